This design comes from an exercise in tuning for small area, a short achievable clock period and few clock cycles per item on the open sky130 flow, not from production work. In this exercise RTL edits were held to simulation tests only and were not proved equivalent to the original. Order is by start time. A run may have started before the one above it ended, and the first run may already hold edits. Not every run is shown, and edits may drop behaviour that the tests do not exercise.

[design.v]
module sha256_stream (
   input  logic         clk,
   input  logic         rst,
   input  logic         tvalid,
   output logic         tready,
   input  logic         tlast,
   input  logic [31:0]  tid,
   input  logic [7:0]   tdata,
   output logic         ovalid,
   output logic [31:0]  oid,
   output logic [60:0]  olen,
   output logic [255:0] osha
);
   function automatic logic [31:0] kconst(input logic [5:0] t);
      case (t)
         6'd0: kconst = 32'h428a2f98;
         6'd1: kconst = 32'h71374491;
         6'd2: kconst = 32'hb5c0fbcf;
         6'd3: kconst = 32'he9b5dba5;
         6'd4: kconst = 32'h3956c25b;
         6'd5: kconst = 32'h59f111f1;
         6'd6: kconst = 32'h923f82a4;
         6'd7: kconst = 32'hab1c5ed5;
         6'd8: kconst = 32'hd807aa98;
         6'd9: kconst = 32'h12835b01;
         6'd10: kconst = 32'h243185be;
         6'd11: kconst = 32'h550c7dc3;
         6'd12: kconst = 32'h72be5d74;
         6'd13: kconst = 32'h80deb1fe;
         6'd14: kconst = 32'h9bdc06a7;
         6'd15: kconst = 32'hc19bf174;
         6'd16: kconst = 32'he49b69c1;
         6'd17: kconst = 32'hefbe4786;
         6'd18: kconst = 32'h0fc19dc6;
         6'd19: kconst = 32'h240ca1cc;
         6'd20: kconst = 32'h2de92c6f;
         6'd21: kconst = 32'h4a7484aa;
         6'd22: kconst = 32'h5cb0a9dc;
         6'd23: kconst = 32'h76f988da;
         6'd24: kconst = 32'h983e5152;
         6'd25: kconst = 32'ha831c66d;
         6'd26: kconst = 32'hb00327c8;
         6'd27: kconst = 32'hbf597fc7;
         6'd28: kconst = 32'hc6e00bf3;
         6'd29: kconst = 32'hd5a79147;
         6'd30: kconst = 32'h06ca6351;
         6'd31: kconst = 32'h14292967;
         6'd32: kconst = 32'h27b70a85;
         6'd33: kconst = 32'h2e1b2138;
         6'd34: kconst = 32'h4d2c6dfc;
         6'd35: kconst = 32'h53380d13;
         6'd36: kconst = 32'h650a7354;
         6'd37: kconst = 32'h766a0abb;
         6'd38: kconst = 32'h81c2c92e;
         6'd39: kconst = 32'h92722c85;
         6'd40: kconst = 32'ha2bfe8a1;
         6'd41: kconst = 32'ha81a664b;
         6'd42: kconst = 32'hc24b8b70;
         6'd43: kconst = 32'hc76c51a3;
         6'd44: kconst = 32'hd192e819;
         6'd45: kconst = 32'hd6990624;
         6'd46: kconst = 32'hf40e3585;
         6'd47: kconst = 32'h106aa070;
         6'd48: kconst = 32'h19a4c116;
         6'd49: kconst = 32'h1e376c08;
         6'd50: kconst = 32'h2748774c;
         6'd51: kconst = 32'h34b0bcb5;
         6'd52: kconst = 32'h391c0cb3;
         6'd53: kconst = 32'h4ed8aa4a;
         6'd54: kconst = 32'h5b9cca4f;
         6'd55: kconst = 32'h682e6ff3;
         6'd56: kconst = 32'h748f82ee;
         6'd57: kconst = 32'h78a5636f;
         6'd58: kconst = 32'h84c87814;
         6'd59: kconst = 32'h8cc70208;
         6'd60: kconst = 32'h90befffa;
         6'd61: kconst = 32'ha4506ceb;
         6'd62: kconst = 32'hbef9a3f7;
         6'd63: kconst = 32'hc67178f2;
         default: kconst = 32'h0;
      endcase
   endfunction
   localparam logic [255:0] IV = {32'h6a09e667, 32'hbb67ae85, 32'h3c6ef372, 32'ha54ff53a,
                                  32'h510e527f, 32'h9b05688c, 32'h1f83d9ab, 32'h5be0cd19};
   function automatic logic [31:0] bsig0(input logic [31:0] x);
      bsig0 = {x[1:0], x[31:2]} ^ {x[12:0], x[31:13]} ^ {x[21:0], x[31:22]};
   endfunction
   function automatic logic [31:0] bsig1(input logic [31:0] x);
      bsig1 = {x[5:0], x[31:6]} ^ {x[10:0], x[31:11]} ^ {x[24:0], x[31:25]};
   endfunction
   function automatic logic [31:0] ssig0(input logic [31:0] x);
      ssig0 = {x[6:0], x[31:7]} ^ {x[17:0], x[31:18]} ^ {3'b000, x[31:3]};
   endfunction
   function automatic logic [31:0] ssig1(input logic [31:0] x);
      ssig1 = {x[16:0], x[31:17]} ^ {x[18:0], x[31:19]} ^ {10'b0, x[31:10]};
   endfunction
   function automatic logic [63:0] csa(input logic [31:0] x, input logic [31:0] y,
                                       input logic [31:0] z);
      logic [31:0] s, c;
      s = x ^ y ^ z;
      c = {((x[30:0] & y[30:0]) | (x[30:0] & z[30:0]) | (y[30:0] & z[30:0])), 1'b0};
      csa = {s, c};
   endfunction
   logic [511:0] bb;           
   logic [6:0]   cnt;          
   logic         padm;         
   logic         mk;           
   logic         lenok;        
   logic         started;      
   logic         first_blk;    
   logic         bfirst, bfinal;
   logic [31:0]  tid_in;
   logic [60:0]  len;
   logic [7:0]   bin;
   logic [63:0]  bitlen;
   logic         full, take, shift, fin_shift;
   logic         run;          
   logic [6:0]   k;
   logic         cfirst, cfinal;
   logic         go;
   logic [15:0][31:0] w;       
   logic [7:0][31:0]  v;       
   logic [7:0][31:0]  hh;      
   logic [31:0]  p;            
   logic [31:0]  t1s, t1c, as1, ac1, as2, ac2, es, ec, anew, enew;
   logic [31:0]  ws1, wc1, ws2, wc2, wnew;
   logic [31:0]  px, py, pk, ps, pc, pnew;
   logic [1:0]   lane;
   logic [31:0]  basea, basee, suma, sume;
   logic [7:0][31:0]  vinit;
   logic [31:0]  h7init;
   assign full      = cnt[6];
   assign tready    = !padm && !full;
   assign take      = tvalid && tready;
   assign shift     = take || (padm && !full);
   assign bitlen    = {len, 3'b000};
   assign fin_shift = padm && mk && lenok && (cnt[5:0] == 6'd63);
   always_comb begin
      if (!padm)      bin = tdata;
      else if (!mk)   bin = 8'h80;
      else if (lenok && cnt[5:3] == 3'b111)
         bin = bitlen[8 * (7 - cnt[2:0]) +: 8];
      else            bin = 8'h00;
   end
   always_ff @(posedge clk) begin
      if (shift) bb <= {bb[503:0], bin};
      if (take) begin
         if (!started) begin
            tid_in <= tid;
            len    <= 61'd1;
         end else begin
            len    <= len + 61'd1;
         end
      end
   end
   always_ff @(posedge clk or negedge rst) begin
      if (!rst) begin
         cnt       <= '0;
         padm      <= 1'b0;
         mk        <= 1'b0;
         lenok     <= 1'b0;
         started   <= 1'b0;
         first_blk <= 1'b1;
         bfirst    <= 1'b0;
         bfinal    <= 1'b0;
      end else begin
         if (go)         cnt <= '0;
         else if (shift) cnt <= cnt + 7'd1;
         if (take) begin
            started <= !tlast;
            if (tlast) padm <= 1'b1;
         end
         if (padm && !full && !mk) begin
            mk    <= 1'b1;
            lenok <= (cnt[5:3] != 3'b111);
         end
         if (shift && cnt[5:0] == 6'd63) begin
            bfirst    <= first_blk;
            bfinal    <= fin_shift;
            first_blk <= fin_shift;
            if (padm) lenok <= 1'b1;
            if (fin_shift) begin
               padm  <= 1'b0;
               mk    <= 1'b0;
               lenok <= 1'b0;
            end
         end
      end
   end
   assign go = full && (!run || k[6]);
   assign lane  = 2'd0 - k[1:0];
   assign basea = cfirst ? IV[255 - 32 * lane -: 32] : hh[lane];
   assign basee = cfirst ? IV[127 - 32 * lane -: 32] : hh[4 + lane];
   assign suma  = basea + v[0];
   assign sume  = basee + v[4];
   always_comb begin
      for (int i = 0; i < 8; i++) vinit[i] = hh[i];
      if (run && k[6]) begin
         vinit[0] = suma;
         vinit[4] = sume;
      end
      if (bfirst) for (int i = 0; i < 8; i++) vinit[i] = IV[255 - 32 * i -: 32];
      h7init = vinit[7];
   end
   always_comb begin
      {t1s, t1c} = csa(p, bsig1(v[4]), (v[4] & v[5]) ^ (~v[4] & v[6]));
      {as1, ac1} = csa(t1s, t1c, bsig0(v[0]));
      {as2, ac2} = csa(as1, ac1, (v[0] & v[1]) | (v[0] & v[2]) | (v[1] & v[2]));
      anew       = as2 + ac2;
      {es, ec}   = csa(t1s, t1c, v[3]);
      enew       = es + ec;
      {ws1, wc1} = csa(ssig1(w[14]), w[9], ssig0(w[1]));
      {ws2, wc2} = csa(ws1, wc1, w[0]);
      wnew       = ws2 + wc2;
      px         = go ? h7init : v[6];
      py         = go ? bb[511:480] : w[1];
      pk         = go ? kconst(6'd0) : kconst(k[5:0] + 6'd1);
      {ps, pc}   = csa(px, py, pk);
      pnew       = ps + pc;
   end
   always_ff @(posedge clk) begin
      if (go) begin
         for (int i = 0; i < 16; i++) w[i] <= bb[511 - 32 * i -: 32];
         v <= vinit;
      end else begin
         for (int i = 0; i < 15; i++) w[i] <= w[i + 1];
         w[15] <= wnew;
         v[0] <= anew;
         v[1] <= v[0];
         v[2] <= v[1];
         v[3] <= v[2];
         v[4] <= enew;
         v[5] <= v[4];
         v[6] <= v[5];
         v[7] <= v[6];
      end
      p <= pnew;
      if (run && k >= 7'd61) begin
         hh[lane]     <= suma;
         hh[4 + lane] <= sume;
      end
      if (run && k == 7'd0 && cfinal) begin
         oid  <= tid_in;
         olen <= len;
      end
   end
   always_ff @(posedge clk or negedge rst) begin
      if (!rst) begin
         run    <= 1'b0;
         k      <= '0;
         cfirst <= 1'b0;
         cfinal <= 1'b0;
         ovalid <= 1'b0;
      end else begin
         ovalid <= run && k[6] && cfinal;
         if (go) begin
            run    <= 1'b1;
            k      <= '0;
            cfirst <= bfirst;
            cfinal <= bfinal;
         end else if (run) begin
            if (k[6]) run <= 1'b0;
            else      k   <= k + 7'd1;
         end
      end
   end
   assign osha = {hh[0], hh[1], hh[2], hh[3], hh[4], hh[5], hh[6], hh[7]};
endmodule
[run.sh]
#!/bin/bash
# synth_recipe.tcl (not shown) runs the flow's synth.tcl, then flattens the netlist and writes it again
# the make line also repeats each setting of config.mk as NAME=value (left out here)
make -C /OpenROAD-flow-scripts/flow DESIGN_CONFIG=/design/flow/config.mk WORK_HOME=/design/flow/orfs CLKGATE_MAP_FILE= SYNTH_SCRIPT=/design/flow/synth_recipe.tcl finish
[config.mk]
export PLATFORM = sky130hd
export DESIGN_NAME = sha256_stream
export DESIGN_NICKNAME = sha256_stream
export VERILOG_FILES = /design/flow/design.v
export SDC_FILE = /design/flow/constraint.sdc
export NUM_CORES = 4
export LEC_CHECK = 0
export CAP_MARGIN = 20
export CELL_PAD_IN_SITES_DETAIL_PLACEMENT = 1
export CORE_MARGIN = 2
export CORE_UTILIZATION = 35
export SLEW_MARGIN = 20
[constraint.sdc]
create_clock -name core_clock -period 10.0 [get_ports {clk}]
set_input_delay 2.0000 -clock core_clock [delete_from_list [all_inputs] [get_ports {clk}]]
set_output_delay 2.0000 -clock core_clock [all_outputs]
set_load 0.01 [all_outputs]
==> results of run 1 <==
-- flip-flops by register name, summed over array words and instances, names as in the netlist --
name / flops
bb: 512
w: 512
hh: 256
v: 224
len: 61
olen: 61
oid: 32
p: 32
tid_in: 32
cnt: 7
k: 7
bfinal: 1
bfirst: 1
cfinal: 1
cfirst: 1
first_blk: 1
lenok: 1
mk: 1
ovalid: 1
padm: 1
run: 1
started: 1
-- worst register-to-register path: stages, from the launching register on --
cell and delay (ns):
dfrtp_1 0.33, buf_4 0.31, inv_1 0.34, ha_4 0.74
buf_4 0.70, a21oi_1 0.18, or4_1 0.48, a311oi_1 0.69
fa_1 0.60, fa_1 0.47, a21o_1 0.19, a21oi_1 0.23
o21bai_1 0.13, a31o_2 0.28, a211o_1 0.41, a211oi_1 0.43
o21ai_0 0.20, a31o_2 0.26, a21oi_1 0.18, xnor2_1 0.15
-- kinds of logic after synthesis --
kind of cell	after synthesis	synth area share, %
and+or+nand+nor	2870	14.3
adders and majority gates	455	8.74
buffers and inverters	861	3.89
xor gates and xnor gates	486	5.15
muxes	150	2.80
DFF	1747	53.7
AOI/OAI and AO/OA	1450	11.4
-- synth_stat cells (all sizes together) (54+ instances only) --
cell type / n / area share [%]
mux2i: 54 / 0.65
a21o: 114 / 1.0
a211oi: 62 / 0.56
o22ai: 133 / 1.0
clkbuf: 431 / 1.9
xor2: 134 / 1.4
nand2: 2108 / 9.5
o21ai: 333 / 2.0
o31ai: 64 / 0.58
dfxtp: 768 / 18
nor3: 69 / 0.42
ha: 205 / 3.1
xnor2: 352 / 3.7
o2bb2ai: 62 / 0.65
inv: 391 / 1.8
o221ai: 86 / 0.91
fa: 219 / 5.3
nor2: 275 / 1.2
nand3: 84 / 0.51
mux4: 63 / 1.7
a21oi: 325 / 2.0
and2: 66 / 0.50
edfxtp: 954 / 34
-- worst max path at each step --
stage / from / to / slack (ns) / depth (start not counted)
after floorplan: tvalid / padm / -1.16 / 6
after global placement: k[0] / p[31] / 2.77 / 19
after detailed placement: k[0] / p[31] / 2.83 / 19
after CTS: k[0] / p[31] / 2.77 / 19
after global routing: k[2] / p[31] / 2.35 / 19
final: k[2] / p[31] / 2.62 / 19
-- layer usage --
metal	GRT usage (%)	part of all wire (%)
met2	40.7	44
met5	0	0.018
met3	6.12	8.9
met4	13.5	5.7
met1	36.3	42
-- layout make-up --
cell class,instances,area (µm²)
fill,26000,139000
timing repair buffer,507,4890
antenna,10,25.0
multi-input combinational,5411,35500
sequential,1747,44700
clock buffer,268,5460
inverter,397,1490
tap,3150,3940
clock inverter,89,1010
-- metrics by stage --
stage | util (%) | worst slack (ns) | std cells
after floorplan | - | -1.16 | 8019
after global placement | 38.4 | 2.77 | 11200
after detailed placement | 38.4 | 2.83 | 11200
after CTS | 41.1 | 2.77 | 11600
after global routing | 41.1 | 2.35 | 11600
final | 41.1 | 2.62 | 11600
==> run summary, run 1 <==
* Slew @ Worst Pin at around 1.3 ns
* DR vias at 65,200
* Vias in the first global route at 66,700
* Ports at 395
* Setup violators final at 0
* Commonest non-fill, non-tap cell in the layout: nand2_1
* Clk root buf: clkbuf_16
* DRT iter0 DRCs at 7,165
* CP Class: reg2reg
* Crit-path cells: buf_4, inv_1, ha_4, buf_4, a21oi_1, or4_1, a311oi_1, fa_1, fa_1, a21o_1, a21oi_1, o21bai_1, a31o_2, a211o_1, a211oi_1, o21ai_0, a31o_2, a21oi_1, xnor2_1
* Final Cycle Share at 73.8%
* DR vias/cell at between 5 and 6
* CTS Hold Bufs at 0
* Buf/Inv on CP at 3
* Antenna violations before repair at 23
* Clock skew at 0.112 ns
* RSZ-0062 raised after global routing: no
* Hold EP: w[190]
* Worst EP required at 10.78 ns
* Vert. Die Dim at 491 µm
* Critical Path Fanout Max at 66
* CTS sink count at 1,747
* Die width at 491 µm
* Worst hold path class: reg2reg
* CP max-delay cell: ha_4
* Largest net degree at the start of global routing at 178
* Worst reg2reg startpoint: k[2]
* Worst reg2reg path depth at 19
* EDFF count, synth at 954
* Hold path start: w[222]
* Placed cell area at ~90,000 µm²
* Final hold slack at around 0.37 ns
* Worst-path clk slew at 0.06 ns
* Post-CTS resize count at 0
* FFs w/ async S/R, synth at 1.43%
* Syn_nets at 8,487
* Synth Register Bits at roughly 1,700
* DP Wirelength at 240,000 µm
* CTS Buf Count at approximately 190
* CTS tree: done
* Overflow after GRT at 0
* CP arrival at 8.15 ns
* CP peak stage delay at ~0.74 ns
* Post-route cell area at between 90,000 and 100,000 µm²
* Hold path cells at 2
* Post-synth cell types at 85
* Hold Vio Cnt, Final at 0
* Critical Path Start Type: flop
* Wire length per cell at 28.8 µm
* Layout area overhead at 16.7%
* Fraction of layout cells with a size suffix above 1 at 7.07%
* Part of the Yosys area used for sequential elements at approximately 54%
* Fmax at around 140 MHz
* Status: complete, no violations
* Worst slew margin at 16.5%
* Clk buf depth at 3
* Main flop type after synthesis: edfxtp_1
* Synth warn at 1
* Die footprint at around 240,000 µm²
* Clk latency of the worst-skew pair at 0.90 ns
* GPL Wtd Cong at 0.991
* Row count at 178
* Port bufs at 394
* Initial Util at 35.3%
* Final net count at 8,721
* Most frequent cells in the layout: nand2_1, edfxtp_1, dfxtp_1
* Final slew viol count at 0
* Cell Area, Synth at 83,100 µm²
* Setup Fix Bufs, Post-CTS at 0
* Setup TNS Final at 0 ns
* Worst r2r dst: p[31]
* Crit end category: flop
* Detailed Route WL at 334,000 µm
* ANT nets after route at 0
* Core ar. at 236,000 µm²
* DRC at 0
* CTS H-Tree Depth at 4
* Drt pass-1 iters at 7
* Mapped Cells at about 8,000
* Global-route wire length before repair at 479,000 µm
* R2R setup slack at around 2.6 ns
* Cell mode on critical path: a21oi_1
* Synthesized area per cell at 10.4 µm²
* Crit path time final at 7.38 ns
* Gr usage total at 27.0%
* CP top delay family: compound AO/OA/AOI/OAI gates
* Max Cap Violations at 0
Testbench counts, summed over its fixed seeds: cycles 33,873, bytes 25,402.
Power of run 1 is left out: the tool's default activity adds up to more than one toggle a clock period on the data nets, which glitch-free logic cannot reach.
==> run 2: changes to the inputs <==
--- a/design.v
+++ b/design.v
@@ -11,73 +11,71 @@
    output logic [60:0]  olen,
    output logic [255:0] osha
 );
-   function automatic logic [31:0] kconst(input logic [5:0] t);
+   function automatic logic [31:0] knext2(input logic [5:0] t);
       case (t)
-         6'd0: kconst = 32'h428a2f98;
-         6'd1: kconst = 32'h71374491;
-         6'd2: kconst = 32'hb5c0fbcf;
-         6'd3: kconst = 32'he9b5dba5;
-         6'd4: kconst = 32'h3956c25b;
-         6'd5: kconst = 32'h59f111f1;
-         6'd6: kconst = 32'h923f82a4;
-         6'd7: kconst = 32'hab1c5ed5;
-         6'd8: kconst = 32'hd807aa98;
-         6'd9: kconst = 32'h12835b01;
-         6'd10: kconst = 32'h243185be;
-         6'd11: kconst = 32'h550c7dc3;
-         6'd12: kconst = 32'h72be5d74;
-         6'd13: kconst = 32'h80deb1fe;
-         6'd14: kconst = 32'h9bdc06a7;
-         6'd15: kconst = 32'hc19bf174;
-         6'd16: kconst = 32'he49b69c1;
-         6'd17: kconst = 32'hefbe4786;
-         6'd18: kconst = 32'h0fc19dc6;
-         6'd19: kconst = 32'h240ca1cc;
-         6'd20: kconst = 32'h2de92c6f;
-         6'd21: kconst = 32'h4a7484aa;
-         6'd22: kconst = 32'h5cb0a9dc;
-         6'd23: kconst = 32'h76f988da;
-         6'd24: kconst = 32'h983e5152;
-         6'd25: kconst = 32'ha831c66d;
-         6'd26: kconst = 32'hb00327c8;
-         6'd27: kconst = 32'hbf597fc7;
-         6'd28: kconst = 32'hc6e00bf3;
-         6'd29: kconst = 32'hd5a79147;
-         6'd30: kconst = 32'h06ca6351;
-         6'd31: kconst = 32'h14292967;
-         6'd32: kconst = 32'h27b70a85;
-         6'd33: kconst = 32'h2e1b2138;
-         6'd34: kconst = 32'h4d2c6dfc;
-         6'd35: kconst = 32'h53380d13;
-         6'd36: kconst = 32'h650a7354;
-         6'd37: kconst = 32'h766a0abb;
-         6'd38: kconst = 32'h81c2c92e;
-         6'd39: kconst = 32'h92722c85;
-         6'd40: kconst = 32'ha2bfe8a1;
-         6'd41: kconst = 32'ha81a664b;
-         6'd42: kconst = 32'hc24b8b70;
-         6'd43: kconst = 32'hc76c51a3;
-         6'd44: kconst = 32'hd192e819;
-         6'd45: kconst = 32'hd6990624;
-         6'd46: kconst = 32'hf40e3585;
-         6'd47: kconst = 32'h106aa070;
-         6'd48: kconst = 32'h19a4c116;
-         6'd49: kconst = 32'h1e376c08;
-         6'd50: kconst = 32'h2748774c;
-         6'd51: kconst = 32'h34b0bcb5;
-         6'd52: kconst = 32'h391c0cb3;
-         6'd53: kconst = 32'h4ed8aa4a;
-         6'd54: kconst = 32'h5b9cca4f;
-         6'd55: kconst = 32'h682e6ff3;
-         6'd56: kconst = 32'h748f82ee;
-         6'd57: kconst = 32'h78a5636f;
-         6'd58: kconst = 32'h84c87814;
-         6'd59: kconst = 32'h8cc70208;
-         6'd60: kconst = 32'h90befffa;
-         6'd61: kconst = 32'ha4506ceb;
-         6'd62: kconst = 32'hbef9a3f7;
-         6'd63: kconst = 32'hc67178f2;
-         default: kconst = 32'h0;
+         6'd0: knext2 = 32'hb5c0fbcf;
+         6'd1: knext2 = 32'he9b5dba5;
+         6'd2: knext2 = 32'h3956c25b;
+         6'd3: knext2 = 32'h59f111f1;
+         6'd4: knext2 = 32'h923f82a4;
+         6'd5: knext2 = 32'hab1c5ed5;
+         6'd6: knext2 = 32'hd807aa98;
+         6'd7: knext2 = 32'h12835b01;
+         6'd8: knext2 = 32'h243185be;
+         6'd9: knext2 = 32'h550c7dc3;
+         6'd10: knext2 = 32'h72be5d74;
+         6'd11: knext2 = 32'h80deb1fe;
+         6'd12: knext2 = 32'h9bdc06a7;
+         6'd13: knext2 = 32'hc19bf174;
+         6'd14: knext2 = 32'he49b69c1;
+         6'd15: knext2 = 32'hefbe4786;
+         6'd16: knext2 = 32'h0fc19dc6;
+         6'd17: knext2 = 32'h240ca1cc;
+         6'd18: knext2 = 32'h2de92c6f;
+         6'd19: knext2 = 32'h4a7484aa;
+         6'd20: knext2 = 32'h5cb0a9dc;
+         6'd21: knext2 = 32'h76f988da;
+         6'd22: knext2 = 32'h983e5152;
+         6'd23: knext2 = 32'ha831c66d;
+         6'd24: knext2 = 32'hb00327c8;
+         6'd25: knext2 = 32'hbf597fc7;
+         6'd26: knext2 = 32'hc6e00bf3;
+         6'd27: knext2 = 32'hd5a79147;
+         6'd28: knext2 = 32'h06ca6351;
+         6'd29: knext2 = 32'h14292967;
+         6'd30: knext2 = 32'h27b70a85;
+         6'd31: knext2 = 32'h2e1b2138;
+         6'd32: knext2 = 32'h4d2c6dfc;
+         6'd33: knext2 = 32'h53380d13;
+         6'd34: knext2 = 32'h650a7354;
+         6'd35: knext2 = 32'h766a0abb;
+         6'd36: knext2 = 32'h81c2c92e;
+         6'd37: knext2 = 32'h92722c85;
+         6'd38: knext2 = 32'ha2bfe8a1;
+         6'd39: knext2 = 32'ha81a664b;
+         6'd40: knext2 = 32'hc24b8b70;
+         6'd41: knext2 = 32'hc76c51a3;
+         6'd42: knext2 = 32'hd192e819;
+         6'd43: knext2 = 32'hd6990624;
+         6'd44: knext2 = 32'hf40e3585;
+         6'd45: knext2 = 32'h106aa070;
+         6'd46: knext2 = 32'h19a4c116;
+         6'd47: knext2 = 32'h1e376c08;
+         6'd48: knext2 = 32'h2748774c;
+         6'd49: knext2 = 32'h34b0bcb5;
+         6'd50: knext2 = 32'h391c0cb3;
+         6'd51: knext2 = 32'h4ed8aa4a;
+         6'd52: knext2 = 32'h5b9cca4f;
+         6'd53: knext2 = 32'h682e6ff3;
+         6'd54: knext2 = 32'h748f82ee;
+         6'd55: knext2 = 32'h78a5636f;
+         6'd56: knext2 = 32'h84c87814;
+         6'd57: knext2 = 32'h8cc70208;
+         6'd58: knext2 = 32'h90befffa;
+         6'd59: knext2 = 32'ha4506ceb;
+         6'd60: knext2 = 32'hbef9a3f7;
+         6'd61: knext2 = 32'hc67178f2;
+         default: knext2 = 32'h428a2f98;
       endcase
    endfunction
    localparam logic [255:0] IV = {32'h6a09e667, 32'hbb67ae85, 32'h3c6ef372, 32'ha54ff53a,
@@ -124,8 +122,10 @@
    logic [31:0]  p;            
    logic [31:0]  t1s, t1c, as1, ac1, as2, ac2, es, ec, anew, enew;
    logic [31:0]  ws1, wc1, ws2, wc2, wnew;
-   logic [31:0]  px, py, pk, ps, pc, pnew;
-   logic [1:0]   lane;
+   logic [31:0]  px, py, ps, pc, pnew;
+   logic [3:0]   ln;           
+   logic [31:0]  kq;           
+   logic         olat;         
    logic [31:0]  basea, basee, suma, sume;
    logic [7:0][31:0]  vinit;
    logic [31:0]  h7init;
@@ -188,14 +188,21 @@
       end
    end
    assign go = full && (!run || k[6]);
-   assign lane  = 2'd0 - k[1:0];
-   assign basea = cfirst ? IV[255 - 32 * lane -: 32] : hh[lane];
-   assign basee = cfirst ? IV[127 - 32 * lane -: 32] : hh[4 + lane];
+   always_comb begin
+      basea = '0;
+      basee = '0;
+      for (int j = 0; j < 4; j++) begin
+         if (ln[j]) begin
+            basea = basea | (cfirst ? IV[255 - 32 * j -: 32] : hh[j]);
+            basee = basee | (cfirst ? IV[127 - 32 * j -: 32] : hh[4 + j]);
+         end
+      end
+   end
    assign suma  = basea + v[0];
    assign sume  = basee + v[4];
    always_comb begin
       for (int i = 0; i < 8; i++) vinit[i] = hh[i];
-      if (run && k[6]) begin
+      if (ln[0]) begin
          vinit[0] = suma;
          vinit[4] = sume;
       end
@@ -214,8 +221,7 @@
       wnew       = ws2 + wc2;
       px         = go ? h7init : v[6];
       py         = go ? bb[511:480] : w[1];
-      pk         = go ? kconst(6'd0) : kconst(k[5:0] + 6'd1);
-      {ps, pc}   = csa(px, py, pk);
+      {ps, pc}   = csa(px, py, kq);
       pnew       = ps + pc;
    end
    always_ff @(posedge clk) begin
@@ -235,11 +241,16 @@
          v[7] <= v[6];
       end
       p <= pnew;
-      if (run && k >= 7'd61) begin
-         hh[lane]     <= suma;
-         hh[4 + lane] <= sume;
-      end
-      if (run && k == 7'd0 && cfinal) begin
+      for (int j = 0; j < 4; j++) begin
+         if (ln[j]) begin
+            hh[j]     <= suma;
+            hh[4 + j] <= sume;
+         end
+      end
+      if (go)        kq <= 32'h71374491;
+      else if (k[6]) kq <= 32'h428a2f98;
+      else           kq <= knext2(k[5:0]);
+      if (olat) begin
          oid  <= tid_in;
          olen <= len;
       end
@@ -247,12 +258,16 @@
    always_ff @(posedge clk or negedge rst) begin
       if (!rst) begin
          run    <= 1'b0;
-         k      <= '0;
+         k      <= 7'd64;
          cfirst <= 1'b0;
          cfinal <= 1'b0;
          ovalid <= 1'b0;
+         ln     <= '0;
+         olat   <= 1'b0;
       end else begin
-         ovalid <= run && k[6] && cfinal;
+         ovalid <= ln[0] && cfinal;
+         ln     <= {run && k == 7'd60, ln[3:1]};
+         olat   <= go && bfinal;
          if (go) begin
             run    <= 1'b1;
             k      <= '0;
--- a/config.mk
+++ b/config.mk
@@ -9,4 +9,5 @@
 export CELL_PAD_IN_SITES_DETAIL_PLACEMENT = 1
 export CORE_MARGIN = 2
 export CORE_UTILIZATION = 35
+export SETUP_SLACK_MARGIN = 5
 export SLEW_MARGIN = 20
==> run 2 against run 1 <==
Effect of this change: utilization grew 0.66 points; sequential share of layout area grew 1.8 points; design area shrank 3.1%; highest routed layer unchanged; setup slack gained 2.4 ns; critical path type unchanged; via count shrank 12%; routed wire length shrank 19%; worst hold slack gained 0.018 ns.
==> run summary, run 2 <==
* Main flop type after synthesis: edfxtp_1
* CTS Buf Count at 187
* Setup violators final at 0
* Antenna violations before repair at 11
* Initial Util at 35.2%
* RSZ-0062 raised after global routing: yes
* CP arrival at 5.74 ns
* DP Wirelength at 191,000 µm
* Synth Register Bits at 1,784
* Largest regs: bb x512, w x512, hh x256
* Critical Path Start Type: flop
* Die footprint at roughly 230,000 µm²
* Die width at 479 µm
* Core ar. at approximately 220,000 µm²
* Hold Vio Cnt, Final at 0
* Final net count at 8,233
* Crit path time final at about 4.9 ns
* Fill cell count at 24,400
* Layout area overhead at 18.8%
* Status: complete, no violations
* GPL Wtd Cong at 0.964
* Largest net degree at the start of global routing at 194
* Vert. Die Dim at about 480 µm
* Fmax at ~200 MHz
* FFs w/ async S/R, synth at 1.68%
* Crit end category: flop
* Commonest non-fill, non-tap cell in the layout: nand2_1
* Detailed Route WL at between 200,000 and 300,000 µm
* Max Cap Violations at 0
* Ports at 395
* DRT iter0 DRCs at 5,196
* ANT nets after route at 0
* Wire length per cell at 24.7 µm
* CTS H-Tree Depth at 4
* Final core occ at 41.8%
* Synthesized area per cell at 10.6 µm²
* Global-route wire length before repair at 398,000 µm
* EDFF count, synth at 890
* Crit-path cells: mux2_2, fa_1, inv_1, fa_1, inv_1, ha_2, a2111oi_4, o21ai_2, a211oi_2, o21ai_2, o31ai_2, buf_4, o21ai_0, a21o_1, a21oi_1, xnor2_1, a22o_1
* Mapped Cells at 7,437
* Synth warn at 1
* Clock skew at 0.0556 ns
* CP top delay family: compound AO/OA/AOI/OAI gates
* Worst EP required at 10.81 ns
* Most frequent cells after synthesis: nand2_1, edfxtp_1, dfxtp_1
* Overflow after GRT at 0
* Final Cycle Share at between 40 and 50%
* CTS Hold Bufs at 0
* Largest area contributor in the synthesized netlist: edfxtp_1
* Vias in the first global route at approximately 60,000
* Post-synth cell types at 91
* CP peak stage delay at 0.60 ns
* Row count at between 150 and 200
* Synth top area share at 33.8%
* Worst hold path class: reg2reg
* Part of the Yosys area used for sequential elements at 56.6%
* Buf/Inv on CP at 3
* Clk latency of the worst-skew pair at between 0.8 and 0.9 ns
* Clk buf depth at 3
* Final slew viol count at 0
* Top-count cell post-synth: nand2_1
* DR vias/cell at 5.28
* Area contributors post-synth: edfxtp_1, dfxtp_1, nand2_1
* Worst-path clk slew at around 0.070 ns
* Worst slew margin at 18.5%
* Drt pass-1 iters at 6
* Gr usage total at roughly 23%
* CTS sink count at 1,784
* CP Class: reg2reg
* CTS tree: done
* CP max-delay cell: fa_1
* Slew @ Worst Pin at 1.22 ns
* DRC at 0
* Clk root buf: clkbuf_16
* DR vias at 57,600
* Port bufs at 394
* Syn_nets at 7,922
* Most frequent cells in the layout: nand2_1, edfxtp_1, dfxtp_1
* Fraction of layout cells with a size suffix above 1 at a little under a tenth
* Cell Area, Synth at 79,100 µm²
* Critical Path Fanout Max at 6
* Setup ws final at 5.07 ns
* Pre-CTS setup slack at 3.68 ns
-- run 2: worst register-to-register path, cell delays in order (launching register included) --
cell	delay (ns)
dfxtp_4	0.42
mux2_2	0.41
fa_1	0.60
inv_1	0.11
fa_1	0.49
inv_1	0.05
ha_2	0.34
a2111oi_4	0.42
o21ai_2	0.14
a211oi_2	0.29
o21ai_2	0.12
o31ai_2	0.24
buf_4	0.17
o21ai_0	0.19
a21o_1	0.24
a21oi_1	0.17
xnor2_1	0.26
a22o_1	0.19
-- run 2: path summary, 6_finish.rpt --
check | start | end | slack, ns | cells after the start
max in group asynchronous | rst | olat | 8.23 | 2
min in group asynchronous | rst | ovalid | 1.22 | 2
hold reg to reg | tid_in[5] | oid[5] | 0.38 | 0
hold / removal | tid_in[5] | oid[5] | 0.38 | 0
setup reg to reg | v[135] | v[151] | 5.07 | 17
setup / recovery | v[135] | v[151] | 5.07 | 17
-- run 2: cell families after synthesis --
group / Yosys count / synth area share, %
compound gates: 1188 / 9.42
xor+xnor: 471 / 5.22
fa+ha+maj: 472 / 9.48
buf+inv: 734 / 3.49
flops: 1784 / 56.6
mux: 129 / 2.02
simple gates: 2659 / 13.8
-- run 2: cell type report --
| type | count | area (µm²) | share of cell area, % |
|---|---|---|---|
| diodes | 4 | 10.0 | 0.0107 |
| well taps | 2992 | 3740 | 3.99 |
| clock buffers | 264 | 5280 | 5.62 |
| multi-input cells | 4922 | 32400 | 34.5 |
| inverters | 344 | 1300 | 1.38 |
| flip-flops and latches | 1784 | 44900 | 47.8 |
| repair buffers | 509 | 5150 | 5.48 |
| clock inverters | 92 | 1170 | 1.24 |
-- run 2: timing repair --
item / 4_1_cts / 5_1_grt
setup endpoints to repair: 266 / 149
setup buffers: 16 / 35
gates resized for setup: 123 / 127
cloned: 7 / 1
pin swaps: 25 / 48
-- run 2: stage by stage --
stage          TNS [ns]  area, µm²  hold WS, ns  cells
6_report              0      93900        0.384  10900
5_1_grt               0      93900        0.391  10900
4_1_cts               0      93100        0.371  10900
3_5_place_dp          0      85900        0.406  10500
3_3_place_gp          0      85900        0.401  10500
2_1_floorplan    -58.44      79100        0.399   7437
-- run 2: layer usage --
| metal | up-vias | global-route usage (%) | part of all wire (%) |
|---|---|---|---|
| li1 | 25900 | - | - |
| met1 | 29300 | 30.3 | 43 |
| met2 | 1917 | 36.9 | 47 |
| met3 | 527 | 3.46 | 5.7 |
| met4 | 10 | 10.1 | 4.7 |
| met5 | - | 0 | 0.022 |
Testbench counts for the RTL of run 2, summed over its fixed seeds: cycles 33,873, bytes 25,402.
Power of run 2 is left out for the same reason.
==> run 3: changes to the inputs <==
--- a/config.mk
+++ b/config.mk
@@ -8,6 +8,6 @@
 export CAP_MARGIN = 20
 export CELL_PAD_IN_SITES_DETAIL_PLACEMENT = 1
 export CORE_MARGIN = 2
-export CORE_UTILIZATION = 35
+export CORE_UTILIZATION = 55
 export SETUP_SLACK_MARGIN = 5
 export SLEW_MARGIN = 20
==> run 3 against run 2 <==
Effect of this change: die area fell by 36%; maximum frequency fell by 1.3%; via count rose by 2.3%; utilization rose by 22 points; highest routed layer unchanged; synthesized area did not move; still clean on timing, DRC and antenna; clock-buffer cell count rose by 7; setup slack got worse by 0.063 ns; critical path depth rose by 4; clock skew rose by 0.031 ns.
==> run summary, run 3 <==
* Final core occ at 64.2%
* CP Class: reg2reg
* Synth top area share at 33.8%
* CP peak stage delay at 0.55 ns
* XOR/XNOR share of the synthesized area at around 5.2%
* Hold path cells at 2
* Largest family of logic cells by synthesized area: simple AND/OR/NAND/NOR gates
* Detailed Route WL at 280,000 µm
* DP Wirelength at between 150,000 and 200,000 µm
* Status: complete, no violations
* CTS Buf Count at 181
* CTS sink count at 1,784
* Overflow after GRT at 0
* EDFF count, synth at 890
* DR vias/cell at 6.02
* Hold path start: w[278]
* Final net count at between 8,000 and 9,000
* Hold Vio Cnt, Final at 0
* Crit path time final at 4.99 ns
* Synthesized area per cell at 10.6 µm²
* Most frequent cells in the layout: nand2_1, edfxtp_1, dfxtp_1
* Fill cell count at 14,700
* Critical Path Fanout Max at 6
* Footprint of the multi-input gates at around 32,000 µm²
* Most frequent cells after synthesis: nand2_1, edfxtp_1, dfxtp_1
* Clk latency of the worst-skew pair at 0.86 ns
* Top-count cell post-synth: nand2_1
* Die width at 383 µm
* Wire length per cell at 28.6 µm
* ANT nets after route at 0
* R2R setup slack at between 5 and 6 ns
* Crit end category: flop
* Ports at 395
* Worst EP required at 10.70 ns
* Largest net degree at the start of global routing at around 170
* Crit-path cells: xnor2_4, xnor2_4, fa_1, inv_2, fa_1, fa_1, inv_1, ha_2, inv_1, fa_2, nand2b_4, a211oi_4, o2111a_2, o31ai_4, a21oi_4, buf_4, a31oi_4, o21ai_2, a21oi_2, xnor2_1, a22o_1
* Main flop type after synthesis: edfxtp_1
* Mux cell area share after synthesis at roughly 2%
* Synth warn at 1
* Hold EP: w[246]
* CP arrival at 5.69 ns
* Critical Path Start Type: flop
* Clock skew at 0.0870 ns
* Sequential Area at about 45,000 µm²
* Cell Area, Synth at 79,100 µm²
* CTS tree: done
* Antenna violations before repair at 8
* Vert. Die Dim at 383 µm
* Max Cap Violations at 0
* Worst r2r dst: v[31]
* Compound-Gate Fraction of Synth Area at 9.42%
* FFs w/ async S/R, synth at under 10%
* CTS Hold Bufs at 0
* Worst reg2reg path depth at 21
* Slew @ Worst Pin at 1.25 ns
* Commonest non-fill, non-tap cell in the layout: nand2_1
* Fmax at 200 MHz
* Worst hold path class: reg2reg
* Final slew viol count at 0
* Post-synth cell types at 91
* Row count at 139
* CTS H-Tree Depth at 4
* Synth Register Bits at between 1,500 and 2,000
* Global-route wire length before repair at 409,000 µm
* Part of the Yosys area used for sequential elements at 56.6%
* Adder-Cell Fraction of Synth Area at about a tenth
* Inst Count DP at 9,402
* Mapped Cells at between 7,000 and 8,000
* Post-synthesis simple-gate area fraction at 13.8%
* Clk root buf: clkbuf_16
* DRC at 0
* RSZ-0062 raised after global routing: yes
* CP max-delay cell: fa_1
* Initial Util at 55.2%
* Drt pass-1 iters at 6
* Vias in the first global route at 62,200
* Gr usage total at 37.6%
* Largest area contributor in the synthesized netlist: edfxtp_1
* CP top delay family: adder cells
* Largest regs: bb x512, w x512, hh x256
* Clk buf depth at 3
* Port bufs at a little under 400
* Final hold slack at 0.392 ns
* Layout area overhead at 16.2%
* GPL Wtd Cong at 1.01
* Final Cycle Share at 49.9%
* Syn_nets at 7,922
* Worst slew margin at between 10% and 20%
* DRT iter0 DRCs at 6,016
* Cell mode on critical path: fa_1
* DR vias at 58,900
* Fraction of layout cells with a size suffix above 1 at under 10%
* Area contributors post-synth: edfxtp_1, dfxtp_1, nand2_1
* Die footprint at 147,000 µm²
* Buf/Inv on CP at 4
* Final Non-Filler Cells at 9,794
* Worst-path clk slew at 0.07 ns
* Setup violators final at 0
* Core ar. at 143,000 µm²
* Worst reg2reg startpoint: v[140]
run 3: repair_timing:
action                     4_1_cts  5_1_grt
pin swaps                       16       32
setup endpoints to repair      119       53
gates cloned                     4        1
gates resized for setup         99      128
hold endpoints to repair         0        0
setup buffers                   15       22
run 3: cells by family (layout without fill, tap and decap cells):
logic type | count (synthesis) | count (layout)
compound gates | 1188 | 1188
xor+xnor | 471 | 471
fa+ha+maj | 472 | 472
buf+inv | 734 | 1177
flops | 1784 | 1784
mux | 129 | 129
other cells | 0 | 10
simple gates | 2659 | 2660
run 3: worst register-to-register path: stages (launching register included):
cell	delay [ns]
dfxtp_4	0.39
xnor2_4	0.24
xnor2_4	0.13
fa_1	0.55
inv_2	0.06
fa_1	0.50
fa_1	0.42
inv_1	0.09
ha_2	0.20
inv_1	0.07
fa_2	0.36
nand2b_4	0.17
a211oi_4	0.23
o2111a_2	0.32
o31ai_4	0.09
a21oi_4	0.20
buf_4	0.16
a31oi_4	0.10
o21ai_2	0.22
a21oi_2	0.08
xnor2_1	0.13
a22o_1	0.18
run 3: cell type report:
| class | count | area share, % |
|---|---|---|
| Antenna cell | 10 | 0.0272 |
| Clock buffer | 271 | 5.65 |
| Clock inverter | 69 | 0.861 |
| Inverter | 344 | 1.42 |
| Multi-Input combinational cell | 4920 | 35.1 |
| Sequential cell | 1784 | 48.9 |
| Tap cell | 1903 | 2.59 |
| Timing Repair Buffer | 493 | 5.48 |
run 3: worst max-delay path by stage:
stage | startpoint | endpoint | depth (start not counted)
2_1_floorplan | tvalid | cnt[5] | 5
3_3_place_gp | k[6] | p[30] | 17
3_5_place_dp | k[6] | p[30] | 17
4_1_cts | k[6] | p[30] | 17
5_1_grt | v[140] | v[31] | 21
6_report | v[140] | v[31] | 21
run 3: metal layers:
metal | wire length (µm) | vias up | track usage, %
li1 | - | 25800 | -
met1 | 106000 | 29800 | 45.9
met2 | 137000 | 2630 | 63.1
met3 | 18500 | 682 | 6.01
met4 | 19100 | 2 | 22.1
met5 | 13 | - | 0
run 3: per-stage QoR:
stage	instance area (µm²)	worst slack (ns)	setup TNS, ns
6_report	91900	5.01	0
5_1_grt	91900	4.87	0
4_1_cts	91200	4.90	0
3_5_place_dp	84500	3.95	0
3_3_place_gp	84500	4.16	0
2_1_floorplan	79100	-1.07	-58.44
Power of run 3 is left out for the same reason.
==> run 4: changes to the inputs <==
--- a/design.v
+++ b/design.v
@@ -99,7 +99,7 @@
       c = {((x[30:0] & y[30:0]) | (x[30:0] & z[30:0]) | (y[30:0] & z[30:0])), 1'b0};
       csa = {s, c};
    endfunction
-   logic [511:0] bb;           
+   logic [15:0][31:0] bb;      
    logic [6:0]   cnt;          
    logic         padm;         
    logic         mk;           
@@ -126,6 +126,8 @@
    logic [3:0]   ln;           
    logic [31:0]  kq;           
    logic         olat;         
+   logic [15:0]  rs;           
+   logic [31:0]  bw;           
    logic [31:0]  basea, basee, suma, sume;
    logic [7:0][31:0]  vinit;
    logic [31:0]  h7init;
@@ -143,7 +145,8 @@
       else            bin = 8'h00;
    end
    always_ff @(posedge clk) begin
-      if (shift) bb <= {bb[503:0], bin};
+      for (int i = 0; i < 64; i++)
+         if (shift && cnt[5:0] == 6'(i)) bb[i / 4][8 * (3 - i % 4) +: 8] <= bin;
       if (take) begin
          if (!started) begin
             tid_in <= tid;
@@ -210,6 +213,10 @@
       h7init = vinit[7];
    end
    always_comb begin
+      bw = '0;
+      for (int j = 0; j < 16; j++) if (rs[j]) bw = bw | bb[j];
+   end
+   always_comb begin
       {t1s, t1c} = csa(p, bsig1(v[4]), (v[4] & v[5]) ^ (~v[4] & v[6]));
       {as1, ac1} = csa(t1s, t1c, bsig0(v[0]));
       {as2, ac2} = csa(as1, ac1, (v[0] & v[1]) | (v[0] & v[2]) | (v[1] & v[2]));
@@ -220,17 +227,17 @@
       {ws2, wc2} = csa(ws1, wc1, w[0]);
       wnew       = ws2 + wc2;
       px         = go ? h7init : v[6];
-      py         = go ? bb[511:480] : w[1];
+      py         = go ? bb[0] : w[15];
       {ps, pc}   = csa(px, py, kq);
       pnew       = ps + pc;
    end
    always_ff @(posedge clk) begin
+      for (int i = 0; i < 14; i++) w[i] <= w[i + 1];
+      w[14] <= go ? bb[0] : w[15];
+      w[15] <= (rs == 16'd0) ? wnew : bw;
       if (go) begin
-         for (int i = 0; i < 16; i++) w[i] <= bb[511 - 32 * i -: 32];
          v <= vinit;
       end else begin
-         for (int i = 0; i < 15; i++) w[i] <= w[i + 1];
-         w[15] <= wnew;
          v[0] <= anew;
          v[1] <= v[0];
          v[2] <= v[1];
@@ -264,7 +271,11 @@
          ovalid <= 1'b0;
          ln     <= '0;
          olat   <= 1'b0;
+         rs     <= 16'd2;
       end else begin
+         if (go)                  rs <= 16'd4;
+         else if (run && !k[6])   rs <= {rs[14:0], 1'b0} | {14'd0, ln[1], 1'b0};
+         else                     rs <= 16'd2;
          ovalid <= ln[0] && cfinal;
          ln     <= {run && k == 7'd60, ln[3:1]};
          olat   <= go && bfinal;
--- a/config.mk
+++ b/config.mk
@@ -8,6 +8,6 @@
 export CAP_MARGIN = 20
 export CELL_PAD_IN_SITES_DETAIL_PLACEMENT = 1
 export CORE_MARGIN = 2
-export CORE_UTILIZATION = 55
+export CORE_UTILIZATION = 35
 export SETUP_SLACK_MARGIN = 5
 export SLEW_MARGIN = 20
==> run 4 against run 3 <==
Effect of this change: still clean on timing, DRC and antenna; cell count up 1.3%; global-route usage down 13 points; synthesized area down 2.0%; critical path depth down 7; clock-buffer cell count down 10; design area up 0.14%; worst hold slack worse by 0.10 ns; register-to-register slack better by 0.04 ns; sequential cell count up 15; die area up 53%.
==> run summary, run 4 <==
* Status: complete, no violations
* Part of the Yosys area used for sequential elements at 58.3%
* Worst slew margin at approximately 23%
* Worst-path clk slew at 0.06 ns
* Detailed Route WL at 282,000 µm
* Cell Area, Synth at around 77,000 µm²
* CP arrival at 5.64 ns
* Syn_nets at approximately 7,000
* DR vias/cell at 5.60
* Setup ws final at 5.04 ns
* Die footprint at 225,000 µm²
* Critical Path Fanout Max at 6
* Setup TNS Final at 0 ns
* Final core occ at a little over two fifths
* Final net count at 7,281
* Setup violators final at 0
* Clk root buf: clkbuf_16
* CTS sink count at approximately 1,800
* Slew @ Worst Pin at about 1.2 ns
* Vias in the first global route at roughly 56,000
* GPL Wtd Cong at 0.969
* ANT nets after route at 0
* CTS Buf Count at 187
* Critical Path Start Type: flop
* Clock skew at 0.0631 ns
* Max Cap Violations at 0
* Area contributors post-synth: edfxtp_1, dfxtp_1, fa_1
* DR vias at 55,500
* Synth warn at 1
* Overflow after GRT at 0
* CTS H-Tree Depth at 4
* Antenna violations before repair at 13
* Gr usage total at 24.3%
* Commonest non-fill, non-tap cell in the layout: edfxtp_1
* Mapped Cells at 6,472
* Ports at slightly below 400
* Crit path time final at about 5 ns
* DP Wirelength at approximately 200,000 µm
* Most frequent cells after synthesis: edfxtp_1, dfxtp_1, nand2_1
* CTS Hold Bufs at 0
* CP Class: reg2reg
* CTS tree: done
* Row count at roughly 170
* DRT iter0 DRCs at 6,442
* Fraction of layout cells with a size suffix above 1 at 9.73%
* Most frequent cells in the layout: edfxtp_1, dfxtp_1, nand2_1
* Main flop type after synthesis: edfxtp_1
* Fmax at between 200 and 250 MHz
* Synth top area share at 34.5%
* EDFF count, synth at 890
* R2R setup slack at 5.04 ns
* Vert. Die Dim at roughly 470 µm
* Clk latency of the worst-skew pair at between 0.8 and 0.9 ns
* Largest net degree at the start of global routing at 98
* Layout area overhead at 18.7%
* Die width at ~470 µm
* RSZ-0062 raised after global routing: yes
* Final Cycle Share at 49.6%
* Final slew viol count at 0
* Clk buf depth at 3
* Port bufs at between 300 and 400
* FFs w/ async S/R, synth at roughly 2.5%
* Global-route wire length before repair at 402,000 µm
* Top-count cell post-synth: edfxtp_1
* Largest area contributor in the synthesized netlist: edfxtp_1
* Worst hold path class: reg2reg
* Pre-CTS setup slack at 4.03 ns
* Synthesized area per cell at about 12 µm²
* Core ar. at roughly 220,000 µm²
* Largest regs: bb x512, w x512, hh x256
* Wire length per cell at 28.4 µm
* Hold Vio Cnt, Final at 0
* Worst EP required at about 11 ns
* Crit end category: flop
* Drt pass-1 iters at 6
* Synth Register Bits at ~1,800
* Initial Util at 35.2%
* Post-synth cell types at 111
* DRC at 0
## run 4: stage by stage
step	hold slack, ns	instances	cell area, µm²
CTS	0.292	9893	91300
detailed placement	0.313	9532	84600
global route	0.299	9917	92000
floorplan	0.310	6472	77500
global placement	0.310	9532	84500
finish	0.290	9920	92000
## run 4: cell families after synthesis
logic type	share of synthesized area, %
AND/OR/NAND/NOR	9.15
AO/OA/AOI/OAI	12.7
adder cells (fa/ha/maj)	9.72
multiplexers	2.08
buffers and inverters	3.01
XOR/XNOR	5.09
flip-flops	58.3
## run 4: layout make-up
type	instances	area, µm²
Tap cell	2958	3700
Inverter	242	911
Clock buffer	261	5280
Sequential cell	1799	45300
Multi-Input combinational cell	4055	30700
Antenna cell	4	10.0
Clock inverter	92	1160
Timing Repair Buffer	509	4970
Fill cell	23300	128000
## run 4: worst max-delay path, stage by stage (launching register included)
cell and delay [ns]:
dfxtp_1 0.41, xnor2_1 0.42, xnor2_1 0.15, fa_1 0.62, fa_1 0.46, ha_1 0.39, and3_1 0.22, a221o_1 0.38
a21oi_1 0.29, a31oi_1 0.23, o2111ai_1 0.29, a31oi_2 0.20, o21a_1 0.23, o21a_1 0.17, o31ai_1 0.37
## run 4: repair_timing
action                                  in CTS  in global routing
endpoints found under the setup margin      94                 83
pin swaps                                    6                 19
resized for setup                           64                110
setup buffers                                8                 18
gates cloned                                 0                  4
## run 4: final timing paths
kind,startpoint,endpoint,cells past startpoint
hold reg to reg,w[397],w[365],0
setup reg to reg,w[448],w[508],14
max in group asynchronous,rst,k[3],2
setup / recovery,w[448],w[508],14
hold / removal,w[397],w[365],0
min in group asynchronous,rst,ovalid,2
## run 4: metal layers
metal  vias to the layer above  share of wire (%)  GRT usage [%]
li1                      24000                  -              -
met1                     28600                 43           34.1
met2                      2459                 45           37.3
met3                       453                7.9           4.35
met4                         8                4.2           9.57
met5                         -              0.018              0
Testbench counts for the RTL of run 4, summed over its fixed seeds: cycles 33,873, bytes 25,402.
Power of run 4 is left out for the same reason.
==> run 5: changes to the inputs <==
==> flow/run.sh (new file) <==
#!/bin/bash
set -euo pipefail
bash standard.sh SETUP_SLACK_MARGIN=6 finish > standard_make.log 2>&1
==> standard.sh (new file) <==
#!/bin/bash
# synth_recipe.tcl (not shown) runs the flow's synth.tcl, then flattens the netlist and writes it again
# the make line also repeats each setting of config.mk as NAME=value (left out here)
make -C /OpenROAD-flow-scripts/flow DESIGN_CONFIG=/design/flow/config.mk WORK_HOME=/design/flow/orfs CLKGATE_MAP_FILE= SYNTH_SCRIPT=/design/flow/synth_recipe.tcl "${@:-finish}"
--- a/config.mk
+++ b/config.mk
@@ -9,5 +9,4 @@
 export CELL_PAD_IN_SITES_DETAIL_PLACEMENT = 1
 export CORE_MARGIN = 2
 export CORE_UTILIZATION = 35
-export SETUP_SLACK_MARGIN = 5
 export SLEW_MARGIN = 20
removed: run.sh
==> run 5 against run 4 <==
Effect of this change: cell count is 3.4% higher; setup slack better by 0.16 ns; clock-buffer cell count is 18 lower; still clean; utilization is 3.2 points higher; global-route usage is 1.5 points higher; clock skew is 0.024 ns higher.
==> run summary, run 5 <==
* Final slew viol count at 0
* Clk root buf: clkbuf_16
* Antenna violations before repair at 11
* Cell Area, Synth at 77,500 µm²
* CP max-delay cell: fa_1
* Largest area contributor in the synthesized netlist: edfxtp_1
* Core ar. at 220,000 µm²
* Part of the Yosys area used for sequential elements at 58.3%
* Drt pass-1 iters at 9
* Critical Path Fanout Max at 6
* Setup TNS Final at 0 ns
* Largest regs: bb x512, w x512, hh x256
* Status: complete, no violations
* Row count at 172
* Setup violators final at 0
* Clk latency of the worst-skew pair at 0.90 ns
* Layout area overhead at 27.7%
* Commonest non-fill, non-tap cell in the layout: edfxtp_1
* Worst EP required at 10.69 ns
* Hold path cells at 0
* Wire length per cell at 29.8 µm
* Busiest grt layer: met2
* Fmax at 208 MHz
* R2R setup slack at approximately 5.2 ns
* Max Cap Violations at 0
* Ports at 395
* CTS tree: done
* CTS sink count at 1,799
* Gr usage total at 25.8%
* Clock skew at 0.0870 ns
* Worst-path clk slew at 0.07 ns
* Area contributors post-synth: edfxtp_1, dfxtp_1, fa_1
* Worst reg2reg path depth at 20
* Die footprint at between 200,000 and 250,000 µm²
* CTS Hold Bufs at 0
* GPL Wtd Cong at 0.960
* CP peak stage delay at 0.52 ns
* DR vias/cell at 5.72
* FFs w/ async S/R, synth at 2.50%
* CP arrival at 5.49 ns
* Post-synth cell types at 111
* DRT iter0 DRCs at 6,885
* Die width at 475 µm
* Post-route cell area at 99,000 µm²
* CTS H-Tree Depth at 4
* RSZ-0062 raised after global routing: yes
* Syn_nets at 6,959
* Worst r2r dst: v[25]
* Port bufs at 394
* Worst reg2reg startpoint: v[140]
* Final core occ at 45.0%
* Placed cell area at 84,600 µm²
* ANT nets after route at 0
* Worst hold path class: reg2reg
* Most frequent cells after synthesis: edfxtp_1, dfxtp_1, nand2_1
* GR Util met1 at between 30 and 40%
* Crit path time final at 4.80 ns
* CP Class: reg2reg
* Hold path start: w[74]
* Synthesized area per cell at 12.0 µm²
* Mapped Cells at 6,472
* Synth Register Bits at 1,799
* Most frequent cells in the layout: edfxtp_1, dfxtp_1, nand2_1
* Main flop type after synthesis: edfxtp_1
* DR vias at 58,700
* Met2 global-route usage at 39.2%
* Global-route wire length before repair at between 400,000 and 500,000 µm
* Slew @ Worst Pin at approximately 1.1 ns
* Largest net degree at the start of global routing at 92
* Fraction of layout cells with a size suffix above 1 at 20.3%
* Crit-path cells: xor2_4, xnor2_2, fa_1, fa_1, inv_2, fa_1, ha_2, inv_2, fa_2, nand2b_4, a21oi_4, o21ai_4, a211oi_4, a211oi_4, buf_12, o21ai_4, buf_4, buf_6, xnor2_2, a2bb2oi_2
* CTS Buf Count at ~190
* Synth top area share at 34.5%
* DRC at 0
* Cell mode on critical path: fa_1
* Hold EP: w[42]
* Critical Path Start Type: flop
* Hold Vio Cnt, Final at 0
* EDFF count, synth at between 800 and 900
* Synth warn at 1
* Final net count at about 7,600
* Crit end category: flop
* Grt met3 use at between 5 and 6%
* Vert. Die Dim at 475 µm
* Vias in the first global route at 59,600
* Top-count cell post-synth: edfxtp_1
* Overflow after GRT at 0
* Worst slew margin at a little under a quarter
* Initial Util at 35.2%
* Clk buf depth at 3
* Final Cycle Share at a little under half
* Detailed Route WL at 306,000 µm
* DP Wirelength at 198,000 µm
## run 5: critical path, delay by kind of cell, from the launching register on
kind,cells,cell delay (ns)
adder cells (fa/ha/maj),5,2.01
AO/OA/AOI/OAI,6,1.02
buffers and inverters,5,0.49
XOR/XNOR,3,0.48
flip-flops,1,0.39
AND/OR/NAND/NOR,1,0.16
## run 5: how the worst max path moves through the flow
stage,depth (start not counted),from,endpoint
floorplan,19,v[140],v[29]
global placement,18,k[6],p[30]
detailed placement,18,k[6],p[30]
CTS,14,v[136],v[31]
global route,17,v[142],v[27]
finish,20,v[140],v[25]
## run 5: per-stage QoR
stage	hold WS [ns]	setup WS (ns)	instances
CTS	0.294	5.31	10100
floorplan	0.310	5.67	6472
global route	0.307	5.05	10300
detailed placement	0.313	4.20	9525
finish	0.303	5.20	10300
global placement	0.310	4.31	9525
## run 5: metal layers
layer | share of wire (%) | vias up | routed length [µm]
li1 | - | 24600 | -
met4 | 5.7 | 8 | 17500
met3 | 9.1 | 740 | 27900
met5 | 0.015 | - | 45
met1 | 40 | 30200 | 124000
met2 | 45 | 3068 | 137000
## run 5: logic make-up (layout without fill, tap and decap cells)
logic type	count (synthesis)	after routing	synth area share (%)
AO/OA/AOI/OAI	1473	1473	12.7
XOR/XNOR	449	449	5.09
adder cells (fa/ha/maj)	475	475	9.72
buffers and inverters	618	1437	3.01
flip-flops	1799	1799	58.3
multiplexers	133	133	2.08
other	0	2	0
AND/OR/NAND/NOR	1525	1527	9.15
## run 5: cell type report
class / count / area [µm²]
repair buffers: 847 / 8700
flip-flops and latches: 1799 / 45400
repair inverters: 1 / 8.76
inverters: 242 / 928
diodes: 2 / 5.00
multi-input cells: 4057 / 34000
clock buffers: 243 / 5080
well taps: 2958 / 3700
clock inverters: 104 / 1200
fillers: 22800 / 121000
## run 5: what timing repair did
item / CTS / global route
setup buffers: 217 / 139
endpoints found under the hold margin: 0 / 0
resized for setup: 698 / 326
pin swaps: 191 / 238
gates cloned: 20 / 2
endpoints found under the setup margin: 442 / 217
Power of run 5 is left out for the same reason.
==> run 6: changes to the inputs <==
==> run.sh (new file) <==
#!/bin/bash
# synth_recipe.tcl (not shown) runs the flow's synth.tcl, then flattens the netlist and writes it again
# the make line also repeats each setting of config.mk as NAME=value (left out here)
make -C /OpenROAD-flow-scripts/flow DESIGN_CONFIG=/design/flow/config.mk WORK_HOME=/design/flow/orfs CLKGATE_MAP_FILE= SYNTH_SCRIPT=/design/flow/synth_recipe.tcl finish
--- a/config.mk
+++ b/config.mk
@@ -8,5 +8,7 @@
 export CAP_MARGIN = 20
 export CELL_PAD_IN_SITES_DETAIL_PLACEMENT = 1
 export CORE_MARGIN = 2
-export CORE_UTILIZATION = 35
+export CORE_UTILIZATION = 60
+export CTS_BUF_LIST = sky130_fd_sc_hd__clkbuf_4 sky130_fd_sc_hd__clkbuf_8
+export SETUP_SLACK_MARGIN = 5
 export SLEW_MARGIN = 20
removed: flow/run.sh
removed: standard.sh
==> run 6 against run 5 <==
Effect of this change: the flow now stops in global routing (5_1_grt); synthesized cell count did not move; synthesized area did not move.
==> run summary, run 6 <==
* FFs w/ async S/R, synth at 2.50%
* Clk root buf: clkbuf_8
* Status: stopped before the end
* Error message: [ERROR GRT-0232] Routing congestion too high. Check the congestion heatmap in the GUI.
* Die width at 363 µm
* Post-synth cell types at ~110
* EDFF count, synth at 890
* Synth Register Bits at 1,799
* Cell Area, Synth at 77,500 µm²
* Row count at 131
* Initial Util at between 60 and 70%
* Clk buf depth at 4
* Synth top area share at between 30% and 40%
* Synth warn at 1
* CTS H-Tree Depth at 5
* GPL Wtd Cong at slightly below 1
* Largest net degree at the start of global routing at 95
* CTS sink count at about 1,800
* Synthesized area per cell at 12.0 µm²
* Worst endpoint type: register input
* Port bufs at 394
* GR repair worst EP: v[31]$_DFF_P_/D
* Gr usage total at approximately 75%
* Placed cell area at a little over 80,000 µm²
* Most frequent cells after synthesis: edfxtp_1, dfxtp_1, nand2_1
* Inst Count DP at 8,233
* CTS Buf Count at 303
* Antenna violations before repair at 73
* Halt Stage: global routing (5_1_grt)
* Main flop type after synthesis: edfxtp_1
* Largest area contributor in the synthesized netlist: edfxtp_1
* Overflow after GRT at 53
* Vert. Die Dim at 363 µm
* Area contributors post-synth: edfxtp_1, dfxtp_1, fa_1
* Part of the Yosys area used for sequential elements at around three fifths
* DP Wirelength at 201,000 µm
* Mapped Cells at ~6,500
* Top-count cell post-synth: edfxtp_1
* Syn_nets at 6,959
* Ports at 395
[run 6: repair_timing]
item / in CTS
hold buffers: 0
cloned: 3
hold endpoints to repair: 0
setup buffers: 20
pin swaps: 10
resized for setup: 151
setup endpoints to repair: 129
[run 6: worst max path at each step]
| stage | cells after the start | slack [ns] | from | endpoint |
|---|---|---|---|---|
| 4_1_cts | 18 | 4.97 | k[6] | p[30] |
| 2_1_floorplan | 15 | 5.00 | ln[1] | v[154] |
| 3_5_place_dp | 15 | 3.57 | k[6] | p[30] |
| 3_3_place_gp | 17 | 4.04 | k[6] | p[30] |
[run 6: kinds of logic after synthesis]
logic type,after synthesis,share of synthesized area [%]
buf+inv,618,3.01
simple gates,1525,9.15
compound gates,1473,12.7
xor+xnor,449,5.09
flops,1799,58.3
mux,133,2.08
fa+ha+maj,475,9.72
[run 6: per-layer routing]
layer  GRT usage (%)  overflow
met1            75.7         6
met2            89.8        17
met3            62.1         5
met4            67.1        25
met5            43.3         0
[run 6: metrics by stage]
step                      hold WS (ns)  setup WS (ns)
after detailed placement         0.313           3.57
after floorplan                  0.310           5.00
after CTS                        0.276           4.97
after global placement           0.310           4.04
==> run 7: changes to the inputs <==
--- a/design.v
+++ b/design.v
@@ -114,25 +114,30 @@
    logic         full, take, shift, fin_shift;
    logic         run;          
    logic [6:0]   k;
-   logic         cfirst, cfinal;
+   logic         cfirst, cfinal;    
+   logic         cfa, cfla;         
    logic         go;
+   logic         lda;          
+   logic [3:0]   lne;          
+   logic [3:0]   lna;          
+   logic         olat, olat2, stall;
+   logic         upd;          
    logic [15:0][31:0] w;       
-   logic [7:0][31:0]  v;       
+   logic [31:0]  ra, rb, rc;   
+   logic [31:0]  re, rf, rg;   
+   logic [31:0]  t1;           
    logic [7:0][31:0]  hh;      
    logic [31:0]  p;            
-   logic [31:0]  t1s, t1c, as1, ac1, as2, ac2, es, ec, anew, enew;
+   logic [31:0]  t1s, t1c, es, ec, as, ac, anew, enew, t1new;
    logic [31:0]  ws1, wc1, ws2, wc2, wnew;
    logic [31:0]  px, py, ps, pc, pnew;
-   logic [3:0]   ln;           
    logic [31:0]  kq;           
-   logic         olat;         
    logic [15:0]  rs;           
    logic [31:0]  bw;           
-   logic [31:0]  basea, basee, suma, sume;
-   logic [7:0][31:0]  vinit;
-   logic [31:0]  h7init;
+   logic [31:0]  basea, basee, suma, sume, dsel;
+   logic [31:0]  e0, f0, g0, h0;
    assign full      = cnt[6];
-   assign tready    = !padm && !full;
+   assign tready    = !padm && !full && !stall;
    assign take      = tvalid && tready;
    assign shift     = take || (padm && !full);
    assign bitlen    = {len, 3'b000};
@@ -195,39 +200,33 @@
       basea = '0;
       basee = '0;
       for (int j = 0; j < 4; j++) begin
-         if (ln[j]) begin
-            basea = basea | (cfirst ? IV[255 - 32 * j -: 32] : hh[j]);
-            basee = basee | (cfirst ? IV[127 - 32 * j -: 32] : hh[4 + j]);
-         end
-      end
-   end
-   assign suma  = basea + v[0];
-   assign sume  = basee + v[4];
-   always_comb begin
-      for (int i = 0; i < 8; i++) vinit[i] = hh[i];
-      if (ln[0]) begin
-         vinit[0] = suma;
-         vinit[4] = sume;
+         if (lna[j]) basea = basea | (cfa ? IV[255 - 32 * j -: 32] : hh[j]);
+         if (lne[j]) basee = basee | (cfirst ? IV[127 - 32 * j -: 32] : hh[4 + j]);
       end
-      if (bfirst) for (int i = 0; i < 8; i++) vinit[i] = IV[255 - 32 * i -: 32];
-      h7init = vinit[7];
    end
+   assign suma = basea + ra;
+   assign sume = basee + re;
+   assign e0 = bfirst ? IV[127:96] : (lne[0] ? sume : hh[4]);
+   assign f0 = bfirst ? IV[95:64]  : hh[5];
+   assign g0 = bfirst ? IV[63:32]  : hh[6];
+   assign h0 = bfirst ? IV[31:0]   : hh[7];
+   assign dsel = lda ? (cfirst ? IV[159:128] : hh[3]) : rc;
    always_comb begin
       bw = '0;
       for (int j = 0; j < 16; j++) if (rs[j]) bw = bw | bb[j];
    end
    always_comb begin
-      {t1s, t1c} = csa(p, bsig1(v[4]), (v[4] & v[5]) ^ (~v[4] & v[6]));
-      {as1, ac1} = csa(t1s, t1c, bsig0(v[0]));
-      {as2, ac2} = csa(as1, ac1, (v[0] & v[1]) | (v[0] & v[2]) | (v[1] & v[2]));
-      anew       = as2 + ac2;
-      {es, ec}   = csa(t1s, t1c, v[3]);
+      {t1s, t1c} = csa(p, bsig1(re), (re & rf) ^ (~re & rg));
+      t1new      = t1s + t1c;
+      {es, ec}   = csa(t1s, t1c, dsel);
       enew       = es + ec;
+      {as, ac}   = csa(t1, bsig0(ra), (ra & rb) | (ra & rc) | (rb & rc));
+      anew       = as + ac;
       {ws1, wc1} = csa(ssig1(w[14]), w[9], ssig0(w[1]));
       {ws2, wc2} = csa(ws1, wc1, w[0]);
       wnew       = ws2 + wc2;
-      px         = go ? h7init : v[6];
-      py         = go ? bb[0] : w[15];
+      px         = upd ? h0 : rg;
+      py         = upd ? bb[0] : w[15];
       {ps, pc}   = csa(px, py, kq);
       pnew       = ps + pc;
    end
@@ -236,28 +235,33 @@
       w[14] <= go ? bb[0] : w[15];
       w[15] <= (rs == 16'd0) ? wnew : bw;
       if (go) begin
-         v <= vinit;
+         re <= e0;
+         rf <= f0;
+         rg <= g0;
+      end else begin
+         re <= enew;
+         rf <= re;
+         rg <= rf;
+      end
+      t1 <= t1new;
+      if (lda) begin
+         ra <= cfirst ? IV[255:224] : (lna[0] ? suma : hh[0]);
+         rb <= cfirst ? IV[223:192] : hh[1];
+         rc <= cfirst ? IV[191:160] : hh[2];
       end else begin
-         v[0] <= anew;
-         v[1] <= v[0];
-         v[2] <= v[1];
-         v[3] <= v[2];
-         v[4] <= enew;
-         v[5] <= v[4];
-         v[6] <= v[5];
-         v[7] <= v[6];
+         ra <= anew;
+         rb <= ra;
+         rc <= rb;
       end
       p <= pnew;
       for (int j = 0; j < 4; j++) begin
-         if (ln[j]) begin
-            hh[j]     <= suma;
-            hh[4 + j] <= sume;
-         end
+         if (lna[j]) hh[j]     <= suma;
+         if (lne[j]) hh[4 + j] <= sume;
       end
       if (go)        kq <= 32'h71374491;
       else if (k[6]) kq <= 32'h428a2f98;
       else           kq <= knext2(k[5:0]);
-      if (olat) begin
+      if (olat || olat2) begin
          oid  <= tid_in;
          olen <= len;
       end
@@ -268,17 +272,31 @@
          k      <= 7'd64;
          cfirst <= 1'b0;
          cfinal <= 1'b0;
+         cfa    <= 1'b0;
+         cfla   <= 1'b0;
+         lda    <= 1'b0;
          ovalid <= 1'b0;
-         ln     <= '0;
+         lne    <= '0;
+         lna    <= '0;
          olat   <= 1'b0;
+         olat2  <= 1'b0;
+         stall  <= 1'b0;
          rs     <= 16'd2;
+         upd    <= 1'b1;
       end else begin
+         upd    <= go ? 1'b0 : (!run || k[6] || k == 7'd63);
+         cfa    <= cfirst;
+         cfla   <= cfinal;
+         lda    <= go;
+         ovalid <= lna[0] && cfla;
+         lne    <= {run && k == 7'd60, lne[3:1]};
+         lna    <= lne;
+         olat   <= go && bfinal && !(run && cfinal);
+         stall  <= go && bfinal && run && cfinal;
+         olat2  <= stall;
          if (go)                  rs <= 16'd4;
-         else if (run && !k[6])   rs <= {rs[14:0], 1'b0} | {14'd0, ln[1], 1'b0};
+         else if (run && !k[6])   rs <= {rs[14:0], 1'b0} | {14'd0, lne[1], 1'b0};
          else                     rs <= 16'd2;
-         ovalid <= ln[0] && cfinal;
-         ln     <= {run && k == 7'd60, ln[3:1]};
-         olat   <= go && bfinal;
          if (go) begin
             run    <= 1'b1;
             k      <= '0;
--- a/config.mk
+++ b/config.mk
@@ -8,7 +8,6 @@
 export CAP_MARGIN = 20
 export CELL_PAD_IN_SITES_DETAIL_PLACEMENT = 1
 export CORE_MARGIN = 2
-export CORE_UTILIZATION = 60
-export CTS_BUF_LIST = sky130_fd_sc_hd__clkbuf_4 sky130_fd_sc_hd__clkbuf_8
+export CORE_UTILIZATION = 35
 export SETUP_SLACK_MARGIN = 5
 export SLEW_MARGIN = 20
==> run 7 against run 6 <==
Effect of this change: the run now finishes clean; synthesized area about the same; synthesized cell count is 2.1% lower.
==> run summary, run 7 <==
* Synth Register Bits at 1,806
* DRC at 0
* CP arrival at approximately 5.7 ns
* Core ar. at between 200,000 and 250,000 µm²
* Placed cell area at 84,400 µm²
* Top-count cell post-synth: edfxtp_1
* Max Cap Violations at 0
* Worst r2r dst: re[24]
* Vias in the first global route at 56,400
* CP Class: reg2reg
* Clk latency of the worst-skew pair at 0.86 ns
* Post-route cell area at 91,200 µm²
* Mapped Cells at 6,337
* Overflow after GRT at 0
* Commonest non-fill, non-tap cell in the layout: edfxtp_1
* Post-synth cell types at 96
* Hold path cells at 0
* Setup TNS Final at 0 ns
* Main flop type after synthesis: edfxtp_1
* Port bufs at 394
* Clock skew at 0.0447 ns
* Final slew viol count at 0
* Global-route wire length before repair at 397,000 µm
* Buf/Inv on CP at 1
* Initial Util at 35.2%
* CTS sink count at 1,806
* ANT nets after route at 0
* Worst EP required at approximately 11 ns
* Worst slew margin at between 10% and 20%
* Critical Path Fanout Max at 51
* Vert. Die Dim at 474 µm
* CP top delay family: compound AO/OA/AOI/OAI gates
* Fmax at 201 MHz
* Clk buf depth at 3
* Setup violators final at 0
* FFs w/ async S/R, synth at about 2.9%
* Crit end category: flop
* CTS H-Tree Depth at 4
* Final core occ at between 40% and 50%
* Die footprint at 225,000 µm²
* Setup ws final at slightly above 5 ns
* Pre-CTS setup slack at 4.35 ns
* CP max-delay cell: dfrtp_2
* EDFF count, synth at 890
* Synth top area share at 34.5%
* Synthesized area per cell at 12.2 µm²
* R2R setup slack at 5.03 ns
* Crit path time final at 4.97 ns
* Antenna violations before repair at 7
* GPL Wtd Cong at 0.960
* Crit-path cells: buf_6, a22oi_1, o211ai_1, ha_1, a21oi_1, o21ai_0, a21oi_2, o31ai_2, a21oi_1, o21ai_0, a31oi_1, xnor2_1, mux2_2, a2bb2oi_1
* CP peak stage delay at 0.67 ns
* Die width at 474 µm
* Ports at about 400
* Worst-path clk slew at 0.06 ns
* DRT iter0 DRCs at 5,796
* Synth warn at 1
* Area contributors post-synth: edfxtp_1, dfxtp_1, fa_1
* Final net count at 7,134
* Worst reg2reg path depth at 14
* DR vias/cell at 5.62
* Most frequent cells after synthesis: edfxtp_1, dfxtp_1, nand2_1
* Most frequent cells in the layout: edfxtp_1, dfxtp_1, nand2_1
* Wire length per cell at 28.1 µm
* Largest net degree at the start of global routing at around 110
* Gr usage total at 23.8%
* Largest area contributor in the synthesized netlist: edfxtp_1
* Critical Path Start Type: flop
* Footprint of the multi-input gates at 30,500 µm²
* Fill cell count at 23,000
* Syn_nets at 6,824
* Hold path start: w[82]
* Fraction of layout cells with a size suffix above 1 at 9.13%
* Layout area overhead at 17.8%
* CTS tree: done
* Worst reg2reg startpoint: lne[3]
* Hold EP: w[50]
* Final Cycle Share at 49.7%
* Clk root buf: clkbuf_16
* Status: complete, no violations
* Part of the Yosys area used for sequential elements at 58.5%
* DP Wirelength at 194,000 µm
* Drt pass-1 iters at 9
* CTS Buf Count at between 150 and 200
* Detailed Route WL at ~270,000 µm
* Sequential Area at roughly 45,000 µm²
* Cell Area, Synth at 77,400 µm²
* Worst hold path class: reg2reg
* DR vias at 54,900
* Slew @ Worst Pin at about 1.2 ns
* Hold Vio Cnt, Final at 0
* RSZ-0062 raised after global routing: yes
* Row count at 172
* Largest regs: bb x512, w x512, hh x256
[run 7: through the flow]
step / hold slack [ns] / std cells
2_1_floorplan: 0.310 / 6337
3_3_place_gp: 0.310 / 9398
3_5_place_dp: 0.313 / 9399
4_1_cts: 0.308 / 9746
5_1_grt: 0.311 / 9764
6_report: 0.313 / 9768
[run 7: cell families after synthesis]
logic type / synth area share (%)
DFF: 58.5
adders and majority gates: 9.43
muxes: 2.23
and+or+nand+nor: 8.20
buffers and inverters: 2.57
xor gates and xnor gates: 5.62
AOI/OAI and AO/OA: 13.4
[run 7: how the worst max path moves through the flow]
stage / end / from / cells past startpoint / slack, ns
after CTS: re[24] / lne[3] / 15 / 4.97
after floorplan: ra[31] / lna[2] / 17 / 5.02
after global routing: re[24] / lna[2] / 16 / 4.91
after detailed placement: p[30] / upd / 15 / 4.35
final: re[24] / lne[3] / 14 / 5.03
after global placement: p[30] / upd / 15 / 4.40
[run 7: repair_timing]
| action | in CTS | in global routing |
|---|---|---|
| hold endpoints to repair | 0 | 0 |
| resized for setup | 35 | 74 |
| hold buffers | 0 | 0 |
| endpoints found under the setup margin | 57 | 49 |
| pin swaps | 0 | 9 |
| gates cloned | 1 | 0 |
| setup buffers | 3 | 16 |
[run 7: cell type report]
type	count	share of cell area, %
tap	2958	4.06
timing repair buffer	481	5.23
sequential	1806	49.8
antenna	5	0.0137
multi-input combinational	4001	33.5
clock inverter	88	1.00
inverter	174	0.721
clock buffer	255	5.75
[run 7: per-layer routing]
metal	part of all wire, %	wire length, µm	GRT usage, %	vias up
li1	-	-	-	23800
met1	42	115000	32.0	28200
met2	46	126000	37.9	2406
met3	8.0	21900	4.62	504
met4	4.1	11200	8.96	8
met5	0.021	57	0	-
Testbench counts for the RTL of run 7, summed over its fixed seeds: cycles 33,905, bytes 25,402.
Power of run 7 is left out for the same reason.
==> run 8: changes to the inputs <==
==> flow/run.sh (new file) <==
#!/bin/bash
# The standard layout (standard.sh), with two changes to how it is built:
#  - the port buffers are the library's smallest plain buffer (buf_1) rather
#    than the delay cell buffer_ports picks by default;
#  - clock tree synthesis adds no dummy loads.
# Constraints, synthesis and every other step are the standard ones.
set -euo pipefail
bash standard.sh \
  "BUFFER_PORTS_ARGS=-buffer_cell sky130_fd_sc_hd__buf_1" \
  "CTS_ARGS=-sink_clustering_enable -repair_clock_nets -dont_use_dummy_load" \
  finish > flow_make.log 2>&1
==> standard.sh (new file) <==
#!/bin/bash
# synth_recipe.tcl (not shown) runs the flow's synth.tcl, then flattens the netlist and writes it again
# the make line also repeats each setting of config.mk as NAME=value (left out here)
make -C /OpenROAD-flow-scripts/flow DESIGN_CONFIG=/design/flow/config.mk WORK_HOME=/design/flow/orfs CLKGATE_MAP_FILE= SYNTH_SCRIPT=/design/flow/synth_recipe.tcl "${@:-finish}"
removed: run.sh
==> run 8 against run 7 <==
Effect of this change: largest cell class unchanged; via count decreased by 1.6%; cell count is 1.7% lower; die area stayed put; critical endpoint is now p[29]; utilization is 1.8 points lower; maximum frequency about the same; synthesized cell count unchanged; synthesized area is the same; design area is 4.4% lower; critical path type unchanged.
==> run summary, run 8 <==
* Synth warn at 1
* Initial Util at 35.2%
* Worst r2r dst: p[29]
* Area contributors post-synth: edfxtp_1, dfxtp_1, fa_1
* CP Class: reg2reg
* Final net count at 7,132
* Top-count cell post-synth: edfxtp_1
* CP peak stage delay at 0.71 ns
* Slew @ Worst Pin at 1.14 ns
* CTS Hold Bufs at 0
* Layout area overhead at 12.6%
* ANT nets after route at 0
* Hold Vio Cnt, Final at 0
* Crit-path cells: buf_4, nand2b_1, buf_4, o22ai_1, fa_1, inv_1, ha_1, and3_1, a21oi_1, o2111ai_1, nand4_1, a31oi_2, or4_1, a31o_2, a21oi_1, xnor2_1
* Synthesized area per cell at 12.2 µm²
* Vias in the first global route at 55,800
* Synth Register Bits at 1,806
* Pre-CTS setup slack at 3.99 ns
* Gr usage total at 23.4%
* R2R setup slack at 5.03 ns
* Status: complete, no violations
* Crit path time final at about 5.0 ns
* Worst reg2reg path depth at 16
* Critical Path Fanout Max at 15
* CTS sink count at about 1,800
* Part of the Yosys area used for sequential elements at 58.5%
* Mapped Cells at 6,337
* CP max-delay cell: dfstp_4
* Ports at 395
* Wire length per cell at 28.0 µm
* Clk root buf: clkbuf_16
* CTS Buf Count at 183
* Die width at 474 µm
* CP endpoint: p[29]
* Commonest non-fill, non-tap cell in the layout: edfxtp_1
* DR vias at roughly 54,000
* Worst reg2reg startpoint: upd
* Clock skew at about 0.073 ns
* Syn_nets at 6,824
* Critical Path Source: upd
* Worst-path clk slew at 0.06 ns
* Crit end category: flop
* Worst slew margin at 24.0%
* CTS tree: done
* GPL Wtd Cong at about 0.97
* Port bufs at 394
* Setup ws final at 5.03 ns
* Worst EP required at 10.76 ns
* Max Cap Violations at 0
* Final Cycle Share at 49.7%
* Setup TNS Final at 0 ns
* Worst hold path class: reg2reg
* RSZ-0062 raised after global routing: yes
* Largest regs: bb x512, w x512, hh x256
* FFs w/ async S/R, synth at 2.88%
* Row count at 172
* Fmax at 201 MHz
* Clk buf depth at 3
* CP top delay family: compound AO/OA/AOI/OAI gates
* CTS H-Tree Depth at 4
* Levels on crit path at 16
* Detailed Route WL at 269,000 µm
* Post-synth cell types at 96
* Setup violators final at 0
* DR vias/cell at 5.62
* DRT iter0 DRCs at 5,012
* Buf/Inv on CP at 3
* EDFF count, synth at 890
* Largest area contributor in the synthesized netlist: edfxtp_1
* Synth top area share at about a third
* Core ar. at 220,000 µm²
* Fraction of layout cells with a size suffix above 1 at around 7.6%
* Drt pass-1 iters at 8
* Overflow after GRT at 0
* Main flop type after synthesis: edfxtp_1
* Cell Area, Synth at 77,400 µm²
* Antenna violations before repair at 7
* Most frequent cells after synthesis: edfxtp_1, dfxtp_1, nand2_1
* Largest net degree at the start of global routing at 98
* Most frequent cells in the layout: edfxtp_1, dfxtp_1, nand2_1
* Clk latency of the worst-skew pair at 0.84 ns
* CP arrival at 5.73 ns
* Die footprint at between 200,000 and 250,000 µm²
* Global-route wire length before repair at 390,000 µm
* DRC at 0
* Final slew viol count at 0
* Critical Path Start Type: flop
* DP Wirelength at 193,000 µm
* Vert. Die Dim at 474 µm
[run 8: cell count changes in the layout (fill, tap and decap cells not counted), sizes merged]
cell,delta
clkinvlp,-10
diode,-4
inv,-10
clkbuf,-72
clkdlybuf4s50,-393
buf,+392
bufbuf,-1
clkinv,-60
bufinv,-8
[run 8: worst min-delay path by stage]
stage | from | endpoint | slack (ns) | cells after the start
after floorplan | w[132] | w[100] | 0.31 | 0
after global placement | w[366] | w[334] | 0.31 | 0
after detailed placement | w[167] | w[135] | 0.31 | 0
after CTS | w[148] | w[116] | 0.28 | 0
after global routing | w[330] | w[298] | 0.29 | 0
final | w[148] | w[116] | 0.28 | 0
[run 8: cell type report]
class,count,area [µm²]
inverters,174,661
fillers,23400,133000
multi-input cells,4001,30500
repair buffers,479,2340
well taps,2958,3700
clock buffers,183,4580
diodes,1,2.50
flip-flops and latches,1806,45400
[run 8: cell families after synthesis]
family,Yosys count,synth area share (%)
AO/OA/AOI/OAI,1544,13.4
XOR/XNOR,497,5.62
adder cells (fa/ha/maj),473,9.43
buffers and inverters,530,2.57
flip-flops,1806,58.5
multiplexers,141,2.23
AND/OR/NAND/NOR,1346,8.20
[run 8: timing repair]
item                       CTS  global route
gates resized for setup     49            69
cloned                       0             0
setup endpoints to repair   79            41
setup buffers                5             8
pin swaps                    1             6
[run 8: layer usage]
layer	wire, µm	global-route usage (%)
met1	113000	31.2
met3	21500	4.61
met5	44	0
met2	124000	37.6
met4	10700	8.69
[run 8: worst register-to-register path, cell delays in order, from the launching register on]
cell and delay (ns):
dfstp_4 0.71, buf_4 0.26, nand2b_1 0.08, buf_4 0.25, o22ai_1 0.69, fa_1 0.55, inv_1 0.08, ha_1 0.30
and3_1 0.20, a21oi_1 0.21, o2111ai_1 0.19, nand4_1 0.20, a31oi_2 0.15, or4_1 0.47, a31o_2 0.25, a21oi_1 0.17
xnor2_1 0.14
[run 8: metrics by stage]
step | utilization, % | instance area (µm²) | hold slack, ns | instances
global route | 39.7 | 87200 | 0.290 | 9601
CTS | 39.5 | 86800 | 0.280 | 9593
detailed placement | 37.3 | 82000 | 0.313 | 9405
finish | 39.7 | 87200 | 0.283 | 9602
floorplan | - | 77400 | 0.310 | 6337
global placement | 37.3 | 82000 | 0.310 | 9405
Power of run 8 is left out for the same reason.
==> run 9: changes to the inputs <==
==> flow/run.sh (replaced) <==
#!/bin/bash
set -euo pipefail
bash standard.sh \
  "BUFFER_PORTS_ARGS=-buffer_cell sky130_fd_sc_hd__buf_1" \
  "CTS_ARGS=-sink_clustering_enable -repair_clock_nets -dont_use_dummy_load" \
  "SETUP_SLACK_MARGIN=5.7" \
  finish > flow_make.log 2>&1
--- a/config.mk
+++ b/config.mk
@@ -9,5 +9,4 @@
 export CELL_PAD_IN_SITES_DETAIL_PLACEMENT = 1
 export CORE_MARGIN = 2
 export CORE_UTILIZATION = 35
-export SETUP_SLACK_MARGIN = 5
 export SLEW_MARGIN = 20
==> run 9 against run 8 <==
Effect of this change: cell count increased by 1.5%; global-route usage increased by 0.48 points; largest cell class unchanged; critical path type unchanged; still clean on timing, DRC and antenna; register-to-register slack improved by 0.53 ns.
==> run summary, run 9 <==
* DRT iter0 DRCs at 6,039
* Core ar. at roughly 220,000 µm²
* Wire length per cell at between 20 and 30 µm
* FFs w/ async S/R, synth at 2.88%
* DRC at 0
* Synth warn at 1
* DR vias at approximately 56,000
* Top-count cell post-synth: edfxtp_1
* Mapped Cells at 6,337
* Drt pass-1 iters at 8
* Layout area overhead at 16.5%
* Die footprint at 225,000 µm²
* Clock skew at ~0.07 ns
* Largest area contributor in the synthesized netlist: edfxtp_1
* ANT nets after route at 0
* Largest regs: bb x512, w x512, hh x256
* Most frequent cells after synthesis: edfxtp_1, dfxtp_1, nand2_1
* Mux cell area share after synthesis at 2.23%
* Most frequent cells in the layout: edfxtp_1, dfxtp_1, nand2_1
* Initial Util at 35.2%
* Clk latency of the worst-skew pair at 0.83 ns
* CP Class: reg2reg
* Fraction of layout cells with a size suffix above 1 at 13.2%
* CTS H-Tree Depth at 4
* EDFF count, synth at just under 900
* DR vias/cell at between 5 and 6
* RSZ-0062 raised after global routing: yes
* Post-synthesis simple-gate area fraction at 8.20%
* Setup TNS Final at 0 ns
* CTS tree: done
* Final net count at 7,269
* Compound-Gate Fraction of Synth Area at 13.4%
* Row count at 172
* Hold path cells at 0
* Commonest non-fill, non-tap cell in the layout: edfxtp_1
* Synth top area share at 34.5%
* Crit path time final at between 4 and 5 ns
* Port bufs at 394
* Critical Path Fanout Max at 6
* Setup ws final at between 5 and 6 ns
* Global-route wire length before repair at 398,000 µm
* Antenna violations before repair at 5
* Vias in the first global route at roughly 57,000
* CP max-delay cell: fa_1
* Clk root buf: clkbuf_16
* XOR/XNOR share of the synthesized area at 5.62%
* Post-route cell area at 90,200 µm²
* Placed cell area at 82,000 µm²
* Cell mode on critical path: buf_4
* Main flop type after synthesis: edfxtp_1
* Worst hold path class: reg2reg
* Critical Path Start Type: flop
* DP Wirelength at 194,000 µm
* Cell Area, Synth at 77,400 µm²
* Final Cycle Share at 44.4%
* CTS sink count at 1,806
* Clk buf depth at 3
* Hold Vio Cnt, Final at 0
* CP peak stage delay at 0.60 ns
* Vert. Die Dim at 474 µm
* Slew @ Worst Pin at 1.11 ns
* Worst slew margin at around a quarter
* Pre-CTS setup slack at 4.53 ns
* Final slew viol count at 0
* Gr usage total at roughly a quarter
* Synthesized area per cell at around 12 µm²
* Final core occ at 41.0%
* Adder-Cell Fraction of Synth Area at 9.43%
* Status: complete, no violations
* CTS Hold Bufs at 0
* Fmax at 225 MHz
* Fill cell count at 23,200
* Setup violators final at 0
* Largest family of logic cells by synthesized area: compound AO/OA/AOI/OAI gates
* Part of the Yosys area used for sequential elements at 58.5%
* Ports at 395
* Area contributors post-synth: edfxtp_1, dfxtp_1, fa_1
* Die width at 474 µm
* CTS Buf Count at 180
* Worst reg2reg path depth at 17
* Post-synth cell types at 96
* Largest net degree at the start of global routing at 95
* Detailed Route WL at ~280,000 µm
* Max Cap Violations at 0
* Syn_nets at 6,824
* GPL Wtd Cong at 0.963
* Crit-path cells: buf_4, nand2b_4, buf_4, o22a_2, fa_1, ha_4, a2111o_1, o21ai_2, a211oi_4, or3b_4, nand2_4, o31ai_4, a221oi_2, buf_4, o211ai_1, a211o_1, o211a_1
* Overflow after GRT at 0
* Synth Register Bits at 1,806
* Worst-path clk slew at around 0.060 ns
* Crit end category: flop
* Worst EP required at 10.70 ns
* CP arrival at 5.14 ns
==> run 9: cell counts after synthesis <==
Identical to the previous run, type by type.
==> run 9: kinds of logic (layout without fill, tap and decap cells) <==
| logic type | count (synthesis) | in the layout |
|---|---|---|
| fa+ha+maj | 473 | 473 |
| other cells | 0 | 4 |
| simple gates | 1346 | 1347 |
| mux | 141 | 141 |
| compound gates | 1544 | 1544 |
| xor+xnor | 497 | 497 |
| buf+inv | 530 | 972 |
| flops | 1806 | 1806 |
==> run 9: final timing paths <==
check                      startpoint  endpoint  slack (ns)
max                            cfirst    re[30]        5.56
min                            w[231]    w[199]        0.31
max reg2reg                    cfirst    re[30]        5.56
min reg2reg                    w[231]    w[199]        0.31
max in group asynchronous         rst      k[3]        7.84
min in group asynchronous         rst    lne[2]        1.30
==> run 9: area by class of cell <==
type	instances	area (µm²)	share of cell area, %
sequential	1806	45600	50.5
multi-input combinational	4002	32000	35.5
clock buffer	180	4500	4.99
timing repair buffer	618	3760	4.17
tap	2958	3700	4.10
inverter	174	662	0.734
antenna	4	10.0	0.0111
==> run 9: per-layer routing <==
| metal | global-route usage [%] | part of all wire [%] | vias to the layer above |
|---|---|---|---|
| met5 | 0 | 0.016 | - |
| met4 | 9.70 | 4.5 | 6 |
| met1 | 32.0 | 41 | 28600 |
| met2 | 37.9 | 46 | 2730 |
| li1 | - | - | 23900 |
| met3 | 4.61 | 8.6 | 586 |
==> run 9: critical path, delay by kind of cell, from the launching register on <==
| kind | cells | cell delay (ns) |
|---|---|---|
| compound gates | 9 | 1.69 |
| fa+ha+maj | 2 | 0.83 |
| simple gates | 3 | 0.74 |
| flops | 1 | 0.54 |
| buf+inv | 3 | 0.52 |
==> run 9: repair_timing <==
| item | in CTS | in global routing |
|---|---|---|
| setup buffers | 64 | 79 |
| pin swaps | 57 | 132 |
| gates resized for setup | 279 | 250 |
| endpoints found under the hold margin | 0 | 0 |
| cloned | 4 | 7 |
| endpoints found under the setup margin | 220 | 118 |
==> run 9: metrics by stage <==
step | std cells | hold WS (ns)
global route | 9738 | 0.312
CTS | 9650 | 0.301
floorplan | 6337 | 0.310
global placement | 9402 | 0.310
detailed placement | 9402 | 0.313
finish | 9742 | 0.306
Power of run 9 is left out for the same reason.
==> run 10: changes to the inputs <==
==> flow/run.sh (replaced) <==
#!/bin/bash
# The standard layout (standard.sh), with two changes to how it is built:
#  - the port buffers are the library's smallest plain buffer (buf_1) rather
#    than the delay cell buffer_ports picks by default;
#  - clock tree synthesis adds no dummy loads.
# Constraints, synthesis and every other step are the standard ones.
set -euo pipefail
bash standard.sh \
  "BUFFER_PORTS_ARGS=-buffer_cell sky130_fd_sc_hd__buf_1" \
  "CTS_ARGS=-sink_clustering_enable -repair_clock_nets -dont_use_dummy_load" \
  finish > flow_make.log 2>&1
--- a/config.mk
+++ b/config.mk
@@ -8,5 +8,6 @@
 export CAP_MARGIN = 20
 export CELL_PAD_IN_SITES_DETAIL_PLACEMENT = 1
 export CORE_MARGIN = 2
-export CORE_UTILIZATION = 35
+export CORE_UTILIZATION = 45
+export SETUP_SLACK_MARGIN = 5
 export SLEW_MARGIN = 20
==> run 10 against run 9 <==
Effect of this change: routed wire length fell by 3.4%; setup slack worse by 0.59 ns; first-iteration DRC count down 4.5%; still clean.
==> run summary, run 10 <==
* Status: complete, no violations
* Final Cycle Share at 50.3%
* Core ar. at 171,000 µm²
* GPL Wtd Cong at roughly 0.96
* Met2 global-route usage at approximately half
* Most frequent cells after synthesis: edfxtp_1, dfxtp_1, nand2_1
* Post-route cell area at 86,300 µm²
* Final net count at about 7,100
* Drt pass-1 iters at 8
* Worst hold path class: reg2reg
* ANT nets after route at 0
* Setup violators final at 0
* Cell Area, Synth at 77,400 µm²
* CP max-delay cell: nor3_1
* Most frequent cells in the layout: edfxtp_1, dfxtp_1, nand2_1
* Worst slew margin at between 10% and 20%
* Layout area overhead at 11.5%
* Final slew viol count at 0
* Clock skew at roughly 0.075 ns
* GR Util met1 at 40.4%
* Die width at roughly 420 µm
* CP arrival at 5.71 ns
* Synth top area share at 34.5%
* Global-route wire length before repair at 388,000 µm
* Wire length per cell at 30.1 µm
* CTS Buf Count at around 190
* Antenna violations before repair at 9
* CTS tree: done
* DRT iter0 DRCs at about 5,800
* Fmax at 199 MHz
* DR vias at 54,300
* Vias in the first global route at ~56,000
* Port bufs at 394
* Synth warn at 1
* Post-synth cell types at 96
* Synth Register Bits at 1,806
* Placed cell area at approximately 80,000 µm²
* Crit end category: flop
* Overflow after GRT at 0
* Setup TNS Final at 0 ns
* Synthesized area per cell at 12.2 µm²
* Worst-path clk slew at 0.06 ns
* Clk root buf: clkbuf_16
* DP Wirelength at 192,000 µm
* Hold Vio Cnt, Final at 0
* Part of the Yosys area used for sequential elements at 58.5%
* Crit path time final at 5.03 ns
* Largest area contributor in the synthesized netlist: edfxtp_1
* CTS sink count at 1,806
* CP peak stage delay at 0.68 ns
* Area contributors post-synth: edfxtp_1, dfxtp_1, fa_1
* Critical Path Fanout Max at 62
* CP Class: reg2reg
* Initial Util at 45.2%
* Mapped Cells at 6,337
* Fraction of layout cells with a size suffix above 1 at under 10%
* RSZ-0062 raised after global routing: yes
* CP top delay family: compound AO/OA/AOI/OAI gates
* Ports at 395
* Die footprint at 175,000 µm²
* Syn_nets at between 6,000 and 7,000
* CTS H-Tree Depth at 4
* Clk buf depth at 3
* DRC at 0
* Worst EP required at 10.68 ns
* Slew @ Worst Pin at 1.22 ns
* Max Cap Violations at 0
* Detailed Route WL at about 270,000 µm
* EDFF count, synth at 890
* Critical Path Start Type: flop
* Vert. Die Dim at 419 µm
* Crit-path cells: buf_16, o21a_1, nor3_1, o21ai_0, ha_1, o21ai_1, o21ai_1, a21boi_2, o21ai_1, a311oi_2, o41ai_2, a221oi_2, xnor2_1, mux2_2, a22o_1
* DR vias/cell at about 6.1
* Final hold slack at 0.290 ns
* Busiest grt layer: met2
* Main flop type after synthesis: edfxtp_1
* Final core occ at between 50 and 60%
* Clk latency of the worst-skew pair at 0.83 ns
* Buf/Inv on CP at 1
* Largest regs: bb x512, w x512, hh x256
* Fill cell count at 17,600
* Gr usage total at 30.3%
* Top-count cell post-synth: edfxtp_1
* Largest net degree at the start of global routing at 102
* Commonest non-fill, non-tap cell in the layout: edfxtp_1
* Row count at 152
* Grt met3 use at 4.67%
* Cell mode on critical path: o21ai_1
* FFs w/ async S/R, synth at 2.88%
[run 10: cell counts after synthesis]
No cell type changed its count.
[run 10: kinds of logic after synthesis]
| kind of cell | count (synthesis) | synth area share [%] |
|---|---|---|
| flip-flops | 1806 | 58.5 |
| AO/OA/AOI/OAI | 1544 | 13.4 |
| AND/OR/NAND/NOR | 1346 | 8.20 |
| buffers and inverters | 530 | 2.57 |
| XOR/XNOR | 497 | 5.62 |
| adder cells (fa/ha/maj) | 473 | 9.43 |
| multiplexers | 141 | 2.23 |
[run 10: through the flow]
stage	setup slack, ns	cells
2_1_floorplan	5.02	6337
3_3_place_gp	4.27	8749
3_5_place_dp	4.17	8749
4_1_cts	5.00	8939
5_1_grt	4.93	8949
6_report	4.97	8952
[run 10: final timing paths]
kind / cells past startpoint / to / slack [ns] / start
worst min register to register: 0 / w[323] / 0.29 / w[355]
worst max register to register: 15 / re[31] / 4.97 / cfirst
min in group asynchronous: 1 / rs[4] / 1.33 / rst
max in group asynchronous: 1 / lne[3] / 7.88 / rst
worst min-delay path: 0 / w[323] / 0.29 / w[355]
worst max-delay path: 15 / re[31] / 4.97 / cfirst
[run 10: cell type report]
type                            instances  area [µm²]  area share (%)
Sequential cell                      1806       45400            52.6
Multi-Input combinational cell       4002       30500            35.3
Clock buffer                          186        4650            5.39
Tap cell                             2310        2890            3.35
Timing Repair Buffer                  471        2260            2.62
Inverter                              174         671           0.777
Antenna cell                            3        7.51         0.00869
[run 10: what timing repair did]
action,in CTS,in global routing
pin swaps,2,4
gates resized for setup,34,63
endpoints found under the setup margin,36,51
setup buffers,2,9
gates cloned,2,1
hold buffers,0,0
[run 10: routing by layer]
metal	vias to the layer above	wire, µm
li1	23600	-
met1	27900	111000
met2	2327	125000
met3	557	18900
met4	2	14300
met5	-	8
[run 10: worst reg2reg max path: stages, from the launching register on]
cell      delay (ns)
dfrtp_4         0.59
buf_16          0.24
o21a_1          0.20
nor3_1          0.68
o21ai_0         0.27
ha_1            0.41
o21ai_1         0.11
o21ai_1         0.22
a21boi_2        0.12
o21ai_1         0.33
a311oi_2        0.23
o41ai_2         0.52
a221oi_2        0.17
xnor2_1         0.22
mux2_2          0.35
a22o_1          0.25
Power of run 10 is left out for the same reason.
==> run 11: changes to the inputs <==
--- a/design.v
+++ b/design.v
@@ -105,8 +105,7 @@
    logic         mk;           
    logic         lenok;        
    logic         started;      
-   logic         first_blk;    
-   logic         bfirst, bfinal;
+   logic         bfinal;
    logic [31:0]  tid_in;
    logic [60:0]  len;
    logic [7:0]   bin;
@@ -121,7 +120,8 @@
    logic [3:0]   lne;          
    logic [3:0]   lna;          
    logic         olat, olat2, stall;
-   logic         upd;          
+   logic         fresh;        
+   logic         nfirst;       
    logic [15:0][31:0] w;       
    logic [31:0]  ra, rb, rc;   
    logic [31:0]  re, rf, rg;   
@@ -130,12 +130,12 @@
    logic [31:0]  p;            
    logic [31:0]  t1s, t1c, es, ec, as, ac, anew, enew, t1new;
    logic [31:0]  ws1, wc1, ws2, wc2, wnew;
-   logic [31:0]  px, py, ps, pc, pnew;
+   logic [31:0]  ps, pc, pnew;
    logic [31:0]  kq;           
    logic [15:0]  rs;           
    logic [31:0]  bw;           
    logic [31:0]  basea, basee, suma, sume, dsel;
-   logic [31:0]  e0, f0, g0, h0;
+   logic [31:0]  e0, f0, g0;
    assign full      = cnt[6];
    assign tready    = !padm && !full && !stall;
    assign take      = tvalid && tready;
@@ -168,8 +168,6 @@
          mk        <= 1'b0;
          lenok     <= 1'b0;
          started   <= 1'b0;
-         first_blk <= 1'b1;
-         bfirst    <= 1'b0;
          bfinal    <= 1'b0;
       end else begin
          if (go)         cnt <= '0;
@@ -183,9 +181,7 @@
             lenok <= (cnt[5:3] != 3'b111);
          end
          if (shift && cnt[5:0] == 6'd63) begin
-            bfirst    <= first_blk;
             bfinal    <= fin_shift;
-            first_blk <= fin_shift;
             if (padm) lenok <= 1'b1;
             if (fin_shift) begin
                padm  <= 1'b0;
@@ -195,7 +191,8 @@
          end
       end
    end
-   assign go = full && (!run || k[6]);
+   assign go     = full && (!run || k[6]);
+   assign nfirst = fresh || cfinal;
    always_comb begin
       basea = '0;
       basee = '0;
@@ -206,10 +203,9 @@
    end
    assign suma = basea + ra;
    assign sume = basee + re;
-   assign e0 = bfirst ? IV[127:96] : (lne[0] ? sume : hh[4]);
-   assign f0 = bfirst ? IV[95:64]  : hh[5];
-   assign g0 = bfirst ? IV[63:32]  : hh[6];
-   assign h0 = bfirst ? IV[31:0]   : hh[7];
+   assign e0 = nfirst ? IV[127:96] : (lne[0] ? sume : hh[4]);
+   assign f0 = nfirst ? IV[95:64]  : hh[5];
+   assign g0 = nfirst ? IV[63:32]  : hh[6];
    assign dsel = lda ? (cfirst ? IV[159:128] : hh[3]) : rc;
    always_comb begin
       bw = '0;
@@ -225,15 +221,12 @@
       {ws1, wc1} = csa(ssig1(w[14]), w[9], ssig0(w[1]));
       {ws2, wc2} = csa(ws1, wc1, w[0]);
       wnew       = ws2 + wc2;
-      px         = upd ? h0 : rg;
-      py         = upd ? bb[0] : w[15];
-      {ps, pc}   = csa(px, py, kq);
+      {ps, pc}   = csa(rg, w[15], kq);
       pnew       = ps + pc;
    end
    always_ff @(posedge clk) begin
-      for (int i = 0; i < 14; i++) w[i] <= w[i + 1];
-      w[14] <= go ? bb[0] : w[15];
-      w[15] <= (rs == 16'd0) ? wnew : bw;
+      for (int i = 0; i < 15; i++) w[i] <= w[i + 1];
+      w[15] <= go ? bb[1] : ((rs == 16'd0) ? wnew : bw);
       if (go) begin
          re <= e0;
          rf <= f0;
@@ -241,7 +234,7 @@
       end else begin
          re <= enew;
          rf <= re;
-         rg <= rf;
+         rg <= (!run || k[6] || lne[1]) ? (nfirst ? IV[31:0] : hh[7]) : rf;
       end
       t1 <= t1new;
       if (lda) begin
@@ -281,10 +274,10 @@
          olat   <= 1'b0;
          olat2  <= 1'b0;
          stall  <= 1'b0;
-         rs     <= 16'd2;
-         upd    <= 1'b1;
+         rs     <= 16'd1;
+         fresh  <= 1'b1;
       end else begin
-         upd    <= go ? 1'b0 : (!run || k[6] || k == 7'd63);
+         if (go) fresh <= 1'b0;
          cfa    <= cfirst;
          cfla   <= cfinal;
          lda    <= go;
@@ -294,13 +287,13 @@
          olat   <= go && bfinal && !(run && cfinal);
          stall  <= go && bfinal && run && cfinal;
          olat2  <= stall;
-         if (go)                  rs <= 16'd4;
-         else if (run && !k[6])   rs <= {rs[14:0], 1'b0} | {14'd0, lne[1], 1'b0};
-         else                     rs <= 16'd2;
+         if (go)                                    rs <= 16'd4;
+         else if (run && !k[6] && !lne[2] && !lne[1]) rs <= {rs[14:0], 1'b0};
+         else                                       rs <= 16'd1;
          if (go) begin
             run    <= 1'b1;
             k      <= '0;
-            cfirst <= bfirst;
+            cfirst <= nfirst;
             cfinal <= bfinal;
          end else if (run) begin
             if (k[6]) run <= 1'b0;
==> flow/run.sh (replaced) <==
#!/bin/bash
set -euo pipefail
bash standard.sh \
  "BUFFER_PORTS_ARGS=-buffer_cell sky130_fd_sc_hd__buf_1" \
  "CTS_ARGS=-sink_clustering_enable -repair_clock_nets -dont_use_dummy_load" \
  "SETUP_SLACK_MARGIN=5.7" \
  finish > flow_make.log 2>&1
--- a/config.mk
+++ b/config.mk
@@ -9,5 +9,4 @@
 export CELL_PAD_IN_SITES_DETAIL_PLACEMENT = 1
 export CORE_MARGIN = 2
 export CORE_UTILIZATION = 45
-export SETUP_SLACK_MARGIN = 5
 export SLEW_MARGIN = 20
==> run 11 against run 10 <==
Effect of this change: still clean; worst hold slack worse by 0.0037 ns; sequential share of layout area is 0.92 points lower; setup slack better by 0.63 ns; via count is 1.4% higher; routed wire length is 2.0% higher; clock-buffer cell count is 1 lower; register-to-register slack better by 0.63 ns; clock skew is 0.010 ns lower; cell count is 1.7% lower; non-clock buffer count is 98 higher; synthesized cell count is 2.6% lower; synthesized area is 0.81% lower; critical path type unchanged.
==> run summary, run 11 <==
* Status: complete, no violations
* Placed cell area at 80,400 µm²
* Worst r2r dst: w[511]
* Met2 global-route usage at 48.7%
* Cell Area, Synth at 76,800 µm²
* Syn_nets at 6,657
* Hold path cells at 0
* Row count at 151
* Fraction of layout cells with a size suffix above 1 at 13.1%
* Final core occ at 52.0%
* Main flop type after synthesis: edfxtp_1
* Commonest non-fill, non-tap cell in the layout: edfxtp_1
* Buf/Inv on CP at 0
* Fill cell count at 17,000
* CP max-delay cell: fa_1
* Global-route wire length before repair at just under 400,000 µm
* Worst hold path class: reg2reg
* Vert. Die Dim at between 400 and 500 µm
* Mapped Cells at 6,170
* Synthesized area per cell at 12.4 µm²
* Clk buf depth at 3
* Synth top area share at 34.8%
* EDFF count, synth at 890
* Cell mode on critical path: a21o_1
* CP Class: reg2reg
* Inst Count DP at 8,496
* Port bufs at 394
* Post-synth cell types at 95
* Wire length per cell at 31.3 µm
* Crit-path cells: xnor2_1, xnor2_1, fa_1, fa_1, ha_2, a21o_1, a21o_1, a21o_1, o21ai_2, a21oi_4, o221a_4, a211oi_4, xnor2_4, a211oi_2, nor2_2
* Fmax at ~230 MHz
* GPL Wtd Cong at between 0.9 and 1
* CTS Buf Count at 185
* Hold path start: w[201]
* Setup TNS Final at 0 ns
* Post-route cell area at 88,200 µm²
* Top-count cell post-synth: edfxtp_1
* Busiest grt layer: met2
* Worst EP required at 10.72 ns
* Gr usage total at 30.7%
* DR vias/cell at about 6.3
* Final Non-Filler Cells at 8,796
* Sequential Area at 45,600 µm²
* Largest area contributor in the synthesized netlist: edfxtp_1
* Max Cap Violations at 0
* Critical Path Fanout Max at 6
* CTS H-Tree Depth at 4
* Critical Path Start Type: flop
* R2R setup slack at 5.60 ns
* Antenna violations before repair at 10
* Layout area overhead at 14.8%
* Drt pass-1 iters at 6
* CP top delay family: compound AO/OA/AOI/OAI gates
* Hold Vio Cnt, Final at 0
* Worst reg2reg path depth at 15
* Most frequent cells in the layout: edfxtp_1, dfxtp_1, buf_1
* Crit path time final at 4.40 ns
* Synth Register Bits at approximately 1,800
* Grt met3 use at 5.56%
* Final net count at 7,062
* Footprint of the multi-input gates at 31,600 µm²
* Worst slew margin at 22.2%
* Vias in the first global route at 55,900
* Overflow after GRT at 0
* Die width at 417 µm
* Most frequent cells after synthesis: edfxtp_1, dfxtp_1, o21ai_0
* Worst reg2reg startpoint: w[57]
* DRT iter0 DRCs at around 5,800
* Part of the Yosys area used for sequential elements at 59.0%
* Setup violators final at 0
* ANT nets after route at 0
* Synth warn at 1
* RSZ-0062 raised after global routing: yes
* Largest net degree at the start of global routing at 96
* Clk latency of the worst-skew pair at ~0.82 ns
* CTS tree: done
* Core ar. at 169,000 µm²
* CP arrival at about 5.1 ns
* FFs w/ async S/R, synth at ~2.8%
* Final Cycle Share at a little over two fifths
* Worst-path clk slew at 0.06 ns
* Ports at between 300 and 400
* Hold EP: w[169]
* Initial Util at 45.3%
* CTS sink count at ~1,800
* Clock skew at around 0.065 ns
* GR Util met1 at roughly two fifths
* Die footprint at 174,000 µm²
* DRC at 0
* DR vias at 55,100
* Slew @ Worst Pin at 1.16 ns
* Final slew viol count at 0
* CP peak stage delay at 0.59 ns
* Crit end category: flop
* Clk root buf: clkbuf_16
* Detailed Route WL at ~280,000 µm
* Area contributors post-synth: edfxtp_1, dfxtp_1, fa_1
* Largest regs: bb x512, w x512, hh x256
* DP Wirelength at roughly 190,000 µm
[run 11: layout make-up]
cell class / count / area share, %
flip-flops and latches: 1805 / 51.6
repair buffers: 569 / 3.68
diodes: 5 / 0.0142
inverters: 113 / 0.484
multi-input cells: 3901 / 35.8
clock buffers: 185 / 5.25
well taps: 2218 / 3.15
[run 11: how the worst max path moves through the flow]
stage | startpoint | end | slack, ns | depth (start not counted)
2_1_floorplan | re[1] | re[31] | 5.67 | 17
3_3_place_gp | w[466] | w[511] | 4.67 | 17
3_5_place_dp | w[466] | w[511] | 4.54 | 17
4_1_cts | re[26] | re[31] | 5.63 | 18
5_1_grt | w[466] | w[511] | 5.49 | 18
6_report | w[57] | w[511] | 5.60 | 15
[run 11: what timing repair did]
item | 4_1_cts | 5_1_grt
gates resized for setup | 272 | 216
setup buffers | 54 | 48
hold buffers | 0 | 0
setup endpoints to repair | 191 | 98
cloned | 3 | 5
pin swaps | 53 | 127
[run 11: through the flow]
step	setup slack (ns)	hold slack, ns
5_1_grt	5.49	0.301
4_1_cts	5.63	0.284
6_report	5.60	0.286
2_1_floorplan	5.67	0.310
3_5_place_dp	4.54	0.313
3_3_place_gp	4.67	0.310
[run 11: metal layers]
| metal | vias up | part of all wire (%) |
|---|---|---|
| met5 | - | 0.0098 |
| met1 | 28100 | 40 |
| met4 | 4 | 5.3 |
| met2 | 2877 | 46 |
| met3 | 689 | 8.4 |
| li1 | 23400 | - |
[run 11: worst reg2reg max path, stage by stage, from the launching register on]
cell      delay, ns
dfxtp_4        0.39
xnor2_1        0.27
xnor2_1        0.20
fa_1           0.49
fa_1           0.59
ha_2           0.34
a21o_1         0.20
a21o_1         0.18
a21o_1         0.24
o21ai_2        0.21
a21oi_4        0.07
o221a_4        0.27
a211oi_4       0.33
xnor2_4        0.15
a211oi_2       0.28
nor2_2         0.08
[run 11: cells by family (layout without fill, tap and decap cells)]
family	Yosys count	count (layout)	synth area share, %
XOR/XNOR	493	493	5.62
other	0	5	0
AO/OA/AOI/OAI	1596	1596	14.0
flip-flops	1805	1805	59.0
multiplexers	124	124	2.08
buffers and inverters	465	867	2.28
adder cells (fa/ha/maj)	470	470	9.46
AND/OR/NAND/NOR	1217	1218	7.58
Testbench counts for the RTL of run 11, summed over its fixed seeds: cycles 33,905, bytes 25,402.
Power of run 11 is left out for the same reason.
==> run 12: changes to the inputs <==
--- a/design.v
+++ b/design.v
@@ -206,7 +206,7 @@
    assign e0 = nfirst ? IV[127:96] : (lne[0] ? sume : hh[4]);
    assign f0 = nfirst ? IV[95:64]  : hh[5];
    assign g0 = nfirst ? IV[63:32]  : hh[6];
-   assign dsel = lda ? (cfirst ? IV[159:128] : hh[3]) : rc;
+   assign dsel = rc;
    always_comb begin
       bw = '0;
       for (int j = 0; j < 16; j++) if (rs[j]) bw = bw | bb[j];
@@ -240,12 +240,13 @@
       if (lda) begin
          ra <= cfirst ? IV[255:224] : (lna[0] ? suma : hh[0]);
          rb <= cfirst ? IV[223:192] : hh[1];
-         rc <= cfirst ? IV[191:160] : hh[2];
       end else begin
          ra <= anew;
          rb <= ra;
-         rc <= rb;
       end
+      if (go)       rc <= nfirst ? IV[159:128] : hh[3];
+      else if (lda) rc <= cfirst ? IV[191:160] : hh[2];
+      else          rc <= rb;
       p <= pnew;
       for (int j = 0; j < 4; j++) begin
          if (lna[j]) hh[j]     <= suma;
==> run 12 against run 11 <==
Effect of this change: sequential share of layout area shrank 0.24 points; non-clock buffer count shrank 7; synthesized cell count grew 3.3%; register-to-register slack gained 0.05 ns; synthesized area grew 1.0%; first-iteration DRC count grew 3.0%; critical endpoint is now re[27].
==> run summary, run 12 <==
* Status: complete, no violations
* Overflow after GRT at 0
* Critical Path Fanout Max at 6
* Area contributors post-synth: edfxtp_1, dfxtp_1, fa_1
* Final Cycle Share at 43.5%
* DR vias at between 50,000 and 60,000
* Hold path start: w[438]
* Setup TNS Final at 0 ns
* Largest area contributor in the synthesized netlist: edfxtp_1
* Largest net degree at the start of global routing at roughly 90
* Die footprint at 176,000 µm²
* CP peak stage delay at 0.58 ns
* Setup violators final at 0
* Worst-path clk slew at 0.06 ns
* Core ar. at 172,000 µm²
* Antenna violations before repair at 6
* Synthesized area per cell at approximately 12 µm²
* Main flop type after synthesis: edfxtp_1
* RSZ-0062 raised after global routing: yes
* Global-route wire length before repair at about 390,000 µm
* Initial Util at 45.2%
* Max Cap Violations at 0
* FFs w/ async S/R, synth at about 2.8%
* Port bufs at 394
* Critical Path Start Type: flop
* EDFF count, synth at between 800 and 900
* Vert. Die Dim at 419 µm
* CP max-delay cell: fa_1
* GPL Wtd Cong at 0.988
* Worst EP required at 10.74 ns
* Ports at between 300 and 400
* DR vias/cell at 6.16
* Crit-path cells: xor2_2, xnor2_2, fa_1, inv_1, fa_2, inv_2, fa_2, nor2b_4, o21a_1, o21ai_2, a21oi_2, a311oi_4, a21oi_2, o21ai_4, o31ai_4, xor2_2, a22o_1
* Clk latency of the worst-skew pair at between 0.8 and 0.9 ns
* M1 wire length at about 110,000 µm
* Slew @ Worst Pin at 1.15 ns
* Synth warn at 1
* Mapped Cells at 6,376
* Critical Path Source: re[27]
* CTS sink count at about 1,800
* Synth Register Bits at 1,805
* Fill cell count at 17,600
* Clock skew at 0.129 ns
* DRT iter0 DRCs at ~6,000
* Die width at 419 µm
* Detailed Route WL at around 280,000 µm
* Worst slew margin at a little under a quarter
* CP Class: reg2reg
* Fmax at 230 MHz
* Syn_nets at 6,863
* Most frequent cells in the layout: edfxtp_1, dfxtp_1, o21ai_0
* Met2 Wirelength at between 100,000 and 150,000 µm
* DRC at 0
* Top-count cell post-synth: edfxtp_1
* Row count at 152
* ANT nets after route at 0
* Met3 wire length at 20,600 µm
* Part of the Yosys area used for sequential elements at 58.4%
* Gr usage total at 30.7%
* CTS tree: done
* DR top layer: met5
* Wire length per cell at ~30 µm
* Worst reg2reg startpoint: re[27]
* CTS Buf Count at 186
* Fraction of layout cells with a size suffix above 1 at 11.7%
* Vias in the first global route at 56,400
* Synth top area share at between 30% and 40%
* Largest regs: bb x512, w x512, hh x256
* Hold Vio Cnt, Final at 0
* Crit end category: flop
* Clk root buf: clkbuf_16
* CP arrival at just over 5 ns
* Most frequent cells after synthesis: edfxtp_1, dfxtp_1, o21ai_0
* Cell Area, Synth at 77,600 µm²
* Drt pass-1 iters at 6
* DP Wirelength at 193,000 µm
* Commonest non-fill, non-tap cell in the layout: edfxtp_1
* Clk buf depth at 3
* Crit path time final at 4.35 ns
* CTS H-Tree Depth at 4
* Final slew viol count at 0
* Final net count at 7,247
* Post-synth cell types at 95
* Worst hold path class: reg2reg
* Layout area overhead at 14.1%
[run 12: cell types whose count changed after synthesis, moves of 15 or more]
cell | previous run | this run
inv_1 | 109 | 202
xnor2_1 | 396 | 377
a21oi_1 | 285 | 329
o22a_1 | 60 | 24
o22ai_1 | 34 | 57
a221oi_1 | 99 | 134
a31oi_1 | 21 | 36
mux2_2 | 87 | 57
a22oi_1 | 132 | 85
nor2_1 | 341 | 357
mux2i_1 | 17 | 51
o21bai_1 | 18 | 34
[run 12: cell type report]
type	count	area, µm²	area share, %
antenna	1	2.50	0.00283
clock buffer	186	4650	5.26
inverter	202	774	0.875
multi-input combinational	4003	31800	35.9
sequential	1805	45500	51.4
tap	2310	2890	3.26
timing repair buffer	562	2950	3.33
[run 12: metrics by stage]
step / hold slack [ns] / cell area [µm²] / setup WS (ns) / std cells / utilization, %
2_1_floorplan: 0.310 / 77600 / 5.71 / 6376 / -
3_3_place_gp: 0.310 / 81300 / 4.88 / 8792 / 47.4
3_5_place_dp: 0.313 / 81300 / 4.84 / 8792 / 47.4
4_1_cts: 0.244 / 87200 / 5.65 / 9018 / 50.8
5_1_grt: 0.257 / 88500 / 5.57 / 9068 / 51.6
6_report: 0.241 / 88500 / 5.65 / 9069 / 51.6
[run 12: path summary, 6_finish.rpt]
| check | end | slack [ns] | cells after the start |
|---|---|---|---|
| max | re[27] | 5.65 | 17 |
| min | w[406] | 0.24 | 0 |
| max reg2reg | re[27] | 5.65 | 17 |
| min reg2reg | w[406] | 0.24 | 0 |
| max in group asynchronous | lne[2] | 7.82 | 2 |
| min in group asynchronous | lna[1] | 1.42 | 2 |
[run 12: cell families (layout without fill, tap and decap cells)]
| family | count (synthesis) | count (layout) | share of synthesized area, % |
|---|---|---|---|
| flip-flops | 1805 | 1805 | 58.4 |
| multiplexers | 124 | 124 | 1.95 |
| AND/OR/NAND/NOR | 1286 | 1286 | 8.02 |
| buffers and inverters | 568 | 950 | 2.76 |
| AO/OA/AOI/OAI | 1637 | 1637 | 14.0 |
| XOR/XNOR | 483 | 483 | 5.45 |
| adder cells (fa/ha/maj) | 473 | 473 | 9.41 |
| other | 0 | 1 | 0 |
[run 12: metal layers]
layer  global-route usage [%]  up-vias
met1                     40.9    28700
met3                     4.92      638
li1                         -    23900
met5                        0        -
met4                     14.5        4
met2                     48.9     2623
[run 12: repair_timing]
item,4_1_cts,5_1_grt
gates resized for setup,211,211
hold endpoints to repair,0,0
pin swaps,45,108
hold buffers,0,0
setup buffers,40,49
endpoints found under the setup margin,153,84
[run 12: worst max-delay path, delay by kind of cell, from the launching register on]
kind | cells | cell delay, ns
buffers and inverters | 2 | 0.12
XOR/XNOR | 3 | 0.61
AND/OR/NAND/NOR | 1 | 0.13
flip-flops | 1 | 0.40
adder cells (fa/ha/maj) | 3 | 1.54
AO/OA/AOI/OAI | 8 | 1.47
Testbench counts for the RTL of run 12, summed over its fixed seeds: cycles 33,905, bytes 25,402.
Power of run 12 is left out for the same reason.
==> run 13: changes to the inputs <==
==> flow/run.sh (replaced) <==
#!/bin/bash
# The standard layout (standard.sh), with these changes to how it is built:
#  - the port buffers are the library's smallest plain buffer (buf_1) rather
#    than the delay cell buffer_ports picks by default;
#  - clock tree synthesis adds no dummy loads, clusters up to 20 flip-flops within 80 um
#    per leaf buffer;
set -euo pipefail
bash standard.sh \
  "BUFFER_PORTS_ARGS=-buffer_cell sky130_fd_sc_hd__buf_1" \
  "CTS_ARGS=-sink_clustering_enable -repair_clock_nets -dont_use_dummy_load -sink_clustering_size 20 -sink_clustering_max_diameter 80" \
  "SETUP_SLACK_MARGIN=5.7" \
  finish > flow_make.log 2>&1
==> run 13 against run 12 <==
Effect of this change: still clean on timing, DRC and antenna; die area unchanged; register-to-register slack got worse by 0.03 ns; synthesized area unchanged; utilization is 1.3 points lower; synthesized cell count unchanged; routed wire length down 1.1%; first-iteration DRC count down 1.3%; critical endpoint unchanged.
==> run summary, run 13 <==
* Status: complete, no violations
* Clk buf depth at 3
* Ports at around 400
* Area contributors post-synth: edfxtp_1, dfxtp_1, fa_1
* CTS sink count at 1,805
* Final hold slack at 0.272 ns
* Layout area overhead at 11.3%
* Synthesized area per cell at 12.2 µm²
* Part of the Yosys area used for sequential elements at between 50 and 60%
* Drt pass-1 iters at 8
* CTS H-Tree Depth at 3
* Overflow after GRT at 0
* ANT nets after route at 0
* Hold Vio Cnt, Final at 0
* Hold path start: w[236]
* Synth warn at 1
* Antenna violations before repair at 5
* Slew @ Worst Pin at 1.18 ns
* Vias in the first global route at 55,500
* R2R setup slack at 5.62 ns
* Main flop type after synthesis: edfxtp_1
* CTS tree: done
* Row count at about 150
* Final net count at 7,159
* Worst EP required at ~11 ns
* Max Cap Violations at 0
* Vert. Die Dim at 419 µm
* Setup ws final at 5.62 ns
* Fmax at around 230 MHz
* Fill cell count at approximately 18,000
* Global-route wire length before repair at 390,000 µm
* DR vias/cell at 6.15
* Syn_nets at 6,863
* CP arrival at 5.07 ns
* Commonest non-fill, non-tap cell in the layout: edfxtp_1
* Clock skew at 0.107 ns
* Detailed Route WL at 273,000 µm
* Core ar. at 172,000 µm²
* CTS Buf Count at 111
* Mapped Cells at 6,376
* Placed cell area at 81,300 µm²
* Gr usage total at 30.3%
* Footprint of the multi-input gates at ~32,000 µm²
* Setup TNS Final at 0 ns
* Sequential Area at roughly 45,000 µm²
* Critical Path Fanout Max at 5
* Largest area contributor in the synthesized netlist: edfxtp_1
* Worst slew margin at 21.0%
* DRT iter0 DRCs at 5,938
* Synth top area share at 34.4%
* Wire length per cell at 30.4 µm
* Largest net degree at the start of global routing at 88
* Initial Util at between 40% and 50%
* Worst hold path class: reg2reg
* Most frequent cells in the layout: edfxtp_1, dfxtp_1, o21ai_0
* DR vias at 55,300
* Die footprint at 176,000 µm²
* Crit end category: flop
* Post-synth cell types at 95
* Worst-path clk slew at 0.09 ns
* Setup violators final at 0
* Pre-CTS setup slack at 4.84 ns
* Fraction of layout cells with a size suffix above 1 at 10.0%
* Critical Path Source: re[7]
* Synth Register Bits at 1,805
* FFs w/ async S/R, synth at about 2.8%
* Worst reg2reg startpoint: re[7]
* Clk root buf: clkbuf_16
* Final Cycle Share at between 40% and 50%
* Clk latency of the worst-skew pair at 0.82 ns
* Die width at between 400 and 500 µm
* EDFF count, synth at 890
* RSZ-0062 raised after global routing: yes
* CP Class: reg2reg
* Crit path time final at 4.38 ns
* Port bufs at 394
* Post-route cell area at between 80,000 and 90,000 µm²
* DP Wirelength at 193,000 µm
* Critical Path Start Type: flop
* Cell Area, Synth at 77,600 µm²
* GPL Wtd Cong at 0.988
* Final slew viol count at 0
* DRC at 0
* Top-count cell post-synth: edfxtp_1
* Most frequent cells after synthesis: edfxtp_1, dfxtp_1, o21ai_0
* Largest regs: bb x512, w x512, hh x256
## run 13: per-layer routing
layer	wire length, µm	track usage (%)
met2	127000	48.3
met3	19800	4.33
met1	112000	40.8
met4	14600	14.2
met5	9	0
## run 13: final cells by class
type | instances | area share (%)
Clock buffer | 111 | 3.22
Sequential cell | 1805 | 52.7
Antenna cell | 3 | 0.00870
Inverter | 202 | 0.893
Tap cell | 2310 | 3.35
Multi-Input combinational cell | 4003 | 36.5
Timing Repair Buffer | 549 | 3.32
## run 13: through the flow
step / utilization, % / cells
6_report: 50.3 / 8983
5_1_grt: 50.3 / 8980
4_1_cts: 49.7 / 8947
3_5_place_dp: 47.4 / 8792
3_3_place_gp: 47.4 / 8792
2_1_floorplan: - / 6376
## run 13: kinds of logic (layout without fill, tap and decap cells)
logic type	count (synthesis)	in the layout	share of synthesized area, %
AOI/OAI and AO/OA	1637	1637	14.0
xor gates and xnor gates	483	483	5.45
adders and majority gates	473	473	9.41
buffers and inverters	568	862	2.76
DFF	1805	1805	58.4
muxes	124	124	1.95
other	0	3	0
and+or+nand+nor	1286	1286	8.02
## run 13: timing repair
| item | CTS | global route |
|---|---|---|
| pin swaps | 45 | 83 |
| hold endpoints to repair | 0 | 0 |
| setup endpoints to repair | 140 | 86 |
| setup buffers | 44 | 33 |
| hold buffers | 0 | 0 |
| resized for setup | 210 | 164 |
## run 13: path summary, 6_finish.rpt
kind / to / depth (start not counted)
max: re[27] / 18
min: w[204] / 0
max reg2reg: re[27] / 18
min reg2reg: w[204] / 0
max in group asynchronous: lna[2] / 2
min in group asynchronous: k[2] / 2
## run 13: worst max-delay path: stages (launching register included)
cell	delay, ns
dfxtp_4	0.39
xor2_4	0.19
xnor2_2	0.15
fa_1	0.51
inv_2	0.05
fa_1	0.50
ha_2	0.19
inv_2	0.04
fa_2	0.35
nor2b_2	0.14
o21a_1	0.17
o21ai_2	0.08
a21oi_2	0.22
a311oi_4	0.15
a21oi_2	0.26
o21ai_4	0.11
o31ai_2	0.31
xor2_2	0.30
a22o_1	0.18
Power of run 13 is left out for the same reason.
==> run 14: changes to the inputs <==
==> flow/run.sh (replaced) <==
#!/bin/bash
# The standard layout (standard.sh), with these changes to how it is built:
#  - the port buffers are the library's smallest plain buffer (buf_1) rather
#    than the delay cell buffer_ports picks by default;
#  - clock tree synthesis adds no dummy loads, clusters up to 25 flip-flops within 90 um
#    per leaf buffer;
set -euo pipefail
bash standard.sh \
  "BUFFER_PORTS_ARGS=-buffer_cell sky130_fd_sc_hd__buf_1" \
  "CTS_ARGS=-sink_clustering_enable -repair_clock_nets -dont_use_dummy_load -sink_clustering_size 25 -sink_clustering_max_diameter 90" \
  "SETUP_SLACK_MARGIN=5.7" \
  finish > flow_make.log 2>&1
--- a/config.mk
+++ b/config.mk
@@ -8,5 +8,5 @@
 export CAP_MARGIN = 20
 export CELL_PAD_IN_SITES_DETAIL_PLACEMENT = 1
 export CORE_MARGIN = 2
-export CORE_UTILIZATION = 45
+export CORE_UTILIZATION = 55
 export SLEW_MARGIN = 20
==> run 14 against run 13 <==
Effect of this change: utilization increased by 11 points; clock skew increased by 0.028 ns; register-to-register slack improved by 0.08 ns; sequential cell count unchanged; synthesized area unchanged; setup slack improved by 0.062 ns; global-route usage increased by 6.6 points; worst hold slack got worse by 0.0057 ns.
==> run summary, run 14 <==
* Status: complete, no violations
* Crit-path cells: buf_1, a21oi_1, nor2_1, buf_4, and2_1, nand3_1, nor2_1
* Die footprint at between 100,000 and 150,000 µm²
* Critical Path Start Type: input pin
* Drt pass-1 iters at 6
* Final Cycle Share at 43.2%
* DRC at 0
* Main flop type after synthesis: edfxtp_1
* GPL Wtd Cong at 0.964
* Clk root buf: clkbuf_16
* Largest area contributor in the synthesized netlist: edfxtp_1
* Most frequent cells in the layout: edfxtp_1, dfxtp_1, o21ai_0
* FFs w/ async S/R, synth at ~2.8%
* Core ar. at ~140,000 µm²
* Synth warn at 1
* Antenna violations before repair at 13
* Setup TNS Final at 0 ns
* Vert. Die Dim at 380 µm
* Worst EP required at 10.29 ns
* Crit end category: flop
* Largest regs: bb x512, w x512, hh x256
* Wire length per cell at between 30 and 40 µm
* DR vias/cell at roughly 6.5
* Fmax at ~230 MHz
* Cell Area, Synth at 77,600 µm²
* Critical Path Fanout Max at 15
* Clk latency of the worst-skew pair at between 0.7 and 0.8 ns
* Most frequent cells after synthesis: edfxtp_1, dfxtp_1, o21ai_0
* Synth top area share at ~34%
* Ports at 395
* EDFF count, synth at 890
* RSZ-0062 raised after global routing: yes
* Synth Register Bits at around 1,800
* Worst-path clk slew at 0.10 ns
* Top-count cell post-synth: edfxtp_1
* Global-route wire length before repair at 392,000 µm
* Fraction of layout cells with a size suffix above 1 at 9.91%
* Final Non-Filler Cells at approximately 8,500
* Final slew viol count at 0
* Fill cell count at 13,900
* Worst reg2reg path depth at 15
* Max Cap Violations at 0
* CP max-delay cell: nor2_1
* Crit path time final at about 4.3 ns
* Inst Count DP at approximately 8,400
* Row count at 137
* Detailed Route WL at 273,000 µm
* Initial Util at 55.5%
* Die width at 380 µm
* CTS H-Tree Depth at 3
* Mapped Cells at 6,376
* Part of the Yosys area used for sequential elements at 58.4%
* Post-synth cell types at 95
* CP Class: in2reg
* Largest net degree at the start of global routing at 153
* Hold Vio Cnt, Final at 0
* Area contributors post-synth: edfxtp_1, dfxtp_1, fa_1
* Overflow after GRT at 0
* Buf/Inv on CP at 2
* Commonest non-fill, non-tap cell in the layout: edfxtp_1
* Worst slew margin at between 20% and 30%
* CTS Buf Count at 85
* CP top delay family: simple AND/OR/NAND/NOR gates
* Setup violators final at 0
* Hold path cells at 0
* Slew @ Worst Pin at 1.16 ns
* DR vias at 55,400
* Syn_nets at 6,863
* Synthesized area per cell at 12.2 µm²
* Levels on crit path at 7
* DRT iter0 DRCs at 6,908
* Layout area overhead at 9.74%
* Cell mode on critical path: nor2_1
* CTS tree: done
* Clock skew at 0.136 ns
* Final net count at 7,127
* CTS Hold Bufs at 0
* CTS sink count at 1,805
* Vias in the first global route at 55,500
* ANT nets after route at 0
* Gr usage total at 36.8%
* Clk buf depth at 3
* CP arrival at 4.61 ns
* Worst hold path class: reg2reg
* Port bufs at 394
* DP Wirelength at 193,000 µm
* CP peak stage delay at 0.88 ns
==> run 14: cell counts after synthesis <==
Identical to the previous run, type by type.
==> run 14: path summary, 6_finish.rpt <==
kind	start	end	slack [ns]
worst max register to register	w[469]	w[496]	5.70
worst min-delay path	w[346]	w[314]	0.27
max in group asynchronous	rst	lna[2]	7.70
min in group asynchronous	rst	ovalid	1.47
worst min register to register	w[346]	w[314]	0.27
worst max-delay path	tvalid	bb[230]	5.68
==> run 14: worst reg2reg max path, cell delays in order (launching register included) <==
cell	delay, ns
dfxtp_1	0.43
xnor2_1	0.14
xnor2_1	0.38
fa_1	0.54
fa_1	0.49
ha_1	0.27
a21oi_4	0.19
nor3b_4	0.24
o21a_1	0.18
nor3_1	0.07
o21ai_1	0.26
nand2b_1	0.10
a21oi_1	0.24
xnor2_2	0.21
a21oi_1	0.13
a21oi_1	0.27
==> run 14: logic make-up after synthesis <==
family                   synth area share [%]
flip-flops                               58.4
AO/OA/AOI/OAI                            14.0
AND/OR/NAND/NOR                          8.02
buffers and inverters                    2.76
XOR/XNOR                                 5.45
adder cells (fa/ha/maj)                  9.41
multiplexers                             1.95
==> run 14: layer usage <==
metal | GRT usage [%] | vias up | part of all wire, %
met3 | 7.03 | 473 | 10
met2 | 56.7 | 3105 | 45
met1 | 52.8 | 28100 | 41
met5 | 0 | - | 0.017
li1 | - | 23700 | -
met4 | 11.8 | 8 | 4.0
==> run 14: cell type report <==
cell class / instances / area (µm²) / area share (%)
well taps: 1876 / 2350 / 2.76
clock buffers: 85 / 2130 / 2.50
diodes: 3 / 7.51 / 0.00882
multi-input cells: 4003 / 31600 / 37.1
inverters: 202 / 767 / 0.901
repair buffers: 543 / 2790 / 3.28
flip-flops and latches: 1805 / 45500 / 53.5
==> run 14: repair_timing <==
| action | in CTS | in global routing |
|---|---|---|
| gates resized for setup | 196 | 190 |
| setup buffers | 27 | 50 |
| setup endpoints to repair | 188 | 94 |
| gates cloned | 0 | 1 |
| pin swaps | 37 | 87 |
==> run 14: through the flow <==
| stage | setup slack [ns] | utilization [%] | cell area [µm²] | hold WS (ns) |
|---|---|---|---|---|
| after global placement | 4.98 | 57.8 | 80800 | 0.310 |
| after global routing | 5.44 | 60.9 | 85100 | 0.277 |
| after CTS | 5.64 | 60.0 | 83900 | 0.268 |
| after detailed placement | 4.80 | 57.8 | 80800 | 0.313 |
| final | 5.68 | 60.9 | 85100 | 0.266 |
| after floorplan | 5.71 | - | 77600 | 0.310 |
Power of run 14 is left out for the same reason.
==> run 15: changes to the inputs <==
--- a/design.v
+++ b/design.v
@@ -107,7 +107,8 @@
    logic         started;      
    logic         bfinal;
    logic [31:0]  tid_in;
-   logic [60:0]  len;
+   logic [60:0]  len;          
+   logic [7:1]   lcy;          
    logic [7:0]   bin;
    logic [63:0]  bitlen;
    logic         full, take, shift, fin_shift;
@@ -152,13 +153,18 @@
    always_ff @(posedge clk) begin
       for (int i = 0; i < 64; i++)
          if (shift && cnt[5:0] == 6'(i)) bb[i / 4][8 * (3 - i % 4) +: 8] <= bin;
-      if (take) begin
-         if (!started) begin
-            tid_in <= tid;
-            len    <= 61'd1;
-         end else begin
-            len    <= len + 61'd1;
+      if (take && !started) begin
+         tid_in    <= tid;
+         len       <= 61'd1;
+         lcy       <= '0;
+      end else begin
+         if (take) {lcy[1], len[5:0]} <= {1'b0, len[5:0]} + 7'd1;
+         else      lcy[1] <= 1'b0;
+         for (int j = 1; j < 7; j++) begin
+            if (lcy[j]) {lcy[j + 1], len[8 * j - 2 +: 8]} <= {1'b0, len[8 * j - 2 +: 8]} + 9'd1;
+            else        lcy[j + 1] <= 1'b0;
          end
+         if (lcy[7]) len[60:54] <= len[60:54] + 7'd1;
       end
    end
    always_ff @(posedge clk or negedge rst) begin
==> run 15 against run 14 <==
Effect of this change: still clean on timing, DRC and antenna; design area shrank 0.16%; first-iteration DRC count decreased by 7.3%; critical path depth is 11 higher; global-route usage up 1.2 points; sequential share of layout area decreased by 0.51 points.
==> run summary, run 15 <==
* RSZ-0062 raised after global routing: yes
* Critical Path Start Type: flop
* GPL Wtd Cong at 1.01
* Drt pass-1 iters at 6
* FFs w/ async S/R, synth at 2.81%
* Clk latency of the worst-skew pair at about 0.74 ns
* Cell Area, Synth at around 77,000 µm²
* Post-synth cell types at slightly below 100
* Max Cap Violations at 0
* Top-count cell post-synth: dfxtp_1
* EDFF count, synth at just over 800
* CTS Hold Bufs at 0
* Core ar. at 139,000 µm²
* Commonest non-fill, non-tap cell in the layout: dfxtp_1
* Most frequent cells after synthesis: dfxtp_1, edfxtp_1, o21ai_0
* CP max-delay cell: fa_1
* R2R setup slack at roughly 5.5 ns
* CTS Buf Count at 86
* Setup TNS Final at 0 ns
* Crit path time final at around 4.5 ns
* CTS tree: done
* Syn_nets at 6,824
* ANT nets after route at 0
* Worst reg2reg startpoint: w[51]
* Synth Register Bits at approximately 1,800
* Clock skew at 0.121 ns
* Clk buf depth at 3
* Buf/Inv on CP at 2
* Initial Util at 55.3%
* Main flop type after synthesis: dfxtp_1
* CTS sink count at around 1,800
* Largest area contributor in the synthesized netlist: edfxtp_1
* Layout area overhead at 10.7%
* Die footprint at 143,000 µm²
* CP Class: reg2reg
* Worst hold path class: reg2reg
* Worst EP required at 10.61 ns
* Fmax at 222 MHz
* Part of the Yosys area used for sequential elements at 58.4%
* Vias in the first global route at 55,500
* Synth top area share at 32.4%
* Synth warn at 1
* Clk root buf: clkbuf_16
* Gr usage total at 38.1%
* Vert. Die Dim at 378 µm
* Crit-path cells: xnor2_4, xnor2_2, fa_1, fa_1, ha_2, inv_2, fa_2, nand2b_4, a211oi_4, o32ai_4, o21ai_4, buf_4, a211oi_4, o211ai_1, a31oi_2, xnor2_2, a21oi_1, a21oi_1
* Critical Path Source: w[51]
* Most frequent cells in the layout: dfxtp_1, edfxtp_1, buf_1
* Fill cell count at 13,700
* CP top delay family: adder cells
* Port bufs at 394
* Final Cycle Share at 45.0%
* Final slew viol count at 0
* Slew @ Worst Pin at approximately 1.2 ns
* Status: complete, no violations
* DR vias/cell at 6.55
* DP Wirelength at 198,000 µm
* Overflow after GRT at 0
* CP peak stage delay at approximately 0.52 ns
* DRT iter0 DRCs at between 6,000 and 7,000
* Setup violators final at 0
* Hold Vio Cnt, Final at 0
* DR vias at 55,700
* Crit end category: flop
* Critical Path Fanout Max at 3
* Detailed Route WL at 278,000 µm
* Antenna violations before repair at 19
* Synthesized area per cell at 12.1 µm²
* CP arrival at 5.11 ns
* Ports at 395
* Hold path start: w[208]
* Row count at 137
* Worst slew margin at 22.6%
* Largest net degree at the start of global routing at 89
* CTS H-Tree Depth at 3
* Final net count at 7,124
* Area contributors post-synth: edfxtp_1, dfxtp_1, fa_1
* Die width at 378 µm
* Worst-path clk slew at roughly 0.10 ns
* DRC at 0
* Mapped Cells at 6,330
* Fraction of layout cells with a size suffix above 1 at 10.8%
* Wire length per cell at 32.7 µm
* Largest regs: bb x512, w x512, hh x256
* Global-route wire length before repair at 393,000 µm
[run 15: final timing paths]
| check | end | cells after the start |
|---|---|---|
| max in group asynchronous | k[3] | 2 |
| max | w[503] | 18 |
| min reg2reg | w[176] | 0 |
| min in group asynchronous | started | 2 |
| min | w[176] | 0 |
| max reg2reg | w[503] | 18 |
[run 15: through the flow]
step	area, µm²	std cells	setup slack [ns]	utilization [%]	hold WS [ns]
6_report	85000	8505	5.50	61.2	0.284
4_1_cts	83600	8459	5.55	60.1	0.276
3_3_place_gp	80000	8310	4.95	57.6	0.310
2_1_floorplan	76800	6330	5.71	-	0.310
3_5_place_dp	80000	8311	4.86	57.6	0.313
5_1_grt	85000	8504	5.36	61.1	0.292
[run 15: final cells by class]
| cell class | instances | area (µm²) | share of cell area [%] |
|---|---|---|---|
| sequential | 1812 | 45000 | 53.0 |
| timing repair buffer | 579 | 3130 | 3.68 |
| multi-input combinational | 3956 | 31600 | 37.2 |
| inverter | 195 | 741 | 0.871 |
| tap | 1876 | 2350 | 2.76 |
| antenna | 1 | 2.50 | 0.00294 |
| clock buffer | 86 | 2150 | 2.53 |
[run 15: logic make-up after synthesis]
| family | after synthesis | synth area share (%) |
|---|---|---|
| AO/OA/AOI/OAI | 1651 | 14.4 |
| XOR/XNOR | 490 | 5.59 |
| adder cells (fa/ha/maj) | 480 | 9.62 |
| buffers and inverters | 562 | 2.75 |
| flip-flops | 1812 | 58.4 |
| multiplexers | 122 | 1.93 |
| AND/OR/NAND/NOR | 1213 | 7.31 |
[run 15: worst reg2reg max path, cell delays in order, from the launching register on]
cell and delay, ns:
dfxtp_4 0.39, xnor2_4 0.15, xnor2_2 0.21, fa_1 0.48, fa_1 0.52, ha_2 0.20
inv_2 0.04, fa_2 0.33, nand2b_4 0.16, a211oi_4 0.30, o32ai_4 0.16, o21ai_4 0.24
buf_4 0.16, a211oi_4 0.07, o211ai_1 0.27, a31oi_2 0.15, xnor2_2 0.28, a21oi_1 0.10
a21oi_1 0.13
[run 15: repair_timing]
action                     in CTS  in global routing
pin swaps                      99                102
setup buffers                  62                 45
gates resized for setup       230                227
setup endpoints to repair     175                 90
cloned                          0                  0
[run 15: per-layer routing]
metal | global-route usage (%) | vias to the layer above | wire length (µm)
met4 | 12.6 | 18 | 10800
met1 | 53.5 | 28500 | 113000
met5 | 0 | - | 120
li1 | - | 23500 | -
met2 | 58.7 | 3066 | 125000
met3 | 8.18 | 626 | 29400
Testbench counts for the RTL of run 15, summed over its fixed seeds: cycles 33,905, bytes 25,402.
Power of run 15 is left out for the same reason.
==> run 16: changes to the inputs <==
--- a/flow/run.sh
+++ b/flow/run.sh
@@ -8,5 +8,5 @@
 bash standard.sh \
   "BUFFER_PORTS_ARGS=-buffer_cell sky130_fd_sc_hd__buf_1" \
   "CTS_ARGS=-sink_clustering_enable -repair_clock_nets -dont_use_dummy_load -sink_clustering_size 25 -sink_clustering_max_diameter 90" \
-  "SETUP_SLACK_MARGIN=5.7" \
+  "SETUP_SLACK_MARGIN=5.5" \
   finish > flow_make.log 2>&1
==> run 16 against run 15 <==
Effect of this change: still clean; setup slack got worse by 0.081 ns; die area unchanged; register-to-register slack got worse by 0.08 ns; critical endpoint is now re[25].
==> run summary, run 16 <==
* CTS Buf Count at 86
* Worst hold path class: reg2reg
* Row count at 137
* Critical Path Start Type: flop
* Vias in the first global route at 55,200
* CTS tree: done
* Final Cycle Share at 45.8%
* Initial Util at 55.3%
* CP top delay family: compound AO/OA/AOI/OAI gates
* Antenna violations before repair at 11
* Top-count cell post-synth: dfxtp_1
* Port bufs at 394
* Crit end category: flop
* DP Wirelength at 199,000 µm
* Crit-path cells: xor2_1, xnor2_1, fa_1, inv_2, fa_1, inv_2, fa_2, nor2b_1, o21ai_1, a21boi_1, o31a_1, or2_4, a311o_2, buf_4, a41oi_4, o21ai_2, xor2_1, a22o_1
* GPL Wtd Cong at ~1.0
* Fraction of layout cells with a size suffix above 1 at 8.09%
* Main flop type after synthesis: dfxtp_1
* Ports at 395
* Slew @ Worst Pin at roughly 1.2 ns
* Status: complete, no violations
* Worst slew margin at 19.3%
* Commonest non-fill, non-tap cell in the layout: dfxtp_1
* Critical Path Fanout Max at 6
* Part of the Yosys area used for sequential elements at 58.4%
* DRC at 0
* Clk latency of the worst-skew pair at 0.75 ns
* CTS H-Tree Depth at 3
* Clk root buf: clkbuf_16
* Area contributors post-synth: edfxtp_1, dfxtp_1, fa_1
* RSZ-0062 raised after global routing: yes
* Syn_nets at 6,824
* Buf/Inv on CP at 3
* Max Cap Violations at 0
* Worst EP required at 10.62 ns
* Clk buf depth at 3
* Synthesized area per cell at about 12 µm²
* Largest area contributor in the synthesized netlist: edfxtp_1
* Setup violators final at 0
* Largest regs: bb x512, w x512, hh x256
* Die footprint at 143,000 µm²
* Most frequent cells after synthesis: dfxtp_1, edfxtp_1, o21ai_0
* Overflow after GRT at 0
* Setup TNS Final at 0 ns
* Final net count at slightly above 7,000
* ANT nets after route at 0
* Crit path time final at 4.58 ns
* Wire length per cell at 32.8 µm
* Clock skew at roughly 0.096 ns
* Post-synth cell types at 97
* DR vias/cell at between 6 and 7
* CP Class: reg2reg
* Most frequent cells in the layout: dfxtp_1, edfxtp_1, o21ai_0
* Mapped Cells at 6,330
* Gr usage total at a little under two fifths
* Synth Register Bits at roughly 1,800
* Synth warn at 1
* Cell Area, Synth at 76,800 µm²
* Vert. Die Dim at 378 µm
* Detailed Route WL at 277,000 µm
* Core ar. at between 100,000 and 150,000 µm²
* Die width at 378 µm
* Final slew viol count at 0
* Synth top area share at roughly a third
* Largest net degree at the start of global routing at 94
* Worst-path clk slew at 0.11 ns
* CP max-delay cell: fa_1
* CTS sink count at 1,812
* DRT iter0 DRCs at 6,649
* CP peak stage delay at 0.60 ns
* Global-route wire length before repair at 394,000 µm
* DR vias at 55,200
* FFs w/ async S/R, synth at 2.81%
* EDFF count, synth at roughly 830
* CP arrival at 5.20 ns
* Layout area overhead at 8.90%
* Drt pass-1 iters at 7
* Fmax at 218 MHz
* Hold Vio Cnt, Final at 0
[run 16: cell counts after synthesis]
No cell type changed its count.
[run 16: repair_timing]
action                     CTS  global route
hold buffers                 0             0
setup endpoints to repair   99            63
setup buffers               22            24
resized for setup          133           107
pin swaps                   22            50
gates cloned                 2             0
[run 16: worst paths after layout]
path                         from     end  slack [ns]  cells after the start
max in group asynchronous     rst  lna[0]        7.79                      2
min in group asynchronous     rst    padm        1.41                      2
setup reg to reg           re[27]  re[25]        5.42                     18
hold reg to reg            w[375]  w[343]        0.30                      0
hold / removal             w[375]  w[343]        0.30                      0
setup / recovery           re[27]  re[25]        5.42                     18
[run 16: per-stage QoR]
step / std cells / worst slack [ns] / utilization, % / instance area [µm²] / hold slack (ns)
detailed placement: 8309 / 4.90 / 57.6 / 80000 / 0.313
global placement: 8308 / 5.00 / 57.6 / 80000 / 0.310
finish: 8447 / 5.42 / 60.2 / 83700 / 0.296
floorplan: 6330 / 5.56 / - / 76800 / 0.310
global route: 8444 / 5.28 / 60.2 / 83700 / 0.304
CTS: 8419 / 5.35 / 59.7 / 83000 / 0.292
[run 16: layer usage]
layer	GRT usage [%]	wire, µm	vias up
li1	-	-	23400
met4	11.9	10400	4
met3	9.31	29100	563
met2	58.4	124000	2908
met5	0	27	-
met1	53.3	113000	28300
[run 16: area by class of cell]
cell class | instances | area [µm²]
sequential | 1812 | 45000
clock buffer | 86 | 2150
tap | 1876 | 2350
multi-input combinational | 3956 | 30800
fill | 13800 | 55400
inverter | 195 | 737
antenna | 4 | 10.0
timing repair buffer | 518 | 2630
[run 16: cells by family after synthesis]
kind of cell	after synthesis	synth area share (%)
compound gates	1651	14.4
mux	122	1.93
flops	1812	58.4
xor+xnor	490	5.59
buf+inv	562	2.75
fa+ha+maj	480	9.62
simple gates	1213	7.31
Power of run 16 is left out for the same reason.
==> run 17: changes to the inputs <==
--- a/flow/run.sh
+++ b/flow/run.sh
@@ -8,5 +8,5 @@
 bash standard.sh \
   "BUFFER_PORTS_ARGS=-buffer_cell sky130_fd_sc_hd__buf_1" \
   "CTS_ARGS=-sink_clustering_enable -repair_clock_nets -dont_use_dummy_load -sink_clustering_size 25 -sink_clustering_max_diameter 90" \
-  "SETUP_SLACK_MARGIN=5.5" \
+  "SETUP_SLACK_MARGIN=5.7" \
   finish > flow_make.log 2>&1
--- a/config.mk
+++ b/config.mk
@@ -8,5 +8,5 @@
 export CAP_MARGIN = 20
 export CELL_PAD_IN_SITES_DETAIL_PLACEMENT = 1
 export CORE_MARGIN = 2
-export CORE_UTILIZATION = 55
+export CORE_UTILIZATION = 60
 export SLEW_MARGIN = 20
==> run 17 against run 16 <==
Effect of this change: still clean on timing, DRC and antenna; synthesized area unchanged; first-iteration DRC count rose by 13%; sequential share of layout area is 0.46 points lower; sequential cell count did not move; non-clock buffer count rose by 53; clock-buffer cell count down 1.
==> run summary, run 17 <==
* R2R setup slack at 5.49 ns
* Largest area contributor in the synthesized netlist: edfxtp_1
* Top-count cell post-synth: dfxtp_1
* Worst r2r dst: w[503]
* Status: complete, no violations
* Crit path time final at 4.51 ns
* Die footprint at between 100,000 and 150,000 µm²
* Part of the Yosys area used for sequential elements at between 50% and 60%
* Worst-path clk slew at 0.11 ns
* Port bufs at 394
* Worst hold path class: reg2reg
* Post-synth cell types at between 90 and 100
* Hold path start: w[258]
* RSZ-0062 raised after global routing: yes
* Largest net degree at the start of global routing at between 100 and 150
* Core ar. at 127,000 µm²
* Layout area overhead at 9.99%
* Detailed Route WL at approximately 280,000 µm
* DR vias at ~57,000
* Synth Register Bits at 1,812
* Slew @ Worst Pin at around 1.2 ns
* Vert. Die Dim at 362 µm
* CTS tree: done
* Clk latency of the worst-skew pair at approximately 0.76 ns
* Final Cycle Share at between 40% and 50%
* CTS Buf Count at 85
* EDFF count, synth at 829
* Final slew viol count at 0
* Clock skew at between 0.1 and 0.15 ns
* Synthesized area per cell at roughly 12 µm²
* Ports at 395
* CP Class: reg2reg
* DR vias/cell at ~6.9
* DP Wirelength at 197,000 µm
* Critical Path Start Type: flop
* Grt met3 use at approximately an eighth
* Area contributors post-synth: edfxtp_1, dfxtp_1, fa_1
* DRC at 0
* Synth warn at 1
* Fill cell count at 12,400
* Die width at 362 µm
* Worst reg2reg startpoint: w[38]
* Met2 global-route usage at 64.7%
* Crit end category: flop
* Main flop type after synthesis: dfxtp_1
* Fraction of layout cells with a size suffix above 1 at a little over a tenth
* Global-route wire length before repair at 398,000 µm
* Clk buf depth at 3
* Antenna violations before repair at 17
* Hold path cells at 0
* Max Cap Violations at 0
* Commonest non-fill, non-tap cell in the layout: dfxtp_1
* Vias in the first global route at about 57,000
* ANT nets after route at 0
* Row count at around 130
* GPL Wtd Cong at 1.08
* Cell Area, Synth at around 77,000 µm²
* Overflow after GRT at 0
* Setup TNS Final at 0 ns
* Worst slew margin at 17.8%
* Most frequent cells in the layout: dfxtp_1, edfxtp_1, o21ai_0
* Initial Util at 60.3%
* CP arrival at 5.09 ns
* Setup violators final at 0
* Clk root buf: clkbuf_16
* Busiest grt layer: met2
* Critical Path Fanout Max at 4
* Hold Vio Cnt, Final at 0
* Wire length per cell at 34.1 µm
* Final net count at 7,115
* GR Util met1 at 55.3%
* Most frequent cells after synthesis: dfxtp_1, edfxtp_1, o21ai_0
* Gr usage total at 41.6%
* Worst EP required at 10.58 ns
* Drt pass-1 iters at 8
* Critical Path Source: w[38]
* Largest regs: bb x512, w x512, hh x256
* Fmax at roughly 220 MHz
* Mapped Cells at 6,330
* FFs w/ async S/R, synth at 2.81%
* Hold EP: w[226]
* Worst reg2reg path depth at 16
* Syn_nets at roughly 6,800
* DRT iter0 DRCs at 7,486
* Synth top area share at 32.4%
* CTS sink count at between 1,500 and 2,000
* CTS H-Tree Depth at 3
-- run 17: cell count changes in the layout (fill, tap and decap cells not counted), sizes merged --
cell / change
bufbuf: -2
buf: +54
diode: -2
-- run 17: layout make-up --
| type | count | area [µm²] | share of cell area [%] |
|---|---|---|---|
| Antenna cell | 2 | 5.00 | 0.00592 |
| Clock buffer | 85 | 2130 | 2.52 |
| Tap cell | 1662 | 2080 | 2.46 |
| Timing Repair Buffer | 571 | 3040 | 3.60 |
| Sequential cell | 1812 | 45000 | 53.3 |
| Inverter | 195 | 739 | 0.875 |
| Multi-Input combinational cell | 3956 | 31500 | 37.2 |
-- run 17: through the flow --
step | utilization, % | instances | hold slack, ns | setup slack [ns] | cell area (µm²)
6_report | 66.3 | 8283 | 0.303 | 5.49 | 84500
5_1_grt | 66.3 | 8282 | 0.306 | 5.39 | 84500
4_1_cts | 65.3 | 8240 | 0.297 | 5.57 | 83200
3_5_place_dp | 62.6 | 8090 | 0.313 | 4.94 | 79700
3_3_place_gp | 62.6 | 8090 | 0.309 | 5.04 | 79700
2_1_floorplan | - | 6330 | 0.310 | 5.71 | 76800
-- run 17: worst max-delay path, stage by stage (launching register included) --
cell,delay [ns]
dfxtp_2,0.37
xnor2_1,0.32
xnor2_1,0.23
fa_1,0.45
fa_1,0.52
ha_1,0.40
o21ai_2,0.23
a211oi_4,0.08
o32ai_4,0.36
o21ai_2,0.13
buf_4,0.16
a211oi_4,0.29
o211ai_1,0.14
a31oi_1,0.22
xnor2_1,0.16
a21oi_1,0.18
a21oi_1,0.09
-- run 17: worst max path at each step --
stage | to | slack, ns | cells after the start
6_report | w[503] | 5.49 | 16
5_1_grt | w[503] | 5.39 | 16
4_1_cts | re[30] | 5.57 | 16
3_5_place_dp | lenok | 4.94 | 8
3_3_place_gp | re[28] | 5.04 | 16
2_1_floorplan | bb[0] | 5.71 | 2
-- run 17: cell families after synthesis --
kind of cell               synth area share (%)
muxes                                      1.93
adders and majority gates                  9.62
buffers and inverters                      2.75
xor gates and xnor gates                   5.59
DFF                                        58.4
and+or+nand+nor                            7.31
AOI/OAI and AO/OA                          14.4
-- run 17: repair_timing --
action	in CTS	in global routing
pin swaps	56	88
hold buffers	0	0
cloned	0	1
endpoints found under the hold margin	0	0
endpoints found under the setup margin	194	108
gates resized for setup	206	217
setup buffers	65	40
-- run 17: routing by layer --
layer	up-vias	routed length (µm)	share of wire (%)
li1	23500	-	-
met5	-	117	0.041
met4	18	14700	5.2
met1	28900	105000	37
met3	794	35100	12
met2	3708	127000	45
Power of run 17 is left out for the same reason.
==> run 18: changes to the inputs <==
--- a/config.mk
+++ b/config.mk
@@ -8,5 +8,6 @@
 export CAP_MARGIN = 20
 export CELL_PAD_IN_SITES_DETAIL_PLACEMENT = 1
 export CORE_MARGIN = 2
-export CORE_UTILIZATION = 60
+export CORE_UTILIZATION = 55
+export PLACE_DENSITY = 0.75
 export SLEW_MARGIN = 20
==> run 18 against run 17 <==
Effect of this change: still clean on timing, DRC and antenna; cell count up 2.5%; global-route usage down 3.2 points; die area grew 9.0%; synthesized area did not move; first-iteration DRC count is 0.64% higher; setup slack got worse by 0.17 ns; worst hold slack got worse by 0.0020 ns; non-clock buffer count fell by 8; utilization shrank 5.3 points; sequential cell count did not move.
==> run summary, run 18 <==
* Levels on crit path at 17
* Worst r2r dst: w[509]
* Worst hold path class: reg2reg
* Status: complete, no violations
* Largest regs: bb x512, w x512, hh x256
* Final slew viol count at 0
* CP Class: reg2reg
* Post-synth cell types at 97
* Mapped Cells at 6,330
* Fill cell count at 13,800
* Critical Path Source: w[51]
* Wire length per cell at between 30 and 40 µm
* CTS Buf Count at 84
* Max Cap Violations at 0
* Setup TNS Final at 0 ns
* Fmax at 214 MHz
* RSZ-0062 raised after global routing: yes
* Most frequent cells in the layout: dfxtp_1, edfxtp_1, buf_1
* Largest family of logic cells by synthesized area: compound AO/OA/AOI/OAI gates
* Part of the Yosys area used for sequential elements at between 50 and 60%
* DR vias at 57,400
* Antenna violations before repair at 15
* EDFF count, synth at 829
* Core ar. at 139,000 µm²
* Fraction of layout cells with a size suffix above 1 at 10.5%
* CP max-delay cell: fa_1
* Worst reg2reg path depth at 17
* Slew @ Worst Pin at 1.16 ns
* Clock skew at 0.0830 ns
* R2R setup slack at 5.32 ns
* DP Wirelength at a little under 200,000 µm
* Syn_nets at just under 7,000
* FFs w/ async S/R, synth at 2.81%
* Busiest grt layer: met2
* DR vias/cell at just under 7
* Worst slew margin at between 20% and 30%
* Cell Area, Synth at approximately 77,000 µm²
* Initial Util at ~55%
* Crit path time final at roughly 4.7 ns
* CTS H-Tree Depth at 3
* CP peak stage delay at between 0.5 and 0.6 ns
* Global-route wire length before repair at ~400,000 µm
* Clk latency of the worst-skew pair at 0.76 ns
* Post-synthesis simple-gate area fraction at 7.31%
* Most frequent cells after synthesis: dfxtp_1, edfxtp_1, o21ai_0
* DRC at 0
* Final net count at 7,106
* Grt met3 use at between 10% and 20%
* Footprint of the multi-input gates at roughly 32,000 µm²
* Main flop type after synthesis: dfxtp_1
* Clk root buf: clkbuf_16
* Detailed Route WL at 286,000 µm
* DRT iter0 DRCs at 7,534
* Overflow after GRT at 0
* CTS tree: done
* Die width at 378 µm
* CTS sink count at 1,812
* Layout area overhead at 10.4%
* Met2 global-route usage at 59.5%
* CP arrival at between 5 and 6 ns
* Crit end category: flop
* Synth warn at 1
* Critical Path Fanout Max at 5
* Largest net degree at the start of global routing at about 100
* Commonest non-fill, non-tap cell in the layout: dfxtp_1
* Final core occ at 61.0%
* Final hold slack at 0.301 ns
* CTS Hold Bufs at 0
* Adder-Cell Fraction of Synth Area at 9.62%
* Vert. Die Dim at 378 µm
* Largest area contributor in the synthesized netlist: edfxtp_1
* Clk buf depth at 3
* Crit-path cells: buf_4, xnor2_1, xnor2_1, fa_1, fa_1, ha_4, a21o_1, a21o_1, a21oi_1, o21ai_2, a31oi_1, a31oi_2, buf_4, a2111oi_4, nor3_1, xnor2_1, o22ai_1
* Worst-path clk slew at 0.10 ns
* Synthesized area per cell at between 10 and 15 µm²
* Sequential Area at 45,000 µm²
* Gr usage total at 38.5%
* CP endpoint: w[509]
* Top-count cell post-synth: dfxtp_1
* Setup violators final at 0
* Worst reg2reg startpoint: w[51]
* Hold Vio Cnt, Final at 0
* GR Util met1 at 50.8%
* CP top delay family: compound AO/OA/AOI/OAI gates
* Cell mode on critical path: xnor2_1
* Worst EP required at 10.62 ns
* Port bufs at 394
* Mux cell area share after synthesis at 1.93%
* Synth top area share at 32.4%
* Row count at 137
* Buf/Inv on CP at 2
* XOR/XNOR share of the synthesized area at 5.59%
* GPL Wtd Cong at a little over 1
* Drt pass-1 iters at 10
* Area contributors post-synth: edfxtp_1, dfxtp_1, fa_1
* ANT nets after route at 0
* Critical Path Start Type: flop
* Ports at 395
* Synth Register Bits at about 1,800
* Die footprint at ~140,000 µm²
* Vias in the first global route at 57,300
* Final Cycle Share at 46.8%
* Compound-Gate Fraction of Synth Area at 14.4%
-- run 18: cell counts after synthesis --
Identical to the previous run, type by type.
-- run 18: metal layers --
metal / vias to the layer above / share of wire, %
met5: - / 0.021
met4: 10 / 5.6
met3: 894 / 13
met2: 4108 / 45
met1: 28900 / 37
li1: 23500 / -
-- run 18: area by class of cell --
cell class	instances	share of cell area [%]
Timing Repair Buffer	563	3.62
Sequential cell	1812	53.1
Multi-Input combinational cell	3956	37.2
Clock buffer	84	2.48
Tap cell	1876	2.77
Inverter	195	0.873
Antenna cell	1	0.00295
-- run 18: metrics by stage --
stage | setup slack (ns) | instance area, µm² | instances
2_1_floorplan | 5.71 | 76800 | 6330
3_3_place_gp | 4.82 | 80000 | 8300
3_5_place_dp | 4.78 | 80000 | 8300
4_1_cts | 5.59 | 83400 | 8432
5_1_grt | 5.16 | 84800 | 8486
6_report | 5.32 | 84800 | 8487
-- run 18: repair_timing --
item                       4_1_cts  5_1_grt
setup buffers                   46       51
resized for setup              225      203
cloned                           2        2
pin swaps                       66      102
setup endpoints to repair      228      106
-- run 18: logic make-up after synthesis --
group / Yosys count
adders and majority gates: 480
buffers and inverters: 562
DFF: 1812
AOI/OAI and AO/OA: 1651
muxes: 122
and+or+nand+nor: 1213
xor gates and xnor gates: 490
-- run 18: how the worst min path moves through the flow --
stage | from | endpoint | slack (ns) | cells after the start
2_1_floorplan | w[132] | w[100] | 0.31 | 0
3_3_place_gp | w[357] | w[325] | 0.31 | 0
3_5_place_dp | w[97] | w[65] | 0.31 | 0
4_1_cts | w[71] | w[39] | 0.31 | 0
5_1_grt | w[71] | w[39] | 0.32 | 0
6_report | w[71] | w[39] | 0.30 | 0
Power of run 18 is left out for the same reason.
==> run 19: changes to the inputs <==
--- a/design.v
+++ b/design.v
@@ -107,8 +107,7 @@
    logic         started;      
    logic         bfinal;
    logic [31:0]  tid_in;
-   logic [60:0]  len;          
-   logic [7:1]   lcy;          
+   logic [60:0]  len;
    logic [7:0]   bin;
    logic [63:0]  bitlen;
    logic         full, take, shift, fin_shift;
@@ -153,18 +152,13 @@
    always_ff @(posedge clk) begin
       for (int i = 0; i < 64; i++)
          if (shift && cnt[5:0] == 6'(i)) bb[i / 4][8 * (3 - i % 4) +: 8] <= bin;
-      if (take && !started) begin
-         tid_in    <= tid;
-         len       <= 61'd1;
-         lcy       <= '0;
-      end else begin
-         if (take) {lcy[1], len[5:0]} <= {1'b0, len[5:0]} + 7'd1;
-         else      lcy[1] <= 1'b0;
-         for (int j = 1; j < 7; j++) begin
-            if (lcy[j]) {lcy[j + 1], len[8 * j - 2 +: 8]} <= {1'b0, len[8 * j - 2 +: 8]} + 9'd1;
-            else        lcy[j + 1] <= 1'b0;
+      if (take) begin
+         if (!started) begin
+            tid_in <= tid;
+            len    <= 61'd1;
+         end else begin
+            len    <= len + 61'd1;
          end
-         if (lcy[7]) len[60:54] <= len[60:54] + 7'd1;
       end
    end
    always_ff @(posedge clk or negedge rst) begin
--- a/flow/run.sh
+++ b/flow/run.sh
@@ -8,5 +8,5 @@
 bash standard.sh \
   "BUFFER_PORTS_ARGS=-buffer_cell sky130_fd_sc_hd__buf_1" \
   "CTS_ARGS=-sink_clustering_enable -repair_clock_nets -dont_use_dummy_load -sink_clustering_size 25 -sink_clustering_max_diameter 90" \
-  "SETUP_SLACK_MARGIN=5.7" \
+  "SETUP_SLACK_MARGIN=5.9" \
   finish > flow_make.log 2>&1
--- a/config.mk
+++ b/config.mk
@@ -9,5 +9,4 @@
 export CELL_PAD_IN_SITES_DETAIL_PLACEMENT = 1
 export CORE_MARGIN = 2
 export CORE_UTILIZATION = 55
-export PLACE_DENSITY = 0.75
 export SLEW_MARGIN = 20
==> run 19 against run 18 <==
Effect of this change: critical path depth decreased by 2; first-iteration DRC count decreased by 2.0%; still clean; utilization is 1.3 points higher; worst hold slack got worse by 0.070 ns; critical path type unchanged; sequential cell count is 7 lower; highest routed layer unchanged; die area grew 0.98%.
==> run summary, run 19 <==
* EDFF count, synth at slightly below 900
* Clk root buf: clkbuf_16
* Fraction of layout cells with a size suffix above 1 at 13.4%
* Sequential Area at 45,600 µm²
* CP Class: reg2reg
* Most frequent cells after synthesis: edfxtp_1, dfxtp_1, o21ai_0
* Final slew viol count at 0
* DR vias at 57,100
* Layout area overhead at 12.3%
* Critical Path Start Type: flop
* Setup violators final at 0
* Final hold slack at roughly 0.23 ns
* Worst EP required at between 10 and 15 ns
* CTS H-Tree Depth at 3
* CP max-delay cell: fa_1
* Largest area contributor in the synthesized netlist: edfxtp_1
* Cell mode on critical path: fa_1
* Vias in the first global route at 56,300
* Largest regs: bb x512, w x512, hh x256
* Synthesized area per cell at 12.2 µm²
* Setup TNS Final at 0 ns
* Die width at 380 µm
* GPL Wtd Cong at 0.959
* Hold Vio Cnt, Final at 0
* DRC at 0
* CP peak stage delay at 0.49 ns
* Met2 Wirelength at 129,000 µm
* Hold path cells at 0
* Slew @ Worst Pin at 1.20 ns
* Wire length per cell at 33.6 µm
* Vert. Die Dim at 380 µm
* Most frequent cells in the layout: edfxtp_1, dfxtp_1, o21ai_0
* Part of the Yosys area used for sequential elements at between 50% and 60%
* CTS Hold Bufs at 0
* Crit path time final at between 4 and 5 ns
* Crit-path cells: xnor2_2, xnor2_1, fa_1, fa_1, ha_2, o21ai_0, a21boi_1, nor2b_1, o21ai_4, a31oi_4, a21o_1, a31oi_2, a21oi_2, mux2i_1, o22a_1
* Synth Register Bits at between 1,500 and 2,000
* Post-synth cell types at 95
* Fmax at 215 MHz
* Core ar. at approximately 140,000 µm²
* CTS tree: done
* DR vias/cell at 6.66
* FFs w/ async S/R, synth at 2.83%
* Ports at 395
* Antenna violations before repair at 13
* Top-count cell post-synth: edfxtp_1
* Buf/Inv on CP at 0
* Clk buf depth at 3
* Area contributors post-synth: edfxtp_1, dfxtp_1, fa_1
* DRT iter0 DRCs at 7,380
* RSZ-0062 raised after global routing: yes
* Status: complete, no violations
* Worst slew margin at 19.7%
* Largest net degree at the start of global routing at 82
* Clock skew at ~0.14 ns
* Syn_nets at between 6,000 and 7,000
* Commonest non-fill, non-tap cell in the layout: edfxtp_1
* Critical Path Fanout Max at 6
* Final Cycle Share at between 40 and 50%
* Footprint of the multi-input gates at 32,800 µm²
* Worst-path clk slew at roughly 0.1 ns
* CTS Buf Count at 86
* Fill cell count at about 14,000
* Cell Area, Synth at 77,600 µm²
* Final Non-Filler Cells at 8,583
* Drt pass-1 iters at 6
* Overflow after GRT at 0
* Worst hold path class: reg2reg
* Clk latency of the worst-skew pair at 0.79 ns
* M1 wire length at approximately 110,000 µm
* Detailed Route WL at 289,000 µm
* CP arrival at 5.31 ns
* CP top delay family: compound AO/OA/AOI/OAI gates
* Met3 wire length at 30,500 µm
* Die footprint at 144,000 µm²
* Synth top area share at 34.4%
* Worst reg2reg path depth at 15
* DR top layer: met5
* Inst Count DP at between 8,000 and 9,000
* Initial Util at 55.5%
* Max Cap Violations at 0
* Main flop type after synthesis: edfxtp_1
* Mapped Cells at 6,376
* Global-route wire length before repair at 399,000 µm
* DP Wirelength at 192,000 µm
* ANT nets after route at 0
* CTS sink count at 1,805
* Port bufs at 394
* Crit end category: flop
* Row count at 137
* Levels on crit path at 15
* Synth warn at 1
* Final net count at 7,193
* Gr usage total at a little under two fifths
==> run 19: changes by cell type in the layout (fill, tap and decap cells not counted), moves of 20 or more <==
cell,before,now
a21o_1,129,105
a21oi_1,267,287
a22oi_1,115,84
and2_1,37,80
buf_4,138,179
dfxtp_1,845,757
dfxtp_4,30,51
edfxtp_1,829,890
ha_1,229,204
nor2_1,369,339
nor3_1,65,85
xnor2_2,36,71
xor2_1,128,81
==> run 19: final timing paths <==
check                      startpoint      to  slack, ns
setup / recovery                w[43]  w[509]       5.35
hold / removal                 w[382]  w[350]       0.23
setup reg to reg                w[43]  w[509]       5.35
hold reg to reg                w[382]  w[350]       0.23
max in group asynchronous         rst  lna[2]       7.82
min in group asynchronous         rst  ovalid       1.45
==> run 19: metal layers <==
| layer | vias to the layer above | GRT usage (%) |
|---|---|---|
| met5 | - | 0 |
| met4 | 4 | 14.9 |
| met3 | 645 | 8.70 |
| met2 | 3505 | 56.7 |
| met1 | 29200 | 52.8 |
| li1 | 23800 | - |
==> run 19: final cells by class <==
| type | count | share of cell area (%) |
|---|---|---|
| diodes | 3 | 0.00862 |
| clock buffers | 86 | 2.47 |
| inverters | 202 | 0.886 |
| multi-input cells | 4003 | 37.6 |
| flip-flops and latches | 1805 | 52.3 |
| well taps | 1876 | 2.69 |
| repair buffers | 608 | 3.99 |
==> run 19: worst register-to-register path, cell delays in order, from the launching register on <==
cell and delay [ns]:
dfxtp_2 0.41, xnor2_2 0.34, xnor2_1 0.21, fa_1 0.48
fa_1 0.49, ha_2 0.45, o21ai_0 0.17, a21boi_1 0.28
nor2b_1 0.32, o21ai_4 0.14, a31oi_4 0.23, a21o_1 0.23
a31oi_2 0.16, a21oi_2 0.21, mux2i_1 0.26, o22a_1 0.15
==> run 19: logic make-up after synthesis <==
family | share of synthesized area, %
AOI/OAI and AO/OA | 14.0
xor gates and xnor gates | 5.45
adders and majority gates | 9.41
buffers and inverters | 2.76
DFF | 58.4
muxes | 1.95
and+or+nand+nor | 8.02
==> run 19: repair_timing <==
| item | 4_1_cts | 5_1_grt |
|---|---|---|
| setup endpoints to repair | 275 | 149 |
| resized for setup | 374 | 278 |
| pin swaps | 126 | 164 |
| setup buffers | 74 | 63 |
| cloned | 2 | 5 |
==> run 19: through the flow <==
| stage | setup WS [ns] | instance area [µm²] | utilization, % |
|---|---|---|---|
| 2_1_floorplan | 5.71 | 77700 | - |
| 3_3_place_gp | 4.83 | 80800 | 57.8 |
| 3_5_place_dp | 4.66 | 80800 | 57.8 |
| 4_1_cts | 5.69 | 85100 | 60.9 |
| 5_1_grt | 5.28 | 87100 | 62.3 |
| 6_report | 5.35 | 87100 | 62.3 |
Testbench counts for the RTL of run 19, summed over its fixed seeds: cycles 33,905, bytes 25,402.
Power of run 19 is left out for the same reason.

-- afterwards: timing with drivers on the ports --
The flow's constraints put no driver on any port. The routed layouts listed below were extracted and timed again, unchanged, in two steps. Step 1, drivers: a clkbuf_16 drives clk and a buf_2 each remaining input, both assumed. Step 2 moves the port delays by t, midway between the first and last clock arrival at a register: inputs arrive t later, outputs are due t later. That takes back most of the time a late clock gives input paths. Slacks: ideal / step 1 / step 2; pairs: ideal / step 1.
run	t (ns)	setup WS [ns]	worst setup path after step 2	clock arrival spread, ns	worst data-port slew with drivers (ns)
run 1	0.947	2.625 / 2.625 / 2.625	register to register	0.112 / 0.112	0.07
run 2	0.943	5.068 / 5.068 / 4.592	input to register	0.069 / 0.069	0.12
run 3	0.905	5.005 / 5.005 / 4.726	input to register	0.087 / 0.087	0.09
run 4	0.926	5.042 / 5.042 / 4.722	input to register	0.064 / 0.064	0.10
run 5	0.942	5.201 / 5.201 / 5.201	register to register	0.095 / 0.095	0.10
run 7	0.918	5.033 / 5.033 / 4.530	input to register	0.047 / 0.047	0.08
run 8	0.880	5.030 / 5.030 / 4.654	input to register	0.079 / 0.078	0.08
run 9	0.877	5.556 / 5.556 / 5.128	input to register	0.095 / 0.095	0.08
run 10	0.878	4.968 / 4.968 / 4.968	register to register	0.087 / 0.088	0.06
run 11	0.881	5.600 / 5.600 / 5.020	input to register	0.074 / 0.075	0.08
run 12	0.893	5.649 / 5.649 / 4.936	input to register	0.133 / 0.133	0.07
run 13	0.861	5.621 / 5.621 / 5.015	input to register	0.112 / 0.112	0.07
run 14	0.794	5.682 / 5.695 / 4.920	input to register	0.138 / 0.139	0.07
run 15	0.786	5.499 / 5.499 / 5.028	input to register	0.154 / 0.153	0.06
run 16	0.790	5.418 / 5.418 / 4.982	input to register	0.098 / 0.098	0.06
run 17	0.793	5.491 / 5.491 / 4.919	input to register	0.116 / 0.116	0.09
run 18	0.809	5.317 / 5.317 / 5.016	input to register	0.090 / 0.090	0.06
run 19	0.812	5.354 / 5.354 / 5.305	input to register	0.147 / 0.147	0.07
After both steps every run listed still meets setup and hold. For run 14, which loses most, drivers alone change the setup slack by +0.013 ns; drivers and shift together by -0.762 ns.
